Background: an optimization exercise with open tools, aiming at small area, a short achievable clock period and few clock cycles per item. Do not read the settings as production practice.
The RTL was checked by simulation tests, not by an equivalence proof against the original design.
Runs are listed by start time; runs that overlapped did not see each other's results, and the first one shown may already differ from the original design.
Some runs may be left out. An edit can pass the tests and still lose a function that they never use.
Power and IR drop assume default switching activity.

**flow/run.sh**
```bash
#!/bin/bash
# synth_recipe.tcl (not shown) runs the flow's synth.tcl, then flattens the netlist and writes it again
# the make line also repeats each setting of config.mk as NAME=value (left out here)
make -C /OpenROAD-flow-scripts/flow DESIGN_CONFIG=/design/flow/config.mk WORK_HOME=/design/flow/orfs CLKGATE_MAP_FILE= SYNTH_SCRIPT=/design/flow/synth_recipe.tcl finish
```
**flow/config.mk**
```make
export PLATFORM = sky130hd
export DESIGN_NAME = lenet_top
export DESIGN_NICKNAME = lenet_top
export VERILOG_FILES = /design/flow/design.v
export SDC_FILE = /design/flow/constraint.sdc
export NUM_CORES = 4
export LEC_CHECK = 0
export CAP_MARGIN = 20
export CORE_MARGIN = 2
export CORE_UTILIZATION = 40
export SLEW_MARGIN = 20
```
**flow/design.v**
```verilog
package lenet_pkg;
    localparam int data_w      = 8;
    localparam int img_size    = 8;
    localparam int pool_size   = 4;
    localparam int fc_in       = 16;
    localparam int num_labels  = 10;
    localparam int num_graphs  = 4;
    localparam int graph_w     = $clog2(num_graphs);
    localparam int img_words   = img_size * img_size;
    localparam int frac_bits   = 4;
    localparam int acc_w       = 2 * data_w + $clog2(fc_in) + 1;
    localparam int sat_max     = 2 ** (data_w - 1) - 1;
    localparam int addr_w        = 8;
    localparam int bias_base     = 0;
    localparam int weight_base   = num_labels;
    localparam int fc_out_base   = fc_in;
    localparam int input_depth   = num_graphs * img_words;
    localparam int weight_depth  = weight_base + num_labels * fc_in;
    localparam int scratch_depth = 32;
    typedef struct packed {
        logic              en;
        logic              we;
        logic [addr_w-1:0] addr;
        logic [data_w-1:0] wdata;
    } mem_req_t;
    typedef enum logic {bank_input, bank_weight} bank_t;
    typedef struct packed {
        logic              we;
        bank_t             bank;
        logic [addr_w-1:0] addr;
        logic [data_w-1:0] data;
    } mem_load_t;
    typedef enum logic [2:0] {
        stage_idle, stage_pool, stage_fc, stage_gather, stage_finish
    } stage_t;
    typedef logic signed [num_labels-1:0][data_w-1:0] result_vec_t;
endpackage
`timescale 1ns/1ps
import lenet_pkg::*;
module byte_ram
#(
    parameter int depth = 256
)
(
    input  logic              clk,
    input  lenet_pkg::mem_req_t          port,
    output logic [data_w-1:0] rdata
);
    localparam int idx_w = $clog2(depth);
    logic [data_w-1:0] mem [depth];
    always_ff @(posedge clk)
    begin
        if (port.en)
        begin
            if (port.we)
                mem[port.addr[idx_w-1:0]] <= port.wdata;
            else
                rdata <= mem[port.addr[idx_w-1:0]];
        end
    end
endmodule
`timescale 1ns/1ps
import lenet_pkg::*;
module bank_switch
(
    input  lenet_pkg::stage_t    stage,
    input  lenet_pkg::mem_load_t load,
    input  lenet_pkg::mem_req_t  pool_rd,
    input  lenet_pkg::mem_req_t  pool_wr,
    input  lenet_pkg::mem_req_t  fc_rd,
    input  lenet_pkg::mem_req_t  fc_x_rd,
    input  lenet_pkg::mem_req_t  fc_wr,
    input  lenet_pkg::mem_req_t  gather_rd,
    output lenet_pkg::mem_req_t  input_port,
    output lenet_pkg::mem_req_t  weight_port,
    output lenet_pkg::mem_req_t  scratch_port
);
    lenet_pkg::mem_req_t load_req;
    always_comb
    begin
        load_req.en    = load.we;
        load_req.we    = load.we;
        load_req.addr  = load.addr;
        load_req.wdata = load.data;
    end
    always_comb
    begin
        input_port   = '0;
        weight_port  = '0;
        scratch_port = '0;
        case (stage)
            stage_idle:
            begin
                if (load.bank == bank_input)
                    input_port = load_req;
                else
                    weight_port = load_req;
            end
            stage_pool:
            begin
                input_port   = pool_rd;
                scratch_port = pool_wr;
            end
            stage_fc:
            begin
                weight_port = fc_rd;
                if (fc_wr.en)
                    scratch_port = fc_wr;
                else
                    scratch_port = fc_x_rd;
            end
            stage_gather:
                scratch_port = gather_rd;
            default:
            begin
                input_port   = '0;
                weight_port  = '0;
                scratch_port = '0;
            end
        endcase
    end
endmodule
`timescale 1ns/1ps
import lenet_pkg::*;
module layer_sequencer
(
    input  logic               clk,
    input  logic               rst,
    input  logic               start,
    input  logic [graph_w-1:0] graph,
    output logic [addr_w-1:0]  graph_base,
    output lenet_pkg::stage_t             stage,
    output logic               pool_req,
    input  logic               pool_ack,
    output logic               fc_req,
    input  logic               fc_ack,
    output logic               gather_req,
    input  logic               gather_ack,
    input  lenet_pkg::result_vec_t        gather_result,
    output lenet_pkg::result_vec_t        result,
    output logic               done
);
    always_ff @(posedge clk)
    begin
        if (rst)
        begin
            stage      <= stage_idle;
            graph_base <= '0;
            pool_req   <= 1'b0;
            fc_req     <= 1'b0;
            gather_req <= 1'b0;
            result     <= '0;
        end
        else
        begin
            case (stage)
                stage_idle:
                begin
                    if (start)
                    begin
                        graph_base <= addr_w'(graph) * addr_w'(img_words);
                        pool_req   <= 1'b1;
                        stage      <= stage_pool;
                    end
                end
                stage_pool:
                begin
                    if (pool_req && pool_ack)
                        pool_req <= 1'b0;
                    else if (!pool_req && !pool_ack)
                    begin
                        fc_req <= 1'b1;
                        stage  <= stage_fc;
                    end
                end
                stage_fc:
                begin
                    if (fc_req && fc_ack)
                        fc_req <= 1'b0;
                    else if (!fc_req && !fc_ack)
                    begin
                        gather_req <= 1'b1;
                        stage      <= stage_gather;
                    end
                end
                stage_gather:
                begin
                    if (gather_req && gather_ack)
                        gather_req <= 1'b0;
                    else if (!gather_req && !gather_ack)
                    begin
                        result <= gather_result;
                        stage  <= stage_finish;
                    end
                end
                stage_finish:
                begin
                    if (!start)
                        stage <= stage_idle;
                end
                default:
                    stage <= stage_idle;
            endcase
        end
    end
    assign done = (stage == stage_finish);
endmodule
`timescale 1ns/1ps
import lenet_pkg::*;
module max_pool
(
    input  logic              clk,
    input  logic              rst,
    input  logic              req,
    output logic              ack,
    input  logic [addr_w-1:0] graph_base,
    output lenet_pkg::mem_req_t          in_rd,
    input  logic [data_w-1:0] in_rdata,
    output lenet_pkg::mem_req_t          out_wr
);
    logic [2:0]               phase;
    logic [3:0]               out_idx;
    logic [1:0]               row, col, win;
    logic [addr_w-1:0]        win_row, win_col;
    logic signed [data_w-1:0] best;
    logic                     busy;
    assign busy    = req && !ack;
    assign row     = out_idx[3:2];
    assign col     = out_idx[1:0];
    assign win     = phase[1:0];
    assign win_row = addr_w'({row, win[1]});
    assign win_col = addr_w'({col, win[0]});
    always_comb
    begin
        in_rd.en     = busy && (phase < 3'd4);
        in_rd.we     = 1'b0;
        in_rd.addr   = graph_base + win_row * addr_w'(img_size) + win_col;
        in_rd.wdata  = '0;
        out_wr.en    = busy && (phase == 3'd5);
        out_wr.we    = 1'b1;
        out_wr.addr  = addr_w'(row) * addr_w'(pool_size) + addr_w'(col);
        out_wr.wdata = best;
    end
    always_ff @(posedge clk)
    begin
        if (rst || !req)
        begin
            phase   <= '0;
            out_idx <= '0;
            ack     <= 1'b0;
        end
        else if (!ack)
        begin
            if (phase == 3'd5)
            begin
                phase   <= '0;
                out_idx <= out_idx + 4'd1;
                if (out_idx == 4'(fc_in - 1))
                    ack <= 1'b1;
            end
            else
                phase <= phase + 3'd1;
        end
    end
    always_ff @(posedge clk)
    begin
        if (phase == 3'd1)
            best <= $signed(in_rdata);
        else if (phase >= 3'd2 && phase <= 3'd4 && $signed(in_rdata) > best)
            best <= $signed(in_rdata);
    end
endmodule
`timescale 1ns/1ps
import lenet_pkg::*;
module fc_layer
(
    input  logic              clk,
    input  logic              rst,
    input  logic              req,
    output logic              ack,
    output lenet_pkg::mem_req_t          w_rd,
    input  logic [data_w-1:0] w_rdata,
    output lenet_pkg::mem_req_t          x_rd,
    input  logic [data_w-1:0] x_rdata,
    output lenet_pkg::mem_req_t          out_wr
);
    logic [4:0]                 phase;
    logic [3:0]                 out_idx;
    logic                       busy;
    logic signed [2*data_w-1:0] product;
    logic signed [acc_w-1:0]    acc;
    logic signed [acc_w-1:0]    scaled;
    logic [data_w-1:0]          clamped;
    logic                       bias_phase;
    assign busy       = req && !ack;
    assign bias_phase = (phase == 5'(fc_in));
    assign product    = $signed(w_rdata) * $signed(x_rdata);
    always_comb
    begin
        scaled = (acc >>> frac_bits) + acc_w'($signed(w_rdata));
        if (scaled < 0)
            clamped = '0;
        else if (scaled > sat_max)
            clamped = data_w'(sat_max);
        else
            clamped = scaled[data_w-1:0];
    end
    always_comb
    begin
        w_rd.en      = busy && (phase <= 5'(fc_in));
        w_rd.we      = 1'b0;
        if (bias_phase)
            w_rd.addr = addr_w'(bias_base) + addr_w'(out_idx);
        else
            w_rd.addr = addr_w'(weight_base) + addr_w'(out_idx) * addr_w'(fc_in)
                        + addr_w'(phase);
        w_rd.wdata   = '0;
        x_rd.en      = busy && (phase < 5'(fc_in));
        x_rd.we      = 1'b0;
        x_rd.addr    = addr_w'(phase);
        x_rd.wdata   = '0;
        out_wr.en    = busy && (phase == 5'(fc_in + 1));
        out_wr.we    = 1'b1;
        out_wr.addr  = addr_w'(fc_out_base) + addr_w'(out_idx);
        out_wr.wdata = clamped;
    end
    always_ff @(posedge clk)
    begin
        if (rst || !req)
        begin
            phase   <= '0;
            out_idx <= '0;
            ack     <= 1'b0;
        end
        else if (!ack)
        begin
            if (phase == 5'(fc_in + 1))
            begin
                phase   <= '0;
                out_idx <= out_idx + 4'd1;
                if (out_idx == 4'(num_labels - 1))
                    ack <= 1'b1;
            end
            else
                phase <= phase + 5'd1;
        end
    end
    always_ff @(posedge clk)
    begin
        if (phase == 5'd1)
            acc <= acc_w'(product);
        else if (phase > 5'd1 && phase <= 5'(fc_in))
            acc <= acc + acc_w'(product);
    end
endmodule
`timescale 1ns/1ps
import lenet_pkg::*;
module result_gather
(
    input  logic              clk,
    input  logic              rst,
    input  logic              req,
    output logic              ack,
    output lenet_pkg::mem_req_t          rd,
    input  logic [data_w-1:0] rdata,
    output lenet_pkg::result_vec_t       result
);
    logic [3:0] cnt;
    logic       busy;
    assign busy = req && !ack;
    always_comb
    begin
        rd.en    = busy && (cnt < 4'(num_labels));
        rd.we    = 1'b0;
        rd.addr  = addr_w'(fc_out_base) + addr_w'(cnt);
        rd.wdata = '0;
    end
    always_ff @(posedge clk)
    begin
        if (rst || !req)
        begin
            cnt <= '0;
            ack <= 1'b0;
        end
        else if (!ack)
        begin
            if (cnt == 4'(num_labels))
                ack <= 1'b1;
            else
                cnt <= cnt + 4'd1;
        end
    end
    logic [num_labels*data_w-1:0] shreg;
    assign result = shreg;
    always_ff @(posedge clk)
    begin
        if (busy && cnt != '0)
            shreg <= {rdata, shreg[num_labels*data_w-1:data_w]};
    end
endmodule
`timescale 1ns/1ps
import lenet_pkg::*;
module lenet_top
(
    input  logic               clk,
    input  logic               rst,
    input  logic               start,
    input  logic [graph_w-1:0] graph,
    input  logic               load_we,
    input  logic               load_bank,
    input  logic [addr_w-1:0]  load_addr,
    input  logic [data_w-1:0]  load_data,
    output logic [num_labels*data_w-1:0] result,
    output logic               done
);
    lenet_pkg::mem_load_t load;
    assign load.we   = load_we;
    assign load.bank = lenet_pkg::bank_t'(load_bank);
    assign load.addr = load_addr;
    assign load.data = load_data;
    logic [addr_w-1:0] graph_base;
    lenet_pkg::stage_t            stage;
    logic              pool_req, pool_ack;
    logic              fc_req, fc_ack;
    logic              gather_req, gather_ack;
    lenet_pkg::result_vec_t       gather_result;
    lenet_pkg::mem_req_t pool_rd, pool_wr;
    lenet_pkg::mem_req_t fc_w_rd, fc_x_rd, fc_wr;
    lenet_pkg::mem_req_t gather_rd;
    lenet_pkg::mem_req_t          input_port, weight_port, scratch_port;
    logic [data_w-1:0] input_rdata, weight_rdata, scratch_rdata;
    layer_sequencer u_sequencer (
        .clk(clk), .rst(rst), .start(start), .graph(graph),
        .graph_base(graph_base), .stage(stage),
        .pool_req(pool_req), .pool_ack(pool_ack),
        .fc_req(fc_req), .fc_ack(fc_ack),
        .gather_req(gather_req), .gather_ack(gather_ack),
        .gather_result(gather_result), .result(result), .done(done)
    );
    bank_switch u_bank_switch (
        .stage(stage), .load(load),
        .pool_rd(pool_rd), .pool_wr(pool_wr),
        .fc_rd(fc_w_rd), .fc_x_rd(fc_x_rd), .fc_wr(fc_wr),
        .gather_rd(gather_rd),
        .input_port(input_port), .weight_port(weight_port),
        .scratch_port(scratch_port)
    );
    byte_ram #(.depth(input_depth)) input_ram (
        .clk(clk), .port(input_port), .rdata(input_rdata)
    );
    byte_ram #(.depth(weight_depth)) weight_ram (
        .clk(clk), .port(weight_port), .rdata(weight_rdata)
    );
    byte_ram #(.depth(scratch_depth)) scratch_ram (
        .clk(clk), .port(scratch_port), .rdata(scratch_rdata)
    );
    max_pool u_max_pool (
        .clk(clk), .rst(rst), .req(pool_req), .ack(pool_ack),
        .graph_base(graph_base), .in_rd(pool_rd), .in_rdata(input_rdata),
        .out_wr(pool_wr)
    );
    fc_layer u_fc_layer (
        .clk(clk), .rst(rst), .req(fc_req), .ack(fc_ack),
        .w_rd(fc_w_rd), .w_rdata(weight_rdata),
        .x_rd(fc_x_rd), .x_rdata(scratch_rdata), .out_wr(fc_wr)
    );
    result_gather u_result_gather (
        .clk(clk), .rst(rst), .req(gather_req), .ack(gather_ack),
        .rd(gather_rd), .rdata(scratch_rdata), .result(gather_result)
    );
endmodule
```
**flow/constraint.sdc**
```tcl
create_clock -name core_clock -period 7.0 [get_ports {clk}]
set_input_delay 1.4000 -clock core_clock [delete_from_list [all_inputs] [get_ports {clk}]]
set_output_delay 1.4000 -clock core_clock [all_outputs]
set_load 0.01 [all_outputs]
```
==> flow_summary.yaml, run 1 <==
outcome:
  status: "finished clean"
grt:
  grt_usage: 0.232
  grt_pass1_wl_um: 703000
  grt_max_degree: 168
  overflow: 0
  antenna_found_initial: 18
  first_global_vias: 98900
synth:
  yosys_warnings: 8
  yosys_most_used_dff: "edfxtp_1"
  ys_ff_latch: 3908
  synth_seq_area_share: 0.723
  yosysTopAreaCellShare: 0.709
  ys_top_cells_by_count: "edfxtp_1 (3,797), nand2_1 (3,000), nand3_1 (844)"
  synth_edf_count: 3797
  synth_top_area_cell: "edfxtp_1"
  ys_types: 92
  synth_area_sq_um: 161000
  yosysMostFrequentCell: "edfxtp_1"
  synthTopCellsByArea: "edfxtp_1 (71%), nand2_1 (7.0%), nand3_1 (2.6%)"
  syn_area_per_cell_sq_um: 13.3
  async_reset_ff_frac: 0
  syn_inst: 12100
timing:
  max_freq_mhz: 153
  skew_ps: 92.5
  fin_hold_ws_ps: 433
  min_period_over_period: 0.932
  finalSetupViolations: 0
  hold_violations: 0
  report.final.slew_viol_count: 0
  min_period_ps: 6520
  slew-limit-headroom: 0.111
  fin_ws_ps: 479
  tns_ps: 0
  rsz0062_at_grt: "no"
  tightest_slew_ps: 1330
final_layout:
  fin_util: 0.459
  area_delta_synth_final_pct: 14.1
  num-fill-cells: 35100
  fin_nets: 12500
  drive_gt1_frac: 0.105
power:
  ir_drop_mv: 0.236
  power_density_nw_per_um2: 292
  power_leakage_nw: 62.4
  total_power_w: 0.0536
route:
  first_iter_violations: 13000
  via_per_inst: 5.82
  drt_wl_total_um: 487000
  drc: 0
  postRouteAntennaNets: 0
  detailroute.via_count: 104000
  firstDrtPassIters: 6
  wire_per_inst_um: 27.1
floorplanning:
  die_area_sq_um: 407000
  die_h_um: 638
  fp.dieW_um: 638
  ios: 104
  core_sq_um: 400000
  std_cell_rows: 232
  initial_core_util: 0.402
clock_network:
  cts.path.max_buffers: 4
  cts_tree: "built"
  numCtsBuffers: 400
  htreeDepth: 5
  clock_sinks: 3908
  cts_root_buf: "clkbuf_16"
  ctsHoldBuffers: 0
  clkTransAtPathRegs_ps: 60
  insertion_delay_ps: 1020
setup_path:
  cp-endpoint: "u_fc_layer.acc[20]"
  slowest_stage: "fa_1"
  reg2reg_from: "scratch_ram.rdata[7]"
  max_stage_delay_ps: 610
  critical_path_class: "reg -> reg"
  critPathCaptureType: "flop"
  reg2reg_depth: 25
  cp-start-kind: "flop"
  arrival_ps: 7220
  reg2reg_to: "u_fc_layer.acc[20]"
  r2r_slack_ps: 480
  crit_required_ps: 7700
  startpoint: "scratch_ram.rdata[7]"
  crit_path_max_fanout: 10
hold_path:
  min_path_type: "reg -> reg"
placement:
  gp_congestion: 0.883
  pre_cts_slack_ps: 345
  io_buffer_count: 103
  hpwl_um: 303000
job:
  drv_cap: 0
==> how the worst min path moves through the flow <==
stage	startpoint	end	slack [ps]	depth (start not counted)
global route	u_result_gather.shreg[51]	u_result_gather.shreg[43]	450	0
floorplan	u_result_gather.shreg[8]	u_result_gather.shreg[0]	430	0
detailed placement	u_result_gather.shreg[42]	u_result_gather.shreg[34]	430	0
finish	u_result_gather.shreg[10]	u_result_gather.shreg[2]	430	0
CTS	u_result_gather.shreg[10]	u_result_gather.shreg[2]	440	0
global placement	u_result_gather.shreg[14]	u_result_gather.shreg[6]	430	0
==> cells by family after synthesis <==
logic type               after synthesis  synth area share
XOR/XNOR                              59           0.00321
AO/OA/AOI/OAI                       1662            0.0759
flip-flops                          3908             0.723
adder cells (fa/ha/maj)              146            0.0140
multiplexers                         241            0.0211
AND/OR/NAND/NOR                     5036             0.135
buffers and inverters               1041            0.0286
==> metal layers <==
layer	up-vias	wire length, um	GRT usage
met4	12	22300	0.0974
met2	4980	223000	0.364
met5	-	81	0
met1	52800	198000	0.321
met3	995	43000	0.0386
li1	45800	-	-
==> registers in the layout (all words and copies together) (netlist names) <==
signal	count
u_max_pool.out_idx	4
u_sequencer.stage	3
weight_ram.rdata	8
u_fc_layer.ack	1
u_sequencer.fc_req	1
input_ram.rdata	8
scratch_ram.mem	256
u_max_pool.best	8
u_max_pool.ack	1
u_result_gather.cnt	4
u_sequencer.pool_req	1
scratch_ram.rdata	8
u_fc_layer.out_idx	4
u_result_gather.shreg	80
u_sequencer.gather_req	1
u_fc_layer.acc	21
input_ram.mem	2048
u_sequencer.graph_base	2
u_sequencer.result	80
weight_ram.mem	1360
u_fc_layer.phase	5
u_result_gather.ack	1
u_max_pool.phase	3
==> cell usage in the layout (no fill, tap or decap), drive strengths merged, types with 37 or more instances in the layout <==
master / count
mux2i: 154
o22ai: 49
and2: 76
clkbuf: 502
fa: 57
a311oi: 443
mux4: 77
a211oi: 374
inv: 222
clkdlybuf4s50: 102
nor2: 574
ha: 89
a31oi: 212
nand4: 52
nor3: 58
a32oi: 40
xnor2: 37
a21oi: 221
nand3: 844
nand2: 3000
o21ai: 84
edfxtp: 3797
dfxtp: 111
buf: 582
clkinv: 177
and3: 281
==> where the power goes <==
group / switching, W / internal [W]
combinational: 0.00451 / 0.00192
sequential: 0.0000844 / 0.0260
clock: 0.00922 / 0.0118
total: 0.0138 / 0.0398
==> critical path, delay by kind of cell (launching register included) <==
| kind | cells | cell delay, ps |
|---|---|---|
| AOI/OAI and AO/OA | 9 | 1640 |
| xor gates and xnor gates | 3 | 600 |
| adders and majority gates | 6 | 2760 |
| buffers and inverters | 4 | 220 |
| DFF | 1 | 600 |
| and+or+nand+nor | 3 | 460 |
==> cell type report <==
cell class / count / area [sq um] / area share
sequential: 3908 / 116000 / 0.633
inverter: 208 / 781 / 0.00425
antenna: 11 / 27.5 / 0.000150
tap: 5265 / 6590 / 0.0359
clock inverter: 228 / 2210 / 0.0120
clock buffer: 502 / 10600 / 0.0576
timing repair buffer: 685 / 6670 / 0.0363
multi-input combinational: 7144 / 40500 / 0.220
==> through the flow <==
stage | instance area (sq um) | cells
after floorplan | 161000 | 12100
after global placement | 171000 | 17200
after detailed placement | 171000 | 17200
after CTS | 183000 | 17900
after global routing | 184000 | 17900
final | 184000 | 18000
==> repair_timing <==
| action | CTS | global route |
|---|---|---|
| setup buffers | 0 | 3 |
| endpoints found under the hold margin | 0 | 0 |
| resized for setup | 0 | 2 |
| setup endpoints to repair | 0 | 1 |
Testbench counts, summed over its fixed seeds: cycles 69,504, inferences 192.
==> run 2, diff against run 1 <==
==> flow/design.v (replaced) <==
package lenet_pkg;
    localparam int data_w      = 8;
    localparam int img_size    = 8;
    localparam int fc_in       = 16;
    localparam int num_labels  = 10;
    localparam int num_graphs  = 4;
    localparam int graph_w     = $clog2(num_graphs);
    localparam int img_words   = img_size * img_size;
    localparam int num_macs    = num_labels / 2;
    localparam int frac_bits   = 4;
    localparam int acc_w       = 2 * data_w + $clog2(fc_in) + 1;
    localparam int sat_max     = 2 ** (data_w - 1) - 1;
    localparam int addr_w        = 8;
    localparam int bias_base     = 0;
    localparam int weight_base   = num_labels;
    localparam int input_depth   = num_graphs * img_words;
    localparam int weight_depth  = weight_base + num_labels * fc_in;
    localparam int num_groups    = num_graphs + 3;
endpackage
`timescale 1ns/1ps
import lenet_pkg::*;
module byte_ram
#(
    parameter int depth = 64
)
(
    input  logic                         clk,
    input  logic                         we,
    input  logic [5:0]                   addr,
    input  logic [data_w-1:0]            wdata,
    output logic [depth-1:0][data_w-1:0] mem
);
    for (genvar a = 0; a < depth; a++)
    begin : g_byte
        always_ff @(posedge clk)
            if (we && addr == 6'(a))
                mem[a] <= wdata;
    end
endmodule
`timescale 1ns/1ps
import lenet_pkg::*;
module bank_switch
(
    input  logic                          clk,
    input  logic                          load_we,
    input  logic                          load_bank,
    input  logic [addr_w-1:0]             load_addr,
    input  logic [data_w-1:0]             load_data,
    output logic                          wr_q,
    output logic                          bank_q,
    output logic [addr_w-1:0]             addr_q,
    output logic [data_w-1:0]             data_q,
    output logic [num_groups-1:0]         grp_we,
    output logic [num_groups-1:0][data_w-1:0] grp_data
);
    logic [num_groups-1:0] hit;
    always_comb
    begin
        for (int g = 0; g < num_groups; g++)
            hit[g] = load_we && (load_bank == (g >= num_graphs))
                  && (load_addr[7:6] == 2'(g % num_graphs));
    end
    always_ff @(posedge clk)
    begin
        wr_q   <= load_we;
        bank_q <= load_bank;
        addr_q <= load_addr;
        data_q <= load_data;
        grp_we <= hit;
        for (int g = 0; g < num_groups; g++)
            if (hit[g])
                grp_data[g] <= load_data;
    end
endmodule
`timescale 1ns/1ps
import lenet_pkg::*;
module layer_sequencer
(
    input  logic               clk,
    input  logic               rst,
    input  logic               start,
    input  logic [graph_w-1:0] graph,
    input  logic               wr_q,
    input  logic               bank_q,
    input  logic [addr_w-1:0]  addr_q,
    output logic               stream_v,
    output logic [graph_w-1:0] rd_g,
    output logic [5:0]         rd_cnt,
    output logic               rd_v,
    output logic [5:0]         rd_k,
    output logic               rd_load,
    output logic               done
);
    typedef enum logic [1:0] {st_idle, st_replay, st_wait, st_done} state_t;
    state_t             state;
    logic [2:0]         wait_cnt;
    logic               trk_act, trk_done;
    logic [graph_w-1:0] trk_g;
    logic [5:0]         trk_exp;
    logic               is_img, s_first, s_next, s_last, fast_ok, go;
    logic               replay_end;
    assign is_img   = wr_q && !bank_q;
    assign s_first  = is_img && (addr_q[5:0] == 6'd0);
    assign s_next   = is_img && trk_act && (addr_q == {trk_g, trk_exp});
    assign s_last   = s_next && (addr_q[5:0] == 6'd63);
    assign stream_v = s_first || s_next;
    assign fast_ok  = (graph == trk_g) && ((trk_done && !wr_q) || s_last);
    assign go       = (state == st_idle) && start;
    assign rd_load  = go;
    assign replay_end = (state == st_replay) && (rd_cnt == 6'd63);
    always_ff @(posedge clk)
    begin
        if (rst)
        begin
            trk_act  <= 1'b0;
            trk_done <= 1'b0;
        end
        else if (go && !fast_ok)
        begin
            trk_act  <= 1'b0;
            trk_done <= 1'b0;
        end
        else if (replay_end)
        begin
            trk_done <= 1'b1;
            trk_g    <= rd_g;
        end
        else if (wr_q)
        begin
            if (s_first)
            begin
                trk_act  <= 1'b1;
                trk_done <= 1'b0;
                trk_g    <= addr_q[7:6];
                trk_exp  <= 6'd1;
            end
            else if (s_next)
            begin
                trk_exp <= trk_exp + 6'd1;
                if (s_last)
                begin
                    trk_act  <= 1'b0;
                    trk_done <= 1'b1;
                end
            end
            else
            begin
                trk_act  <= 1'b0;
                trk_done <= 1'b0;
            end
        end
    end
    always_ff @(posedge clk)
    begin
        if (rst)
        begin
            state <= st_idle;
            done  <= 1'b0;
            rd_v  <= 1'b0;
        end
        else
        begin
            rd_v <= 1'b0;
            case (state)
                st_idle:
                    if (start)
                    begin
                        rd_g   <= graph;
                        rd_cnt <= 6'd0;
                        if (fast_ok)
                        begin
                            state    <= st_wait;
                            wait_cnt <= 3'd3;
                        end
                        else
                            state <= st_replay;
                    end
                st_replay:
                begin
                    rd_v   <= 1'b1;
                    rd_k   <= rd_cnt;
                    rd_cnt <= rd_cnt + 6'd1;
                    if (rd_cnt == 6'd63)
                    begin
                        state    <= st_wait;
                        wait_cnt <= 3'd4;
                    end
                end
                st_wait:
                begin
                    if (wait_cnt == 3'd0)
                    begin
                        state <= st_done;
                        done  <= 1'b1;
                    end
                    else
                        wait_cnt <= wait_cnt - 3'd1;
                end
                default:
                    if (!start)
                    begin
                        state <= st_idle;
                        done  <= 1'b0;
                    end
            endcase
        end
    end
endmodule
`timescale 1ns/1ps
import lenet_pkg::*;
module max_pool
(
    input  logic              clk,
    input  logic              in_v,
    input  logic [5:0]        in_k,
    input  logic [data_w-1:0] in_px,
    output logic [data_w-1:0] pooled,
    output logic [data_w:0]   pooled_neg,
    output logic [3:0]        pooled_idx,
    output logic              pooled_v
);
    logic signed [data_w-1:0] prev;
    logic signed [data_w-1:0] line [4];
    logic signed [data_w-1:0] x, d, pair_max, win_max;
    logic                     x_ge_p, x_ge_d, p_ge_d;
    logic                     pair_end, win_end;
    assign x        = $signed(in_px);
    assign d        = line[3];
    assign x_ge_p   = (x >= prev);
    assign x_ge_d   = (x >= d);
    assign p_ge_d   = (prev >= d);
    assign pair_max = x_ge_p ? x : prev;
    assign pair_end = in_v && in_k[0];
    assign win_end  = pair_end && in_k[3];
    always_comb
    begin
        if (x_ge_p && x_ge_d)
            win_max = x;
        else if (!x_ge_p && p_ge_d)
            win_max = prev;
        else
            win_max = d;
    end
    always_ff @(posedge clk)
    begin
        if (in_v)
            prev <= x;
        if (pair_end)
        begin
            line[0] <= pair_max;
            line[1] <= line[0];
            line[2] <= line[1];
            line[3] <= line[2];
        end
        if (win_end)
        begin
            pooled     <= win_max;
            pooled_neg <= -{win_max[data_w-1], win_max};
            pooled_idx <= {in_k[5:4], in_k[2:1]};
        end
        pooled_v <= win_end;
    end
endmodule
`timescale 1ns/1ps
import lenet_pkg::*;
module fc_layer
(
    input  logic                     clk,
    input  logic [data_w-1:0]        x,         
    input  logic [data_w:0]          nx,        
    input  logic [3*data_w/2-1:0]    digits,    
    input  logic                     init,      
    input  logic                     add,       
    input  logic                     hold,      
    input  logic [data_w-1:0]        bias_lo,
    input  logic [data_w-1:0]        bias_hi,
    output logic [data_w-1:0]        score_lo,
    output logic [data_w-1:0]        score_hi
);
    localparam int pp_w   = data_w + 2;
    localparam int half_w = data_w + 4;
    logic signed [pp_w-1:0]   pp [data_w/2];
    logic signed [pp_w-1:0]   xp, xn;
    logic signed [half_w-1:0] half_a, half_b;
    assign xp = {{2{x[data_w-1]}}, x};
    assign xn = {nx[data_w], nx};
    always_comb
    begin
        for (int j = 0; j < data_w / 2; j++)
        begin
            logic neg, two, one;
            {neg, two, one} = digits[3*j +: 3];
            pp[j] = '0;
            if (one)
                pp[j] = neg ? xn : xp;
            else if (two)
                pp[j] = neg ? (xn <<< 1) : (xp <<< 1);
        end
    end
    assign half_a = half_w'(pp[0]) + (half_w'(pp[1]) <<< 2);
    assign half_b = half_w'(pp[2]) + (half_w'(pp[3]) <<< 2);
    logic signed [half_w-1:0] a_q, b_q;
    always_ff @(posedge clk)
    begin
        a_q <= half_a;
        b_q <= half_b;
    end
    logic signed [acc_w-1:0] acc_a, acc_b, sum;
    logic [acc_w-1:0] op_a, op_b, cs_s, cs_c;
    assign op_a = acc_w'(a_q);
    assign op_b = acc_w'(b_q) <<< 4;
    assign cs_s = acc_b ^ op_a ^ op_b;
    assign cs_c = ((acc_b & op_a) | (acc_b & op_b) | (op_a & op_b)) << 1;
    assign sum  = cs_s + cs_c;
    always_ff @(posedge clk)
    begin
        if (init)
        begin
            acc_a <= acc_w'($signed({bias_hi, 4'b0}));
            acc_b <= acc_w'($signed({bias_lo, 4'b0}));
        end
        else if (add)
        begin
            acc_a <= sum;
            acc_b <= acc_a;
        end
    end
    logic [data_w-1:0] clamp_lo, clamp_hi;
    result_gather u_clamp_lo (.acc(acc_b), .score(clamp_lo));
    result_gather u_clamp_hi (.acc(acc_a), .score(clamp_hi));
    always_ff @(posedge clk)
    begin
        if (!hold)
        begin
            score_lo <= clamp_lo;
            score_hi <= clamp_hi;
        end
    end
endmodule
`timescale 1ns/1ps
import lenet_pkg::*;
module result_gather
(
    input  logic signed [acc_w-1:0] acc,
    output logic [data_w-1:0]       score
);
    always_comb
    begin
        if (acc[acc_w-1])
            score = '0;
        else if (|acc[acc_w-2:frac_bits+data_w-1])
            score = data_w'(sat_max);
        else
            score = acc[frac_bits+data_w-1:frac_bits];
    end
endmodule
`timescale 1ns/1ps
import lenet_pkg::*;
module lenet_top
(
    input  logic               clk,
    input  logic               rst,
    input  logic               start,
    input  logic [graph_w-1:0] graph,
    input  logic               load_we,
    input  logic               load_bank,
    input  logic [addr_w-1:0]  load_addr,
    input  logic [data_w-1:0]  load_data,
    output logic [num_labels*data_w-1:0] result,
    output logic               done
);
    logic                          wr_q, bank_q;
    logic [addr_w-1:0]             addr_q;
    logic [data_w-1:0]             data_q;
    logic [num_groups-1:0]         grp_we;
    logic [num_groups-1:0][data_w-1:0] grp_data;
    bank_switch u_load (
        .clk(clk), .load_we(load_we), .load_bank(load_bank),
        .load_addr(load_addr), .load_data(load_data),
        .wr_q(wr_q), .bank_q(bank_q), .addr_q(addr_q), .data_q(data_q),
        .grp_we(grp_we), .grp_data(grp_data)
    );
    logic [input_depth-1:0][data_w-1:0]  img;
    logic [weight_depth-1:0][data_w-1:0] wt;
    logic [num_groups*64-1:0][data_w-1:0] gmem;
    for (genvar g = 0; g < num_groups; g++)
    begin : g_ram
        byte_ram #(.depth(g < num_groups - 1 ? 64 : weight_depth - 128)) u_ram (
            .clk(clk), .we(grp_we[g]), .addr(addr_q[5:0]), .wdata(grp_data[g]),
            .mem(gmem[64*g +: (g < num_groups - 1 ? 64 : weight_depth - 128)])
        );
    end
    assign img = gmem[0 +: input_depth];
    assign wt  = gmem[input_depth +: weight_depth];
    logic               stream_v, rd_v;
    logic [graph_w-1:0] rd_g;
    logic [5:0]         rd_cnt, rd_k;
    logic               rd_load;
    layer_sequencer u_sequencer (
        .clk(clk), .rst(rst), .start(start), .graph(graph),
        .wr_q(wr_q), .bank_q(bank_q), .addr_q(addr_q),
        .stream_v(stream_v), .rd_g(rd_g), .rd_cnt(rd_cnt),
        .rd_v(rd_v), .rd_k(rd_k), .rd_load(rd_load), .done(done)
    );
    logic [data_w-1:0]       rd_px;
    logic [15:0]             rd_col, rd_row;
    logic [15:0][data_w-1:0] rd_part;
    logic [data_w-1:0]       rd_sel;
    always_comb
    begin
        for (int b = 0; b < 16; b++)
        begin
            rd_part[b] = '0;
            for (int a = 0; a < 16; a++)
                rd_part[b] = rd_part[b] | (img[16 * b + a] & {data_w{rd_col[a]}});
        end
        rd_sel = '0;
        for (int b = 0; b < 16; b++)
            rd_sel = rd_sel | (rd_part[b] & {data_w{rd_row[b]}});
    end
    always_ff @(posedge clk)
    begin
        rd_px <= rd_sel;
        if (rd_load)
        begin
            rd_col <= 16'd1;
            rd_row <= 16'(1) << {graph, 2'b00};
        end
        else
        begin
            rd_col <= {rd_col[14:0], rd_col[15]};
            if (rd_col[15])
                rd_row <= {rd_row[14:0], rd_row[15]};
        end
    end
    logic              feed_v;
    logic [5:0]        feed_k;
    logic [data_w-1:0] feed_px;
    assign feed_v  = stream_v || rd_v;
    assign feed_k  = rd_v ? rd_k : addr_q[5:0];
    assign feed_px = rd_v ? rd_px : data_q;
    logic [data_w-1:0] pooled;
    logic [data_w:0]   pooled_neg;
    logic [3:0]        pooled_idx;
    logic              pooled_v;
    max_pool u_max_pool (
        .clk(clk), .in_v(feed_v), .in_k(feed_k), .in_px(feed_px),
        .pooled(pooled), .pooled_neg(pooled_neg), .pooled_idx(pooled_idx), .pooled_v(pooled_v)
    );
    logic                               win_end;
    logic [2*fc_in-1:0]                 wsel;
    logic [num_macs-1:0][data_w-1:0]    w_sel;
    logic [num_macs-1:0][3*data_w/2-1:0] digits;
    logic                               hi_phase, add, add_lo, hold, init;
    assign win_end = feed_v && feed_k[0] && feed_k[3];
    always_ff @(posedge clk)
    begin
        if (feed_v && feed_k == 6'd0)
            wsel <= (2*fc_in)'(1);
        else if (win_end || hi_phase)
            wsel <= {wsel[2*fc_in-2:0], wsel[2*fc_in-1]};
        hi_phase <= win_end;
    end
    always_comb
    begin
        for (int j = 0; j < num_macs; j++)
        begin
            w_sel[j] = '0;
            for (int i = 0; i < fc_in; i++)
                w_sel[j] = w_sel[j]
                         | (wt[weight_base + fc_in * j + i] & {data_w{wsel[2*i]}})
                         | (wt[weight_base + fc_in * (j + num_macs) + i] & {data_w{wsel[2*i+1]}});
        end
    end
    always_ff @(posedge clk)
    begin
        for (int j = 0; j < num_macs; j++)
        begin
            for (int d = 0; d < data_w / 2; d++)
            begin
                logic b2, b1, b0;
                b2 = w_sel[j][2*d+1];
                b1 = w_sel[j][2*d];
                b0 = (d == 0) ? 1'b0 : w_sel[j][2*d-1];
                digits[j][3*d+2] <= b2 && !(b1 && b0);
                digits[j][3*d+1] <= (b2 && !b1 && !b0) || (!b2 && b1 && b0);
                digits[j][3*d]   <= b1 ^ b0;
            end
        end
        add_lo <= pooled_v;
        add    <= pooled_v || add_lo;
        hold   <= add_lo;
        init <= feed_v && feed_k == 6'd8;
    end
    for (genvar j = 0; j < num_macs; j++)
    begin : g_mac
        fc_layer u_fc (
            .clk(clk), .x(pooled), .nx(pooled_neg), .digits(digits[j]),
            .init(init), .add(add), .hold(hold),
            .bias_lo(wt[bias_base + j]), .bias_hi(wt[bias_base + j + num_macs]),
            .score_lo(result[data_w*j +: data_w]),
            .score_hi(result[data_w*(j+num_macs) +: data_w])
        );
    end
endmodule
--- a/flow/config.mk
+++ b/flow/config.mk
@@ -9,3 +9,4 @@
 export CORE_MARGIN = 2
 export CORE_UTILIZATION = 40
+export SETUP_SLACK_MARGIN = 4
 export SLEW_MARGIN = 20
==> run 2 against run 1 <==
  * Flip-flop and latch count is 215 higher
  * Die area increased by 0.21%
  * Sequential share of layout area increased by 1.4 points
  * Hold slack got worse by 74 ps
  * Synthesized cell count fell by 17%
  * Count of clock-buffer cells in the layout rose by 18
  * Final cell count decreased by 10%
  * Fmax is 98% higher
  * Setup slack improved by 3200 ps
  * Power up 17%
  * Core utilization is 0.51 points higher
  * Wire length grew 13%
  * Critical endpoint is now g_mac[3].u_fc.acc_a[20]
==> flow_summary.yaml, run 2 <==
clock_network:
  clock_sinks: 4123
  htreeDepth: 5
  cts.path.max_buffers: 4
  cts_tree: "built"
  insertion_delay_ps: 1020
  clkTransAtPathRegs_ps: 60
  numCtsBuffers: 411
  cts_root_buf: "clkbuf_16"
setup_path:
  cp-start-kind: "flop"
  crit_path_max_fanout: 4
  slowest_stage: "fa_1"
  cp_cell_sequence: "fa_1 -> ha_4 -> buf_4 -> o21a_1 -> nor2_4 -> nor2_4 -> and3_4 -> a221oi_4 -> buf_4 -> o21ai_2 -> o21ai_2 -> buf_4 -> buf_4 -> buf_4 -> a211o_1"
  critPathCaptureType: "flop"
  reg2reg_to: "g_mac[3].u_fc.acc_a[20]"
  crit_required_ps: 7720
  arrival_ps: 4010
  max_stage_delay_ps: 500
  reg2reg_from: "g_mac[3].u_fc.acc_b[8]"
  r2r_slack_ps: 3710
  critical_path_class: "reg -> reg"
  cpMostUsedCell: "buf_4"
  reg2reg_depth: 15
floorplanning:
  core_sq_um: 402000
  initial_core_util: 0.401
  die_area_sq_um: 408000
  die_h_um: 639
  std_cell_rows: 233
  fp.dieW_um: 639
  ios: 104
grt:
  overflow: 0
  first_global_vias: 96200
  grt_max_degree: 82
  antenna_found_initial: 76
  grt_usage: 0.257
  grt_pass1_wl_um: 748000
final_layout:
  post-route-cell-area_sq_um: 187000
  area_delta_synth_final_pct: 15.8
  final_common_cell: "edfxtp_1"
  drive_gt1_frac: 0.157
  num-fill-cells: 33900
  fin_nets: 10800
  multi_input_area_sq_um: 39600
  mostFrequentLayoutCells: "edfxtp_1 (3,811), a22oi_1 (784), a221oi_1 (450), a22o_1 (450), clkbuf_16 (431)"
  largest_reg_flops: 3408
  regArea_sq_um: 121000
synth:
  synthTopCellsByArea: "edfxtp_1 (71%), dfxtp_1 (3.9%), a22oi_1 (3.7%)"
  yosys_most_used_dff: "edfxtp_1"
  yosys_warnings: 10
  synth_area_sq_um: 161000
  ys_ff_latch: 4123
  synth_edf_count: 3811
  yosysMostFrequentCell: "edfxtp_1"
  ys_top_cells_by_count: "edfxtp_1 (3,811), a22oi_1 (797), and2_1 (467)"
  syn_inst: 9989
  synth_top_area_cell: "edfxtp_1"
  ys_types: 77
  yosysTopAreaCellShare: 0.710
  async_reset_ff_frac: 0
  synth_seq_area_share: 0.749
  syn_area_per_cell_sq_um: 16.1
placement:
  io_buffer_count: 103
  hpwl_um: 327000
  gp_congestion: 0.912
  dpl-instance-area_sq_um: 169000
timing:
  rsz0062_at_grt: "yes"
  skew_ps: 87.3
  tightest_slew_ps: 1210
  min_period_over_period: 0.470
  hold_violations: 0
  min_period_ps: 3290
  report.final.slew_viol_count: 0
  tns_ps: 0
  max_freq_mhz: 304
  slew-limit-headroom: 0.193
  finalSetupViolations: 0
hold_path:
  min_path_type: "reg -> reg"
  holdPathStages: 0
  min_from: "add_lo"
  hold_path_end: "hold"
route:
  first_iter_violations: 15300
  routed-wl-met3_um: 68800
  postRouteAntennaNets: 0
  via_per_inst: 6.28
  drc: 0
  detailroute.via_count: 101000
  wire_per_inst_um: 34.2
  met1_length_um: 203000
  dr.max_layer_used: "met5"
  drt_wl_total_um: 552000
  firstDrtPassIters: 6
  route.met2.wl_um: 250000
power:
  ir_drop_mv: 0.229
  power_density_nw_per_um2: 337
  power_leakage_nw: 61.4
outcome:
  status: "finished clean"
job:
  drv_cap: 0
==> run 2: final cells by class <==
class	instances	area share
Antenna cell	80	0.00107
Clock buffer	520	0.0588
Clock inverter	243	0.0131
Inverter	209	0.00428
Multi-Input combinational cell	5101	0.212
Sequential cell	4123	0.647
Tap cell	5287	0.0354
Timing Repair Buffer	554	0.0276
==> run 2: kinds of logic (layout without fill, tap and decap cells) <==
group / after synthesis / count (layout) / synth area share
adder cells (fa/ha/maj): 333 / 333 / 0.0303
other: 1 / 90 / 0.0000233
XOR/XNOR: 219 / 219 / 0.0119
AO/OA/AOI/OAI: 2670 / 2671 / 0.122
multiplexers: 192 / 192 / 0.0123
AND/OR/NAND/NOR: 1672 / 1676 / 0.0551
buffers and inverters: 779 / 1526 / 0.0192
flip-flops: 4123 / 4123 / 0.749
==> run 2: critical path, delay by kind of cell (launching register included) <==
family / cells / cell delay, ps
DFF: 1 / 450
buffers and inverters: 5 / 640
adders and majority gates: 2 / 790
AOI/OAI and AO/OA: 5 / 730
and+or+nand+nor: 3 / 420
==> run 2: per-layer routing <==
metal  vias up  track usage
met3      1414       0.0634
li1      41000            -
met5         -            0
met2      7170        0.398
met4        50        0.124
met1     51600        0.340
==> run 2: how the worst max path moves through the flow <==
stage                     cells past startpoint  slack (ps)                  endpoint              startpoint
final                                        15        3710   g_mac[3].u_fc.acc_a[20]  g_mac[3].u_fc.acc_b[8]
after detailed placement                     15        2910  u_max_pool.pooled_neg[4]        u_sequencer.rd_v
after CTS                                    15        3710  u_max_pool.pooled_neg[8]        u_sequencer.rd_v
after global placement                       15        2790  u_max_pool.pooled_neg[4]        u_sequencer.rd_v
after global routing                         12        3630   g_mac[4].u_fc.acc_a[20]  g_mac[4].u_fc.acc_b[5]
after floorplan                              17        3770  u_max_pool.pooled_neg[8]        u_sequencer.rd_v
==> run 2: through the flow <==
step | hold slack, ps | cells | utilization | worst slack (ps) | total power (W)
2_1_floorplan | 323 | 9998 | - | 3770 | 0.0354
3_3_place_gp | 329 | 15100 | 0.420 | 2790 | 0.0388
3_5_place_dp | 338 | 15100 | 0.420 | 2910 | 0.0391
4_1_cts | 351 | 15900 | 0.458 | 3710 | 0.0618
5_1_grt | 366 | 16100 | 0.464 | 3630 | 0.0647
6_report | 358 | 16100 | 0.464 | 3710 | 0.0628
==> run 2: what timing repair did <==
action                     4_1_cts  5_1_grt
setup endpoints to repair     1298      971
pin swaps                      137      157
gates cloned                     2       14
setup buffers                   95       79
gates resized for setup        611      318
hold buffers                     0        0
==> run 2: power by group <==
group          total (W)  leakage, nW  internal (W)  switching, W
Combinational     0.0120         17.8       0.00482       0.00721
Clock             0.0222         6.53        0.0126       0.00961
Sequential        0.0286         37.0        0.0276      0.000971
Testbench counts for the RTL of run 2, summed over its fixed seeds: cycles 13,440, inferences 192.
==> run 3, diff against run 2 <==
--- a/flow/design.v
+++ b/flow/design.v
@@ -9,5 +9,5 @@
     localparam int num_macs    = num_labels / 2;
     localparam int frac_bits   = 4;
-    localparam int acc_w       = 2 * data_w + $clog2(fc_in) + 1;
+    localparam int acc_w       = 2 * data_w + $clog2(fc_in);
     localparam int sat_max     = 2 ** (data_w - 1) - 1;
     localparam int addr_w        = 8;
@@ -27,5 +27,6 @@
     input  logic                         clk,
     input  logic                         we,
-    input  logic [5:0]                   addr,
+    input  logic [7:0]                   addr_lo,
+    input  logic [7:0]                   addr_hi,
     input  logic [data_w-1:0]            wdata,
     output logic [depth-1:0][data_w-1:0] mem
@@ -34,5 +35,5 @@
     begin : g_byte
         always_ff @(posedge clk)
-            if (we && addr == 6'(a))
+            if (we && addr_lo[a % 8] && addr_hi[a / 8])
                 mem[a] <= wdata;
     end
@@ -42,15 +43,13 @@
 module bank_switch
 (
-    input  logic                          clk,
-    input  logic                          load_we,
-    input  logic                          load_bank,
-    input  logic [addr_w-1:0]             load_addr,
-    input  logic [data_w-1:0]             load_data,
-    output logic                          wr_q,
-    output logic                          bank_q,
-    output logic [addr_w-1:0]             addr_q,
-    output logic [data_w-1:0]             data_q,
-    output logic [num_groups-1:0]         grp_we,
-    output logic [num_groups-1:0][data_w-1:0] grp_data
+    input  logic                              clk,
+    input  logic                              load_we,
+    input  logic                              load_bank,
+    input  logic [addr_w-1:0]                 load_addr,
+    input  logic [data_w-1:0]                 load_data,
+    output logic [num_groups-1:0]             grp_we,
+    output logic [num_groups-1:0][data_w-1:0] grp_data,
+    output logic [7:0]                        addr_lo,
+    output logic [7:0]                        addr_hi
 );
     logic [num_groups-1:0] hit;
@@ -63,9 +62,7 @@
     always_ff @(posedge clk)
     begin
-        wr_q   <= load_we;
-        bank_q <= load_bank;
-        addr_q <= load_addr;
-        data_q <= load_data;
-        grp_we <= hit;
+        grp_we  <= hit;
+        addr_lo <= 8'(1) << load_addr[2:0];
+        addr_hi <= 8'(1) << load_addr[5:3];
         for (int g = 0; g < num_groups; g++)
             if (hit[g])
@@ -81,7 +78,7 @@
     input  logic               start,
     input  logic [graph_w-1:0] graph,
-    input  logic               wr_q,
-    input  logic               bank_q,
-    input  logic [addr_w-1:0]  addr_q,
+    input  logic               load_we,
+    input  logic               load_bank,
+    input  logic [addr_w-1:0]  load_addr,
     output logic               stream_v,
     output logic [graph_w-1:0] rd_g,
@@ -100,10 +97,10 @@
     logic               is_img, s_first, s_next, s_last, fast_ok, go;
     logic               replay_end;
-    assign is_img   = wr_q && !bank_q;
-    assign s_first  = is_img && (addr_q[5:0] == 6'd0);
-    assign s_next   = is_img && trk_act && (addr_q == {trk_g, trk_exp});
-    assign s_last   = s_next && (addr_q[5:0] == 6'd63);
+    assign is_img   = load_we && !load_bank;
+    assign s_first  = is_img && (load_addr[5:0] == 6'd0);
+    assign s_next   = is_img && trk_act && (load_addr == {trk_g, trk_exp});
+    assign s_last   = s_next && (load_addr[5:0] == 6'd63);
     assign stream_v = s_first || s_next;
-    assign fast_ok  = (graph == trk_g) && ((trk_done && !wr_q) || s_last);
+    assign fast_ok  = (graph == trk_g) && trk_done;
     assign go       = (state == st_idle) && start;
     assign rd_load  = go;
@@ -126,5 +123,5 @@
             trk_g    <= rd_g;
         end
-        else if (wr_q)
+        else if (load_we)
         begin
             if (s_first)
@@ -132,5 +129,5 @@
                 trk_act  <= 1'b1;
                 trk_done <= 1'b0;
-                trk_g    <= addr_q[7:6];
+                trk_g    <= load_addr[7:6];
                 trk_exp  <= 6'd1;
             end
@@ -184,5 +181,5 @@
                     begin
                         state    <= st_wait;
-                        wait_cnt <= 3'd4;
+                        wait_cnt <= 3'd5;
                     end
                 end
@@ -223,4 +220,5 @@
     logic signed [data_w-1:0] line [4];
     logic signed [data_w-1:0] x, d, pair_max, win_max;
+    logic signed [data_w:0]   x_neg, prev_neg, d_neg, win_neg;
     logic                     x_ge_p, x_ge_d, p_ge_d;
     logic                     pair_end, win_end;
@@ -233,17 +231,30 @@
     assign pair_end = in_v && in_k[0];
     assign win_end  = pair_end && in_k[3];
+    assign x_neg = -{x[data_w-1], x};
     always_comb
     begin
         if (x_ge_p && x_ge_d)
+        begin
             win_max = x;
+            win_neg = x_neg;
+        end
         else if (!x_ge_p && p_ge_d)
+        begin
             win_max = prev;
+            win_neg = prev_neg;
+        end
         else
+        begin
             win_max = d;
+            win_neg = d_neg;
+        end
     end
     always_ff @(posedge clk)
     begin
         if (in_v)
-            prev <= x;
+        begin
+            prev     <= x;
+            prev_neg <= x_neg;
+        end
         if (pair_end)
         begin
@@ -252,9 +263,10 @@
             line[2] <= line[1];
             line[3] <= line[2];
+            d_neg   <= -{line[2][data_w-1], line[2]};
         end
         if (win_end)
         begin
             pooled     <= win_max;
-            pooled_neg <= -{win_max[data_w-1], win_max};
+            pooled_neg <= win_neg;
             pooled_idx <= {in_k[5:4], in_k[2:1]};
         end
@@ -306,11 +318,10 @@
         b_q <= half_b;
     end
+    localparam int prod_w = 2 * data_w;
+    logic signed [prod_w-1:0] p_q;
+    always_ff @(posedge clk)
+        p_q <= prod_w'(a_q) + (prod_w'(b_q) <<< 4);
     logic signed [acc_w-1:0] acc_a, acc_b, sum;
-    logic [acc_w-1:0] op_a, op_b, cs_s, cs_c;
-    assign op_a = acc_w'(a_q);
-    assign op_b = acc_w'(b_q) <<< 4;
-    assign cs_s = acc_b ^ op_a ^ op_b;
-    assign cs_c = ((acc_b & op_a) | (acc_b & op_b) | (op_a & op_b)) << 1;
-    assign sum  = cs_s + cs_c;
+    assign sum = acc_b + acc_w'(p_q);
     always_ff @(posedge clk)
     begin
@@ -370,14 +381,11 @@
     output logic               done
 );
-    logic                          wr_q, bank_q;
-    logic [addr_w-1:0]             addr_q;
-    logic [data_w-1:0]             data_q;
-    logic [num_groups-1:0]         grp_we;
+    logic [num_groups-1:0]             grp_we;
     logic [num_groups-1:0][data_w-1:0] grp_data;
+    logic [7:0]                        addr_lo, addr_hi;
     bank_switch u_load (
         .clk(clk), .load_we(load_we), .load_bank(load_bank),
         .load_addr(load_addr), .load_data(load_data),
-        .wr_q(wr_q), .bank_q(bank_q), .addr_q(addr_q), .data_q(data_q),
-        .grp_we(grp_we), .grp_data(grp_data)
+        .grp_we(grp_we), .grp_data(grp_data), .addr_lo(addr_lo), .addr_hi(addr_hi)
     );
     logic [input_depth-1:0][data_w-1:0]  img;
@@ -387,5 +395,6 @@
     begin : g_ram
         byte_ram #(.depth(g < num_groups - 1 ? 64 : weight_depth - 128)) u_ram (
-            .clk(clk), .we(grp_we[g]), .addr(addr_q[5:0]), .wdata(grp_data[g]),
+            .clk(clk), .we(grp_we[g]), .addr_lo(addr_lo), .addr_hi(addr_hi),
+            .wdata(grp_data[g]),
             .mem(gmem[64*g +: (g < num_groups - 1 ? 64 : weight_depth - 128)])
         );
@@ -399,5 +408,5 @@
     layer_sequencer u_sequencer (
         .clk(clk), .rst(rst), .start(start), .graph(graph),
-        .wr_q(wr_q), .bank_q(bank_q), .addr_q(addr_q),
+        .load_we(load_we), .load_bank(load_bank), .load_addr(load_addr),
         .stream_v(stream_v), .rd_g(rd_g), .rd_cnt(rd_cnt),
         .rd_v(rd_v), .rd_k(rd_k), .rd_load(rd_load), .done(done)
@@ -438,6 +447,6 @@
     logic [data_w-1:0] feed_px;
     assign feed_v  = stream_v || rd_v;
-    assign feed_k  = rd_v ? rd_k : addr_q[5:0];
-    assign feed_px = rd_v ? rd_px : data_q;
+    assign feed_k  = rd_v ? rd_k : load_addr[5:0];
+    assign feed_px = rd_v ? rd_px : load_data;
     logic [data_w-1:0] pooled;
     logic [data_w:0]   pooled_neg;
@@ -452,5 +461,6 @@
     logic [num_macs-1:0][data_w-1:0]    w_sel;
     logic [num_macs-1:0][3*data_w/2-1:0] digits;
-    logic                               hi_phase, add, add_lo, hold, init;
+    logic                               hi_phase, add, hold, init;
+    logic                               pv1, pv2;
     assign win_end = feed_v && feed_k[0] && feed_k[3];
     always_ff @(posedge clk)
@@ -488,7 +498,8 @@
             end
         end
-        add_lo <= pooled_v;
-        add    <= pooled_v || add_lo;
-        hold   <= add_lo;
+        pv1  <= pooled_v;
+        pv2  <= pv1;
+        add  <= pv1 || pv2;
+        hold <= pv2;
         init <= feed_v && feed_k == 6'd8;
     end
==> run 3 against run 2 <==
  * Still clean
  * Power is 2.2% lower
  * Critical path depth shrank 13
  * Via count increased by 2.1%
  * Clock power is essentially flat
  * Die area rose by 2.0%
  * Count of clock-buffer cells in the layout fell by 4
  * Register-to-register slack gained 250 ps
  * Highest routed layer unchanged
==> flow_summary.yaml, run 3 <==
outcome:
  status: "finished clean"
hold_path:
  min_path_type: "reg -> reg"
  min_from: "g_mac[4].u_fc.a_q[3]"
  holdPathStages: 0
  hold_path_end: "g_mac[4].u_fc.p_q[3]"
clock_network:
  cts_tree: "built"
  cts_root_buf: "clkbuf_16"
  ctsHoldBuffers: 0
  htreeDepth: 5
  cts.path.max_buffers: 4
  clkTransAtPathRegs_ps: 70
  insertion_delay_ps: 1040
  numCtsBuffers: 412
  clock_sinks: 4208
power:
  p_int_w: 0.0444
  total_power_w: 0.0615
  pwr-share-clk: 0.361
  power_density_nw_per_um2: 329
  p_sw_frac: 0.277
  pwr-share-comb: 0.161
  power_switching_w: 0.0170
  ir_drop_mv: 0.215
  pwr-share-seq: 0.478
  power_leakage_nw: 63.3
final_layout:
  drive_gt1_frac: 0.119
  final_common_cell: "edfxtp_1"
  num-fill-cells: 35100
  mostFrequentLayoutCells: "edfxtp_1 (3,817), a22oi_1 (830), and3_1 (447)"
  largest_reg_flops: 3408
  area_delta_synth_final_pct: 13.6
  fin_nets: 11000
route:
  firstDrtPassIters: 7
  drc: 0
  via_per_inst: 6.25
  drt_wl_total_um: 524000
  first_iter_violations: 14400
  detailroute.via_count: 103000
  wire_per_inst_um: 31.7
  postRouteAntennaNets: 0
grt:
  met2_usage: 0.377
  grt_pass1_wl_um: 729000
  first_global_vias: 99200
  met3_usage: 0.0597
  grt_max_degree: 94
  antenna_found_initial: 52
  use_met1: 0.325
  overflow: 0
  grt_usage: 0.241
  grt-busiest-layer: "met2"
timing:
  max_freq_mhz: 329
  fin_hold_ws_ps: 326
  skew_ps: 121
  min_period_over_period: 0.435
  report.final.slew_viol_count: 0
  slew-limit-headroom: 0.176
  tightest_slew_ps: 1240
  rsz0062_at_grt: "yes"
  hold_violations: 0
  finalSetupViolations: 0
  fin_ws_ps: 3960
  tns_ps: 0
  min_period_ps: 3040
placement:
  io_buffer_count: 103
  gp_congestion: 0.870
  hpwl_um: 301000
  pre_cts_slack_ps: 1940
synth:
  ys_types: 75
  synth_top_area_cell: "edfxtp_1"
  yosysMostFrequentCell: "edfxtp_1"
  ys_ff_latch: 4208
  yosys_warnings: 10
  yosys_most_used_dff: "edfxtp_1"
  synth_area_sq_um: 164000
  synthTopCellsByArea: "edfxtp_1 (70%), dfxtp_1 (4.8%), a22oi_1 (3.8%)"
  ys_top_cells_by_count: "edfxtp_1 (3,817), a22oi_1 (833), clkbuf_1 (514)"
  synth_seq_area_share: 0.745
  async_reset_ff_frac: 0
  yosysTopAreaCellShare: 0.697
  synth_edf_count: 3817
  syn_inst: 10500
  syn_area_per_cell_sq_um: 15.6
setup_path:
  r2r_slack_ps: 3960
  reg2reg_to: "g_ram[4].u_ram.mem[89]"
  critPathCaptureType: "flop"
  crit_required_ps: 7580
  arrival_ps: 3620
  max_stage_delay_ps: 1130
  startpoint: "u_load.addr_hi[1]"
  reg2reg_depth: 2
  cp-start-kind: "flop"
  critical_path_class: "reg -> reg"
  crit_path_max_fanout: 32
  reg2reg_from: "u_load.addr_hi[1]"
  cp_cell_sequence: "buf_4 -> and3_1"
  slowest_stage: "dfxtp_2"
floorplanning:
  ios: 104
  core_sq_um: 409000
  die_h_um: 645
  std_cell_rows: 235
  initial_core_util: 0.402
  die_area_sq_um: 416000
  fp.dieW_um: 645
job:
  drv_cap: 0
run 3: cell count changes after synthesis, sizes merged, moves of 79 or more:
| cell | previous run | this run |
|---|---|---|
| and3 | 10 | 447 |
| and2 | 468 | 46 |
| clkbuf | 406 | 514 |
| a21oi | 320 | 237 |
| nor2 | 280 | 363 |
| dfxtp | 312 | 391 |
run 3: cell type report:
type | instances | area (sq um) | share of cell area
flip-flops and latches | 4208 | 123000 | 0.657
multi-input cells | 5437 | 39300 | 0.210
clock buffers | 516 | 11100 | 0.0594
well taps | 5451 | 6820 | 0.0365
repair buffers | 388 | 3550 | 0.0190
clock inverters | 240 | 2340 | 0.0125
inverters | 225 | 852 | 0.00456
diodes | 64 | 160 | 0.000858
repair inverters | 1 | 5.00 | 0.0000268
run 3: critical path, delay by kind of cell (launching register included):
family / cells / cell delay (ps)
buf+inv: 1 / 650
flops: 1 / 1130
simple gates: 1 / 780
run 3: worst max-delay path by stage:
stage	endpoint	depth (start not counted)
CTS	result[49]	1
detailed placement	u_max_pool.pooled_neg[0]	11
global placement	u_max_pool.pooled[4]	12
finish	g_ram[4].u_ram.mem[89]	2
global route	g_mac[3].u_fc.a_q[10]	15
floorplan	u_max_pool.pooled[4]	12
run 3: what timing repair did:
| item | in CTS | in global routing |
|---|---|---|
| setup endpoints to repair | 267 | 166 |
| gates cloned | 8 | 4 |
| gates resized for setup | 419 | 163 |
| pin swaps | 32 | 62 |
| setup buffers | 51 | 31 |
| endpoints found under the hold margin | 0 | 0 |
run 3: cells by family after synthesis:
kind of cell,count (synthesis),share of synthesized area
AOI/OAI and AO/OA,2709,0.122
muxes,207,0.0133
other,1,0.0000228
and+or+nand+nor,1987,0.0635
adders and majority gates,294,0.0233
DFF,4208,0.745
xor gates and xnor gates,226,0.0120
buffers and inverters,908,0.0209
run 3: power groups by stage:
| stage | logic [W] | clock network [W] | registers, W |
|---|---|---|---|
| floorplan | 0.00608 | 0 | 0.0291 |
| global placement | 0.00890 | 0 | 0.0298 |
| detailed placement | 0.00905 | 0 | 0.0299 |
| CTS | 0.00943 | 0.0224 | 0.0293 |
| global route | 0.0106 | 0.0233 | 0.0294 |
| finish | 0.00990 | 0.0222 | 0.0294 |
run 3: routing by layer:
| layer | part of all wire | wire length [um] | up-vias |
|---|---|---|---|
| met5 | 0.000093 | 49 | - |
| met4 | 0.042 | 22100 | 8 |
| met3 | 0.13 | 66600 | 1190 |
| met2 | 0.45 | 237000 | 7203 |
| met1 | 0.38 | 199000 | 52200 |
| li1 | - | - | 42700 |
run 3: through the flow:
stage          instances  utilization  area (sq um)
2_1_floorplan      10500            -        165000
3_3_place_gp       15600        0.419        172000
3_5_place_dp       15600        0.419        172000
4_1_cts            16400        0.454        186000
5_1_grt            16500        0.456        187000
6_report           16500        0.456        187000
Testbench counts for the RTL of run 3, summed over its fixed seeds: cycles 13,440, inferences 192.
==> run 4, diff against run 3 <==
--- a/flow/design.v
+++ b/flow/design.v
@@ -284,5 +284,4 @@
     input  logic                     init,      
     input  logic                     add,       
-    input  logic                     hold,      
     input  logic [data_w-1:0]        bias_lo,
     input  logic [data_w-1:0]        bias_hi,
@@ -342,9 +341,6 @@
     always_ff @(posedge clk)
     begin
-        if (!hold)
-        begin
-            score_lo <= clamp_lo;
-            score_hi <= clamp_hi;
-        end
+        score_lo <= clamp_lo;
+        score_hi <= clamp_hi;
     end
 endmodule
@@ -461,5 +457,5 @@
     logic [num_macs-1:0][data_w-1:0]    w_sel;
     logic [num_macs-1:0][3*data_w/2-1:0] digits;
-    logic                               hi_phase, add, hold, init;
+    logic                               hi_phase, add, init;
     logic                               pv1, pv2;
     assign win_end = feed_v && feed_k[0] && feed_k[3];
@@ -501,5 +497,4 @@
         pv2  <= pv1;
         add  <= pv1 || pv2;
-        hold <= pv2;
         init <= feed_v && feed_k == 6'd8;
     end
@@ -508,5 +503,5 @@
         fc_layer u_fc (
             .clk(clk), .x(pooled), .nx(pooled_neg), .digits(digits[j]),
-            .init(init), .add(add), .hold(hold),
+            .init(init), .add(add),
             .bias_lo(wt[bias_base + j]), .bias_hi(wt[bias_base + j + num_macs]),
             .score_lo(result[data_w*j +: data_w]),
--- a/flow/config.mk
+++ b/flow/config.mk
@@ -9,4 +9,6 @@
 export CORE_MARGIN = 2
 export CORE_UTILIZATION = 40
+export CTS_CLUSTER_DIAMETER = 100
+export CTS_CLUSTER_SIZE = 20
 export SETUP_SLACK_MARGIN = 4
 export SLEW_MARGIN = 20
==> run 4 against run 3 <==
  * Core utilization fell by 1.7 points
  * Highest routed layer unchanged
  * Largest power group unchanged
  * Hold slack worse by 22 ps
  * Non-clock buffer count shrank 42
  * Flip-flop and latch count down 1
  * Count of clock-buffer cells in the layout shrank 169
  * Still clean on timing, DRC and antenna
  * Power down 12%
  * Register-to-register slack worse by 20 ps
  * Clock skew is 48 ps higher
  * Final cell count is 4.0% lower
  * Global-route usage fell by 0.38 points
==> flow_summary.yaml, run 4 <==
outcome:
  status: "finished clean"
grt:
  antenna_found_initial: 49
  overflow: 0
  grt_usage: 0.237
  first_global_vias: 96300
  use_met1: 0.307
  grt_max_degree: 90
  met3_usage: 0.0451
  grt-busiest-layer: "met2"
  grt_pass1_wl_um: 715000
  met2_usage: 0.389
route:
  via_per_inst: 6.25
  firstDrtPassIters: 6
  first_iter_violations: 13700
  drc: 0
  wire_per_inst_um: 32.1
  detailroute.via_count: 99200
  drt_wl_total_um: 510000
  postRouteAntennaNets: 0
clock_network:
  clkTransAtPathRegs_ps: 90
  clock_sinks: 4207
  numCtsBuffers: 239
  htreeDepth: 4
  insertion_delay_ps: 1040
  cts_root_buf: "clkbuf_16"
  cts.path.max_buffers: 4
  cts_tree: "built"
synth:
  ys_ff_latch: 4207
  yosys_warnings: 10
  synth_top_area_cell: "edfxtp_1"
  syn_inst: 10400
  syn_area_per_cell_sq_um: 15.7
  ys_top_cells_by_count: "edfxtp_1 (3,737), a22oi_1 (835), clkbuf_1 (537)"
  async_reset_ff_frac: 0
  ys_types: 83
  yosysMostFrequentCell: "edfxtp_1"
  synth_seq_area_share: 0.746
  synth_edf_count: 3737
  yosysTopAreaCellShare: 0.688
  synthTopCellsByArea: "edfxtp_1 (69%), dfxtp_1 (5.8%), a22oi_1 (3.8%)"
  synth_area_sq_um: 163000
  yosys_most_used_dff: "edfxtp_1"
setup_path:
  crit_path_max_fanout: 81
  cp_cell_sequence: "buf_12 -> a22o_1 -> a221oi_4 -> nand4_1 -> a22o_2 -> a221oi_4 -> nand4_1 -> nand4b_1"
  arrival_ps: 3940
  crit_required_ps: 7880
  slowest_stage: "dfxtp_4"
  critPathCaptureType: "flop"
  max_stage_delay_ps: 460
  cp-start-kind: "flop"
  critical_path_class: "reg -> reg"
floorplanning:
  die_h_um: 642
  std_cell_rows: 234
  fp.dieW_um: 642
  core_sq_um: 406000
  die_area_sq_um: 413000
  ios: 104
  initial_core_util: 0.402
timing:
  tns_ps: 0
  max_freq_mhz: 327
  skew_ps: 169
  min_period_over_period: 0.437
  finalSetupViolations: 0
  fin_ws_ps: 3940
  tightest_slew_ps: 1160
  report.final.slew_viol_count: 0
  slew-limit-headroom: 0.227
  min_period_ps: 3060
  rsz0062_at_grt: "yes"
  hold_violations: 0
final_layout:
  fin_util: 0.439
  final_common_cell: "edfxtp_1"
  instances_no_fill: 15900
  num-fill-cells: 35400
  fin_nets: 10600
  mostFrequentLayoutCells: "edfxtp_1 (3,737), a22oi_1 (829), a22o_1 (468)"
  drive_gt1_frac: 0.0893
  largest_reg_flops: 3408
  area_delta_synth_final_pct: 9.43
placement:
  gp_congestion: 0.865
  pre_cts_slack_ps: 1870
  io_buffer_count: 103
  placed_cells: 15400
  hpwl_um: 301000
power:
  power_density_nw_per_um2: 302
  ir_drop_mv: 0.320
  power_leakage_nw: 59.1
hold_path:
  min_path_type: "reg -> reg"
job:
  drv_cap: 0
-- run 4: cell count changes after synthesis, moves of 21 or more --
cell	previous run	this run
a22o_1	445	469
buf_1	146	112
clkbuf_1	514	537
dfxtp_1	391	470
edfxtp_1	3817	3737
inv_1	220	159
nand2_1	326	245
nor3_1	114	144
o21ai_0	350	265
o21ai_1	8	47
o22ai_1	36	57
xnor2_1	130	152
-- run 4: routing by layer --
metal / wire length, um / vias to the layer above / share of wire
li1: - / 41300 / -
met1: 190000 / 50600 / 0.37
met2: 239000 / 6046 / 0.47
met3: 52500 / 1165 / 0.10
met4: 27200 / 12 / 0.053
met5: 78 / - / 0.00015
-- run 4: timing repair --
action / in CTS / in global routing
gates resized for setup: 373 / 157
setup endpoints to repair: 240 / 151
gates cloned: 5 / 1
pin swaps: 23 / 56
hold buffers: 0 / 0
setup buffers: 21 / 33
-- run 4: metrics by stage --
stage | hold slack, ps | cell area [sq um] | power, W
floorplan | 310 | 163000 | 0.0355
global placement | 313 | 170000 | 0.0391
detailed placement | 312 | 170000 | 0.0392
CTS | 290 | 178000 | 0.0537
global route | 304 | 178000 | 0.0557
finish | 304 | 178000 | 0.0539
-- run 4: cells by family (layout without fill, tap and decap cells) --
group	count (synthesis)	in the layout	synth area share
other	1	29	0.0000230
muxes	213	214	0.0137
AOI/OAI and AO/OA	2663	2664	0.121
xor gates and xnor gates	244	244	0.0131
DFF	4207	4207	0.746
and+or+nand+nor	1906	1907	0.0624
buffers and inverters	852	887	0.0200
adders and majority gates	294	294	0.0235
-- run 4: final timing paths --
path               from        to  slack [ps]  cells past startpoint
min reg2reg         pv2       add         300                      1
min                 pv2       add         300                      1
max          rd_col[13]  rd_px[2]        3940                      8
max reg2reg  rd_col[13]  rd_px[2]        3940                      8
-- run 4: final cells by class --
type,count,area (sq um),share of cell area
flip-flops and latches,4207,122000,0.683
clock inverters,23,364,0.00204
multi-input cells,5333,39100,0.219
clock buffers,347,6500,0.0364
well taps,5428,6790,0.0381
diodes,19,47.5,0.000266
inverters,171,642,0.00360
repair buffers,346,3180,0.0178
-- run 4: critical path: cells and delay by family (launching register included) --
kind	cells	cell delay (ps)
compound gates	4	1290
flops	1	460
simple gates	3	680
buf+inv	1	230
-- run 4: power breakdown --
part           internal, W  switching (W)  leakage (nW)
clock              0.00652        0.00816          3.29
combinational      0.00368        0.00629          18.2
sequential          0.0281        0.00114          37.6
total               0.0383         0.0156          59.1
Testbench counts for the RTL of run 4, summed over its fixed seeds: cycles 13,440, inferences 192.
==> run 5, diff against run 4 <==
--- a/flow/design.v
+++ b/flow/design.v
@@ -409,7 +409,8 @@
     );
     logic [data_w-1:0]       rd_px;
+    logic [1:0][data_w-1:0]  rd_half;
     logic [15:0]             rd_col, rd_row;
     logic [15:0][data_w-1:0] rd_part;
-    logic [data_w-1:0]       rd_sel;
+    logic [1:0][data_w-1:0]  rd_sel;
     always_comb
     begin
@@ -422,9 +423,9 @@
         rd_sel = '0;
         for (int b = 0; b < 16; b++)
-            rd_sel = rd_sel | (rd_part[b] & {data_w{rd_row[b]}});
+            rd_sel[b / 8] = rd_sel[b / 8] | (rd_part[b] & {data_w{rd_row[b]}});
     end
     always_ff @(posedge clk)
     begin
-        rd_px <= rd_sel;
+        rd_half <= rd_sel;
         if (rd_load)
         begin
@@ -444,4 +445,5 @@
     assign feed_v  = stream_v || rd_v;
     assign feed_k  = rd_v ? rd_k : load_addr[5:0];
+    assign rd_px   = rd_half[0] | rd_half[1];
     assign feed_px = rd_v ? rd_px : load_data;
     logic [data_w-1:0] pooled;
--- a/flow/config.mk
+++ b/flow/config.mk
@@ -11,4 +11,4 @@
 export CTS_CLUSTER_DIAMETER = 100
 export CTS_CLUSTER_SIZE = 20
-export SETUP_SLACK_MARGIN = 4
+export SETUP_SLACK_MARGIN = 4.15
 export SLEW_MARGIN = 20
==> run 5 against run 4 <==
  * Fmax rose by 4.6%
  * Still clean
  * Via count grew 1.1%
  * Synthesized area grew 0.98%
  * Final cell count is 0.96% higher
  * Critical path type unchanged
  * Register-to-register slack improved by 140 ps
==> flow_summary.yaml, run 5 <==
outcome:
  status: "finished clean"
clock_network:
  insertion_delay_ps: 990
  clock_sinks: 4215
  numCtsBuffers: 233
  cts.path.max_buffers: 4
  htreeDepth: 4
  ctsHoldBuffers: 0
  cts_root_buf: "clkbuf_16"
  cts_tree: "built"
  clkTransAtPathRegs_ps: 80
synth:
  synth_seq_area_share: 0.740
  ys_types: 99
  yosys_warnings: 10
  synthTopCellsByArea: "edfxtp_1 (68%), dfxtp_1 (5.8%), a22oi_1 (3.2%)"
  synth_top_area_cell: "edfxtp_1"
  syn_area_per_cell_sq_um: 15.8
  synth_edf_count: 3737
  yosys_most_used_dff: "edfxtp_1"
  synth_area_sq_um: 165000
  syn_inst: 10400
  yosysMostFrequentCell: "edfxtp_1"
  ys_top_cells_by_count: "edfxtp_1 (3,737), a22oi_1 (706), a22o_1 (553)"
  ys_ff_latch: 4215
  yosysTopAreaCellShare: 0.682
  async_reset_ff_frac: 0
floorplanning:
  die_area_sq_um: 417000
  std_cell_rows: 235
  ios: 104
  core_sq_um: 410000
  fp.dieW_um: 646
  initial_core_util: 0.402
  die_h_um: 646
timing:
  slew-limit-headroom: 0.191
  skew_ps: 100
  finalSetupViolations: 0
  tightest_slew_ps: 1210
  min_period_ps: 2930
  rsz0062_at_grt: "yes"
  hold_violations: 0
  tns_ps: 0
  min_period_over_period: 0.418
  report.final.slew_viol_count: 0
  max_freq_mhz: 342
grt:
  first_global_vias: 96100
  grt_usage: 0.233
  overflow: 0
  antenna_found_initial: 42
  grt_pass1_wl_um: 709000
  grt_max_degree: 97
setup_path:
  cp-start-kind: "flop"
  crit_path_max_fanout: 24
  crit_required_ps: 7760
  arrival_ps: 3690
  critical_path_class: "reg -> reg"
  critPathCaptureType: "flop"
final_layout:
  fin_nets: 10700
  drive_gt1_frac: 0.101
  num-fill-cells: 35700
  final_common_cell: "edfxtp_1"
  mostFrequentLayoutCells: "edfxtp_1 (3,737), a22oi_1 (692), a22o_1 (553)"
  area_delta_synth_final_pct: 9.19
  largest_reg_flops: 3408
route:
  detailroute.via_count: 100000
  firstDrtPassIters: 8
  drt_wl_total_um: 506000
  first_iter_violations: 14500
  wire_per_inst_um: 31.5
  via_per_inst: 6.25
  postRouteAntennaNets: 0
  drc: 0
job:
  drv_cap: 0
power:
  total_power_w: 0.0531
  ir_drop_mv: 0.342
  power_leakage_nw: 59.0
  power_density_nw_per_um2: 295
hold_path:
  min_path_type: "reg -> reg"
placement:
  io_buffer_count: 103
  gp_congestion: 0.876
  hpwl_um: 292000
-- run 5: changes by cell type after synthesis, sizes merged, moves of 39 or more --
cell	previous run	this run
nor2	360	399
a22oi	835	706
o21ai	312	271
nand3	215	76
nor4	9	60
nand4	232	311
a22o	470	553
a221oi	449	514
-- run 5: metrics by stage --
| stage | std cells | cell area, sq um | hold WS (ps) | util | setup slack, ps |
|---|---|---|---|---|---|
| global placement | 15500 | 171000 | 316 | 0.418 | 1650 |
| detailed placement | 15500 | 171000 | 312 | 0.418 | 1650 |
| floorplan | 10400 | 165000 | 310 | - | 3430 |
| global route | 16000 | 180000 | 316 | 0.438 | 4020 |
| CTS | 15900 | 179000 | 310 | 0.436 | 4020 |
| finish | 16000 | 180000 | 309 | 0.439 | 4070 |
-- run 5: cell families after synthesis --
logic type               count (synthesis)  share of synthesized area
AO/OA/AOI/OAI                         2667                      0.123
other                                    1                  0.0000228
buffers and inverters                  830                     0.0234
adder cells (fa/ha/maj)                294                     0.0233
AND/OR/NAND/NOR                       1940                     0.0647
flip-flops                            4215                      0.740
XOR/XNOR                               215                     0.0115
multiplexers                           233                     0.0148
-- run 5: path summary, 6_finish.rpt --
| kind | from | to | slack, ps | cells past startpoint |
|---|---|---|---|---|
| setup / recovery | wsel[5] | digits[28] | 4070 | 6 |
| hold reg to reg | g_mac[3].u_fc.a_q[0] | g_mac[3].u_fc.p_q[0] | 310 | 0 |
| setup reg to reg | wsel[5] | digits[28] | 4070 | 6 |
| hold / removal | g_mac[3].u_fc.a_q[0] | g_mac[3].u_fc.p_q[0] | 310 | 0 |
-- run 5: layout make-up --
cell class / instances / area (sq um) / share of cell area
Sequential cell: 4215 / 122000 / 0.679
Multi-Input combinational cell: 5360 / 40100 / 0.223
Tap cell: 5451 / 6820 / 0.0379
Clock buffer: 388 / 6440 / 0.0358
Timing Repair Buffer: 391 / 3520 / 0.0196
Inverter: 154 / 587 / 0.00326
Clock inverter: 12 / 159 / 0.000884
Antenna cell: 56 / 140 / 0.000779
-- run 5: repair_timing --
item,4_1_cts,5_1_grt
setup buffers,55,33
pin swaps,36,62
gates cloned,3,4
gates resized for setup,549,156
setup endpoints to repair,306,228
-- run 5: report_power, final --
part	switching, W	leakage [nW]	total (W)	internal (W)
logic	0.00586	18.2	0.00947	0.00361
clock network	0.00805	3.15	0.0144	0.00631
registers	0.00114	37.6	0.0293	0.0281
-- run 5: metal layers --
layer / wire length, um / share of wire / track usage / vias to the layer above
met5: 73 / 0.00014 / 0 / -
met4: 15600 / 0.031 / 0.0682 / 10
met3: 58600 / 0.12 / 0.0478 / 935
met2: 233000 / 0.46 / 0.372 / 6305
met1: 198000 / 0.39 / 0.321 / 51100
li1: - / - / - / 41900
-- run 5: worst max-delay path, cell delays in order, from the launching register on --
cell      delay [ps]
dfxtp_2          560
buf_4            410
a22oi_1          290
nand4_1          280
nor4_2           890
nand3b_1         200
o21ai_1           70
Testbench counts for the RTL of run 5, summed over its fixed seeds: cycles 13,440, inferences 192.
==> run 6, diff against run 5 <==
--- a/flow/config.mk
+++ b/flow/config.mk
@@ -11,4 +11,4 @@
 export CTS_CLUSTER_DIAMETER = 100
 export CTS_CLUSTER_SIZE = 20
-export SETUP_SLACK_MARGIN = 4.15
+export SETUP_SLACK_MARGIN = 4.3
 export SLEW_MARGIN = 20
==> run 6 against run 5 <==
  * Die area unchanged
  * Via count increased by 1.7%
  * Non-clock buffer count rose by 150
  * Combinational power up 11%
  * Final area grew 1.8%
  * Register-to-register slack better by 30 ps
  * Sequential power about the same
  * Global-route usage grew 0.54 points
  * Final cell count increased by 0.89%
  * Critical endpoint is now done
==> flow_summary.yaml, run 6 <==
setup_path:
  cp-start-kind: "flop"
  arrival_ps: 1530
  r2r_slack_ps: 4100
  startpoint: "u_sequencer.done"
  slowest_stage: "dfxtp_4"
  critPathCaptureType: "output pin"
  reg2reg_to: "g_mac[0].u_fc.a_q[10]"
  reg2reg_depth: 16
  crit_required_ps: 5600
  max_stage_delay_ps: 410
  critPathTopFamily: "flip-flops"
  crit_path_max_fanout: 2
  cp_cell_sequence: "buf_6"
  critical_path_class: "reg -> out"
  worst-path-buf-inv: 1
  reg2reg_from: "u_max_pool.pooled_neg[1]"
hold_path:
  min_path_type: "reg -> reg"
  holdPathStages: 0
  min_from: "g_mac[1].u_fc.a_q[0]"
  hold_path_end: "g_mac[1].u_fc.p_q[0]"
route:
  first_iter_violations: 15000
  firstDrtPassIters: 6
  via_per_inst: 6.30
  wire_per_inst_um: 32.1
  detailroute.via_count: 102000
  drt_wl_total_um: 519000
  drc: 0
  postRouteAntennaNets: 0
timing:
  skew_ps: 107
  tns_ps: 0
  tightest_slew_ps: 1190
  hold_violations: 0
  min_period_over_period: 0.419
  max_freq_mhz: 341
  finalSetupViolations: 0
  rsz0062_at_grt: "yes"
  min_period_ps: 2930
  fin_ws_ps: 4070
  slew-limit-headroom: 0.210
  report.final.slew_viol_count: 0
final_layout:
  area_delta_synth_final_pct: 11.2
  drive_gt1_frac: 0.133
  fin_nets: 10800
  mostFrequentLayoutCells: "edfxtp_1 (3,737), a22oi_1 (668), a22o_1 (553)"
  num-fill-cells: 35300
  largest_reg_flops: 3408
  final_common_cell: "edfxtp_1"
placement:
  gp_congestion: 0.862
  io_buffer_count: 103
  pre_cts_slack_ps: 1510
  hpwl_um: 292000
power:
  power_density_nw_per_um2: 296
  power_leakage_nw: 60.4
  ir_drop_mv: 0.248
synth:
  synth_seq_area_share: 0.740
  yosys_warnings: 10
  yosysTopAreaCellShare: 0.682
  ys_top_cells_by_count: "edfxtp_1 (3,737), a22oi_1 (706), a22o_1 (553)"
  ys_types: 99
  synth_top_area_cell: "edfxtp_1"
  synth_comb_area_leader: "compound AO/OA/AOI/OAI gates"
  async_reset_ff_frac: 0
  yosys_most_used_dff: "edfxtp_1"
  synth_xor_area_frac: 0.0115
  synth_edf_count: 3737
  synthTopCellsByArea: "edfxtp_1 (68%), dfxtp_1 (5.8%), a22oi_1 (3.2%)"
  ys_ff_latch: 4215
  synth_compound_area_frac: 0.123
  synth_area_sq_um: 165000
  synthMuxAreaShare: 0.0148
  synthAdderAreaFrac: 0.0233
  yosysMostFrequentCell: "edfxtp_1"
  syn_inst: 10400
  syn_area_per_cell_sq_um: 15.8
  synthSimpleGateAreaFrac: 0.0647
floorplanning:
  die_h_um: 646
  core_sq_um: 410000
  initial_core_util: 0.402
  die_area_sq_um: 417000
  fp.dieW_um: 646
  std_cell_rows: 235
  ios: 104
grt:
  grt_usage: 0.238
  overflow: 0
  grt_max_degree: 89
  antenna_found_initial: 52
  grt_pass1_wl_um: 722000
  first_global_vias: 96900
clock_network:
  clock_sinks: 4215
  htreeDepth: 4
  cts_root_buf: "clkbuf_16"
  clkTransAtPathRegs_ps: 90
  insertion_delay_ps: 1000
  cts.path.max_buffers: 4
  numCtsBuffers: 234
  cts_tree: "built"
job:
  drv_cap: 0
outcome:
  status: "finished clean"
run 6: changes by cell type in the layout (fill, tap and decap cells not counted), sizes merged, moves of 2 or more:
cell | before | now
buf | 371 | 516
diode | 56 | 43
dlygate4sd2 | 1 | 7
dlymetal6s2s | 6 | 1
bufbuf | 1 | 4
o21ai | 271 | 274
clkbuf | 392 | 394
clkdlybuf4s50 | 7 | 5
clkinvlp | 1 | 3
run 6: layout make-up:
class / instances / area [sq um] / area share
inverters: 154 / 593 / 0.00324
multi-input cells: 5365 / 41400 / 0.226
flip-flops and latches: 4215 / 122000 / 0.667
clock buffers: 386 / 6490 / 0.0354
clock inverters: 15 / 135 / 0.000738
diodes: 43 / 108 / 0.000588
repair buffers: 541 / 5530 / 0.0302
well taps: 5451 / 6820 / 0.0373
run 6: layer usage:
| metal | vias up | part of all wire | global-route usage |
|---|---|---|---|
| li1 | 42200 | - | - |
| met1 | 52200 | 0.39 | 0.333 |
| met2 | 6580 | 0.46 | 0.375 |
| met3 | 921 | 0.11 | 0.0425 |
| met4 | 4 | 0.036 | 0.0806 |
| met5 | - | 0.000050 | 0 |
run 6: what timing repair did:
action / CTS / global route
hold buffers: 0 / 0
cloned: 20 / 7
hold endpoints to repair: 0 / 0
setup endpoints to repair: 613 / 379
pin swaps: 132 / 155
setup buffers: 134 / 80
resized for setup: 782 / 316
run 6: worst max path at each step:
| stage | end | slack (ps) | depth (start not counted) |
|---|---|---|---|
| floorplan | u_max_pool.pooled_neg[5] | 3440 | 11 |
| global placement | u_max_pool.pooled_neg[7] | 1540 | 11 |
| detailed placement | u_max_pool.pooled_neg[7] | 1510 | 11 |
| CTS | done | 3990 | 1 |
| global route | g_mac[0].u_fc.a_q[10] | 4010 | 16 |
| finish | done | 4070 | 1 |
run 6: kinds of logic (layout without fill, tap and decap cells):
logic type / Yosys count / in the layout
buffers and inverters: 830 / 1096
AOI/OAI and AO/OA: 2667 / 2670
DFF: 4215 / 4215
adders and majority gates: 294 / 294
and+or+nand+nor: 1940 / 1943
xor gates and xnor gates: 215 / 215
other: 1 / 53
muxes: 233 / 233
run 6: power breakdown:
part / internal, W / switching [W] / total (W)
registers: 0.0281 / 0.00106 / 0.0292
logic: 0.00414 / 0.00639 / 0.0105
clock network: 0.00635 / 0.00807 / 0.0144
run 6: per-stage QoR:
step	total power, W	hold WS, ps	instance area (sq um)	instances	util
2_1_floorplan	0.0352	310	165000	10400	-
3_3_place_gp	0.0384	312	171000	15500	0.418
3_5_place_dp	0.0386	312	171000	15500	0.418
4_1_cts	0.0534	328	181000	16000	0.441
5_1_grt	0.0558	331	183000	16100	0.447
6_report	0.0541	329	183000	16200	0.447
==> run 7, diff against run 6 <==
--- a/flow/config.mk
+++ b/flow/config.mk
@@ -11,4 +11,4 @@
 export CTS_CLUSTER_DIAMETER = 100
 export CTS_CLUSTER_SIZE = 20
-export SETUP_SLACK_MARGIN = 4.3
+export SETUP_SLACK_MARGIN = 4.5
 export SLEW_MARGIN = 20
==> run 7 against run 6 <==
  * Flip-flop and latch count unchanged
  * Global-route usage up 0.65 points
  * Largest power group unchanged
  * Critical path depth did not move
  * Fmax fell by 0.26%
==> flow_summary.yaml, run 7 <==
setup_path:
  crit_required_ps: 5600
  critical_path_class: "reg -> out"
  cp-start-kind: "flop"
  slowest_stage: "dfxtp_4"
  worst-path-buf-inv: 1
  crit_path_max_fanout: 2
  critPathTopFamily: "flip-flops"
  arrival_ps: 1540
  max_stage_delay_ps: 420
  cp_cell_sequence: "buf_6"
  critPathCaptureType: "output pin"
  reg2reg_from: "u_max_pool.pooled[1]"
  startpoint: "u_sequencer.done"
  r2r_slack_ps: 4110
final_layout:
  final_common_cell: "edfxtp_1"
  fin_util: 0.457
  drive_gt1_frac: 0.168
  area_delta_synth_final_pct: 13.8
  mostFrequentLayoutCells: "edfxtp_1 (3,737), a22oi_1 (662), a22o_1 (552)"
  largest_reg_flops: 3408
  fin_nets: 11000
synth:
  yosysMostFrequentCell: "edfxtp_1"
  async_reset_ff_frac: 0
  synth_area_sq_um: 165000
  synth_edf_count: 3737
  yosys_most_used_dff: "edfxtp_1"
  synth_top_area_cell: "edfxtp_1"
  ys_top_cells_by_count: "edfxtp_1 (3,737), a22oi_1 (706), a22o_1 (553)"
  synthTopCellsByArea: "edfxtp_1 (68%), dfxtp_1 (5.8%), a22oi_1 (3.2%)"
  syn_inst: 10400
  ys_ff_latch: 4215
  syn_area_per_cell_sq_um: 15.8
  ys_types: 99
  yosysTopAreaCellShare: 0.682
  yosys_warnings: 10
  synth_seq_area_share: 0.740
placement:
  gp_congestion: 0.866
  hpwl_um: 293000
  pre_cts_slack_ps: 1760
  io_buffer_count: 103
clock_network:
  cts_root_buf: "clkbuf_16"
  clock_sinks: 4215
  htreeDepth: 4
  cts.path.max_buffers: 4
  cts_tree: "built"
  clkTransAtPathRegs_ps: 90
  numCtsBuffers: 235
  insertion_delay_ps: 1030
timing:
  report.final.slew_viol_count: 0
  finalSetupViolations: 0
  rsz0062_at_grt: "yes"
  tightest_slew_ps: 1170
  slew-limit-headroom: 0.223
  min_period_over_period: 0.420
  max_freq_mhz: 340
  hold_violations: 0
  skew_ps: 120
  tns_ps: 0
  min_period_ps: 2940
  fin_ws_ps: 4060
route:
  wire_per_inst_um: 33.2
  via_per_inst: 6.36
  drc: 0
  route.met2.wl_um: 244000
  first_iter_violations: 15800
  drt_wl_total_um: 541000
  met1_length_um: 206000
  firstDrtPassIters: 8
  detailroute.via_count: 104000
  routed-wl-met3_um: 69800
  dr.max_layer_used: "met5"
  postRouteAntennaNets: 0
floorplanning:
  core_sq_um: 410000
  initial_core_util: 0.402
  ios: 104
  fp.dieW_um: 646
  die_h_um: 646
  die_area_sq_um: 417000
  std_cell_rows: 235
power:
  pwr-share-seq: 0.526
  p_int_w: 0.0394
  pwr-share-clk: 0.262
  power_leakage_nw: 62.2
  pwr-share-comb: 0.211
  ir_drop_mv: 0.242
  power_switching_w: 0.0161
  p_sw_frac: 0.291
  power_density_nw_per_um2: 296
grt:
  first_global_vias: 98700
  overflow: 0
  grt_max_degree: 71
  antenna_found_initial: 48
  grt_usage: 0.244
  grt_pass1_wl_um: 740000
outcome:
  status: "finished clean"
hold_path:
  min_from: "g_mac[1].u_fc.a_q[0]"
  min_path_type: "reg -> reg"
job:
  drv_cap: 0
run 7: cell types whose count changed in the layout (fill, tap and decap cells not counted), moves of 16 or more:
cell and delta:
a221oi_1 -111, a221oi_2 +104, and3_1 -16, buf_12 +25, buf_16 +24, buf_4 +48
buf_6 +39, clkbuf_16 +25, ha_1 -26, ha_4 +22
run 7: cell type report:
class                           instances  area (sq um)
Inverter                              154           589
Timing Repair Buffer                  691          8130
Multi-Input combinational cell       5361         42900
Tap cell                             5451          6820
Fill cell                           35100        223000
Clock inverter                         15           179
Antenna cell                           41           103
Sequential cell                      4215        122000
Clock buffer                          379          6540
run 7: power groups by stage:
stage | clock (W) | sequential, W | combinational [W]
after floorplan | 0 | 0.0291 | 0.00621
after global placement | 0 | 0.0297 | 0.00875
after detailed placement | 0 | 0.0298 | 0.00886
after CTS | 0.0146 | 0.0291 | 0.0104
after global routing | 0.0154 | 0.0293 | 0.0124
final | 0.0146 | 0.0292 | 0.0117
run 7: repair_timing:
item | in CTS | in global routing
resized for setup | 1014 | 475
hold buffers | 0 | 0
pin swaps | 198 | 251
endpoints found under the setup margin | 2040 | 466
setup buffers | 216 | 127
cloned | 25 | 30
run 7: logic make-up (layout without fill, tap and decap cells):
group / Yosys count / after routing / share of synthesized area
DFF: 4215 / 4215 / 0.740
AOI/OAI and AO/OA: 2667 / 2668 / 0.123
and+or+nand+nor: 1940 / 1941 / 0.0647
buffers and inverters: 830 / 1239 / 0.0234
adders and majority gates: 294 / 294 / 0.0233
muxes: 233 / 233 / 0.0148
xor gates and xnor gates: 215 / 215 / 0.0115
other: 1 / 51 / 0.0000228
run 7: through the flow:
| step | cells | hold slack, ps | total power [W] | area, sq um |
|---|---|---|---|---|
| 6_report | 16300 | 330 | 0.0555 | 187000 |
| 5_1_grt | 16300 | 334 | 0.0571 | 187000 |
| 3_5_place_dp | 15500 | 312 | 0.0386 | 171000 |
| 3_3_place_gp | 15500 | 314 | 0.0385 | 171000 |
| 4_1_cts | 16100 | 334 | 0.0541 | 183000 |
| 2_1_floorplan | 10400 | 310 | 0.0353 | 165000 |
run 7: path summary, 6_finish.rpt:
kind                            cells after the start               endpoint
worst max-delay path                                1                   done
worst min-delay path                                0   g_mac[1].u_fc.p_q[0]
worst max register to register                     15  g_mac[4].u_fc.a_q[10]
worst min register to register                      0   g_mac[1].u_fc.p_q[0]
run 7: per-layer routing:
| metal | track usage | up-vias |
|---|---|---|
| met3 | 0.0570 | 1110 |
| met1 | 0.337 | 52900 |
| li1 | - | 42500 |
| met2 | 0.382 | 7225 |
| met4 | 0.0810 | 12 |
| met5 | 0 | - |
==> run 8, diff against run 7 <==
--- a/flow/config.mk
+++ b/flow/config.mk
@@ -11,4 +11,4 @@
 export CTS_CLUSTER_DIAMETER = 100
 export CTS_CLUSTER_SIZE = 20
-export SETUP_SLACK_MARGIN = 4.5
+export SETUP_SLACK_MARGIN = 4.7
 export SLEW_MARGIN = 20
==> run 8 against run 7 <==
  * Wire length is 2.4% higher
  * Setup slack better by 78 ps
  * Still clean
  * Sequential share of layout area is 0.94 points lower
  * Final cell count is 0.53% higher
  * Critical path depth stayed put
  * Clock power hardly changed
==> flow_summary.yaml, run 8 <==
outcome:
  status: "finished clean"
power:
  power_leakage_nw: 63.1
  power_density_nw_per_um2: 297
  ir_drop_mv: 0.253
final_layout:
  instances_no_fill: 16400
  drive_gt1_frac: 0.197
  final_common_cell: "edfxtp_1"
  post-route-cell-area_sq_um: 190000
  fin_nets: 11100
  num-fill-cells: 34600
  multi_input_area_sq_um: 44400
  regArea_sq_um: 122000
  mostFrequentLayoutCells: "edfxtp_1 (3,737), a22oi_1 (655), a22o_1 (553)"
  area_delta_synth_final_pct: 15.5
  largest_reg_flops: 3408
synth:
  synth_seq_area_share: 0.740
  synthTopCellsByArea: "edfxtp_1 (68%), dfxtp_1 (5.8%), a22oi_1 (3.2%)"
  yosys_warnings: 10
  async_reset_ff_frac: 0
  synth_top_area_cell: "edfxtp_1"
  ys_ff_latch: 4215
  ys_top_cells_by_count: "edfxtp_1 (3,737), a22oi_1 (706), a22o_1 (553)"
  synth_edf_count: 3737
  syn_area_per_cell_sq_um: 15.8
  yosys_most_used_dff: "edfxtp_1"
  synth_area_sq_um: 165000
  yosysTopAreaCellShare: 0.682
  syn_inst: 10400
  yosysMostFrequentCell: "edfxtp_1"
  ys_types: 99
setup_path:
  critPathTopFamily: "flip-flops"
  slowest_stage: "dfxtp_4"
  critical_path_class: "reg -> out"
  arrival_ps: 1460
  max_stage_delay_ps: 390
  critPathCaptureType: "output pin"
  crit_path_max_fanout: 2
  cp-start-kind: "flop"
  cp_cell_sequence: "buf_6"
  crit_required_ps: 5600
  worst-path-buf-inv: 1
job:
  drv_cap: 0
floorplanning:
  ios: 104
  die_area_sq_um: 417000
  fp.dieW_um: 646
  std_cell_rows: 235
  initial_core_util: 0.402
  core_sq_um: 410000
  die_h_um: 646
route:
  drt_wl_total_um: 554000
  wire_per_inst_um: 33.8
  detailroute.via_count: 105000
  drc: 0
  first_iter_violations: 16300
  via_per_inst: 6.38
  postRouteAntennaNets: 0
  firstDrtPassIters: 9
timing:
  slew-limit-headroom: 0.188
  tightest_slew_ps: 1220
  rsz0062_at_grt: "yes"
  skew_ps: 88.5
  min_period_over_period: 0.409
  max_freq_mhz: 349
  min_period_ps: 2860
  finalSetupViolations: 0
  report.final.slew_viol_count: 0
  hold_violations: 0
  fin_ws_ps: 4140
  tns_ps: 0
clock_network:
  cts_tree: "built"
  insertion_delay_ps: 1010
  cts.path.max_buffers: 4
  cts_root_buf: "clkbuf_16"
  clock_sinks: 4215
  clkTransAtPathRegs_ps: 90
  htreeDepth: 4
  numCtsBuffers: 235
grt:
  grt_max_degree: 78
  grt_usage: 0.250
  overflow: 0
  grt_pass1_wl_um: 751000
  antenna_found_initial: 56
  first_global_vias: 98800
placement:
  dpl-instance-area_sq_um: 172000
  hpwl_um: 289000
  placed_cells: 15500
  io_buffer_count: 103
  pre_cts_slack_ps: 1220
  gp_congestion: 0.866
hold_path:
  min_path_type: "reg -> reg"
[run 8: changes by cell type in the layout (fill, tap and decap cells not counted), sizes merged, moves of 2 or more]
cell,before,now
buf,642,738
clkbuf,409,397
clkinvlp,1,4
clkinv,15,17
diode,41,44
[run 8: final timing paths]
check / start / endpoint / slack (ps) / cells after the start
setup / recovery: u_sequencer.done / done / 4140 / 1
hold / removal: g_mac[0].u_fc.a_q[0] / g_mac[0].u_fc.p_q[0] / 330 / 0
setup reg to reg: u_sequencer.rd_v / u_max_pool.pooled_neg[5] / 4190 / 10
hold reg to reg: g_mac[0].u_fc.a_q[0] / g_mac[0].u_fc.p_q[0] / 330 / 0
[run 8: power breakdown]
group | total, W | leakage [nW] | switching [W] | internal [W]
Combinational | 0.0126 | 22.2 | 0.00732 | 0.00530
Clock | 0.0146 | 3.20 | 0.00821 | 0.00637
Sequential | 0.0292 | 37.7 | 0.00106 | 0.0282
Total | 0.0564 | 63.1 | 0.0166 | 0.0398
[run 8: area by class of cell]
class / instances / area share
inverters: 154 / 0.00311
diodes: 44 / 0.000579
flip-flops and latches: 4215 / 0.642
repair buffers: 771 / 0.0493
multi-input cells: 5361 / 0.234
repair inverters: 1 / 0.0000263
well taps: 5451 / 0.0359
clock inverters: 18 / 0.00128
clock buffers: 379 / 0.0340
[run 8: repair_timing]
item                       in CTS  in global routing
cloned                         45                 23
setup endpoints to repair    3029                697
pin swaps                     304                281
gates resized for setup      1272                504
setup buffers                 286                137
hold buffers                    0                  0
[run 8: kinds of logic (layout without fill, tap and decap cells)]
group	Yosys count	count (layout)	share of synthesized area
flip-flops	4215	4215	0.740
AO/OA/AOI/OAI	2667	2667	0.123
AND/OR/NAND/NOR	1940	1942	0.0647
buffers and inverters	830	1323	0.0234
adder cells (fa/ha/maj)	294	294	0.0233
multiplexers	233	233	0.0148
XOR/XNOR	215	215	0.0115
other	1	54	0.0000228
[run 8: per-stage QoR]
step	util	power, W	hold WS (ps)
floorplan	-	0.0354	310
global placement	0.419	0.0385	315
detailed placement	0.419	0.0387	314
CTS	0.454	0.0551	319
global route	0.464	0.0580	330
finish	0.464	0.0564	326
[run 8: worst reg2reg max path: stages, from the launching register on]
cell     delay, ps
dfxtp_4        470
buf_12         170
a21o_1         200
inv_4           50
ha_4           170
nor4b_4        250
nand3_2        120
o21ai_4        210
o311a_4        310
mux2_4         320
mux2_4         270
[run 8: per-layer routing]
layer	wire length, um	GRT usage	vias to the layer above
li1	-	-	42700
met1	209000	0.343	53200
met2	248000	0.387	7413
met3	71400	0.0551	1249
met4	25800	0.0980	22
met5	134	0	-
==> run 9, diff against run 8 <==
--- a/flow/design.v
+++ b/flow/design.v
@@ -359,5 +359,5 @@
             score = data_w'(sat_max);
         else
-            score = acc[frac_bits+data_w-1:frac_bits];
+            score = {1'b0, acc[frac_bits+data_w-2:frac_bits]};
     end
 endmodule
--- a/flow/config.mk
+++ b/flow/config.mk
@@ -11,4 +11,4 @@
 export CTS_CLUSTER_DIAMETER = 100
 export CTS_CLUSTER_SIZE = 20
-export SETUP_SLACK_MARGIN = 4.7
+export SETUP_SLACK_MARGIN = 4.3
 export SLEW_MARGIN = 20
==> run 9 against run 8 <==
  * Fmax fell by 3.9%
  * Largest cell class unchanged
  * Register-to-register slack got worse by 170 ps
  * Still clean
  * Wire length is 6.7% lower
  * Synthesized cell count decreased by 0.63%
  * Combinational power down 9%
  * Count of clock-buffer cells in the layout fell by 19
  * Non-clock buffer count shrank 253
  * Global-route usage is 1.1 points lower
  * Core utilization is 1.6 points lower
  * Critical path type is now reg -> reg
  * Final area decreased by 4.3%
  * Sequential power about the same
==> flow_summary.yaml, run 9 <==
outcome:
  status: "finished clean"
final_layout:
  multi_input_area_sq_um: 40700
  drive_gt1_frac: 0.128
  area_delta_synth_final_pct: 11.4
  fin_nets: 10700
  mostFrequentLayoutCells: "edfxtp_1 (3,737), a22oi_1 (724), a22o_1 (526)"
  largest_reg_flops: 3408
  regArea_sq_um: 122000
  final_common_cell: "edfxtp_1"
  num-fill-cells: 34900
setup_path:
  arrival_ps: 3860
  cpMostUsedCell: "buf_6"
  critPathTopFamily: "buffers and inverters"
  crit_required_ps: 7880
  slowest_stage: "or4_4"
  cp_cell_sequence: "buf_6 -> buf_12 -> mux2_4 -> nand2_4 -> o21ai_4 -> ha_1 -> a21o_1 -> a21oi_2 -> o21ai_2 -> or4_4 -> buf_4 -> buf_6 -> buf_6 -> nand3_2 -> xnor2_2"
  cp-start-kind: "flop"
  crit_path_max_fanout: 14
  critical_path_class: "reg -> reg"
  worst-path-buf-inv: 5
  critPathCaptureType: "flop"
  max_stage_delay_ps: 420
synth:
  ys_types: 73
  yosys_warnings: 10
  yosysTopAreaCellShare: 0.686
  ys_top_cells_by_count: "edfxtp_1 (3,737), a22oi_1 (750), a22o_1 (528)"
  synth_seq_area_share: 0.744
  synth_area_sq_um: 163000
  yosys_most_used_dff: "edfxtp_1"
  synth_edf_count: 3737
  syn_inst: 10300
  ys_ff_latch: 4205
  yosysMostFrequentCell: "edfxtp_1"
  async_reset_ff_frac: 0
  synth_top_area_cell: "edfxtp_1"
  synthTopCellsByArea: "edfxtp_1 (69%), dfxtp_1 (5.7%), a22oi_1 (3.4%)"
  syn_area_per_cell_sq_um: 15.8
floorplanning:
  die_h_um: 643
  die_area_sq_um: 414000
  std_cell_rows: 234
  ios: 104
  fp.dieW_um: 643
  initial_core_util: 0.402
  core_sq_um: 407000
timing:
  fin_ws_ps: 4020
  slew-limit-headroom: 0.195
  tightest_slew_ps: 1210
  min_period_over_period: 0.426
  tns_ps: 0
  skew_ps: 84.7
  rsz0062_at_grt: "yes"
  finalSetupViolations: 0
  max_freq_mhz: 336
  min_period_ps: 2980
  report.final.slew_viol_count: 0
  hold_violations: 0
clock_network:
  clock_sinks: 4205
  insertion_delay_ps: 1010
  numCtsBuffers: 236
  cts.path.max_buffers: 4
  ctsHoldBuffers: 0
  clkTransAtPathRegs_ps: 90
  cts_tree: "built"
  cts_root_buf: "clkbuf_16"
  htreeDepth: 4
grt:
  overflow: 0
  first_global_vias: 97100
  antenna_found_initial: 54
  met2_usage: 0.378
  use_met1: 0.327
  grt_usage: 0.239
  grt_max_degree: 89
  grt-busiest-layer: "met2"
  grt_pass1_wl_um: 720000
  met3_usage: 0.0483
power:
  power_density_nw_per_um2: 305
  ir_drop_mv: 0.266
  power_leakage_nw: 60.5
job:
  drv_cap: 0
route:
  via_per_inst: 6.31
  firstDrtPassIters: 7
  drc: 0
  wire_per_inst_um: 32.3
  detailroute.via_count: 101000
  drt_wl_total_um: 517000
  postRouteAntennaNets: 0
  first_iter_violations: 15400
placement:
  hpwl_um: 290000
  io_buffer_count: 93
  pre_cts_slack_ps: 1760
  gp_congestion: 0.862
hold_path:
  min_path_type: "reg -> reg"
[run 9: cell count changes in the layout (fill, tap and decap cells not counted), moves of 51 or more]
cell | previous run | this run
a221oi_1 | 303 | 429
ha_1 | 208 | 259
buf_4 | 366 | 302
buf_6 | 144 | 73
and3_1 | 357 | 430
o21ai_0 | 160 | 224
and3_2 | 83 | 0
a221oi_2 | 196 | 63
buf_12 | 85 | 32
a22oi_1 | 655 | 724
[run 9: timing repair]
| action | CTS | global route |
|---|---|---|
| gates resized for setup | 693 | 239 |
| gates cloned | 17 | 8 |
| pin swaps | 126 | 151 |
| endpoints found under the setup margin | 310 | 317 |
| setup buffers | 135 | 70 |
[run 9: cell families after synthesis]
group,after synthesis,share of synthesized area
multiplexers,230,0.0148
buffers and inverters,816,0.0204
other,1,0.0000229
flip-flops,4205,0.744
AND/OR/NAND/NOR,1891,0.0624
XOR/XNOR,261,0.0140
AO/OA/AOI/OAI,2632,0.121
adder cells (fa/ha/maj),294,0.0234
[run 9: area by class of cell]
class	count	share of cell area
sequential	4205	0.669
antenna	41	0.000564
timing repair inverter	1	0.0000275
multi-input combinational	5321	0.224
clock inverter	19	0.00182
timing repair buffer	518	0.0291
tap	5428	0.0373
clock buffer	360	0.0356
inverter	129	0.00268
[run 9: metrics by stage]
stage               utilization  instance area (sq um)  hold slack, ps  std cells  power [W]
floorplan                     -                 164000             310      10300     0.0362
global placement          0.419                 170000             314      15400     0.0395
detailed placement        0.419                 170000             312      15400     0.0397
CTS                       0.443                 180000             328      15900     0.0548
global route              0.448                 182000             323      16000     0.0572
finish                    0.448                 182000             323      16000     0.0555
[run 9: metal layers]
layer / wire length [um] / part of all wire / vias up
met5: 63 / 0.00012 / -
met3: 60600 / 0.12 / 1088
met2: 236000 / 0.46 / 6600
li1: - / - / 41800
met1: 199000 / 0.39 / 51600
met4: 21500 / 0.042 / 8
[run 9: final timing paths]
kind,start,end,slack (ps),depth (start not counted)
worst min register to register,g_mac[0].u_fc.a_q[1],g_mac[0].u_fc.p_q[1],320,0
worst min-delay path,g_mac[0].u_fc.a_q[1],g_mac[0].u_fc.p_q[1],320,0
worst max-delay path,u_max_pool.pooled[1],g_mac[4].u_fc.a_q[9],4020,15
worst max register to register,u_max_pool.pooled[1],g_mac[4].u_fc.a_q[9],4020,15
[run 9: where the power goes]
| part | internal (W) | switching (W) | total [W] | leakage, nW |
|---|---|---|---|---|
| Sequential | 0.0282 | 0.00118 | 0.0294 | 37.6 |
| Combinational | 0.00458 | 0.00689 | 0.0115 | 19.6 |
| Clock | 0.00649 | 0.00811 | 0.0146 | 3.26 |
[run 9: worst register-to-register path, delay by kind of cell, from the launching register on]
family                     cells  cell delay [ps]
muxes                          1              310
xor gates and xnor gates       1              110
AOI/OAI and AO/OA              4              530
DFF                            1              390
and+or+nand+nor                3              570
buffers and inverters          5              680
adders and majority gates      1              330
Testbench counts for the RTL of run 9, summed over its fixed seeds: cycles 13,440, inferences 192.
==> run 10, diff against run 9 <==
--- a/flow/config.mk
+++ b/flow/config.mk
@@ -11,4 +11,4 @@
 export CTS_CLUSTER_DIAMETER = 100
 export CTS_CLUSTER_SIZE = 20
-export SETUP_SLACK_MARGIN = 4.3
+export SETUP_SLACK_MARGIN = 4.2
 export SLEW_MARGIN = 20
==> run 10 against run 9 <==
  * Clock power about the same
  * Final area decreased by 0.65%
  * Setup slack got worse by 52 ps
  * Final cell count about the same
  * Synthesized area unchanged
  * Register-to-register slack got worse by 50 ps
  * Sequential share of layout area increased by 0.43 points
  * Count of clock-buffer cells in the layout increased by 48
  * Die area unchanged
  * Synthesized cell count unchanged
  * Critical endpoint is now g_mac[4].u_fc.b_q[11]
  * Largest power group unchanged
==> flow_summary.yaml, run 10 <==
synth:
  yosysMostFrequentCell: "edfxtp_1"
  syn_inst: 10300
  syn_area_per_cell_sq_um: 15.8
  synth_seq_area_share: 0.744
  ys_ff_latch: 4205
  synth_top_area_cell: "edfxtp_1"
  synth_area_sq_um: 163000
  yosys_most_used_dff: "edfxtp_1"
  async_reset_ff_frac: 0
  ys_top_cells_by_count: "edfxtp_1 (3,737), a22oi_1 (750), a22o_1 (528)"
  ys_types: 73
  yosys_warnings: 10
  synth_edf_count: 3737
  yosysTopAreaCellShare: 0.686
  synthTopCellsByArea: "edfxtp_1 (69%), dfxtp_1 (5.7%), a22oi_1 (3.4%)"
floorplanning:
  initial_core_util: 0.402
  ios: 104
  core_sq_um: 407000
  fp.dieW_um: 643
  die_h_um: 643
  std_cell_rows: 234
  die_area_sq_um: 414000
placement:
  io_buffer_count: 93
  hpwl_um: 291000
  gp_congestion: 0.875
  pre_cts_slack_ps: 1740
setup_path:
  crit_path_max_fanout: 10
  arrival_ps: 3870
  cp_cell_sequence: "buf_12 -> buf_12 -> mux2_2 -> nand2_1 -> o21ai_0 -> ha_1 -> a21oi_2 -> o21ai_2 -> or4_4 -> a31o_4 -> a21oi_2 -> xnor2_1"
  crit_required_ps: 7840
  slowest_stage: "or4_4"
  critPathTopFamily: "compound AO/OA/AOI/OAI gates"
  cp-start-kind: "flop"
  critical_path_class: "reg -> reg"
  max_stage_delay_ps: 550
  critPathCaptureType: "flop"
  worst-path-buf-inv: 2
power:
  power_leakage_nw: 60.0
  pwr-share-comb: 0.203
  p_sw_frac: 0.292
  p_int_w: 0.0390
  power_switching_w: 0.0161
  pwr-share-clk: 0.264
  pwr-share-seq: 0.533
  power_density_nw_per_um2: 305
  ir_drop_mv: 0.255
final_layout:
  final_common_cell: "edfxtp_1"
  largest_reg_flops: 3408
  mostFrequentLayoutCells: "edfxtp_1 (3,737), a22oi_1 (729), a22o_1 (526)"
  fin_nets: 10700
  area_delta_synth_final_pct: 10.7
  drive_gt1_frac: 0.114
  fin_util: 0.445
timing:
  max_freq_mhz: 330
  slew-limit-headroom: 0.180
  rsz0062_at_grt: "yes"
  finalSetupViolations: 0
  min_period_ps: 3030
  tightest_slew_ps: 1230
  tns_ps: 0
  hold_violations: 0
  skew_ps: 117
  report.final.slew_viol_count: 0
  fin_ws_ps: 3970
  min_period_over_period: 0.433
route:
  routed-wl-met3_um: 60500
  wire_per_inst_um: 32.3
  firstDrtPassIters: 8
  postRouteAntennaNets: 0
  met1_length_um: 201000
  dr.max_layer_used: "met5"
  first_iter_violations: 14900
  drc: 0
  drt_wl_total_um: 517000
  via_per_inst: 6.31
  route.met2.wl_um: 235000
  detailroute.via_count: 101000
clock_network:
  htreeDepth: 4
  cts_tree: "built"
  insertion_delay_ps: 1020
  clock_sinks: 4205
  clkTransAtPathRegs_ps: 90
  cts_root_buf: "clkbuf_16"
  numCtsBuffers: 234
  cts.path.max_buffers: 4
job:
  drv_cap: 0
outcome:
  status: "finished clean"
grt:
  overflow: 0
  antenna_found_initial: 45
  first_global_vias: 96500
  grt_max_degree: 77
  grt_pass1_wl_um: 718000
  grt_usage: 0.238
hold_path:
  min_path_type: "reg -> reg"
## run 10: cell counts after synthesis
Identical to the previous run, type by type.
## run 10: cell families (layout without fill, tap and decap cells)
logic type / after synthesis / count (layout) / synth area share
simple gates: 1891 / 1893 / 0.0624
mux: 230 / 230 / 0.0148
flops: 4205 / 4205 / 0.744
compound gates: 2632 / 2633 / 0.121
fa+ha+maj: 294 / 294 / 0.0234
other cells: 1 / 47 / 0.0000229
buf+inv: 816 / 1023 / 0.0204
xor+xnor: 261 / 261 / 0.0140
## run 10: path summary, 6_finish.rpt
path / start / end / slack (ps) / cells after the start
worst max-delay path: u_max_pool.pooled[2] / g_mac[4].u_fc.b_q[11] / 3970 / 12
worst min-delay path: g_mac[2].u_fc.a_q[2] / g_mac[2].u_fc.p_q[2] / 320 / 0
worst max register to register: u_max_pool.pooled[2] / g_mac[4].u_fc.b_q[11] / 3970 / 12
worst min register to register: g_mac[2].u_fc.a_q[2] / g_mac[2].u_fc.p_q[2] / 320 / 0
## run 10: final cells by class
| cell class | count | area [sq um] |
|---|---|---|
| Antenna cell | 37 | 92.6 |
| Clock buffer | 408 | 6570 |
| Clock inverter | 17 | 226 |
| Fill cell | 35100 | 226000 |
| Inverter | 129 | 499 |
| Multi-Input combinational cell | 5321 | 40000 |
| Sequential cell | 4205 | 122000 |
| Tap cell | 5428 | 6790 |
| Timing Repair Buffer | 468 | 4830 |
| Timing Repair inverter | 1 | 5.00 |
## run 10: timing repair
item | 4_1_cts | 5_1_grt
setup buffers | 106 | 58
pin swaps | 70 | 121
endpoints found under the hold margin | 0 | 0
hold buffers | 0 | 0
gates resized for setup | 581 | 213
gates cloned | 11 | 6
setup endpoints to repair | 286 | 251
## run 10: stage by stage
step	total power, W	cells	cell area (sq um)	hold slack, ps
3_3_place_gp	0.0396	15400	170000	313
5_1_grt	0.0569	16000	181000	339
6_report	0.0551	16000	181000	322
3_5_place_dp	0.0398	15400	170000	312
4_1_cts	0.0545	15900	179000	327
2_1_floorplan	0.0361	10300	164000	310
## run 10: metal layers
metal,track usage,vias to the layer above
met1,0.326,51800
met5,0,-
li1,-,41700
met4,0.0799,8
met2,0.377,6662
met3,0.0502,1018
## run 10: power by group through the flow
stage	sequential, W	combinational, W	clock [W]
2_1_floorplan	0.0291	0.00698	0
3_3_place_gp	0.0300	0.00959	0
3_5_place_dp	0.0300	0.00975	0
4_1_cts	0.0294	0.0105	0.0147
5_1_grt	0.0295	0.0120	0.0155
6_report	0.0294	0.0112	0.0145
==> run 11, diff against run 10 <==
--- a/flow/design.v
+++ b/flow/design.v
@@ -168,5 +168,5 @@
                         begin
                             state    <= st_wait;
-                            wait_cnt <= 3'd3;
+                            wait_cnt <= 3'd2;
                         end
                         else
@@ -181,5 +181,5 @@
                     begin
                         state    <= st_wait;
-                        wait_cnt <= 3'd5;
+                        wait_cnt <= 3'd4;
                     end
                 end
@@ -317,10 +317,11 @@
         b_q <= half_b;
     end
-    localparam int prod_w = 2 * data_w;
-    logic signed [prod_w-1:0] p_q;
-    always_ff @(posedge clk)
-        p_q <= prod_w'(a_q) + (prod_w'(b_q) <<< 4);
     logic signed [acc_w-1:0] acc_a, acc_b, sum;
-    assign sum = acc_b + acc_w'(p_q);
+    logic [acc_w-1:0] op_a, op_b, cs_s, cs_c;
+    assign op_a = acc_w'(a_q);
+    assign op_b = acc_w'(b_q) <<< 4;
+    assign cs_s = acc_b ^ op_a ^ op_b;
+    assign cs_c = ((acc_b & op_a) | (acc_b & op_b) | (op_a & op_b)) << 1;
+    assign sum  = cs_s + cs_c;
     always_ff @(posedge clk)
     begin
@@ -460,5 +461,5 @@
     logic [num_macs-1:0][3*data_w/2-1:0] digits;
     logic                               hi_phase, add, init;
-    logic                               pv1, pv2;
+    logic                               pv1;
     assign win_end = feed_v && feed_k[0] && feed_k[3];
     always_ff @(posedge clk)
@@ -497,6 +498,5 @@
         end
         pv1  <= pooled_v;
-        pv2  <= pv1;
-        add  <= pv1 || pv2;
+        add  <= pooled_v || pv1;
         init <= feed_v && feed_k == 6'd8;
     end
--- a/flow/config.mk
+++ b/flow/config.mk
@@ -11,4 +11,4 @@
 export CTS_CLUSTER_DIAMETER = 100
 export CTS_CLUSTER_SIZE = 20
-export SETUP_SLACK_MARGIN = 4.2
+export SETUP_SLACK_MARGIN = 4.3
 export SLEW_MARGIN = 20
==> run 11 against run 10 <==
  * Still clean on timing, DRC and antenna
  * Fmax is 0.13% lower
  * Combinational power up 94%
  * Final area is 0.20% higher
  * Register-to-register slack about the same
  * Count of clock-buffer cells in the layout fell by 56
  * Flip-flop and latch count is 81 lower
  * Die area decreased by 1.0%
  * First-iteration DRC count decreased by 3.7%
  * Synthesized area is 1.0% lower
  * Wire length is 0.75% higher
  * Largest cell class unchanged
  * Largest power group unchanged
==> flow_summary.yaml, run 11 <==
route:
  first_iter_violations: 14400
  postRouteAntennaNets: 0
  drt_wl_total_um: 521000
  firstDrtPassIters: 6
  via_per_inst: 6.38
  detailroute.via_count: 101000
  drc: 0
  wire_per_inst_um: 33.1
timing:
  fin_ws_ps: 3960
  tightest_slew_ps: 1190
  report.final.slew_viol_count: 0
  min_period_over_period: 0.434
  max_freq_mhz: 329
  min_period_ps: 3040
  tns_ps: 0
  finalSetupViolations: 0
  rsz0062_at_grt: "yes"
  slew-limit-headroom: 0.204
  skew_ps: 110
  hold_violations: 0
clock_network:
  cts.path.max_buffers: 4
  clock_sinks: 4124
  numCtsBuffers: 232
  cts_root_buf: "clkbuf_16"
  cts_tree: "built"
  clkTransAtPathRegs_ps: 90
  insertion_delay_ps: 1050
  htreeDepth: 4
final_layout:
  fin_util: 0.450
  mostFrequentLayoutCells: "edfxtp_1 (3,737), a22oi_1 (681), a22o_1 (543)"
  largest_reg_flops: 3408
  drive_gt1_frac: 0.143
  fin_nets: 10500
  regArea_sq_um: 120000
  multi_input_area_sq_um: 41900
  num-fill-cells: 34500
  final_common_cell: "edfxtp_1"
  area_delta_synth_final_pct: 12.0
synth:
  async_reset_ff_frac: 0
  synthTopCellsByArea: "edfxtp_1 (69%), dfxtp_1 (4.8%), a22oi_1 (3.3%)"
  syn_area_per_cell_sq_um: 16.0
  syn_inst: 10100
  yosysMostFrequentCell: "edfxtp_1"
  synth_seq_area_share: 0.742
  ys_ff_latch: 4124
  synth_top_area_cell: "edfxtp_1"
  synth_edf_count: 3737
  yosysTopAreaCellShare: 0.694
  yosys_most_used_dff: "edfxtp_1"
  ys_types: 93
  ys_top_cells_by_count: "edfxtp_1 (3,737), a22oi_1 (713), clkbuf_1 (594)"
  yosys_warnings: 10
  synth_area_sq_um: 162000
floorplanning:
  std_cell_rows: 233
  fp.dieW_um: 640
  ios: 104
  die_h_um: 640
  die_area_sq_um: 410000
  initial_core_util: 0.402
  core_sq_um: 403000
setup_path:
  critPathCaptureType: "flop"
  reg2reg_depth: 8
  cp-start-kind: "flop"
  cp-endpoint: "g_mac[2].u_fc.acc_a[18]"
  critical_path_class: "reg -> reg"
  max_stage_delay_ps: 590
  crit_path_max_fanout: 2
  cp_cell_sequence: "fa_2 -> ha_4 -> a21o_1 -> a221o_1 -> a311oi_2 -> a31oi_1 -> or4b_1 -> nand3_1"
  slowest_stage: "fa_2"
  startpoint: "g_mac[2].u_fc.acc_b[11]"
  arrival_ps: 3890
  reg2reg_to: "g_mac[2].u_fc.acc_a[18]"
  crit_required_ps: 7850
  r2r_slack_ps: 3960
  reg2reg_from: "g_mac[2].u_fc.acc_b[11]"
placement:
  hpwl_um: 294000
  gp_congestion: 0.888
  io_buffer_count: 93
  pre_cts_slack_ps: 1920
grt:
  grt_max_degree: 93
  grt_usage: 0.243
  antenna_found_initial: 49
  overflow: 0
  grt_pass1_wl_um: 720000
  first_global_vias: 95500
power:
  power_leakage_nw: 59.3
  total_power_w: 0.0659
  ir_drop_mv: 0.250
  power_density_nw_per_um2: 363
job:
  drv_cap: 0
hold_path:
  min_path_type: "reg -> reg"
outcome:
  status: "finished clean"
==> run 11: routing by layer <==
layer / track usage / routed length (um) / share of wire / vias up
met2: 0.391 / 242000 / 0.46 / 6784
met3: 0.0457 / 60600 / 0.12 / 1078
met4: 0.0885 / 21000 / 0.040 / 4
met5: 0 / 31 / 0.000060 / -
li1: - / - / - / 41100
met1: 0.329 / 197000 / 0.38 / 51600
==> run 11: layout make-up <==
class	count	area share
Sequential cell	4124	0.663
Timing Repair Buffer	540	0.0290
Clock buffer	352	0.0349
Multi-Input combinational cell	5190	0.231
Clock inverter	19	0.00157
Timing Repair inverter	1	0.0000276
Tap cell	5405	0.0373
Antenna cell	35	0.000483
Inverter	92	0.00195
==> run 11: through the flow <==
step | hold WS (ps) | instances | instance area, sq um
detailed placement | 405 | 15100 | 169000
floorplan | 371 | 10100 | 162000
global placement | 403 | 15100 | 169000
global route | 429 | 15700 | 181000
CTS | 426 | 15600 | 179000
finish | 428 | 15800 | 181000
==> run 11: worst max-delay path, delay by kind of cell (launching register included) <==
family / cells / cell delay [ps]
compound gates: 4 / 960
flops: 1 / 460
fa+ha+maj: 2 / 800
simple gates: 2 / 630
==> run 11: worst min path at each step <==
stage / from / end / slack, ps / cells after the start
floorplan: u_max_pool.pooled_v / pv1 / 370 / 0
global placement: u_max_pool.line[1][2] / u_max_pool.line[2][2] / 400 / 0
detailed placement: u_max_pool.line[1][3] / u_max_pool.line[2][3] / 400 / 0
CTS: u_max_pool.line[1][3] / u_max_pool.line[2][3] / 430 / 0
global route: u_max_pool.line[1][4] / u_max_pool.line[2][4] / 430 / 0
finish: wsel[11] / wsel[12] / 430 / 1
==> run 11: cells by family (layout without fill, tap and decap cells) <==
family / count (synthesis) / in the layout / share of synthesized area
muxes: 197 / 197 / 0.0125
buffers and inverters: 816 / 1004 / 0.0196
and+or+nand+nor: 1886 / 1890 / 0.0633
adders and majority gates: 324 / 324 / 0.0292
other: 1 / 45 / 0.0000232
DFF: 4124 / 4124 / 0.742
AOI/OAI and AO/OA: 2580 / 2581 / 0.124
xor gates and xnor gates: 188 / 188 / 0.0102
==> run 11: repair_timing <==
action	4_1_cts	5_1_grt
resized for setup	758	316
hold buffers	0	0
cloned	10	10
endpoints found under the setup margin	651	316
setup buffers	147	99
pin swaps	190	222
==> run 11: where the power goes <==
group | internal (W) | switching, W
Clock | 0.00627 | 0.00800
Sequential | 0.0278 | 0.00206
Combinational | 0.00904 | 0.0127
Testbench counts for the RTL of run 11, summed over its fixed seeds: cycles 13,248, inferences 192.
==> run 12, diff against run 11 <==
--- a/flow/config.mk
+++ b/flow/config.mk
@@ -11,4 +11,5 @@
 export CTS_CLUSTER_DIAMETER = 100
 export CTS_CLUSTER_SIZE = 20
+export PLACE_DENSITY = 0.75
 export SETUP_SLACK_MARGIN = 4.3
 export SLEW_MARGIN = 20
==> run 12 against run 11 <==
  * Power fell by 0.52%
  * Flip-flop and latch count unchanged
  * Die area did not move
  * Critical endpoint is now g_mac[2].u_fc.acc_a[19]
  * Sequential power barely moved
  * Non-clock buffer count is 34 lower
  * First-iteration DRC count rose by 21%
  * Largest cell class unchanged
  * Critical path type unchanged
  * Combinational power about the same
  * Global-route usage down 1.8 points
  * Setup slack gained 120 ps
  * Wire length down 5.5%
  * Final cell count down 0.23%
  * Clock power about the same
==> flow_summary.yaml, run 12 <==
timing:
  max_freq_mhz: 343
  fin_ws_ps: 4080
  rsz0062_at_grt: "yes"
  tns_ps: 0
  tightest_slew_ps: 1240
  finalSetupViolations: 0
  report.final.slew_viol_count: 0
  hold_violations: 0
  fin_hold_ws_ps: 423
  slew-limit-headroom: 0.171
  skew_ps: 115
  min_period_ps: 2920
  min_period_over_period: 0.417
power:
  ir_drop_mv: 0.266
  power_leakage_nw: 59.1
  power_density_nw_per_um2: 362
setup_path:
  cp-endpoint: "g_mac[2].u_fc.acc_a[19]"
  reg2reg_to: "g_mac[2].u_fc.acc_a[19]"
  reg2reg_depth: 8
  startpoint: "g_mac[2].u_fc.acc_b[8]"
  reg2reg_from: "g_mac[2].u_fc.acc_b[8]"
  cp-start-kind: "flop"
  critPathCaptureType: "flop"
  arrival_ps: 3660
  max_stage_delay_ps: 580
  r2r_slack_ps: 4080
  cp_cell_sequence: "fa_1 -> ha_4 -> and3_4 -> a221oi_4 -> o32ai_4 -> a2111oi_4 -> o21ai_1 -> a32o_1"
  critical_path_class: "reg -> reg"
  crit_path_max_fanout: 5
  slowest_stage: "fa_1"
  crit_required_ps: 7740
route:
  drt_wl_total_um: 492000
  drc: 0
  detailroute.via_count: 101000
  via_per_inst: 6.44
  firstDrtPassIters: 8
  postRouteAntennaNets: 0
  first_iter_violations: 17400
  wire_per_inst_um: 31.3
final_layout:
  multi_input_area_sq_um: 41700
  final_common_cell: "edfxtp_1"
  area_delta_synth_final_pct: 11.8
  fin_nets: 10500
  mostFrequentLayoutCells: "edfxtp_1 (3,737), a22oi_1 (687), a22o_1 (543)"
  drive_gt1_frac: 0.136
  regArea_sq_um: 120000
  num-fill-cells: 33700
  largest_reg_flops: 3408
clock_network:
  clock_sinks: 4124
  cts_root_buf: "clkbuf_16"
  cts.path.max_buffers: 4
  insertion_delay_ps: 1020
  ctsHoldBuffers: 0
  cts_tree: "built"
  clkTransAtPathRegs_ps: 80
  htreeDepth: 4
  numCtsBuffers: 230
synth:
  synthTopCellsByArea: "edfxtp_1 (69%), dfxtp_1 (4.8%), a22oi_1 (3.3%)"
  synth_area_sq_um: 162000
  yosysTopAreaCellShare: 0.694
  syn_inst: 10100
  ys_top_cells_by_count: "edfxtp_1 (3,737), a22oi_1 (713), clkbuf_1 (594)"
  yosys_warnings: 10
  synth_seq_area_share: 0.742
  synth_edf_count: 3737
  ys_types: 93
  ys_ff_latch: 4124
  syn_area_per_cell_sq_um: 16.0
  yosys_most_used_dff: "edfxtp_1"
  yosysMostFrequentCell: "edfxtp_1"
  async_reset_ff_frac: 0
  synth_top_area_cell: "edfxtp_1"
placement:
  hpwl_um: 270000
  gp_congestion: 0.878
  io_buffer_count: 93
  pre_cts_slack_ps: 2060
floorplanning:
  std_cell_rows: 233
  fp.dieW_um: 640
  ios: 104
  core_sq_um: 403000
  initial_core_util: 0.402
  die_area_sq_um: 410000
  die_h_um: 640
grt:
  grt_max_degree: 97
  antenna_found_initial: 37
  overflow: 0
  first_global_vias: 95500
  grt_usage: 0.225
  grt_pass1_wl_um: 678000
outcome:
  status: "finished clean"
hold_path:
  min_from: "u_max_pool.line[1][3]"
  min_path_type: "reg -> reg"
job:
  drv_cap: 0
-- run 12: critical path, delay by kind of cell, from the launching register on --
kind	cells	cell delay, ps
compound gates	5	1180
fa+ha+maj	2	810
simple gates	1	190
flops	1	500
-- run 12: per-stage QoR --
stage	cells	cell area [sq um]	power, W	util
2_1_floorplan	10100	162000	0.0412	-
3_3_place_gp	15100	169000	0.0465	0.419
3_5_place_dp	15100	169000	0.0468	0.419
4_1_cts	15600	178000	0.0624	0.442
5_1_grt	15700	181000	0.0675	0.449
6_report	15700	181000	0.0655	0.449
-- run 12: report_power, final --
| part | switching, W | internal (W) | leakage [nW] |
|---|---|---|---|
| registers | 0.00190 | 0.0278 | 36.9 |
| logic | 0.0127 | 0.00910 | 19.1 |
| clock network | 0.00783 | 0.00622 | 3.12 |
-- run 12: routing by layer --
| layer | vias to the layer above | share of wire | GRT usage |
|---|---|---|---|
| li1 | 41000 | - | - |
| met1 | 50100 | 0.34 | 0.292 |
| met2 | 8655 | 0.45 | 0.354 |
| met3 | 1547 | 0.15 | 0.0609 |
| met4 | 8 | 0.054 | 0.103 |
| met5 | - | 0.00010 | 0 |
-- run 12: area by class of cell --
| cell class | count | area share |
|---|---|---|
| Sequential cell | 4124 | 0.665 |
| Tap cell | 5405 | 0.0374 |
| Timing Repair Buffer | 506 | 0.0287 |
| Inverter | 92 | 0.00199 |
| Clock inverter | 15 | 0.00134 |
| Timing Repair inverter | 1 | 0.0000277 |
| Clock buffer | 356 | 0.0348 |
| Antenna cell | 33 | 0.000457 |
| Multi-Input combinational cell | 5190 | 0.231 |
-- run 12: worst min-delay path by stage --
stage          cells past startpoint  slack, ps               endpoint
5_1_grt                            0        440  u_max_pool.line[2][4]
6_report                           0        420  u_max_pool.line[2][3]
3_3_place_gp                       0        400  u_max_pool.line[2][6]
2_1_floorplan                      0        370                    pv1
3_5_place_dp                       0        400  u_max_pool.line[2][3]
4_1_cts                            0        420  u_max_pool.line[2][3]
-- run 12: kinds of logic after synthesis --
group                      Yosys count  share of synthesized area
DFF                               4124                      0.742
AOI/OAI and AO/OA                 2580                      0.124
and+or+nand+nor                   1886                     0.0633
buffers and inverters              816                     0.0196
adders and majority gates          324                     0.0292
muxes                              197                     0.0125
xor gates and xnor gates           188                     0.0102
other                                1                  0.0000232
-- run 12: what timing repair did --
action | in CTS | in global routing
gates cloned | 15 | 11
gates resized for setup | 705 | 336
setup endpoints to repair | 503 | 240
setup buffers | 98 | 121
pin swaps | 137 | 222
==> run 13, diff against run 12 <==
--- a/flow/config.mk
+++ b/flow/config.mk
@@ -12,4 +12,4 @@
 export CTS_CLUSTER_SIZE = 20
 export PLACE_DENSITY = 0.75
-export SETUP_SLACK_MARGIN = 4.3
+export SETUP_SLACK_MARGIN = 4.4
 export SLEW_MARGIN = 20
==> run 13 against run 12 <==
  * Critical path type unchanged
  * Global-route usage decreased by 0.27 points
  * Sequential share of layout area decreased by 0.38 points
  * Non-clock buffer count increased by 51
  * Clock power about the same
  * Final area increased by 0.57%
  * Wire length decreased by 2.1%
  * Still clean
  * Count of clock-buffer cells in the layout increased by 14
  * First-iteration DRC count decreased by 6.5%
  * Fmax decreased by 0.75%
  * Core utilization increased by 0.26 points
  * Combinational power about the same
==> flow_summary.yaml, run 13 <==
outcome:
  status: "finished clean"
route:
  postRouteAntennaNets: 0
  wire_per_inst_um: 30.5
  via_per_inst: 6.41
  drc: 0
  drt_wl_total_um: 482000
  detailroute.via_count: 101000
  firstDrtPassIters: 9
  first_iter_violations: 16200
placement:
  placed_cells: 15100
  gp_congestion: 0.901
  io_buffer_count: 93
  dpl-instance-area_sq_um: 169000
  hpwl_um: 272000
timing:
  hold_violations: 0
  finalSetupViolations: 0
  rsz0062_at_grt: "yes"
  skew_ps: 107
  min_period_over_period: 0.420
  min_period_ps: 2940
  tightest_slew_ps: 1240
  max_freq_mhz: 340
  slew-limit-headroom: 0.171
  tns_ps: 0
  report.final.slew_viol_count: 0
final_layout:
  final_common_cell: "edfxtp_1"
  mostFrequentLayoutCells: "edfxtp_1 (3,737), a22oi_1 (684), a22o_1 (543)"
  largest_reg_flops: 3408
  drive_gt1_frac: 0.147
  instances_no_fill: 15800
  fin_nets: 10500
  post-route-cell-area_sq_um: 182000
  area_delta_synth_final_pct: 12.4
  num-fill-cells: 33500
  fin_util: 0.452
grt:
  grt_max_degree: 161
  antenna_found_initial: 43
  grt_usage: 0.223
  grt_pass1_wl_um: 673000
  first_global_vias: 94800
  overflow: 0
floorplanning:
  ios: 104
  die_h_um: 640
  fp.dieW_um: 640
  initial_core_util: 0.402
  core_sq_um: 403000
  die_area_sq_um: 410000
  std_cell_rows: 233
clock_network:
  htreeDepth: 4
  cts.path.max_buffers: 4
  clock_sinks: 4124
  cts_tree: "built"
  insertion_delay_ps: 1010
  clkTransAtPathRegs_ps: 90
  ctsHoldBuffers: 0
  cts_root_buf: "clkbuf_16"
  numCtsBuffers: 231
synth:
  yosysTopAreaCellShare: 0.694
  yosys_warnings: 10
  syn_area_per_cell_sq_um: 16.0
  yosysMostFrequentCell: "edfxtp_1"
  syn_inst: 10100
  synth_seq_area_share: 0.742
  ys_top_cells_by_count: "edfxtp_1 (3,737), a22oi_1 (713), clkbuf_1 (594)"
  synthTopCellsByArea: "edfxtp_1 (69%), dfxtp_1 (4.8%), a22oi_1 (3.3%)"
  ys_types: 93
  yosys_most_used_dff: "edfxtp_1"
  ys_ff_latch: 4124
  synth_edf_count: 3737
  synth_area_sq_um: 162000
  synth_top_area_cell: "edfxtp_1"
  async_reset_ff_frac: 0
setup_path:
  reg2reg_to: "g_mac[2].u_fc.acc_a[18]"
  critical_path_class: "reg -> reg"
  critPathCaptureType: "flop"
  worstSetupPathDepth: 8
  max_stage_delay_ps: 620
  crit_path_max_fanout: 3
  cp-start-kind: "flop"
  critPathTopFamily: "adder cells"
  crit_required_ps: 7780
  cp_cell_sequence: "fa_1 -> ha_4 -> and3_4 -> a221o_1 -> a311oi_2 -> a31oi_1 -> or4b_1 -> nand3_1"
  worst-path-buf-inv: 0
  reg2reg_depth: 8
  reg2reg_from: "g_mac[2].u_fc.acc_b[13]"
  arrival_ps: 3720
  r2r_slack_ps: 4060
  slowest_stage: "fa_1"
hold_path:
  min_path_type: "reg -> reg"
  min_from: "u_max_pool.line[1][5]"
  hold_path_end: "u_max_pool.line[2][5]"
  holdPathStages: 0
power:
  ir_drop_mv: 0.287
  power_density_nw_per_um2: 362
  power_leakage_nw: 59.5
job:
  drv_cap: 0
run 13: cell counts after synthesis:
No cell type changed its count.
run 13: metrics by stage:
stage | power (W) | setup WS, ps | hold slack [ps]
after floorplan | 0.0414 | 3630 | 371
after global placement | 0.0468 | 2210 | 405
after detailed placement | 0.0471 | 2170 | 405
after CTS | 0.0633 | 4020 | 421
after global routing | 0.0679 | 4000 | 434
final | 0.0659 | 4060 | 423
run 13: worst max path at each step:
stage,slack (ps),end,startpoint
final,4060,g_mac[2].u_fc.acc_a[18],g_mac[2].u_fc.acc_b[13]
after global routing,4000,g_mac[2].u_fc.acc_a[18],g_mac[2].u_fc.acc_b[13]
after detailed placement,2170,u_max_pool.pooled[2],load_data[3]
after floorplan,3630,wsel[15],load_addr[2]
after global placement,2210,u_max_pool.pooled[7],load_data[3]
after CTS,4020,done,u_sequencer.done
run 13: metal layers:
layer / global-route usage / vias up / share of wire
met5: 0 / - / 0.00015
met1: 0.295 / 50300 / 0.35
met2: 0.348 / 8310 / 0.45
met3: 0.0531 / 1428 / 0.14
met4: 0.103 / 10 / 0.055
li1: - / 41200 / -
run 13: logic make-up (layout without fill, tap and decap cells):
family          count (synthesis)  count (layout)  synth area share
flops                        4124            4124             0.742
compound gates               2580            2581             0.124
simple gates                 1886            1887            0.0633
buf+inv                       816            1039            0.0196
fa+ha+maj                     324             324            0.0292
mux                           197             197            0.0125
xor+xnor                      188             188            0.0102
other cells                     1              46         0.0000232
run 13: repair_timing:
item	4_1_cts	5_1_grt
setup endpoints to repair	439	326
pin swaps	246	264
cloned	8	9
resized for setup	845	346
setup buffers	175	90
run 13: final cells by class:
class | instances | area [sq um] | share of cell area
clock inverters | 19 | 369 | 0.00203
diodes | 36 | 90.1 | 0.000495
well taps | 5405 | 6760 | 0.0372
inverters | 92 | 362 | 0.00199
multi-input cells | 5187 | 42200 | 0.232
repair inverters | 1 | 5.00 | 0.0000275
flip-flops and latches | 4124 | 120000 | 0.661
repair buffers | 557 | 5520 | 0.0304
clock buffers | 370 | 6340 | 0.0349
run 13: where the power goes:
group	switching, W	internal, W	total, W
clock network	0.00787	0.00632	0.0142
registers	0.00175	0.0278	0.0296
logic	0.0128	0.00929	0.0221
==> run 14, diff against run 13 <==
--- a/flow/config.mk
+++ b/flow/config.mk
@@ -9,7 +9,7 @@
 export CORE_MARGIN = 2
 export CORE_UTILIZATION = 40
-export CTS_CLUSTER_DIAMETER = 100
-export CTS_CLUSTER_SIZE = 20
+export CTS_CLUSTER_DIAMETER = 80
+export CTS_CLUSTER_SIZE = 25
 export PLACE_DENSITY = 0.75
-export SETUP_SLACK_MARGIN = 4.4
+export SETUP_SLACK_MARGIN = 4.3
 export SLEW_MARGIN = 20
==> run 14 against run 13 <==
  * Clock skew is 6.8 ps lower
  * Combinational power is 2% lower
  * Core utilization is 0.45 points lower
  * Critical endpoint is now g_mac[2].u_fc.acc_a[19]
  * Largest cell class unchanged
==> flow_summary.yaml, run 14 <==
outcome:
  status: "finished clean"
clock_network:
  cts_root_buf: "clkbuf_16"
  insertion_delay_ps: 990
  numCtsBuffers: 197
  clkTransAtPathRegs_ps: 100
  clock_sinks: 4124
  ctsHoldBuffers: 0
  cts_tree: "built"
  htreeDepth: 4
  cts.path.max_buffers: 4
grt:
  first_global_vias: 95000
  grt_max_degree: 97
  grt_usage: 0.226
  overflow: 0
  antenna_found_initial: 35
  grt_pass1_wl_um: 678000
synth:
  yosys_most_used_dff: "edfxtp_1"
  ys_ff_latch: 4124
  synth_top_area_cell: "edfxtp_1"
  yosys_warnings: 10
  synthTopCellsByArea: "edfxtp_1 (69%), dfxtp_1 (4.8%), a22oi_1 (3.3%)"
  yosysMostFrequentCell: "edfxtp_1"
  syn_area_per_cell_sq_um: 16.0
  synth_area_sq_um: 162000
  synth_seq_area_share: 0.742
  yosysTopAreaCellShare: 0.694
  syn_inst: 10100
  async_reset_ff_frac: 0
  synth_edf_count: 3737
  ys_types: 93
  ys_top_cells_by_count: "edfxtp_1 (3,737), a22oi_1 (713), clkbuf_1 (594)"
timing:
  slew-limit-headroom: 0.185
  tns_ps: 0
  report.final.slew_viol_count: 0
  finalSetupViolations: 0
  skew_ps: 101
  tightest_slew_ps: 1220
  min_period_ps: 2900
  rsz0062_at_grt: "yes"
  hold_violations: 0
  max_freq_mhz: 345
  min_period_over_period: 0.414
floorplanning:
  initial_core_util: 0.402
  die_area_sq_um: 410000
  die_h_um: 640
  std_cell_rows: 233
  core_sq_um: 403000
  ios: 104
  fp.dieW_um: 640
power:
  total_power_w: 0.0646
  power_density_nw_per_um2: 359
  ir_drop_mv: 0.268
  power_leakage_nw: 58.8
placement:
  dpl-instance-area_sq_um: 169000
  hpwl_um: 270000
  placed_cells: 15100
  io_buffer_count: 93
  gp_congestion: 0.878
final_layout:
  post-route-cell-area_sq_um: 180000
  final_common_cell: "edfxtp_1"
  largest_reg_flops: 3408
  drive_gt1_frac: 0.135
  area_delta_synth_final_pct: 11.3
  mostFrequentLayoutCells: "edfxtp_1 (3,737), a22oi_1 (691), a22o_1 (543)"
  fin_nets: 10500
  instances_no_fill: 15700
hold_path:
  holdPathStages: 0
  min_from: "u_max_pool.line[1][3]"
  min_path_type: "reg -> reg"
  hold_path_end: "u_max_pool.line[2][3]"
setup_path:
  crit_path_max_fanout: 5
  reg2reg_from: "g_mac[2].u_fc.acc_b[8]"
  arrival_ps: 3650
  critical_path_class: "reg -> reg"
  critPathCaptureType: "flop"
  reg2reg_depth: 8
  reg2reg_to: "g_mac[2].u_fc.acc_a[19]"
  cp-start-kind: "flop"
  r2r_slack_ps: 4100
  crit_required_ps: 7750
route:
  via_per_inst: 6.45
  postRouteAntennaNets: 0
  drt_wl_total_um: 494000
  detailroute.via_count: 101000
  drc: 0
  firstDrtPassIters: 8
  wire_per_inst_um: 31.5
  first_iter_violations: 17700
job:
  drv_cap: 0
==> run 14: cell types whose count changed in the layout (fill, tap and decap cells not counted), sizes merged <==
cell,previous run,this run
clkdlybuf4s15,1,0
clkdlybuf4s50,3,5
diode,36,22
clkinvlp,5,9
buf,534,474
clkinv,24,31
or2,12,13
bufbuf,1,8
clkbuf,382,306
nor2,407,408
inv,82,87
==> run 14: cells by family after synthesis <==
kind of cell               synth area share
other                             0.0000232
muxes                                0.0125
xor gates and xnor gates             0.0102
buffers and inverters                0.0196
AOI/OAI and AO/OA                     0.124
and+or+nand+nor                      0.0633
adders and majority gates            0.0292
DFF                                   0.742
==> run 14: how the worst max path moves through the flow <==
stage | startpoint | to | slack [ps] | depth (start not counted)
after floorplan | load_addr[2] | wsel[15] | 3630 | 8
after global placement | load_data[6] | u_max_pool.pooled_neg[1] | 2050 | 10
after detailed placement | load_data[6] | u_max_pool.pooled_neg[1] | 2060 | 10
after CTS | g_mac[2].u_fc.acc_b[1] | g_mac[2].u_fc.acc_a[9] | 4110 | 9
after global routing | g_mac[2].u_fc.acc_b[8] | g_mac[2].u_fc.acc_a[19] | 3990 | 8
final | g_mac[2].u_fc.acc_b[8] | g_mac[2].u_fc.acc_a[19] | 4100 | 8
==> run 14: stage by stage <==
stage          hold slack [ps]  utilization  setup WS [ps]
3_5_place_dp               405        0.419           2060
3_3_place_gp               401        0.419           2050
4_1_cts                    428        0.440           4110
6_report                   426        0.447           4100
2_1_floorplan              371            -           3630
5_1_grt                    437        0.447           3990
==> run 14: report_power, final <==
group	internal, W	switching, W	total (W)
Clock	0.00547	0.00777	0.0132
Sequential	0.0278	0.00186	0.0297
Combinational	0.00901	0.0127	0.0217
==> run 14: worst max-delay path, cell delays in order (launching register included) <==
cell,delay (ps)
edfxtp_1,500
fa_1,590
ha_4,230
and3_4,180
a221oi_4,300
o32ai_4,170
a2111oi_4,350
o21ai_1,100
a32o_1,240
==> run 14: routing by layer <==
| metal | track usage | share of wire | wire (um) | vias to the layer above |
|---|---|---|---|---|
| li1 | - | - | - | 41000 |
| met1 | 0.292 | 0.34 | 168000 | 50000 |
| met2 | 0.355 | 0.45 | 221000 | 8577 |
| met3 | 0.0605 | 0.15 | 75500 | 1596 |
| met4 | 0.102 | 0.058 | 28600 | 6 |
| met5 | 0.000591 | 0.00022 | 108 | - |
==> run 14: cell type report <==
| class | instances | area (sq um) |
|---|---|---|
| repair inverters | 1 | 5.00 |
| multi-input cells | 5189 | 41600 |
| clock buffers | 288 | 5340 |
| inverters | 92 | 364 |
| clock inverters | 35 | 463 |
| diodes | 22 | 55.1 |
| flip-flops and latches | 4124 | 120000 |
| well taps | 5405 | 6760 |
| repair buffers | 511 | 5260 |
| fillers | 33800 | 223000 |
==> run 14: timing repair <==
| action | 4_1_cts | 5_1_grt |
|---|---|---|
| gates cloned | 15 | 11 |
| endpoints found under the hold margin | 0 | 0 |
| setup endpoints to repair | 502 | 325 |
| setup buffers | 96 | 127 |
| gates resized for setup | 690 | 340 |
| pin swaps | 131 | 214 |

==> re-timing with driven ports <==
Ports are ideal in the flow. The routed layouts listed here were re-timed in OpenROAD.
Step 1: set_driving_cell puts a clkbuf_16 on clk and a buf_2 on each other input, an assumption about the parent block.
Step 2 adds t to the input delays and takes it off the output delays; t is the mean of the earliest and latest rising clock arrival at the registers after step 1. Input paths then give back, and output paths get back, about the clock's delay inside the block.
Slacks: no drivers / after step 1 / after step 2; pairs: no drivers / after step 1.
run	t (ns)	slack for setup (ns)	hold slack, ns	clock arrival spread, ns	slew at the worst register clock pin (ns)
run 1	1.084	0.479 / 0.479 / 0.429	0.433 / 0.433 / 0.433	0.096 / 0.095	0.07 / 0.07
run 2	1.080	3.708 / 3.708 / 3.242	0.358 / 0.358 / 0.358	0.095 / 0.095	0.07 / 0.07
run 3	1.098	3.956 / 3.950 / 2.852	0.326 / 0.326 / 0.326	0.128 / 0.128	0.07 / 0.07
run 4	1.078	3.939 / 3.871 / 2.958	0.304 / 0.304 / 0.304	0.176 / 0.176	0.09 / 0.09
run 5	1.058	4.074 / 3.986 / 3.009	0.309 / 0.309 / 0.309	0.121 / 0.121	0.10 / 0.10
run 6	1.066	4.065 / 3.956 / 3.126	0.329 / 0.329 / 0.329	0.119 / 0.119	0.09 / 0.09
run 7	1.091	4.058 / 3.940 / 3.082	0.330 / 0.330 / 0.330	0.135 / 0.135	0.10 / 0.10
run 8	1.080	4.136 / 4.025 / 3.056	0.326 / 0.326 / 0.326	0.106 / 0.106	0.09 / 0.09
run 9	1.091	4.020 / 4.020 / 2.998	0.323 / 0.323 / 0.323	0.087 / 0.087	0.09 / 0.09
run 10	1.069	3.968 / 3.968 / 3.056	0.322 / 0.322 / 0.322	0.121 / 0.121	0.09 / 0.09
run 11	1.099	3.964 / 3.964 / 3.199	0.428 / 0.428 / 0.428	0.120 / 0.120	0.09 / 0.09
run 12	1.083	4.082 / 4.041 / 3.236	0.423 / 0.423 / 0.423	0.116 / 0.116	0.09 / 0.09
run 13	1.072	4.060 / 3.974 / 3.309	0.423 / 0.423 / 0.423	0.141 / 0.140	0.10 / 0.10
run 14	1.068	4.099 / 4.047 / 3.287	0.426 / 0.426 / 0.426	0.127 / 0.127	0.11 / 0.11
After both steps every run listed still meets setup and hold. The setup slack of run 3, which loses most, moves by -0.006 ns with the drivers and by -1.104 ns with both steps.
